From an optimization exercise on the open Yosys and OpenROAD flow, aimed at small area, a short achievable clock period and few clock cycles; shortcuts taken in it are not production practice.
Where RTL was checked, it was by simulation tests only, not by an equivalence proof against the original.
Runs are listed by start time; runs that overlapped did not see each other's results, and the first one shown may already differ from the original design.
Some runs may be left out. An edit can pass the tests and still lose a function that they never use.
The RTL of runs 3, 5, 6, 10, 11, 13 and 14 was laid out without a check of its function.
Power and IR drop assume default switching activity.

### flow/design.v
package tanimoto_pkg;
    typedef logic [32-1:0]    vec_t;
    typedef logic [6-1:0]    cnt_t;
    typedef logic [7-1:0]    thr_t;
    typedef logic [8-1:0]     qid_t;
    typedef logic [2-1:0] ref_idx_t;
    typedef logic [4-1:0]     mask_t;
    typedef logic [4-1:0] credit_t;
    typedef struct packed {
        logic valid;
        vec_t vec;
        cnt_t cnt;
        qid_t id;
    } query_t;
    typedef struct packed {
        logic  valid;
        qid_t  id;
        mask_t mask;
    } hit_t;
    typedef struct packed {
        qid_t     query_id;
        ref_idx_t ref_idx;
    } id_pair_t;
    typedef struct packed {
        logic en;
        cnt_t addr;
        thr_t data;
    } thr_wr_t;
endpackage
`timescale 1ns/1ps
module popcount_tree (
    input  logic               clk,
    input  logic               rstn,
    input  logic               i_valid,
    input  tanimoto_pkg::vec_t i_vec,
    output logic               o_valid,
    output tanimoto_pkg::cnt_t o_cnt
);
    localparam int NUM_GROUPS = 32 / 8;
    logic [NUM_GROUPS-1:0][3:0] grp_sum_d;
    logic [NUM_GROUPS-1:0][3:0] grp_sum_q;
    logic       valid_q;
    tanimoto_pkg::cnt_t       total;
    always_comb begin
        for (int g = 0; g < NUM_GROUPS; g++) begin
            grp_sum_d[g] = '0;
            for (int b = 0; b < 8; b++) begin
                grp_sum_d[g] = grp_sum_d[g] + {3'b000, i_vec[g*8+b]};
            end
        end
    end
    always_ff @(posedge clk) begin
        grp_sum_q <= grp_sum_d;
        if (!rstn) begin
            valid_q <= 1'b0;
        end else begin
            valid_q <= i_valid;
        end
    end
    always_comb begin
        total = '0;
        for (int g = 0; g < NUM_GROUPS; g++) begin
            total = total + tanimoto_pkg::cnt_t'(grp_sum_q[g]);
        end
    end
    always_ff @(posedge clk) begin
        o_cnt <= total;
        if (!rstn) begin
            o_valid <= 1'b0;
        end else begin
            o_valid <= valid_q;
        end
    end
endmodule
`timescale 1ns/1ps
module ref_store (
    input  logic                 clk,
    input  logic                 rstn,
    input  logic                 i_vec_valid,
    input  tanimoto_pkg::vec_t   i_vec,
    output tanimoto_pkg::query_t o_query,
    output tanimoto_pkg::vec_t [4-1:0] o_ref_vec,
    output tanimoto_pkg::cnt_t [4-1:0] o_ref_cnt
);
    typedef enum logic {
        ST_LOAD,
        ST_COMPARE
    } state_t;
    state_t   state;
    tanimoto_pkg::ref_idx_t load_idx;
    tanimoto_pkg::qid_t     next_qid;
    tanimoto_pkg::vec_t     vec_d1;
    tanimoto_pkg::vec_t     vec_d2;
    logic     cnt_valid;
    tanimoto_pkg::cnt_t     cnt;
    logic     load_en;
    logic     query_en;
    popcount_tree u_popcount (
        .clk     (clk),
        .rstn    (rstn),
        .i_valid (i_vec_valid),
        .i_vec   (i_vec),
        .o_valid (cnt_valid),
        .o_cnt   (cnt)
    );
    assign load_en  = cnt_valid && (state == ST_LOAD);
    assign query_en = cnt_valid && (state == ST_COMPARE);
    always_ff @(posedge clk) begin
        vec_d1 <= i_vec;
        vec_d2 <= vec_d1;
    end
    always_ff @(posedge clk) begin
        if (!rstn) begin
            state    <= ST_LOAD;
            load_idx <= '0;
        end else if (load_en) begin
            load_idx <= load_idx + 1'b1;
            if (load_idx == tanimoto_pkg::ref_idx_t'(4 - 1)) begin
                state <= ST_COMPARE;
            end
        end
    end
    always_ff @(posedge clk) begin
        if (load_en) begin
            o_ref_vec[4-1] <= vec_d2;
            o_ref_cnt[4-1] <= cnt;
            for (int s = 0; s < 4 - 1; s++) begin
                o_ref_vec[s] <= o_ref_vec[s+1];
                o_ref_cnt[s] <= o_ref_cnt[s+1];
            end
        end
    end
    always_ff @(posedge clk) begin
        if (!rstn) begin
            next_qid <= '0;
        end else if (query_en) begin
            next_qid <= next_qid + 1'b1;
        end
    end
    always_ff @(posedge clk) begin
        o_query.vec <= vec_d2;
        o_query.cnt <= cnt;
        o_query.id  <= next_qid;
        if (!rstn) begin
            o_query.valid <= 1'b0;
        end else begin
            o_query.valid <= query_en;
        end
    end
endmodule
`timescale 1ns/1ps
module threshold_table (
    input  logic                  clk,
    input  logic                  rstn,
    input  tanimoto_pkg::thr_wr_t i_thr_wr,
    input  tanimoto_pkg::cnt_t [4-1:0] i_rd_addr,
    output tanimoto_pkg::thr_t [4-1:0] o_rd_data
);
    localparam int NUM_ENTRIES = 32 + 1;
    tanimoto_pkg::thr_t entries [NUM_ENTRIES];
    always_ff @(posedge clk) begin
        if (!rstn) begin
            for (int e = 0; e < NUM_ENTRIES; e++) begin
                entries[e] <= '0;
            end
        end else if (i_thr_wr.en && (int'(i_thr_wr.addr) < NUM_ENTRIES)) begin
            entries[i_thr_wr.addr] <= i_thr_wr.data;
        end
    end
    always_comb begin
        for (int l = 0; l < 4; l++) begin
            if (int'(i_rd_addr[l]) < NUM_ENTRIES) begin
                o_rd_data[l] = entries[i_rd_addr[l]];
            end else begin
                o_rd_data[l] = '0;
            end
        end
    end
endmodule
`timescale 1ns/1ps
module similarity_lane (
    input  logic                 clk,
    input  logic                 rstn,
    input  tanimoto_pkg::query_t i_query,
    input  tanimoto_pkg::vec_t   i_ref_vec,
    input  tanimoto_pkg::cnt_t   i_ref_cnt,
    output tanimoto_pkg::cnt_t   o_thr_addr,
    input  tanimoto_pkg::thr_t   i_thr,
    output logic                 o_hit,
    output logic                 o_valid,
    output tanimoto_pkg::qid_t   o_query_id
);
    tanimoto_pkg::vec_t and_vec;
    logic and_valid;
    tanimoto_pkg::cnt_t and_cnt;
    tanimoto_pkg::thr_t sum_d1;
    tanimoto_pkg::thr_t sum_d2;
    tanimoto_pkg::qid_t id_d1;
    tanimoto_pkg::qid_t id_d2;
    assign and_vec = i_query.vec & i_ref_vec;
    popcount_tree u_popcount (
        .clk     (clk),
        .rstn    (rstn),
        .i_valid (i_query.valid),
        .i_vec   (and_vec),
        .o_valid (and_valid),
        .o_cnt   (and_cnt)
    );
    always_ff @(posedge clk) begin
        sum_d1 <= tanimoto_pkg::thr_t'(i_ref_cnt) + tanimoto_pkg::thr_t'(i_query.cnt);
        sum_d2 <= sum_d1;
        id_d1  <= i_query.id;
        id_d2  <= id_d1;
    end
    assign o_thr_addr = and_cnt;
    always_ff @(posedge clk) begin
        o_query_id <= id_d2;
        if (!rstn) begin
            o_valid <= 1'b0;
            o_hit   <= 1'b0;
        end else begin
            o_valid <= and_valid;
            o_hit   <= and_valid && (sum_d2 <= i_thr);
        end
    end
endmodule
`timescale 1ns/1ps
module match_queue (
    input  logic                   clk,
    input  logic                   rstn,
    input  tanimoto_pkg::hit_t     i_hit,
    input  logic                   i_out_credit,
    output tanimoto_pkg::id_pair_t o_pair,
    output logic                   o_pair_valid,
    output logic                   o_in_credit
);
    localparam int PTR_W = $clog2(4);
    logic [8+4:0] fifo_mem [4];
    logic [PTR_W-1:0] wr_ptr;
    logic [PTR_W-1:0] rd_ptr;
    logic [PTR_W:0]   count;
    logic             full;
    logic             empty;
    logic             push;
    logic             drop;
    logic             send;
    logic             pop;
    tanimoto_pkg::hit_t             head;
    tanimoto_pkg::mask_t            done_mask;
    tanimoto_pkg::mask_t            pending;
    tanimoto_pkg::mask_t            sel_bit;
    tanimoto_pkg::ref_idx_t         sel_idx;
    tanimoto_pkg::credit_t          out_cred;
    tanimoto_pkg::credit_t          ret_cnt;
    tanimoto_pkg::credit_t          ret_total;
    logic [1:0]       ret_inc;
    assign full  = (count == (PTR_W + 1)'(4));
    assign empty = (count == '0);
    assign push  = i_hit.valid && (|i_hit.mask);
    assign drop  = i_hit.valid && !(|i_hit.mask);
    assign head  = fifo_mem[rd_ptr];
    always_comb begin
        pending = head.mask & ~done_mask;
        sel_idx = '0;
        for (int i = 4 - 1; i >= 0; i--) begin
            if (pending[i]) begin
                sel_idx = tanimoto_pkg::ref_idx_t'(i);
            end
        end
        sel_bit = tanimoto_pkg::mask_t'(1) << sel_idx;
        send    = !empty && (out_cred != '0);
        pop     = send && ((pending & ~sel_bit) == '0);
    end
    always_ff @(posedge clk) begin
        if (push) begin
            fifo_mem[wr_ptr] <= i_hit;
        end
    end
    always_ff @(posedge clk) begin
        if (!rstn) begin
            wr_ptr    <= '0;
            rd_ptr    <= '0;
            count     <= '0;
            done_mask <= '0;
        end else begin
            wr_ptr <= wr_ptr + PTR_W'(push);
            rd_ptr <= rd_ptr + PTR_W'(pop);
            count  <= count + (PTR_W + 1)'(push) - (PTR_W + 1)'(pop);
            if (pop) begin
                done_mask <= '0;
            end else if (send) begin
                done_mask <= done_mask | sel_bit;
            end
        end
    end
    always_ff @(posedge clk) begin
        if (!rstn) begin
            out_cred <= '0;
        end else begin
            case ({i_out_credit, send})
                2'b10: begin
                    if (out_cred != '1) begin
                        out_cred <= out_cred + 1'b1;
                    end
                end
                2'b01: out_cred <= out_cred - 1'b1;
                default: out_cred <= out_cred;
            endcase
        end
    end
    assign ret_inc   = {1'b0, drop} + {1'b0, pop};
    assign ret_total = ret_cnt + tanimoto_pkg::credit_t'(ret_inc);
    always_ff @(posedge clk) begin
        if (!rstn) begin
            ret_cnt     <= '0;
            o_in_credit <= 1'b0;
        end else begin
            ret_cnt     <= ret_total - tanimoto_pkg::credit_t'(ret_total != '0);
            o_in_credit <= (ret_total != '0);
        end
    end
    always_ff @(posedge clk) begin
        o_pair <= {head.id, sel_idx};
        if (!rstn) begin
            o_pair_valid <= 1'b0;
        end else begin
            o_pair_valid <= send;
        end
    end
endmodule
`timescale 1ns/1ps
module tanimoto_top (
    input  logic                   clk,
    input  logic                   rstn,
    input  logic                   i_vec_valid,
    input  logic [31:0]            i_vec,
    input  logic [13:0]            i_thr_wr,
    input  logic                   i_out_credit,
    output logic [9:0]             o_pair,
    output logic                   o_pair_valid,
    output logic                   o_in_credit
);
    tanimoto_pkg::query_t     query;
    tanimoto_pkg::vec_t [4-1:0] ref_vec;
    tanimoto_pkg::cnt_t [4-1:0] ref_cnt;
    tanimoto_pkg::cnt_t [4-1:0] thr_addr;
    tanimoto_pkg::thr_t [4-1:0] thr_data;
    logic [4-1:0] lane_hit;
    logic [4-1:0] lane_valid;
    tanimoto_pkg::qid_t [4-1:0] lane_qid;
    tanimoto_pkg::hit_t       hit;
    ref_store u_ref_store (
        .clk         (clk),
        .rstn        (rstn),
        .i_vec_valid (i_vec_valid),
        .i_vec       (i_vec),
        .o_query     (query),
        .o_ref_vec   (ref_vec),
        .o_ref_cnt   (ref_cnt)
    );
    threshold_table u_threshold_table (
        .clk       (clk),
        .rstn      (rstn),
        .i_thr_wr  (i_thr_wr),
        .i_rd_addr (thr_addr),
        .o_rd_data (thr_data)
    );
    for (genvar l = 0; l < 4; l++) begin : g_lane
        similarity_lane u_lane (
            .clk        (clk),
            .rstn       (rstn),
            .i_query    (query),
            .i_ref_vec  (ref_vec[l]),
            .i_ref_cnt  (ref_cnt[l]),
            .o_thr_addr (thr_addr[l]),
            .i_thr      (thr_data[l]),
            .o_hit      (lane_hit[l]),
            .o_valid    (lane_valid[l]),
            .o_query_id (lane_qid[l])
        );
    end
    assign hit = {lane_valid[0], lane_qid[0], lane_hit};
    match_queue u_match_queue (
        .clk          (clk),
        .rstn         (rstn),
        .i_hit        (hit),
        .i_out_credit (i_out_credit),
        .o_pair       (o_pair),
        .o_pair_valid (o_pair_valid),
        .o_in_credit  (o_in_credit)
    );
endmodule
### flow/run.sh
#!/bin/bash
# synth_recipe.tcl (not shown) runs the flow's synth.tcl, then flattens the netlist and writes it again
# the make line also repeats each setting of config.mk as NAME=value (left out here)
make -C /OpenROAD-flow-scripts/flow DESIGN_CONFIG=/design/flow/config.mk WORK_HOME=/design/flow/orfs CLKGATE_MAP_FILE= SYNTH_SCRIPT=/design/flow/synth_recipe.tcl finish
### flow/config.mk
export PLATFORM = sky130hd
export DESIGN_NAME = tanimoto_top
export DESIGN_NICKNAME = tanimoto_top
export VERILOG_FILES = /design/flow/design.v
export SDC_FILE = /design/flow/constraint.sdc
export NUM_CORES = 4
export LEC_CHECK = 0
export CAP_MARGIN = 20
export CORE_MARGIN = 2
export CORE_UTILIZATION = 40
export PLACE_DENSITY = 0.6
export SLEW_MARGIN = 20
### flow/constraint.sdc
create_clock -name core_clock -period 4.0 [get_ports {clk}]
set_input_delay 0.8000 -clock core_clock [delete_from_list [all_inputs] [get_ports {clk}]]
set_output_delay 0.8000 -clock core_clock [all_outputs]
set_load 0.01 [all_outputs]
==> impl_metrics.tcl, run 1 <==
set metrics [dict create \
    path_class "reg -> reg" \
    synth_area_um2 37800 \
    cp-end-kind "register" \
    num_rows 112 \
    drc 0 \
    drt-pass1-iter-count 5 \
    clkSlewWorstSetupHoldPaths_ps 60 \
    dpl_cell_area_um2 40500 \
    antenna_found_initial 6 \
    start_kind "register" \
    holdBufCountCts 0 \
    hold_class "reg -> reg" \
    timing.final.ws_setup_ps 346 \
    gr-total-overflow 0 \
    synth_area_leaders "edfxtp_1 35%, dfxtp_1 19%, mux4_2 16%" \
    fp.dieH_um 311 \
    status "no timing/DRC/antenna violations" \
    ant_nets 0 \
    nFillCells 8220 \
    ys_types 49 \
    via_per_inst 5.32 \
    ff_latch_area_um2 20200 \
    fp.dieW_um 311 \
    dieArea_um2 96900 \
    post-place-ws_ps 252 \
    utilization_pct 46.3 \
    maxSlewViolCount 0 \
    grt_usage_pct 20.0 \
    crit_path_max_fanout 14 \
    crit_start "g_lane[2].u_lane.u_popcount.o_cnt[0]" \
    io_buffers 61 \
    clkSinkCount 790 \
    path_cells "buf_12 -> mux4_2 -> mux4_2 -> a221oi_1 -> buf_4 -> ha_1 -> nor2b_1 -> o21ai_0 -> nand2b_1 -> a21oi_1 -> o21ai_0 -> a31oi_1" \
    multi_input_area_um2 16300 \
    skew_ps 28.4 \
    cpPeakStageDelay_ps 570 \
    timing.rr.start "g_lane[2].u_lane.u_popcount.o_cnt[0]" \
    rr_endpoint "g_lane[2].u_lane.o_hit" \
    holdWs_ps 322 \
    syn_area_per_cell_um2 14.6 \
    cap_violations 0 \
    grt_max_degree 132 \
    num_vias 21604 \
    drive_above_1_share_pct 19.3 \
    slowest_stage "mux4_2" \
    synth-async-reset-ratio_pct 0 \
    grt_pass1_wl_um 145000 \
    tightest_slew_ps 954 \
    place_congestion 0.998 \
    nets 3060 \
    start_util_pct 40.4 \
    grt_setup_unrepaired "no" \
    clock.fmax_mhz 274 \
    wirelength_um 95400 \
    synth-warning-count 5 \
    io_pins 62 \
    fp.coreArea_um2 93500 \
    ys_seq_area_share_pct 53.5 \
    cts_made_buffers 85 \
    p_leak_nw 16.7 \
    post_cts_resized 0 \
    rr_worst_depth 12 \
    postLayoutCellArea_um2 43300 \
    root_buffer "clkbuf_16" \
    critPathCapture "g_lane[2].u_lane.o_hit" \
    synth.top_cell.area_share_pct 34.8 \
    ir_drop_mv 0.400 \
    reg2reg_slack_ps 350 \
    fin_crit_sh_pct 91.4 \
    clk_latency_ps 660 \
    hold_depth 0 \
    area_delta_synth_final_pct 14.6 \
    cts_tree "built" \
    grt_pass1_vias 22933 \
    power_per_cell_area_nw_per_um2 712 \
    clockBufferDepth 3 \
    cp.required_ps 4560 \
    wl_per_cell_um 23.5 \
    ys_ff_latch 790 \
    drt_iter0_drc 1901 \
    ys.flop_type "edfxtp_1" \
    slew_headroom_pct 36.4 \
    synth_edf_count 438 \
    htree_num_levels 3 \
    dp_hpwl_um 70000 \
    arrival_ps 4220 \
    timing.setup.tns_ps 0 \
    finalHoldViolCount 0 \
    setup_viol 0 \
    netlist_instances 2585 \
    synth_top_area_cell "edfxtp_1" \
    period_needed_ps 3650 \
    post_cts_buffers 0 \
]
placed cells by master (no fill, tap or decap), types with 10 or more instances in the layout:
cell type | synthesis | routed
clkbuf_1 | 67 | 20
buf_12 | 0 | 17
o22ai_1 | 21 | 21
nor2b_1 | 47 | 46
nand3_1 | 15 | 15
a21oi_1 | 57 | 57
dfxtp_1 | 352 | 344
mux2i_1 | 66 | 66
mux2_2 | 21 | 21
buf_4 | 8 | 86
nand2_1 | 102 | 102
clkinv_2 | 0 | 11
nor2_1 | 62 | 60
inv_1 | 207 | 207
a221oi_1 | 12 | 12
edfxtp_1 | 438 | 438
or3_1 | 10 | 10
clkbuf_16 | 0 | 86
xor2_1 | 11 | 11
nand2b_1 | 16 | 16
fa_1 | 127 | 127
xnor2_1 | 52 | 52
a21o_1 | 18 | 18
ha_1 | 148 | 148
clkdlybuf4s50_1 | 0 | 53
mux4_2 | 264 | 264
o21ai_0 | 47 | 47
and2_1 | 318 | 318
flip-flops by register name (all words and copies together) (netlist names), 24 cells and up:
signal	cells
g_lane.u_lane.sum_d1	28
g_lane.u_lane.sum_d2	28
g_lane.u_lane.u_popcount.grp_sum_q	64
u_match_queue.fifo_mem	48
u_ref_store.o_query	47
u_ref_store.o_ref_cnt	24
u_ref_store.o_ref_vec	128
u_ref_store.vec_d1	32
u_ref_store.vec_d2	32
u_threshold_table.entries	238
stage by stage:
stage | power [mW] | cells
6_report | 30.8 | 4061
5_1_grt | 32.4 | 4059
4_1_cts | 31.0 | 4059
3_5_place_dp | 23.2 | 3902
3_3_place_gp | 22.9 | 3902
2_1_floorplan | 18.4 | 2591
routing by layer:
| layer | up-vias | routed length [um] | track usage [%] |
|---|---|---|---|
| li1 | 9650 | - | - |
| met1 | 10983 | 38800 | 25.7 |
| met2 | 763 | 46800 | 33.6 |
| met3 | 206 | 5850 | 3.05 |
| met4 | 2 | 3980 | 8.36 |
| met5 | - | 9 | 0 |
kinds of logic after synthesis:
logic type,count (synthesis),synth area share [%]
and+or+nand+nor,604,8.91
muxes,351,18.1
xor gates and xnor gates,63,1.46
buffers and inverters,314,3.37
adders and majority gates,276,11.7
other,1,0.00993
AOI/OAI and AO/OA,186,3.01
DFF,790,53.5
where the power goes:
group | total, mW | switching (mW) | internal (mW) | leakage (nW)
sequential | 10.7 | 1.09 | 9.60 | 7.08
combinational | 12.3 | 6.34 | 5.98 | 8.27
clock | 7.80 | 3.31 | 4.49 | 1.35
total | 30.8 | 10.7 | 20.1 | 16.7
cell type report:
cell class,instances,share of cell area (%)
tap,1254,3.62
clock buffer,114,5.40
timing repair buffer,164,3.60
inverter,207,1.80
sequential,790,46.7
antenna,2,0.0116
clock inverter,43,1.11
multi-input combinational,1487,37.8
cell usage after synthesis, drive strengths merged, types with 47 or more instances:
cell,n
a21oi,57
fa,127
nor2,62
clkbuf,67
ha,148
mux2i,66
nor2b,47
mux4,264
inv,207
dfxtp,352
and2,318
xnor2,52
nand2,102
o21ai,48
edfxtp,438
worst max-delay path, delay by kind of cell (launching register included):
family,cells,cell delay (ps)
mux,2,1090
fa+ha+maj,1,250
buf+inv,2,400
simple gates,2,230
compound gates,5,1040
flops,1,560
how the worst min path moves through the flow:
stage                                          from                              to  slack [ps]
final                     g_lane[0].u_lane.id_d2[1]  g_lane[0].u_lane.o_query_id[1]         320
after global routing         u_ref_store.vec_d1[15]          u_ref_store.vec_d2[15]         330
after CTS                 g_lane[0].u_lane.id_d2[1]  g_lane[0].u_lane.o_query_id[1]         320
after detailed placement     u_ref_store.o_query[0]       g_lane[0].u_lane.id_d1[0]         310
after global placement       u_ref_store.vec_d1[20]          u_ref_store.vec_d2[20]         310
after floorplan              u_ref_store.o_query[0]       g_lane[0].u_lane.id_d1[0]         310
Testbench counts, summed over its fixed seeds: cycles 5,832.
==> inputs of run 2 (changes only) <==
==> flow/design.v (replaced) <==
package tanimoto_pkg;
    typedef logic [32-1:0]    vec_t;
    typedef logic [6-1:0]    cnt_t;
    typedef logic [7-1:0]    thr_t;
    typedef logic [8-1:0]     qid_t;
    typedef logic [2-1:0] ref_idx_t;
    typedef logic [4-1:0]     mask_t;
    typedef logic [4-1:0] credit_t;
    typedef struct packed {
        logic valid;
        vec_t vec;
        cnt_t cnt;
        qid_t id;
    } query_t;
    typedef struct packed {
        logic  valid;
        qid_t  id;
        mask_t mask;
    } hit_t;
    typedef struct packed {
        qid_t     query_id;
        ref_idx_t ref_idx;
    } id_pair_t;
    typedef struct packed {
        logic en;
        cnt_t addr;
        thr_t data;
    } thr_wr_t;
endpackage
`timescale 1ns/1ps
module tanimoto_top (
    input  logic        clk,
    input  logic        rstn,
    input  logic        i_vec_valid,
    input  logic [31:0] i_vec,
    input  logic [13:0] i_thr_wr,
    input  logic        i_out_credit,
    output logic [9:0]  o_pair,
    output logic        o_pair_valid,
    output logic        o_in_credit
);
    localparam int PW = 3;           
    localparam int K  = 1 << PW;     
    function automatic integer ubits(input integer c);
        ubits = (c <= 1) ? 6 : (c <= 17) ? 5 : (c <= 25) ? 4 : (c <= 29) ? 3 : (c <= 31) ? 2 : 1;
    endfunction
    logic [5:0] thr [33];
    logic [8:0] wdiff;        
    logic [5:0] wlim;         
    logic [5:0] wu;
    assign wdiff = {2'b00, i_thr_wr[6:0]} - {2'b00, i_thr_wr[12:7], 1'b0} + 9'd1;
    assign wlim  = 6'd33 - i_thr_wr[12:7];
    assign wu    = wdiff[8] ? 6'd0 : (wdiff > {3'b000, wlim}) ? wlim : wdiff[5:0];
    always_ff @(posedge clk) begin
        for (int e = 0; e < 33; e++) begin
            if (!rstn) thr[e] <= (e == 0) ? 6'd1 : 6'd0;
            else if (i_thr_wr[13] && i_thr_wr[12:7] == 6'(e)) thr[e] <= wu & 6'((1 << ubits(e)) - 1);
        end
    end
    logic [2:0]  nload;       
    logic [31:0] ref_v [4];
    logic [5:0]  ref_a [4];
    always_ff @(posedge clk) begin
        if (!rstn) nload <= '0;
        else if (i_vec_valid && !nload[2]) nload <= nload + 3'd1;
    end
    always_ff @(posedge clk) begin
        for (int r = 0; r < 4; r++)
            if (rstn && i_vec_valid && nload == 3'(r)) ref_v[r] <= i_vec;
    end
    function automatic [3:0] pc8(input [7:0] x);
        pc8 = 4'(x[0]) + 4'(x[1]) + 4'(x[2]) + 4'(x[3]) + 4'(x[4]) + 4'(x[5]) + 4'(x[6]) + 4'(x[7]);
    endfunction
    logic        v1, ld1;
    logic [1:0]  idx1;
    logic [3:0][3:0] pb1;
    logic [3:0][3:0][3:0] pc1;
    always_ff @(posedge clk) begin
        v1   <= rstn & i_vec_valid & nload[2];
        ld1  <= rstn & i_vec_valid & ~nload[2];
        idx1 <= nload[1:0];
        for (int g = 0; g < 4; g++) begin
            pb1[g] <= pc8(i_vec[g*8 +: 8]);
            for (int r = 0; r < 4; r++) pc1[r][g] <= pc8(i_vec[g*8 +: 8] & ref_v[r][g*8 +: 8]);
        end
    end
    logic        v2, ld2;
    logic [1:0]  idx2;
    logic [5:0]  b2;
    logic [3:0][5:0] c2;
    always_ff @(posedge clk) begin
        v2   <= rstn & v1;
        ld2  <= rstn & ld1;
        idx2 <= idx1;
        b2   <= 6'(pb1[0]) + 6'(pb1[1]) + 6'(pb1[2]) + 6'(pb1[3]);
        for (int r = 0; r < 4; r++) c2[r] <= 6'(pc1[r][0]) + 6'(pc1[r][1]) + 6'(pc1[r][2]) + 6'(pc1[r][3]);
    end
    always_ff @(posedge clk) begin
        for (int r = 0; r < 4; r++)
            if (ld2 && idx2 == 2'(r)) ref_a[r] <= b2;
    end
    logic        v3;
    logic [3:0][5:0] u3, x3;
    always_ff @(posedge clk) begin
        v3 <= rstn & v2;
        for (int r = 0; r < 4; r++) begin
            u3[r] <= c2[r][5] ? thr[32] : thr[c2[r][4:0]];
            x3[r] <= ref_a[r] + b2 - {c2[r][4:0], 1'b0};
        end
    end
    logic [3:0] ring [K];
    logic [PW:0] wp;
    always_ff @(posedge clk) begin
        if (v3) for (int r = 0; r < 4; r++) ring[wp[PW-1:0]][r] <= x3[r] < u3[r];
    end
    logic [7:0] rid, hd_id;
    logic [3:0] hd, e0, e1;
    logic [3:0] ocred;
    logic [1:0] sel;
    logic [PW:0] cnt;
    logic       av0, av1, send, last, hfree, load0, load1, skip0, skip1;
    assign cnt   = wp - rid[PW:0];
    assign av0   = cnt != '0;
    assign av1   = cnt > (PW+1)'(1);
    assign e0    = ring[rid[PW-1:0]];
    assign e1    = ring[PW'(rid[PW-1:0] + PW'(1))];
    always_comb begin
        sel = 2'd0;
        for (int i = 3; i >= 0; i--) if (hd[i]) sel = 2'(i);
    end
    assign send  = (hd != 4'd0) && (ocred != 4'd0);
    assign last  = (hd & (hd - 4'd1)) == 4'd0;
    assign hfree = (hd == 4'd0) || (send && last);
    assign skip0 = av0 && (e0 == 4'd0);
    assign load0 = av0 && (e0 != 4'd0) && hfree;
    assign skip1 = skip0 && av1 && (e1 == 4'd0);
    assign load1 = skip0 && av1 && (e1 != 4'd0) && hfree;
    always_ff @(posedge clk) begin
        if (!rstn) begin
            wp    <= '0;
            rid   <= '0;
            hd    <= '0;
            ocred <= '0;
            o_pair_valid <= 1'b0;
        end else begin
            wp    <= wp + (PW+1)'(v3);
            rid   <= rid + 8'(load0 | skip0) + 8'(load1 | skip1);
            hd    <= load0 ? e0 : load1 ? e1 : (send ? (hd & ~(4'd1 << sel)) : hd);
            ocred <= ocred + 4'(i_out_credit) - 4'(send);
            o_pair_valid <= send;
        end
        if (load0) hd_id <= rid;
        else if (load1) hd_id <= rid + 8'd1;
        o_pair <= {hd_id, sel};
    end
    logic [2:0]  owed, owed_e;
    logic [PW:0] free;
    logic        ret;
    assign owed_e = owed + 3'(v1);
    assign ret    = (owed_e != 3'd0) && (free != '0);
    always_ff @(posedge clk) begin
        if (!rstn) begin
            owed <= '0;
            free <= (PW+1)'(K - 4);
            o_in_credit <= 1'b0;
        end else begin
            owed <= owed_e - 3'(ret);
            free <= free - (PW+1)'(ret) + (PW+1)'(skip0) + (PW+1)'(skip1) + (PW+1)'(send & last);
            o_in_credit <= ret;
        end
    end
endmodule
--- a/flow/config.mk
+++ b/flow/config.mk
@@ -7,2 +7,3 @@
 export LEC_CHECK = 0
+export ABC_CLOCK_PERIOD_IN_PS = 2800
 export CAP_MARGIN = 20
@@ -11,2 +12,3 @@
 export PLACE_DENSITY = 0.6
+export SETUP_SLACK_MARGIN = 1.2
 export SLEW_MARGIN = 20
==> impl_metrics.tcl, run 2 <==
set metrics [dict create \
    status "no timing/DRC/antenna violations" \
    drt_iter0_drc 2844 \
    cts_tree "built" \
    power_per_cell_area_nw_per_um2 677 \
    antenna_found_initial 3 \
    fp.coreArea_um2 75700 \
    nets 3627 \
    final_common_cell "dfxtp_1" \
    p_leak_nw 15.0 \
    p_clk_share_pct 23.7 \
    synth_most_common_cell "dfxtp_1" \
    dieArea_um2 78500 \
    wl_met3_um 9670 \
    grt_usage_pct 30.4 \
    wl_per_cell_um 28.2 \
    ys_ff_latch 542 \
    post-place-ws_ps -948 \
    largest_reg_flops 141 \
    io_buffers 61 \
    final_cell_mix "334 x dfxtp_1, 249 x nand2_1, 242 x buf_4" \
    wirelength_um 121000 \
    drt-pass1-iter-count 6 \
    top_regs "thr x141, ref_v x128, pc1 x64" \
    p_switching_mw 10.5 \
    clkSlewWorstSetupHoldPaths_ps 60 \
    fp.dieH_um 280 \
    clk_latency_ps 650 \
    synthTopCellsByCount "350 x dfxtp_1, 281 x inv_1, 255 x nand2_1, 192 x edfxtp_1, 167 x ha_1" \
    crit_path_max_fanout 8 \
    start_kind "input pin" \
    cts_made_buffers 61 \
    p_sw_share_pct 40.6 \
    grt_setup_unrepaired "yes" \
    fin_crit_sh_pct 93.7 \
    path_class "in -> reg" \
    slew_headroom_pct 27.7 \
    synthXorXnorAreaFrac_pct 2.72 \
    num_rows 101 \
    hold_class "reg -> reg" \
    muxShareOfSynthArea_pct 4.31 \
    num_vias 25509 \
    synth_area_um2 30500 \
    syn_area_per_cell_um2 10.2 \
    clockBufferDepth 3 \
    netlist_instances 2995 \
    via_per_inst 5.93 \
    dp_hpwl_um 90300 \
    p_comb_share_pct 46.6 \
    routed.top_layer "met5" \
    cp.required_ps 4570 \
    skew_ps 23.0 \
    grt_pass1_wl_um 174000 \
    synth-async-reset-ratio_pct 0 \
    fin_cells 4300 \
    place_congestion 1.06 \
    maxSlewViolCount 0 \
    root_buffer "clkbuf_16" \
    timing.final.ws_setup_ps 252 \
    cp-end-kind "register" \
    synthAdderAreaFrac_pct 16.2 \
    seq_power_share_pct 29.7 \
    synth_top_area_cell "dfxtp_1" \
    timing.setup.tns_ps 0 \
    start_util_pct 40.3 \
    slowest_stage "fa_2" \
    synth_compound_area_share_pct 15.5 \
    period_needed_ps 3750 \
    holdBufCountCts 0 \
    fp.dieW_um 280 \
    synth_comb_area_leader "adder cells" \
    ys_seq_area_share_pct 41.9 \
    arrival_ps 4320 \
    ant_nets 0 \
    utilization_pct 50.4 \
    synth_area_leaders "dfxtp_1 23%, edfxtp_1 19%, fa_1 9.3%" \
    worst_path_dominant_cell_family "compound AO/OA/AOI/OAI gates" \
    met2_length_um 55500 \
    synth_edf_count 192 \
    synth.top_cell.area_share_pct 23.0 \
    drc 0 \
    clock.fmax_mhz 267 \
    htree_num_levels 2 \
    grt_max_degree 55 \
    ir_drop_mv 0.472 \
    path_cells "buf_8 -> inv_12 -> ha_4 -> fa_2 -> and2b_4 -> o22a_1 -> xor2_2 -> xnor2_4 -> ha_4 -> nor3_4 -> a41oi_2 -> o41ai_4 -> a211oi_2 -> o2bb2ai_2 -> buf_12 -> buf_12 -> or3_1 -> a21oi_1" \
    grt_pass1_vias 25492 \
    power_mw 25.8 \
    dp.cells 4109 \
    met1Wirelength_um 47700 \
    setup_viol 0 \
    io_pins 62 \
    gr-total-overflow 0 \
    nFillCells 6743 \
    cap_violations 0 \
    top_register "thr" \
    synth-warning-count 4 \
    finalHoldViolCount 0 \
    area_delta_synth_final_pct 25.0 \
    clkSinkCount 542 \
    synth-simple-area-share_pct 14.1 \
    ys_types 101 \
    tightest_slew_ps 1060 \
    ys.flop_type "dfxtp_1" \
    path_buf_inv 4 \
    cpPeakStageDelay_ps 400 \
    internal_power_mw 15.3 \
    drive_above_1_share_pct 24.6 \
]
==> run 2: cell type report <==
type / instances / area (um2) / share of cell area (%)
sequential: 542 / 12800 / 33.6
tap: 978 / 1220 / 3.21
antenna: 1 / 2.50 / 0.00656
inverter: 282 / 1080 / 2.83
timing repair buffer: 356 / 3280 / 8.59
clock buffer: 80 / 1750 / 4.58
multi-input combinational: 2025 / 17500 / 46.0
clock inverter: 36 / 460 / 1.21
==> run 2: metal layers <==
metal | vias up | global-route usage (%)
met3 | 421 | 6.37
met5 | - | 0
met4 | 6 | 18.2
met2 | 1246 | 48.5
li1 | 11291 | -
met1 | 12545 | 37.9
==> run 2: cells by family (layout without fill, tap and decap cells) <==
family	Yosys count	after routing
xor+xnor	94	94
mux	97	97
simple gates	862	862
compound gates	661	662
other cells	0	1
flops	542	542
fa+ha+maj	310	310
buf+inv	429	754
==> run 2: through the flow <==
stage	area, um2	hold slack, ps
finish	38100	326
global route	38100	334
CTS	36800	327
detailed placement	34000	312
global placement	34000	313
floorplan	31000	310
==> run 2: final timing paths <==
check              startpoint          to  slack (ps)  cells past startpoint
setup / recovery  i_thr_wr[1]  thr[27][1]         250                     18
setup reg to reg       rid[0]     free[1]         490                     13
hold / removal        idx1[0]     idx2[0]         330                      0
hold reg to reg       idx1[0]     idx2[0]         330                      0
==> run 2: power by group through the flow <==
stage / logic [mW] / clock network [mW] / registers, mW
5_1_grt: 13.0 / 6.44 / 7.76
3_5_place_dp: 10.6 / 0 / 7.76
2_1_floorplan: 6.82 / 0 / 7.15
3_3_place_gp: 10.3 / 0 / 7.76
6_report: 12.0 / 6.11 / 7.67
4_1_cts: 11.0 / 6.19 / 7.64
==> run 2: timing repair <==
action                                  in CTS  in global routing
pin swaps                                   91                138
resized for setup                           89                296
setup buffers                               32                 33
endpoints found under the setup margin     246                260
cloned                                       2                  7
==> run 2: worst register-to-register path: stages (launching register included) <==
cell and delay [ps]:
dfxtp_4 390, ha_4 310, buf_6 130, mux4_2 500
mux2i_1 230, and4_4 300, nand2_4 60, ha_4 270
fa_2 430, inv_2 80, ha_4 130, inv_2 30
fa_2 500, nor2_1 40
Testbench counts for the RTL of run 2, summed over its fixed seeds: cycles 3,198.
==> inputs of run 3 (changes only) <==
==> flow/design.v (replaced) <==
package tanimoto_pkg;
    typedef logic [32-1:0]    vec_t;
    typedef logic [6-1:0]    cnt_t;
    typedef logic [7-1:0]    thr_t;
    typedef logic [8-1:0]     qid_t;
    typedef logic [2-1:0] ref_idx_t;
    typedef logic [4-1:0]     mask_t;
    typedef logic [4-1:0] credit_t;
    typedef struct packed {
        logic valid;
        vec_t vec;
        cnt_t cnt;
        qid_t id;
    } query_t;
    typedef struct packed {
        logic  valid;
        qid_t  id;
        mask_t mask;
    } hit_t;
    typedef struct packed {
        qid_t     query_id;
        ref_idx_t ref_idx;
    } id_pair_t;
    typedef struct packed {
        logic en;
        cnt_t addr;
        thr_t data;
    } thr_wr_t;
endpackage
`timescale 1ns/1ps
module tanimoto_top (
    input  logic        clk,
    input  logic        rstn,
    input  logic        i_vec_valid,
    input  logic [31:0] i_vec,
    input  logic [13:0] i_thr_wr,
    input  logic        i_out_credit,
    output logic [9:0]  o_pair,
    output logic        o_pair_valid,
    output logic        o_in_credit
);
    localparam int K  = 10;          
    localparam int PW = $clog2(K);   
    function automatic integer ubits(input integer c);
        ubits = (c <= 1) ? 6 : (c <= 17) ? 5 : (c <= 25) ? 4 : (c <= 29) ? 3 : (c <= 31) ? 2 : 1;
    endfunction
    logic [8:0] wd;           
    logic [7:0] wh;           
    logic [5:0] wu;
    logic       wen;
    logic [5:0] waddr, wdata;
    assign wd = {2'b00, i_thr_wr[6:0]} + 9'd1 - {2'b00, i_thr_wr[12:7], 1'b0};
    assign wh = {1'b0, i_thr_wr[6:0]} - 8'd32 - {2'b00, i_thr_wr[12:7]};
    assign wu = wd[8] ? 6'd0 : !wh[7] ? 6'd33 - i_thr_wr[12:7] : wd[5:0];
    always_ff @(posedge clk) begin
        wen   <= rstn & i_thr_wr[13];
        waddr <= i_thr_wr[12:7];
        wdata <= wu;
    end
    logic [5:0] thr [33];
    always_ff @(posedge clk) begin
        for (int e = 0; e < 33; e++) begin
            if (!rstn) thr[e] <= (e == 0) ? 6'd1 : 6'd0;
            else if (wen && waddr == 6'(e)) thr[e] <= wdata & 6'((1 << ubits(e)) - 1);
        end
    end
    logic        v0;
    logic [31:0] q0;
    logic [2:0]  nload;       
    logic        ld0;
    logic [31:0] ref_v [4];
    logic [5:0]  ref_a [4];
    always_ff @(posedge clk) begin
        q0 <= i_vec;
        v0 <= rstn & i_vec_valid;
    end
    assign ld0 = ~nload[2];
    always_ff @(posedge clk) begin
        if (!rstn) nload <= '0;
        else if (v0 && ld0) nload <= nload + 3'd1;
    end
    always_ff @(posedge clk) begin
        for (int r = 0; r < 4; r++)
            if (v0 && ld0 && nload[1:0] == 2'(r)) ref_v[r] <= q0;
    end
    function automatic [2:0] pc4(input [3:0] x);
        logic s, c, h;
        s = x[0] ^ x[1] ^ x[2];
        c = (x[0] & x[1]) | (x[0] & x[2]) | (x[1] & x[2]);
        h = s & x[3];
        pc4 = {c & h, c ^ h, s ^ x[3]};
    endfunction
    function automatic [3:0] pc8(input [7:0] x);
        pc8 = 4'(pc4(x[3:0])) + 4'(pc4(x[7:4]));
    endfunction
    logic        v1, ld1;
    logic [1:0]  idx1;
    logic [3:0][3:0] pb1;
    logic [3:0][3:0][3:0] pc1;
    always_ff @(posedge clk) begin
        v1   <= rstn & v0 & ~ld0;
        ld1  <= rstn & v0 & ld0;
        idx1 <= nload[1:0];
        for (int g = 0; g < 4; g++) begin
            pb1[g] <= pc8(q0[g*8 +: 8]);
            for (int r = 0; r < 4; r++) pc1[r][g] <= pc8(q0[g*8 +: 8] & ref_v[r][g*8 +: 8]);
        end
    end
    function automatic [5:0] add4(input [3:0] p0, input [3:0] p1, input [3:0] p2, input [3:0] p3);
        logic [4:0] s1, k1, s2, k2, a, b, d;
        a  = {1'b0, p0};
        b  = {1'b0, p1};
        d  = {1'b0, p2};
        s1 = a ^ b ^ d;
        k1 = ((a & b) | (a & d) | (b & d)) << 1;
        a  = {1'b0, p3};
        s2 = s1 ^ k1 ^ a;
        k2 = ((s1 & k1) | (s1 & a) | (k1 & a)) << 1;
        add4 = 6'(s2) + 6'(k2);
    endfunction
    logic        v2, ld2;
    logic [1:0]  idx2;
    logic [5:0]  b2;
    logic [3:0][5:0] c2;
    logic [3:0][7:0] lo2;
    always_ff @(posedge clk) begin
        v2   <= rstn & v1;
        ld2  <= rstn & ld1;
        idx2 <= idx1;
        b2   <= add4(pb1[0], pb1[1], pb1[2], pb1[3]);
        for (int r = 0; r < 4; r++) begin
            logic [5:0] c;
            c = add4(pc1[r][0], pc1[r][1], pc1[r][2], pc1[r][3]);
            c2[r]  <= c;
            lo2[r] <= 8'd1 << c[2:0];
        end
    end
    always_ff @(posedge clk) begin
        for (int r = 0; r < 4; r++)
            if (ld2 && idx2 == 2'(r)) ref_a[r] <= b2;
    end
    logic        v3;
    logic [3:0][5:0] u3, x3;
    always_ff @(posedge clk) begin
        v3 <= rstn & v2;
        for (int r = 0; r < 4; r++) begin
            logic [5:0] u;
            logic [4:0] hi;
            hi = 5'd1 << c2[r][5:3];
            u = '0;
            for (int e = 0; e < 33; e++)
                u = u | ((lo2[r][e % 8] && hi[e / 8]) ? thr[e] : 6'd0);
            u3[r] <= u;
            x3[r] <= ref_a[r] + b2 - {c2[r][4:0], 1'b0};
        end
    end
    logic [3:0]   ring [K];
    logic [K-1:0] nz;
    logic [K-1:0] wp;
    always_ff @(posedge clk) begin
        for (int i = 0; i < K; i++) begin
            if (v3 && wp[i]) begin
                for (int r = 0; r < 4; r++) ring[i][r] <= x3[r] < u3[r];
                nz[i] <= (x3[0] < u3[0]) | (x3[1] < u3[1]) | (x3[2] < u3[2]) | (x3[3] < u3[3]);
            end
        end
    end
    logic [7:0]   rid, hd_id;
    logic [K-1:0] rp;
    logic [PW:0]  cnt;
    logic [3:0]   hd, e0, e1;
    logic         nz0, nz1;
    logic [3:0]   ocred;
    logic [1:0]   sel;
    logic         av0, av1, send, last, hfree, load0, load1, skip0, skip1, take1, take2;
    always_comb begin
        e0 = '0; e1 = '0; nz0 = 1'b0; nz1 = 1'b0;
        for (int i = 0; i < K; i++) begin
            e0  = e0  | (rp[i] ? ring[i] : 4'd0);
            e1  = e1  | (rp[i] ? ring[(i + 1) % K] : 4'd0);
            nz0 = nz0 | (rp[i] & nz[i]);
            nz1 = nz1 | (rp[i] & nz[(i + 1) % K]);
        end
    end
    assign av0   = cnt != '0;
    assign av1   = cnt[PW:1] != '0;
    always_comb begin
        sel = 2'd0;
        for (int i = 3; i >= 0; i--) if (hd[i]) sel = 2'(i);
    end
    assign send  = (hd != 4'd0) && (ocred != 4'd0);
    assign last  = (hd & (hd - 4'd1)) == 4'd0;
    assign hfree = (hd == 4'd0) || (send && last);
    assign skip0 = av0 && !nz0;
    assign load0 = av0 && nz0 && hfree;
    assign skip1 = skip0 && av1 && !nz1;
    assign load1 = skip0 && av1 && nz1 && hfree;
    assign take2 = skip1 | load1;
    assign take1 = (skip0 | load0) & ~take2;
    always_ff @(posedge clk) begin
        if (!rstn) begin
            wp    <= K'(1);
            rp    <= K'(1);
            cnt   <= '0;
            rid   <= '0;
            hd    <= '0;
            ocred <= '0;
            o_pair_valid <= 1'b0;
        end else begin
            if (v3) wp <= {wp[K-2:0], wp[K-1]};
            if (take1) rp <= {rp[K-2:0], rp[K-1]};
            else if (take2) rp <= {rp[K-3:0], rp[K-1:K-2]};
            cnt   <= take2 ? cnt + (PW+1)'(v3) - (PW+1)'(2) :
                     take1 ? cnt + (PW+1)'(v3) - (PW+1)'(1) : cnt + (PW+1)'(v3);
            rid   <= take2 ? rid + 8'd2 : take1 ? rid + 8'd1 : rid;
            hd    <= load0 ? e0 : load1 ? e1 : (send ? (hd & ~(4'd1 << sel)) : hd);
            ocred <= ocred + 4'(i_out_credit) - 4'(send);
            o_pair_valid <= send;
        end
        if (load0) hd_id <= rid;
        else if (load1) hd_id <= rid + 8'd1;
        o_pair <= {hd_id, sel};
    end
    logic [2:0]  owed;
    logic [PW:0] free, fr0, fr1;
    logic [1:0]  rel;
    logic        ret;
    assign ret = ((owed != 3'd0) || v1) && (free != '0);
    assign fr0 = free + (PW+1)'(rel);
    assign fr1 = free + (PW+1)'(rel) - (PW+1)'(1);
    always_ff @(posedge clk) begin
        if (!rstn) begin
            owed <= '0;
            free <= (PW+1)'(K - 4);
            rel  <= '0;
            o_in_credit <= 1'b0;
        end else begin
            case ({v1, ret})
                2'b10:   owed <= owed + 3'd1;
                2'b01:   owed <= owed - 3'd1;
                default: owed <= owed;
            endcase
            rel  <= 2'(skip0) + 2'(skip1) + 2'(send & last);
            free <= ret ? fr1 : fr0;
            o_in_credit <= ret;
        end
    end
endmodule
--- a/flow/config.mk
+++ b/flow/config.mk
@@ -7,8 +7,10 @@
 export LEC_CHECK = 0
-export ABC_CLOCK_PERIOD_IN_PS = 2800
+export ABC_CLOCK_PERIOD_IN_PS = 2200
 export CAP_MARGIN = 20
 export CORE_MARGIN = 2
-export CORE_UTILIZATION = 40
-export PLACE_DENSITY = 0.6
-export SETUP_SLACK_MARGIN = 1.2
+export CORE_UTILIZATION = 30
+export CTS_BUF_LIST = sky130_fd_sc_hd__clkbuf_8
+export CTS_CLUSTER_SIZE = 30
+export PLACE_DENSITY = 0.55
+export SETUP_SLACK_MARGIN = 1.7
 export SLEW_MARGIN = 20
==> impl_metrics.tcl, run 3 <==
set metrics [dict create \
    ys.flop_type "dfxtp_1" \
    drive_above_1_share_pct 21.9 \
    met1Wirelength_um 47500 \
    final_common_cell "dfxtp_1" \
    cp-end-kind "register" \
    grt_max_degree 85 \
    clkSlewWorstSetupHoldPaths_ps 70 \
    setup_viol 0 \
    final_cell_mix "389 x dfxtp_1, 242 x inv_1, 210 x edfxtp_1" \
    met2_length_um 50600 \
    dp.cells 4447 \
    rr_worst_depth 7 \
    synth.top_cell.area_share_pct 27.4 \
    synth-async-reset-ratio_pct 0 \
    reg2reg_slack_ps 1480 \
    critPathCapture "lo2[31]" \
    via_per_inst 5.19 \
    synth_area_leaders "dfxtp_1 27%, edfxtp_1 19%, ha_1 9.3%" \
    crit_path_max_fanout 4 \
    ys_ff_latch 662 \
    fp.dieH_um 336 \
    nFillCells 10670 \
    cts_made_buffers 113 \
    tightest_slew_ps 1140 \
    num_vias 24695 \
    area_delta_synth_final_pct 23.1 \
    nets 3658 \
    grt_setup_unrepaired "yes" \
    clk_latency_ps 800 \
    cp.depth 7 \
    ir_drop_mv 0.534 \
    wl_met3_um 8540 \
    period_needed_ps 2520 \
    slew_headroom_pct 23.6 \
    status "no timing/DRC/antenna violations" \
    io_buffers 61 \
    ys_seq_area_share_pct 46.5 \
    timing.rr.start "pc1[49]" \
    fin_cells 4756 \
    synth_top_area_cell "dfxtp_1" \
    fin_crit_sh_pct 63.0 \
    ff_latch_area_um2 15500 \
    io_pins 62 \
    cp.required_ps 4650 \
    drt-pass1-iter-count 10 \
    wirelength_um 112000 \
    syn_area_per_cell_um2 10.9 \
    drc 0 \
    top_regs "thr x141, ref_v x128, pc1 x64" \
    cpPeakStageDelay_ps 590 \
    fp.dieW_um 336 \
    synthTopCellsByCount "452 x dfxtp_1, 246 x ha_1, 244 x inv_1, 210 x edfxtp_1, 210 x nor2_1" \
    cap_violations 0 \
    timing.setup.tns_ps 0 \
    crit_start "pc1[49]" \
    clockBufferDepth 3 \
    arrival_ps 3170 \
    grt_pass1_vias 24922 \
    hold_class "in -> reg" \
    slowest_stage "fa_2" \
    dp_hpwl_um 80700 \
    grt_pass1_wl_um 163000 \
    root_buffer "clkbuf_8" \
    drt_iter0_drc 2301 \
    start_kind "register" \
    clkSinkCount 662 \
    power_per_cell_area_nw_per_um2 671 \
    synth-warning-count 5 \
    synth_edf_count 210 \
    dieArea_um2 113000 \
    rr_endpoint "lo2[31]" \
    path_class "reg -> reg" \
    finalHoldViolCount 0 \
    place_congestion 1.04 \
    routed.top_layer "met5" \
    grt_usage_pct 19.3 \
    fp.coreArea_um2 109000 \
    multi_input_area_um2 18000 \
    start_util_pct 30.3 \
    wl_per_cell_um 23.5 \
    top_register "thr" \
    antenna_found_initial 3 \
    ant_nets 0 \
    p_leak_nw 16.3 \
    cts_tree "built" \
    maxSlewViolCount 0 \
    ys_types 74 \
    skew_ps 80.3 \
    worst_path_dominant_cell_family "adder cells" \
    synth_area_um2 33000 \
    htree_num_levels 3 \
    clock.fmax_mhz 397 \
    netlist_instances 3032 \
    synth_most_common_cell "dfxtp_1" \
    path_buf_inv 2 \
    num_rows 121 \
    path_cells "fa_1 -> fa_1 -> ha_2 -> inv_2 -> fa_2 -> inv_2 -> and3_1" \
    gr-total-overflow 0 \
    largest_reg_flops 141 \
]
[run 3: cell types whose count changed after synthesis, moves of 36 or more]
cell and change:
o21ai_0 -51, nand2_1 -105, a22o_1 +44, ha_1 +79, a222oi_1 +36, a21o_1 +43
nor2_1 +71, a22oi_1 +46, mux2i_1 +110, nand3_1 -80, and2_1 +66, dfxtp_1 +102
inv_1 -37
[run 3: power breakdown]
part	leakage, nW	internal, mW	switching [mW]	total [mW]
registers	5.65	8.15	1.09	9.23
logic	9.26	5.31	6.26	11.6
clock network	1.35	3.51	2.95	6.47
total	16.3	17.0	10.3	27.3
[run 3: layout make-up]
class | instances | area share, %
multi-input cells | 1987 | 44.2
flip-flops and latches | 662 | 38.2
repair buffers | 230 | 4.96
clock buffers | 129 | 4.37
well taps | 1414 | 4.35
inverters | 246 | 2.34
clock inverters | 86 | 1.58
diodes | 2 | 0.0123
[run 3: what timing repair did]
action / 4_1_cts / 5_1_grt
cloned: 0 / 3
hold endpoints to repair: 0 / 0
setup endpoints to repair: 197 / 244
hold buffers: 0 / 0
gates resized for setup: 190 / 270
setup buffers: 45 / 44
pin swaps: 58 / 136
[run 3: how the worst min path moves through the flow]
stage / from / endpoint / slack, ps / depth (start not counted)
after floorplan: idx1[0] / idx2[0] / 310 / 0
after global placement: idx1[0] / idx2[0] / 310 / 0
after detailed placement: idx1[0] / idx2[0] / 310 / 0
after CTS: idx1[0] / idx2[0] / 330 / 0
after global routing: i_thr_wr[9] / waddr[2] / 250 / 1
final: i_thr_wr[10] / waddr[3] / 290 / 1
[run 3: kinds of logic (layout without fill, tap and decap cells)]
| kind of cell | Yosys count | after routing | synth area share, % |
|---|---|---|---|
| AOI/OAI and AO/OA | 599 | 599 | 13.2 |
| buffers and inverters | 384 | 691 | 4.41 |
| and+or+nand+nor | 762 | 763 | 11.7 |
| xor gates and xnor gates | 90 | 90 | 2.39 |
| muxes | 166 | 166 | 5.13 |
| adders and majority gates | 369 | 369 | 16.7 |
| other | 0 | 2 | 0 |
| DFF | 662 | 662 | 46.5 |
[run 3: metrics by stage]
stage | hold slack (ps) | util, % | worst slack, ps | instance area [um2] | power, mW
after floorplan | 310 | - | 1640 | 33200 | 15.0
after global placement | 313 | 32.7 | 919 | 35700 | 18.2
after detailed placement | 312 | 32.7 | 909 | 35700 | 18.2
after CTS | 326 | 35.8 | 1460 | 39100 | 25.8
after global routing | 250 | 37.3 | 1390 | 40700 | 28.9
final | 293 | 37.3 | 1480 | 40700 | 27.3
[run 3: layer usage]
layer | global-route usage, % | up-vias
met2 | 30.5 | 1006
met3 | 4.33 | 277
met4 | 9.26 | 2
met1 | 25.0 | 12132
met5 | 0 | -
li1 | - | 11278
==> inputs of run 4 (changes only) <==
--- a/flow/design.v
+++ b/flow/design.v
@@ -123,4 +123,4 @@
     logic [5:0]  b2;
-    logic [3:0][5:0] c2;
     logic [3:0][7:0] lo2;
+    logic [3:0][4:0] hi2;
     always_ff @(posedge clk) begin
@@ -133,4 +133,4 @@
             c = add4(pc1[r][0], pc1[r][1], pc1[r][2], pc1[r][3]);
-            c2[r]  <= c;
             lo2[r] <= 8'd1 << c[2:0];
+            hi2[r] <= 5'd1 << c[5:3];
         end
@@ -146,10 +146,14 @@
         for (int r = 0; r < 4; r++) begin
-            logic [5:0] u;
-            logic [4:0] hi;
-            hi = 5'd1 << c2[r][5:3];
+            logic [5:0] u, c;
             u = '0;
             for (int e = 0; e < 33; e++)
-                u = u | ((lo2[r][e % 8] && hi[e / 8]) ? thr[e] : 6'd0);
+                u = u | ((lo2[r][e % 8] && hi2[r][e / 8]) ? thr[e] : 6'd0);
+            c[2:0] = 3'((lo2[r][1] | lo2[r][3] | lo2[r][5] | lo2[r][7]) ? 1 : 0)
+                   | 3'((lo2[r][2] | lo2[r][3] | lo2[r][6] | lo2[r][7]) ? 2 : 0)
+                   | 3'((lo2[r][4] | lo2[r][5] | lo2[r][6] | lo2[r][7]) ? 4 : 0);
+            c[5:3] = 3'((hi2[r][1] | hi2[r][3]) ? 1 : 0)
+                   | 3'((hi2[r][2] | hi2[r][3]) ? 2 : 0)
+                   | 3'(hi2[r][4] ? 4 : 0);
             u3[r] <= u;
-            x3[r] <= ref_a[r] + b2 - {c2[r][4:0], 1'b0};
+            x3[r] <= ref_a[r] + b2 - {c[4:0], 1'b0};
         end
@@ -223,9 +227,8 @@
     end
-    logic [2:0]  owed;
-    logic [PW:0] free, fr0, fr1;
+    logic [2:0]  owed, owed_e;
+    logic [PW:0] free;
     logic [1:0]  rel;
     logic        ret;
-    assign ret = ((owed != 3'd0) || v1) && (free != '0);
-    assign fr0 = free + (PW+1)'(rel);
-    assign fr1 = free + (PW+1)'(rel) - (PW+1)'(1);
+    assign owed_e = owed + 3'(v1);
+    assign ret    = (owed_e != 3'd0) && (free != '0);
     always_ff @(posedge clk) begin
@@ -237,9 +240,5 @@
         end else begin
-            case ({v1, ret})
-                2'b10:   owed <= owed + 3'd1;
-                2'b01:   owed <= owed - 3'd1;
-                default: owed <= owed;
-            endcase
+            owed <= owed_e - 3'(ret);
             rel  <= 2'(skip0) + 2'(skip1) + 2'(send & last);
-            free <= ret ? fr1 : fr0;
+            free <= free - (PW+1)'(ret) + (PW+1)'(rel);
             o_in_credit <= ret;
--- a/flow/config.mk
+++ b/flow/config.mk
@@ -10,7 +10,7 @@
 export CORE_MARGIN = 2
-export CORE_UTILIZATION = 30
+export CORE_UTILIZATION = 35
 export CTS_BUF_LIST = sky130_fd_sc_hd__clkbuf_8
 export CTS_CLUSTER_SIZE = 30
-export PLACE_DENSITY = 0.55
-export SETUP_SLACK_MARGIN = 1.7
+export PLACE_DENSITY = 0.6
+export SETUP_SLACK_MARGIN = 1.6
 export SLEW_MARGIN = 20
==> impl_metrics.tcl, run 4 <==
set metrics [dict create \
    finalHoldViolCount 0 \
    dpl_cell_area_um2 34300 \
    path_cells "fa_1 -> fa_1 -> ha_2 -> inv_2 -> fa_2 -> a21boi_1 -> mux2i_1 -> nor3_1" \
    synth.top_cell.area_share_pct 27.7 \
    top_regs "thr x141, ref_v x128, pc1 x64" \
    timing.setup.tns_ps 0 \
    root_buffer "clkbuf_8" \
    fp.coreArea_um2 91700 \
    grt_use_met1_pct 25.4 \
    timing.rr.start "pc1[17]" \
    worst_path_most_repeated_cell "fa_1" \
    use_met3_pct 5.16 \
    power_per_cell_area_nw_per_um2 664 \
    cpPeakStageDelay_ps 520 \
    drt-pass1-iter-count 11 \
    slowest_stage "fa_1" \
    io_pins 62 \
    antenna_found_initial 2 \
    arrival_ps 3190 \
    top_usage_layer "met2" \
    cts_made_buffers 111 \
    ant_nets 0 \
    cap_violations 0 \
    io_buffers 61 \
    period_needed_ps 2570 \
    rr_worst_depth 8 \
    synth_top_area_cell "dfxtp_1" \
    largest_reg_flops 141 \
    nets 3446 \
    clkSlewWorstSetupHoldPaths_ps 60 \
    use_met2_pct 30.8 \
    hold_class "in -> reg" \
    postLayoutCellArea_um2 37800 \
    wl_per_cell_um 22.0 \
    maxSlewViolCount 0 \
    fin_crit_sh_pct 64.3 \
    top_register "thr" \
    crit_path_max_fanout 4 \
    slew_headroom_pct 31.6 \
    path_class "reg -> reg" \
    tightest_slew_ps 1020 \
    clkSinkCount 658 \
    setup_viol 0 \
    grt_max_degree 99 \
    synth_area_um2 32300 \
    syn_area_per_cell_um2 11.1 \
    ys_ff_latch 658 \
    grt_pass1_vias 23231 \
    grt_setup_unrepaired "yes" \
    synth_area_leaders "dfxtp_1 28%, edfxtp_1 20%, ha_1 9.8%" \
    start_kind "register" \
    reg2reg_slack_ps 1430 \
    clk_latency_ps 750 \
    synth-warning-count 5 \
    start_util_pct 35.3 \
    hold_depth 1 \
    dp_hpwl_um 63700 \
    synthTopCellsByCount "448 x dfxtp_1, 253 x ha_1, 226 x nor2_1, 223 x a22oi_1, 210 x edfxtp_1" \
    num_vias 23462 \
    ir_drop_mv 0.414 \
    fp.dieH_um 308 \
    drive_above_1_share_pct 14.4 \
    cts_tree "built" \
    hold_end "waddr[2]" \
    grt_usage_pct 19.7 \
    final_common_cell "dfxtp_1" \
    fp.dieW_um 308 \
    final_cell_mix "393 x dfxtp_1, 237 x inv_1, 229 x ha_1" \
    synth_most_common_cell "dfxtp_1" \
    ys_types 67 \
    clock.fmax_mhz 389 \
    area_delta_synth_final_pct 16.8 \
    netlist_instances 2917 \
    holdBufCountCts 0 \
    grt_pass1_wl_um 142000 \
    cp.required_ps 4620 \
    htree_num_levels 3 \
    p_leak_nw 15.8 \
    cp-end-kind "register" \
    wirelength_um 94600 \
    hold_start "i_thr_wr[9]" \
    ys.flop_type "dfxtp_1" \
    synth-async-reset-ratio_pct 0 \
    dieArea_um2 94800 \
    status "no timing/DRC/antenna violations" \
    drt_iter0_drc 2588 \
    skew_ps 36.5 \
    via_per_inst 5.44 \
    gr-total-overflow 0 \
    ys_seq_area_share_pct 47.2 \
    num_rows 111 \
    place_congestion 0.961 \
    drc 0 \
    clockBufferDepth 3 \
    synth_edf_count 210 \
    rr_endpoint "hi2[5]" \
]
run 4: cell types whose count changed in the layout (fill, tap and decap cells not counted), sizes merged, moves of 25 or more:
cell / delta
a21oi: -34
buf: -85
o21ai: -25
a22oi: +104
nand2: -28
inv: -30
run 4: worst max path at each step:
stage / from / to / slack (ps)
4_1_cts: v1 / free[4] / 1390
3_5_place_dp: i_thr_wr[8] / wdata[5] / 790
6_report: pc1[17] / hi2[5] / 1430
5_1_grt: pc1[17] / hi2[5] / 1350
3_3_place_gp: i_thr_wr[8] / wdata[5] / 800
2_1_floorplan: owed[0] / free[4] / 1560
run 4: per-layer routing:
metal | wire, um | up-vias | part of all wire (%)
met5 | 13 | - | 0.014
li1 | - | 10698 | -
met1 | 38900 | 11173 | 41
met4 | 4930 | 2 | 5.2
met2 | 42200 | 1223 | 45
met3 | 8600 | 366 | 9.1
run 4: what timing repair did:
action | 4_1_cts | 5_1_grt
gates resized for setup | 136 | 99
pin swaps | 41 | 46
setup buffers | 14 | 17
endpoints found under the setup margin | 186 | 131
gates cloned | 0 | 1
run 4: power breakdown:
group / internal (mW) / switching, mW
Combinational: 4.29 / 5.19
Sequential: 8.05 / 1.28
Clock: 3.46 / 2.82
run 4: layout make-up:
cell class / count / area, um2
Clock inverter: 70 / 458
Clock buffer: 141 / 1940
Tap cell: 1186 / 1480
Fill cell: 8733 / 53900
Sequential cell: 658 / 15400
Inverter: 211 / 797
Antenna cell: 3 / 7.51
Multi-Input combinational cell: 1902 / 16400
Timing Repair Buffer: 138 / 1230
run 4: critical path: cells and delay by family (launching register included):
family / cells / cell delay [ps]
compound gates: 1 / 140
fa+ha+maj: 4 / 1590
buf+inv: 1 / 40
flops: 1 / 320
mux: 1 / 260
simple gates: 1 / 80
run 4: per-stage QoR:
stage          utilization (%)  setup WS, ps  total power [mW]  hold slack (ps)  instances
2_1_floorplan                -          1560              15.0              310       2917
3_3_place_gp              37.5           799              17.6              323       4063
3_5_place_dp              37.5           792              17.7              328       4063
4_1_cts                   40.6          1390              24.5              342       4288
5_1_grt                   41.2          1350              26.7              237       4307
6_report                  41.2          1430              25.1              251       4309
run 4: kinds of logic (layout without fill, tap and decap cells):
group / after synthesis / count (layout) / share of synthesized area [%]
buf+inv: 358 / 560 / 4.18
mux: 140 / 140 / 4.34
other cells: 0 / 3 / 0
xor+xnor: 92 / 92 / 2.49
simple gates: 710 / 711 / 10.9
flops: 658 / 658 / 47.2
compound gates: 584 / 584 / 13.5
fa+ha+maj: 375 / 375 / 17.3
Testbench counts for the RTL of run 4, summed over its fixed seeds: cycles 3,204.
==> inputs of run 5 (changes only) <==
--- a/flow/design.v
+++ b/flow/design.v
@@ -123,4 +123,4 @@
     logic [5:0]  b2;
+    logic [3:0][5:0] c2;
     logic [3:0][7:0] lo2;
-    logic [3:0][4:0] hi2;
     always_ff @(posedge clk) begin
@@ -133,4 +133,4 @@
             c = add4(pc1[r][0], pc1[r][1], pc1[r][2], pc1[r][3]);
+            c2[r]  <= c;
             lo2[r] <= 8'd1 << c[2:0];
-            hi2[r] <= 5'd1 << c[5:3];
         end
@@ -146,14 +146,10 @@
         for (int r = 0; r < 4; r++) begin
-            logic [5:0] u, c;
+            logic [5:0] u;
+            logic [4:0] hi;
+            hi = 5'd1 << c2[r][5:3];
             u = '0;
             for (int e = 0; e < 33; e++)
-                u = u | ((lo2[r][e % 8] && hi2[r][e / 8]) ? thr[e] : 6'd0);
-            c[2:0] = 3'((lo2[r][1] | lo2[r][3] | lo2[r][5] | lo2[r][7]) ? 1 : 0)
-                   | 3'((lo2[r][2] | lo2[r][3] | lo2[r][6] | lo2[r][7]) ? 2 : 0)
-                   | 3'((lo2[r][4] | lo2[r][5] | lo2[r][6] | lo2[r][7]) ? 4 : 0);
-            c[5:3] = 3'((hi2[r][1] | hi2[r][3]) ? 1 : 0)
-                   | 3'((hi2[r][2] | hi2[r][3]) ? 2 : 0)
-                   | 3'(hi2[r][4] ? 4 : 0);
+                u = u | ((lo2[r][e % 8] && hi[e / 8]) ? thr[e] : 6'd0);
             u3[r] <= u;
-            x3[r] <= ref_a[r] + b2 - {c[4:0], 1'b0};
+            x3[r] <= ref_a[r] + b2 - {c2[r][4:0], 1'b0};
         end
@@ -227,8 +223,9 @@
     end
-    logic [2:0]  owed, owed_e;
-    logic [PW:0] free;
+    logic [2:0]  owed;
+    logic [PW:0] free, fr0, fr1;
     logic [1:0]  rel;
     logic        ret;
-    assign owed_e = owed + 3'(v1);
-    assign ret    = (owed_e != 3'd0) && (free != '0);
+    assign ret = ((owed != 3'd0) || v1) && (free != '0);
+    assign fr0 = free + (PW+1)'(rel);
+    assign fr1 = free + (PW+1)'(rel) - (PW+1)'(1);
     always_ff @(posedge clk) begin
@@ -240,5 +237,9 @@
         end else begin
-            owed <= owed_e - 3'(ret);
+            case ({v1, ret})
+                2'b10:   owed <= owed + 3'd1;
+                2'b01:   owed <= owed - 3'd1;
+                default: owed <= owed;
+            endcase
             rel  <= 2'(skip0) + 2'(skip1) + 2'(send & last);
-            free <= free - (PW+1)'(ret) + (PW+1)'(rel);
+            free <= ret ? fr1 : fr0;
             o_in_credit <= ret;
--- a/flow/config.mk
+++ b/flow/config.mk
@@ -7,10 +7,10 @@
 export LEC_CHECK = 0
-export ABC_CLOCK_PERIOD_IN_PS = 2200
+export ABC_AREA = 1
 export CAP_MARGIN = 20
 export CORE_MARGIN = 2
-export CORE_UTILIZATION = 35
+export CORE_UTILIZATION = 30
 export CTS_BUF_LIST = sky130_fd_sc_hd__clkbuf_8
 export CTS_CLUSTER_SIZE = 30
-export PLACE_DENSITY = 0.6
-export SETUP_SLACK_MARGIN = 1.6
+export PLACE_DENSITY = 0.55
+export SETUP_SLACK_MARGIN = 1.3
 export SLEW_MARGIN = 20
==> impl_metrics.tcl, run 5 <==
set metrics [dict create \
    path_class "reg -> reg" \
    cp.required_ps 4600 \
    status "no timing/DRC/antenna violations" \
    start_util_pct 30.3 \
    synth_compound_area_share_pct 12.0 \
    cts_made_buffers 117 \
    start_kind "register" \
    synth_top_area_cell "dfxtp_1" \
    synth.top_cell.area_share_pct 27.4 \
    crit_start "c2[23]" \
    synth-async-reset-ratio_pct 0 \
    netlist_instances 3672 \
    fp.dieW_um 336 \
    final_cell_mix "721 x inv_1, 607 x nand2_1, 448 x dfxtp_1" \
    drt-pass1-iter-count 6 \
    critPathCapture "u3[20]" \
    fin_cells 5342 \
    cp-end-kind "register" \
    final_common_cell "inv_1" \
    power_per_cell_area_nw_per_um2 634 \
    ys_seq_area_share_pct 46.5 \
    timing.setup.tns_ps 0 \
    drc 0 \
    cts_tree "built" \
    grt_setup_unrepaired "yes" \
    skew_ps 59.1 \
    finalHoldViolCount 0 \
    tightest_slew_ps 1040 \
    ys.flop_type "dfxtp_1" \
    fin_crit_sh_pct 66.8 \
    grt_pass1_wl_um 186000 \
    hold_depth 0 \
    fp.coreArea_um2 109000 \
    synth-warning-count 5 \
    io_buffers 61 \
    muxShareOfSynthArea_pct 0 \
    ir_drop_mv 0.303 \
    cap_violations 0 \
    maxSlewViolCount 0 \
    synthTopCellsByCount "691 x inv_1, 607 x nand2_1, 452 x dfxtp_1, 246 x ha_1, 219 x nor2_1" \
    synthAdderAreaFrac_pct 16.7 \
    synth_comb_area_leader "adder cells" \
    antenna_found_initial 5 \
    clk_latency_ps 810 \
    syn_area_per_cell_um2 9.00 \
    grt_pass1_vias 26090 \
    arrival_ps 3270 \
    clockBufferDepth 3 \
    p_leak_nw 16.5 \
    clkSlewWorstSetupHoldPaths_ps 60 \
    nFillCells 11297 \
    dieArea_um2 113000 \
    num_rows 121 \
    dp.cells 5113 \
    dp_hpwl_um 101000 \
    timing.rr.start "c2[23]" \
    utilization_pct 34.9 \
    synth_area_um2 33100 \
    drt_iter0_drc 2284 \
    clock.fmax_mhz 374 \
    via_per_inst 4.95 \
    synth-simple-area-share_pct 13.8 \
    synth_most_common_cell "inv_1" \
    htree_num_levels 3 \
    num_vias 26420 \
    top_register "thr" \
    place_congestion 1.06 \
    grt_max_degree 72 \
    ys_types 52 \
    clkSinkCount 662 \
    largest_reg_flops 141 \
    wl_per_cell_um 24.3 \
    synth_edf_count 210 \
    fp.dieH_um 336 \
    ys_ff_latch 662 \
    reg2reg_slack_ps 1330 \
    grt_usage_pct 23.0 \
    slew_headroom_pct 30.5 \
    nets 4238 \
    drive_above_1_share_pct 6.50 \
    synthXorXnorAreaFrac_pct 2.12 \
    rr_worst_depth 9 \
    io_pins 62 \
    rr_endpoint "u3[20]" \
    crit_path_max_fanout 13 \
    root_buffer "clkbuf_8" \
    period_needed_ps 2670 \
    top_regs "thr x141, ref_v x128, pc1 x64" \
    area_delta_synth_final_pct 15.1 \
    ant_nets 0 \
    wirelength_um 130000 \
    gr-total-overflow 0 \
    synth_area_leaders "dfxtp_1 27%, edfxtp_1 19%, ha_1 9.3%" \
    setup_viol 0 \
    hold_class "reg -> reg" \
]
## run 5: layer usage
layer	share of wire, %	wire (um)	vias to the layer above	GRT usage, %
li1	-	-	12443	-
met1	44	56700	12640	30.2
met2	44	57000	1000	35.7
met3	6.8	8790	333	4.69
met4	5.7	7470	4	12.1
met5	0.018	23	-	0
## run 5: kinds of logic after synthesis
family / count (synthesis)
compound gates: 696
xor+xnor: 80
fa+ha+maj: 368
buf+inv: 775
flops: 662
simple gates: 1091
## run 5: how the worst min path moves through the flow
stage,from,endpoint
3_5_place_dp,idx1[0],idx2[0]
6_report,idx1[0],idx2[0]
2_1_floorplan,idx1[0],idx2[0]
5_1_grt,idx1[0],idx2[0]
4_1_cts,idx1[0],idx2[0]
3_3_place_gp,idx1[0],idx2[0]
## run 5: layout make-up
class	instances	area [um2]	area share, %
Sequential cell	662	15400	40.4
Tap cell	1414	1770	4.65
Inverter	714	2690	7.06
Multi-Input combinational cell	2235	14800	38.9
Clock buffer	135	1860	4.88
Timing Repair Buffer	90	863	2.27
Clock inverter	88	701	1.84
Antenna cell	4	10.0	0.0263
## run 5: worst max-delay path, stage by stage, from the launching register on
cell and delay [ps]:
dfxtp_1 480, nor2_1 80, nand2_1 220, clkinvlp_4 390, nand2_1 290, o22ai_1 120, nor2_1 390, nand2_1 90
nor3_1 190, nand3_1 250
## run 5: per-stage QoR
| step | hold slack (ps) | power [mW] | setup WS, ps | area, um2 |
|---|---|---|---|---|
| floorplan | 310 | 14.5 | 1600 | 33100 |
| global placement | 311 | 17.3 | 972 | 35400 |
| detailed placement | 314 | 17.4 | 963 | 35400 |
| CTS | 330 | 24.3 | 1350 | 38000 |
| global route | 337 | 25.8 | 1280 | 38100 |
| finish | 327 | 24.1 | 1330 | 38100 |
## run 5: timing repair
item	4_1_cts	5_1_grt
setup buffers	0	0
hold buffers	0	0
endpoints found under the setup margin	0	10
gates resized for setup	0	9
## run 5: power breakdown
part / total (mW) / internal (mW) / switching (mW)
Sequential: 9.11 / 8.11 / 1.00
Clock: 6.82 / 3.81 / 3.01
Combinational: 8.21 / 2.98 / 5.23
==> inputs of run 6 (changes only) <==
--- a/flow/design.v
+++ b/flow/design.v
@@ -41,3 +41,3 @@
 );
-    localparam int K  = 10;          
+    localparam int K  = 9;           
     localparam int PW = $clog2(K);   
@@ -54,6 +54,8 @@
     assign wu = wd[8] ? 6'd0 : !wh[7] ? 6'd33 - i_thr_wr[12:7] : wd[5:0];
-    always_ff @(posedge clk) begin
+    logic wall;
+    always_ff @(posedge clk) begin
+        wall  <= ~rstn;
         wen   <= rstn & i_thr_wr[13];
         waddr <= i_thr_wr[12:7];
-        wdata <= wu;
+        wdata <= rstn ? wu : 6'd0;
     end
@@ -62,8 +64,6 @@
         for (int e = 0; e < 33; e++) begin
-            if (!rstn) thr[e] <= (e == 0) ? 6'd1 : 6'd0;
-            else if (wen && waddr == 6'(e)) thr[e] <= wdata & 6'((1 << ubits(e)) - 1);
-        end
-    end
-    logic        v0;
-    logic [31:0] q0;
+            if (wall || (wen && waddr == 6'(e)))
+                thr[e] <= (wdata | ((e == 0) ? 6'(wall) : 6'd0)) & 6'((1 << ubits(e)) - 1);
+        end
+    end
     logic [2:0]  nload;       
@@ -72,6 +72,2 @@
     logic [5:0]  ref_a [4];
-    always_ff @(posedge clk) begin
-        q0 <= i_vec;
-        v0 <= rstn & i_vec_valid;
-    end
     assign ld0 = ~nload[2];
@@ -79,3 +75,3 @@
         if (!rstn) nload <= '0;
-        else if (v0 && ld0) nload <= nload + 3'd1;
+        else if (i_vec_valid && ld0) nload <= nload + 3'd1;
     end
@@ -83,3 +79,3 @@
         for (int r = 0; r < 4; r++)
-            if (v0 && ld0 && nload[1:0] == 2'(r)) ref_v[r] <= q0;
+            if (rstn && i_vec_valid && ld0 && nload[1:0] == 2'(r)) ref_v[r] <= i_vec;
     end
@@ -100,8 +96,8 @@
     always_ff @(posedge clk) begin
-        v1   <= rstn & v0 & ~ld0;
-        ld1  <= rstn & v0 & ld0;
+        v1   <= rstn & i_vec_valid & ~ld0;
+        ld1  <= rstn & i_vec_valid & ld0;
         idx1 <= nload[1:0];
         for (int g = 0; g < 4; g++) begin
-            pb1[g] <= pc8(q0[g*8 +: 8]);
-            for (int r = 0; r < 4; r++) pc1[r][g] <= pc8(q0[g*8 +: 8] & ref_v[r][g*8 +: 8]);
+            pb1[g] <= pc8(i_vec[g*8 +: 8]);
+            for (int r = 0; r < 4; r++) pc1[r][g] <= pc8(i_vec[g*8 +: 8] & ref_v[r][g*8 +: 8]);
         end
@@ -123,3 +119,3 @@
     logic [5:0]  b2;
-    logic [3:0][5:0] c2;
+    logic [3:0][5:3] c2;
     logic [3:0][7:0] lo2;
@@ -133,3 +129,3 @@
             c = add4(pc1[r][0], pc1[r][1], pc1[r][2], pc1[r][3]);
-            c2[r]  <= c;
+            c2[r]  <= c[5:3];
             lo2[r] <= 8'd1 << c[2:0];
@@ -148,3 +144,4 @@
             logic [4:0] hi;
-            hi = 5'd1 << c2[r][5:3];
+            logic [2:0] cl;
+            hi = 5'd1 << c2[r];
             u = '0;
@@ -153,3 +150,6 @@
             u3[r] <= u;
-            x3[r] <= ref_a[r] + b2 - {c2[r][4:0], 1'b0};
+            cl = {lo2[r][4] | lo2[r][5] | lo2[r][6] | lo2[r][7],
+                  lo2[r][2] | lo2[r][3] | lo2[r][6] | lo2[r][7],
+                  lo2[r][1] | lo2[r][3] | lo2[r][5] | lo2[r][7]};
+            x3[r] <= ref_a[r] + b2 - {c2[r][4:3], cl, 1'b0};
         end
--- a/flow/config.mk
+++ b/flow/config.mk
@@ -7,10 +7,10 @@
 export LEC_CHECK = 0
-export ABC_AREA = 1
+export ABC_CLOCK_PERIOD_IN_PS = 2200
 export CAP_MARGIN = 20
 export CORE_MARGIN = 2
-export CORE_UTILIZATION = 30
+export CORE_UTILIZATION = 35
 export CTS_BUF_LIST = sky130_fd_sc_hd__clkbuf_8
 export CTS_CLUSTER_SIZE = 30
-export PLACE_DENSITY = 0.55
-export SETUP_SLACK_MARGIN = 1.3
+export PLACE_DENSITY = 0.6
+export SETUP_SLACK_MARGIN = 1.6
 export SLEW_MARGIN = 20
==> impl_metrics.tcl, run 6 <==
set metrics [dict create \
    status "no timing/DRC/antenna violations" \
    synth.top_cell.area_share_pct 33.3 \
    holdBufCountCts 0 \
    p_clk_share_pct 21.7 \
    cap_violations 0 \
    cpPeakStageDelay_ps 610 \
    synth-async-reset-ratio_pct 0 \
    tightest_slew_ps 1150 \
    drive_above_1_share_pct 22.1 \
    maxSlewViolCount 0 \
    ys_ff_latch 611 \
    utilization_pct 43.0 \
    timing.setup.tns_ps 0 \
    p_leak_nw 14.7 \
    holdWs_ps 237 \
    synth_most_common_cell "edfxtp_1" \
    hold_class "in -> reg" \
    nets 3178 \
    ys_types 71 \
    drt-pass1-iter-count 9 \
    slowest_stage "fa_2" \
    ant_nets 0 \
    drt_iter0_drc 3038 \
    htree_num_levels 3 \
    finalHoldViolCount 0 \
    grt_pass1_vias 23150 \
    postLayoutCellArea_um2 38000 \
    reg2reg_slack_ps 1480 \
    root_buffer "clkbuf_8" \
    clkSinkCount 611 \
    clk_latency_ps 780 \
    clkSlewWorstSetupHoldPaths_ps 70 \
    skew_ps 70.6 \
    netlist_instances 2608 \
    start_kind "register" \
    io_buffers 61 \
    arrival_ps 3190 \
    p_switching_mw 10.9 \
    place_congestion 0.989 \
    drc 0 \
    setup_viol 0 \
    final_common_cell "edfxtp_1" \
    syn_area_per_cell_um2 12.0 \
    grt_usage_pct 22.8 \
    grt_pass1_wl_um 153000 \
    fp.dieW_um 303 \
    worst_path_most_repeated_cell "fa_2" \
    area_delta_synth_final_pct 21.7 \
    internal_power_mw 16.7 \
    start_util_pct 35.4 \
    largest_reg_flops 141 \
    path_class "reg -> reg" \
    synthTopCellsByCount "346 x edfxtp_1, 265 x dfxtp_1, 246 x ha_1, 211 x inv_1, 150 x and2_1" \
    dieArea_um2 91700 \
    worst_path_dominant_cell_family "adder cells" \
    synth_area_um2 31200 \
    antenna_found_initial 6 \
    grt_setup_unrepaired "yes" \
    ir_drop_mv 0.739 \
    fp.coreArea_um2 88400 \
    period_needed_ps 2520 \
    power_per_cell_area_nw_per_um2 726 \
    top_register "thr" \
    clockBufferDepth 3 \
    fp.dieH_um 303 \
    crit_path_max_fanout 8 \
    gr-total-overflow 0 \
    slew_headroom_pct 23.2 \
    final_cell_mix "346 x edfxtp_1, 232 x dfxtp_1, 195 x inv_1" \
    path_buf_inv 1 \
    cts_made_buffers 106 \
    seq_power_share_pct 34.0 \
    wl_per_cell_um 26.1 \
    num_vias 22681 \
    p_sw_share_pct 39.5 \
    cp-end-kind "register" \
    top_regs "thr x141, ref_v x128, pc1 x64" \
    p_comb_share_pct 44.3 \
    cp.required_ps 4670 \
    synth_area_leaders "edfxtp_1 33%, dfxtp_1 17%, ha_1 9.9%" \
    via_per_inst 5.64 \
    clock.fmax_mhz 397 \
    synth-warning-count 5 \
    wirelength_um 105000 \
    nFillCells 8090 \
    ys_seq_area_share_pct 50.2 \
    path_cells "fa_2 -> fa_1 -> ha_2 -> inv_2 -> fa_2 -> and3b_1" \
    dpl_cell_area_um2 34900 \
    fin_crit_sh_pct 63.0 \
    dp_hpwl_um 74000 \
    synth_top_area_cell "edfxtp_1" \
    synth_edf_count 346 \
    grt_max_degree 35 \
    io_pins 62 \
    ys.flop_type "edfxtp_1" \
    num_rows 109 \
    cts_tree "built" \
]
## run 6: cell count changes after synthesis, sizes merged, moves of 123 or more
cell    delta
nand2    -511
edfxtp   +136
inv      -483
and2     +149
a21oi    -123
nor2     -133
a22oi    +130
dfxtp    -187
o21ai    -149
o22ai    -195
## run 6: final timing paths
kind	end	cells past startpoint	start
hold reg to reg	idx2[0]	0	idx1[0]
hold / removal	waddr[1]	1	i_thr_wr[8]
setup / recovery	lo2[7]	6	pc1[5]
setup reg to reg	lo2[7]	6	pc1[5]
## run 6: power by group through the flow
stage,Clock (mW),Sequential [mW],Combinational [mW]
finish,5.99,9.39,12.2
global route,6.40,9.48,13.3
CTS,6.14,9.34,11.3
detailed placement,0,9.41,10.8
global placement,0,9.41,10.5
floorplan,0,8.66,7.58
## run 6: layer usage
metal  vias up  GRT usage [%]  part of all wire, %
li1       9905              -                    -
met1     11222           30.1                   41
met2      1191           34.4                   44
met3       361           6.13                  9.2
met4         2           11.5                  5.3
met5         -          0.104                 0.14
## run 6: repair_timing
action / CTS / global route
setup buffers: 9 / 18
endpoints found under the setup margin: 196 / 110
pin swaps: 19 / 34
gates resized for setup: 126 / 82
gates cloned: 1 / 0
## run 6: kinds of logic after synthesis
group / share of synthesized area (%)
adder cells (fa/ha/maj): 17.7
multiplexers: 1.90
flip-flops: 50.2
XOR/XNOR: 2.64
buffers and inverters: 3.93
AO/OA/AOI/OAI: 14.1
AND/OR/NAND/NOR: 9.45
## run 6: layout make-up
| cell class | instances | area, um2 | area share [%] |
|---|---|---|---|
| antenna | 3 | 7.51 | 0.0198 |
| clock buffer | 119 | 1640 | 4.31 |
| clock inverter | 82 | 606 | 1.59 |
| inverter | 213 | 800 | 2.10 |
| multi-input combinational | 1672 | 16400 | 43.1 |
| sequential | 611 | 15800 | 41.5 |
| tap | 1165 | 1460 | 3.83 |
| timing repair buffer | 156 | 1340 | 3.53 |
## run 6: per-stage QoR
stage	worst slack (ps)	power (mW)	instances
after floorplan	1420	16.2	2608
final	1480	27.6	4021
after global routing	1420	29.2	4019
after CTS	1450	26.8	4000
after detailed placement	602	20.2	3789
after global placement	649	19.9	3789
==> inputs of run 7 (changes only) <==
--- a/flow/design.v
+++ b/flow/design.v
@@ -119,3 +119,3 @@
     logic [5:0]  b2;
-    logic [3:0][5:3] c2;
+    logic [3:0][5:0] c2;
     logic [3:0][7:0] lo2;
@@ -129,3 +129,3 @@
             c = add4(pc1[r][0], pc1[r][1], pc1[r][2], pc1[r][3]);
-            c2[r]  <= c[5:3];
+            c2[r]  <= c;
             lo2[r] <= 8'd1 << c[2:0];
@@ -144,4 +144,3 @@
             logic [4:0] hi;
-            logic [2:0] cl;
-            hi = 5'd1 << c2[r];
+            hi = 5'd1 << c2[r][5:3];
             u = '0;
@@ -150,6 +149,3 @@
             u3[r] <= u;
-            cl = {lo2[r][4] | lo2[r][5] | lo2[r][6] | lo2[r][7],
-                  lo2[r][2] | lo2[r][3] | lo2[r][6] | lo2[r][7],
-                  lo2[r][1] | lo2[r][3] | lo2[r][5] | lo2[r][7]};
-            x3[r] <= ref_a[r] + b2 - {c2[r][4:3], cl, 1'b0};
+            x3[r] <= ref_a[r] + b2 - {c2[r][4:0], 1'b0};
         end
--- a/flow/config.mk
+++ b/flow/config.mk
@@ -10,7 +10,7 @@
 export CORE_MARGIN = 2
-export CORE_UTILIZATION = 35
+export CORE_UTILIZATION = 30
 export CTS_BUF_LIST = sky130_fd_sc_hd__clkbuf_8
 export CTS_CLUSTER_SIZE = 30
-export PLACE_DENSITY = 0.6
-export SETUP_SLACK_MARGIN = 1.6
+export PLACE_DENSITY = 0.55
+export SETUP_SLACK_MARGIN = 1.5
 export SLEW_MARGIN = 20
==> impl_metrics.tcl, run 7 <==
set metrics [dict create \
    fp.coreArea_um2 104000 \
    grt_use_met1_pct 23.4 \
    start_kind "register" \
    ys.flop_type "edfxtp_1" \
    htree_num_levels 3 \
    clockBufferDepth 3 \
    antenna_found_initial 4 \
    synth-async-reset-ratio_pct 0 \
    fp.dieW_um 328 \
    use_met3_pct 4.08 \
    top_regs "thr x141, ref_v x128, pc1 x64" \
    tightest_slew_ps 1210 \
    top_register "thr" \
    synth_top_area_cell "edfxtp_1" \
    syn_area_per_cell_um2 11.9 \
    via_per_inst 5.14 \
    cp-end-kind "register" \
    num_vias 21860 \
    use_met2_pct 26.5 \
    holdBufCountCts 0 \
    grt_pass1_vias 21768 \
    clkSlewWorstSetupHoldPaths_ps 60 \
    worst_path_most_repeated_cell "fa_1" \
    slowest_stage "fa_2" \
    drt_iter0_drc 2546 \
    grt_setup_unrepaired "yes" \
    synth_area_leaders "edfxtp_1 33%, dfxtp_1 18%, ha_1 9.8%" \
    synthTopCellsByCount "346 x edfxtp_1, 277 x dfxtp_1, 251 x inv_1, 246 x ha_1, 149 x and2_1" \
    netlist_instances 2651 \
    area_delta_synth_final_pct 19.1 \
    slew_headroom_pct 19.1 \
    place_congestion 1.02 \
    cpPeakStageDelay_ps 600 \
    fp.dieH_um 328 \
    final_cell_mix "346 x edfxtp_1, 258 x dfxtp_1, 243 x inv_1" \
    top_usage_layer "met2" \
    drt-pass1-iter-count 9 \
    synth_edf_count 346 \
    synth_most_common_cell "edfxtp_1" \
    postLayoutCellArea_um2 37500 \
    cap_violations 0 \
    drive_above_1_share_pct 17.0 \
    grt_pass1_wl_um 140000 \
    power_per_cell_area_nw_per_um2 717 \
    ys_ff_latch 623 \
    gr-total-overflow 0 \
    ir_drop_mv 0.355 \
    grt_usage_pct 17.4 \
    clk_latency_ps 780 \
    cts_tree "built" \
    drc 0 \
    cts_made_buffers 108 \
    hold_class "in -> reg" \
    period_needed_ps 2530 \
    nFillCells 10119 \
    timing.final.ws_setup_ps 1470 \
    io_pins 62 \
    ant_nets 0 \
    ys_types 73 \
    wl_per_cell_um 22.1 \
    path_class "reg -> reg" \
    clock.fmax_mhz 396 \
    synth_area_um2 31500 \
    finalHoldViolCount 0 \
    grt_max_degree 34 \
    ys_seq_area_share_pct 50.6 \
    dpl_cell_area_um2 34900 \
    utilization_pct 36.1 \
    largest_reg_flops 141 \
    hold_depth 1 \
    dp_hpwl_um 67900 \
    root_buffer "clkbuf_8" \
    setup_viol 0 \
    fin_crit_sh_pct 63.2 \
    arrival_ps 3220 \
    wirelength_um 94100 \
    status "no timing/DRC/antenna violations" \
    post-place-ws_ps 562 \
    clkSinkCount 623 \
    io_buffers 61 \
    rr_worst_depth 8 \
    nets 3198 \
    p_leak_nw 14.6 \
    synth.top_cell.area_share_pct 33.0 \
    cp.required_ps 4690 \
    final_common_cell "edfxtp_1" \
    timing.setup.tns_ps 0 \
    num_rows 118 \
    crit_path_max_fanout 5 \
    dieArea_um2 108000 \
    start_util_pct 30.3 \
    maxSlewViolCount 0 \
    path_cells "fa_1 -> fa_1 -> ha_2 -> inv_2 -> fa_2 -> buf_6 -> nand2_1 -> nor2_1" \
    synth-warning-count 5 \
    skew_ps 41.4 \
]
-- run 7: cell types whose count changed in the layout (fill, tap and decap cells not counted), sizes merged, moves of 9 or more --
cell           before  now
buf                95   64
dfxtp             265  277
a22oi             131  113
nand4               4   13
o22ai               9   24
a22o               55   35
mux2               31   14
dlygate4sd2        34   22
inv               245  285
clkdlybuf4s50      21   37
nand2             102  120
mux2i              20   38
a222oi             45   55
-- run 7: layout make-up --
type	count	area (um2)	share of cell area [%]
sequential	623	16000	42.6
multi-input combinational	1669	15400	41.2
tap	1380	1730	4.60
clock buffer	119	1640	4.37
timing repair buffer	125	1120	2.98
inverter	253	952	2.54
clock inverter	84	667	1.78
antenna	3	7.51	0.0200
-- run 7: repair_timing --
| item | CTS | global route |
|---|---|---|
| setup buffers | 5 | 5 |
| endpoints found under the setup margin | 94 | 81 |
| pin swaps | 8 | 14 |
| gates resized for setup | 57 | 54 |
-- run 7: per-stage QoR --
| stage | total power, mW | hold WS (ps) | instances |
|---|---|---|---|
| after global routing | 28.7 | 280 | 4255 |
| after global placement | 19.9 | 313 | 4040 |
| final | 26.9 | 266 | 4256 |
| after detailed placement | 20.0 | 316 | 4040 |
| after CTS | 26.7 | 327 | 4248 |
| after floorplan | 16.3 | 310 | 2651 |
-- run 7: final timing paths --
path	start	to	slack, ps
setup / recovery	pc1[5]	lo2[1]	1470
hold / removal	i_thr_wr[8]	waddr[1]	270
setup reg to reg	pc1[5]	lo2[1]	1470
hold reg to reg	idx1[0]	idx2[0]	330
-- run 7: routing by layer --
| layer | wire length, um | part of all wire, % | vias to the layer above |
|---|---|---|---|
| met5 | 36 | 0.038 | - |
| met2 | 41600 | 44 | 1044 |
| li1 | - | - | 9945 |
| met1 | 41000 | 44 | 10618 |
| met3 | 7590 | 8.1 | 247 |
| met4 | 3870 | 4.1 | 6 |
-- run 7: logic make-up (layout without fill, tap and decap cells) --
family,after synthesis,count (layout),synth area share (%)
AOI/OAI and AO/OA,594,594,13.8
DFF,623,623,50.6
and+or+nand+nor,560,560,9.35
other,0,3,0
buffers and inverters,359,581,4.35
adders and majority gates,369,369,17.6
xor gates and xnor gates,93,93,2.59
muxes,53,53,1.78
-- run 7: power by group --
group	leakage (nW)	switching, mW	internal (mW)
sequential	5.52	1.44	8.26
combinational	7.84	6.22	4.82
clock	1.29	2.76	3.41
-- run 7: critical path: cells and delay by family (launching register included) --
kind                     cells  cell delay [ps]
adder cells (fa/ha/maj)      4             1780
flip-flops                   1              360
buffers and inverters        2              180
AND/OR/NAND/NOR              2              140
Testbench counts for the RTL of run 7, summed over its fixed seeds: cycles 3,197.
==> inputs of run 8 (changes only) <==
--- a/flow/design.v
+++ b/flow/design.v
@@ -41,3 +41,3 @@
 );
-    localparam int K  = 9;           
+    localparam int K  = 10;          
     localparam int PW = $clog2(K);   
@@ -104,3 +104,3 @@
     end
-    function automatic [5:0] add4(input [3:0] p0, input [3:0] p1, input [3:0] p2, input [3:0] p3);
+    function automatic [9:0] csa4(input [3:0] p0, input [3:0] p1, input [3:0] p2, input [3:0] p3);
         logic [4:0] s1, k1, s2, k2, a, b, d;
@@ -113,4 +113,4 @@
         s2 = s1 ^ k1 ^ a;
-        k2 = ((s1 & k1) | (s1 & a) | (k1 & a)) << 1;
-        add4 = 6'(s2) + 6'(k2);
+        k2 = (s1 & k1) | (s1 & a) | (k1 & a);
+        csa4 = {k2, s2};
     endfunction
@@ -118,5 +118,4 @@
     logic [1:0]  idx2;
-    logic [5:0]  b2;
-    logic [3:0][5:0] c2;
-    logic [3:0][7:0] lo2;
+    logic [9:0]  bsk2;
+    logic [3:0][9:0] csk2;
     always_ff @(posedge clk) begin
@@ -125,7 +124,19 @@
         idx2 <= idx1;
-        b2   <= add4(pb1[0], pb1[1], pb1[2], pb1[3]);
+        bsk2 <= csa4(pb1[0], pb1[1], pb1[2], pb1[3]);
+        for (int r = 0; r < 4; r++) csk2[r] <= csa4(pc1[r][0], pc1[r][1], pc1[r][2], pc1[r][3]);
+    end
+    logic        v2b, ld2b;
+    logic [1:0]  idx2b;
+    logic [5:0]  b2;
+    logic [3:0][5:3] c2;
+    logic [3:0][7:0] lo2;
+    always_ff @(posedge clk) begin
+        v2b   <= rstn & v2;
+        ld2b  <= rstn & ld2;
+        idx2b <= idx2;
+        b2    <= 6'(bsk2[4:0]) + {bsk2[9:5], 1'b0};
         for (int r = 0; r < 4; r++) begin
             logic [5:0] c;
-            c = add4(pc1[r][0], pc1[r][1], pc1[r][2], pc1[r][3]);
-            c2[r]  <= c;
+            c = 6'(csk2[r][4:0]) + {csk2[r][9:5], 1'b0};
+            c2[r]  <= c[5:3];
             lo2[r] <= 8'd1 << c[2:0];
@@ -135,3 +146,3 @@
         for (int r = 0; r < 4; r++)
-            if (ld2 && idx2 == 2'(r)) ref_a[r] <= b2;
+            if (ld2b && idx2b == 2'(r)) ref_a[r] <= b2;
     end
@@ -140,3 +151,3 @@
     always_ff @(posedge clk) begin
-        v3 <= rstn & v2;
+        v3 <= rstn & v2b;
         for (int r = 0; r < 4; r++) begin
@@ -144,3 +155,4 @@
             logic [4:0] hi;
-            hi = 5'd1 << c2[r][5:3];
+            logic [2:0] cl;
+            hi = 5'd1 << c2[r];
             u = '0;
@@ -149,3 +161,6 @@
             u3[r] <= u;
-            x3[r] <= ref_a[r] + b2 - {c2[r][4:0], 1'b0};
+            cl = {lo2[r][4] | lo2[r][5] | lo2[r][6] | lo2[r][7],
+                  lo2[r][2] | lo2[r][3] | lo2[r][6] | lo2[r][7],
+                  lo2[r][1] | lo2[r][3] | lo2[r][5] | lo2[r][7]};
+            x3[r] <= ref_a[r] + b2 - {c2[r][4:3], cl, 1'b0};
         end
@@ -186,5 +201,8 @@
     end
-    assign send  = (hd != 4'd0) && (ocred != 4'd0);
-    assign last  = (hd & (hd - 4'd1)) == 4'd0;
-    assign hfree = (hd == 4'd0) || (send && last);
+    logic hz, hs, ocnz;
+    logic [3:0] hd_n;
+    assign send  = hz && ocnz;
+    assign last  = hs;
+    assign hfree = !hz || (send && hs);
+    assign hd_n  = load0 ? e0 : load1 ? e1 : (send ? (hd & ~(4'd1 << sel)) : hd);
     assign skip0 = av0 && !nz0;
@@ -202,3 +220,6 @@
             hd    <= '0;
+            hz    <= 1'b0;
+            hs    <= 1'b1;
             ocred <= '0;
+            ocnz  <= 1'b0;
             o_pair_valid <= 1'b0;
@@ -211,4 +232,7 @@
             rid   <= take2 ? rid + 8'd2 : take1 ? rid + 8'd1 : rid;
-            hd    <= load0 ? e0 : load1 ? e1 : (send ? (hd & ~(4'd1 << sel)) : hd);
+            hd    <= hd_n;
+            hz    <= hd_n != 4'd0;
+            hs    <= (hd_n & (hd_n - 4'd1)) == 4'd0;
             ocred <= ocred + 4'(i_out_credit) - 4'(send);
+            ocnz  <= i_out_credit || (ocred > 4'd1) || (ocred == 4'd1 && !send);
             o_pair_valid <= send;
--- a/flow/config.mk
+++ b/flow/config.mk
@@ -7,10 +7,10 @@
 export LEC_CHECK = 0
-export ABC_CLOCK_PERIOD_IN_PS = 2200
+export ABC_CLOCK_PERIOD_IN_PS = 2000
 export CAP_MARGIN = 20
 export CORE_MARGIN = 2
-export CORE_UTILIZATION = 30
+export CORE_UTILIZATION = 35
 export CTS_BUF_LIST = sky130_fd_sc_hd__clkbuf_8
 export CTS_CLUSTER_SIZE = 30
-export PLACE_DENSITY = 0.55
-export SETUP_SLACK_MARGIN = 1.5
+export PLACE_DENSITY = 0.6
+export SETUP_SLACK_MARGIN = 1.9
 export SLEW_MARGIN = 20
==> impl_metrics.tcl, run 8 <==
set metrics [dict create \
    post-place-ws_ps 455 \
    clockBufferDepth 3 \
    synth_area_leaders "edfxtp_1 33%, dfxtp_1 20%, ha_1 9.6%" \
    grt_max_degree 40 \
    synth_area_um2 32100 \
    cp.required_ps 4670 \
    area_delta_synth_final_pct 27.0 \
    worst_path_dominant_cell_family "simple AND/OR/NAND/NOR gates" \
    path_buf_inv 1 \
    ys_ff_latch 670 \
    ff_latch_area_um2 17100 \
    start_util_pct 35.1 \
    final_common_cell "edfxtp_1" \
    timing.rr.start "rp[9]" \
    period_needed_ps 2290 \
    drt_iter0_drc 2752 \
    multi_input_area_um2 16700 \
    tightest_slew_ps 971 \
    arrival_ps 2960 \
    gr-total-overflow 0 \
    synth_edf_count 351 \
    skew_ps 45.2 \
    drc 0 \
    clkSinkCount 670 \
    p_leak_nw 15.8 \
    top_register "thr" \
    cap_violations 0 \
    syn_area_per_cell_um2 12.3 \
    holdWs_ps 198 \
    ant_nets 0 \
    root_buffer "clkbuf_8" \
    timing.final.ws_setup_ps 1710 \
    synth-async-reset-ratio_pct 0 \
    nets 3255 \
    clkSlewWorstSetupHoldPaths_ps 60 \
    status "no timing/DRC/antenna violations" \
    io_pins 62 \
    cts_tree "built" \
    internal_power_mw 18.5 \
    largest_reg_flops 141 \
    final_cell_mix "351 x edfxtp_1, 265 x dfxtp_1, 162 x inv_1" \
    p_switching_mw 11.0 \
    antenna_found_initial 2 \
    clk_latency_ps 790 \
    wl_per_cell_um 25.7 \
    holdBufCountCts 0 \
    fp.dieH_um 307 \
    clock.fmax_mhz 436 \
    seq_power_share_pct 34.4 \
    fp.coreArea_um2 91200 \
    nFillCells 8071 \
    num_vias 23034 \
    synthTopCellsByCount "351 x edfxtp_1, 319 x dfxtp_1, 247 x ha_1, 207 x inv_1, 169 x a22oi_1" \
    grt_setup_unrepaired "yes" \
    path_class "reg -> reg" \
    finalHoldViolCount 0 \
    io_buffers 61 \
    ys_types 66 \
    crit_start "rp[9]" \
    synth_most_common_cell "edfxtp_1" \
    p_sw_share_pct 37.3 \
    place_congestion 0.976 \
    maxSlewViolCount 0 \
    synth-warning-count 5 \
    num_rows 111 \
    ir_drop_mv 0.387 \
    ys.flop_type "edfxtp_1" \
    grt_pass1_vias 23830 \
    cpPeakStageDelay_ps 480 \
    drt-pass1-iter-count 10 \
    grt_usage_pct 22.2 \
    htree_num_levels 3 \
    via_per_inst 5.58 \
    cts_made_buffers 115 \
    wirelength_um 106000 \
    timing.setup.tns_ps 0 \
    netlist_instances 2598 \
    crit_path_max_fanout 13 \
    p_clk_share_pct 24.2 \
    drive_above_1_share_pct 30.7 \
    path_cells "a22oi_2 -> nand3_2 -> or3_4 -> a21oi_4 -> buf_12 -> mux2i_1 -> and3_1 -> xnor2_1 -> nor2_1" \
    cp-end-kind "register" \
    p_comb_share_pct 41.3 \
    fp.dieW_um 307 \
    ys_seq_area_share_pct 52.8 \
    start_kind "register" \
    grt_pass1_wl_um 155000 \
    dp_hpwl_um 71400 \
    top_regs "thr x141, ref_v x128, pc1 x64" \
    slew_headroom_pct 35.2 \
    synth.top_cell.area_share_pct 32.9 \
    slowest_stage "or3_4" \
    hold_class "in -> reg" \
    synth_top_area_cell "edfxtp_1" \
    dieArea_um2 94100 \
    hold_start "i_thr_wr[9]" \
    power_per_cell_area_nw_per_um2 725 \
    setup_viol 0 \
    fin_crit_sh_pct 57.3 \
]
run 8: changes by cell type in the layout (fill, tap and decap cells not counted), sizes merged, moves of 17 or more:
| cell | delta |
|---|---|
| a22o | +37 |
| a22oi | +58 |
| buf | +127 |
| clkbuf | +32 |
| clkdlybuf4s50 | -26 |
| dfxtp | +42 |
| dlygate4sd2 | -22 |
| inv | -53 |
| mux2i | -28 |
| nand2 | -48 |
| nand3 | -17 |
| o21ai | -23 |
run 8: final cells by class:
| type | count | area share, % |
|---|---|---|
| Clock buffer | 138 | 4.66 |
| Antenna cell | 3 | 0.0184 |
| Clock inverter | 82 | 1.96 |
| Timing Repair Buffer | 229 | 4.91 |
| Multi-Input combinational cell | 1611 | 40.9 |
| Tap cell | 1186 | 3.64 |
| Sequential cell | 670 | 41.9 |
| Inverter | 209 | 1.96 |
run 8: metal layers:
metal  global-route usage [%]  routed length [um]  part of all wire (%)
met1                     27.9               41900                    40
met2                     35.5               48200                    46
met3                     5.92               10300                   9.8
met4                     10.7                5400                   5.1
met5                        0                  13                 0.012
run 8: repair_timing:
| action | in CTS | in global routing |
|---|---|---|
| gates resized for setup | 369 | 190 |
| setup endpoints to repair | 388 | 298 |
| pin swaps | 179 | 139 |
| cloned | 3 | 1 |
| setup buffers | 63 | 48 |
run 8: path summary, 6_finish.rpt:
path | to | slack (ps) | cells past startpoint
worst max-delay path | cnt[4] | 1710 | 9
worst min-delay path | waddr[2] | 200 | 1
worst max register to register | cnt[4] | 1710 | 9
worst min register to register | b2[0] | 330 | 0
run 8: kinds of logic after synthesis:
| logic type | synth area share, % |
|---|---|
| XOR/XNOR | 2.59 |
| adder cells (fa/ha/maj) | 17.3 |
| flip-flops | 52.8 |
| AND/OR/NAND/NOR | 8.68 |
| AO/OA/AOI/OAI | 14.5 |
| buffers and inverters | 3.78 |
| multiplexers | 0.417 |
run 8: power by group through the flow:
stage	clock network (mW)	registers, mW	logic [mW]
after global routing	7.61	10.3	13.2
final	7.15	10.2	12.2
after floorplan	0	9.51	6.85
after CTS	7.31	10.1	11.0
after global placement	0	10.3	9.41
after detailed placement	0	10.3	9.64
run 8: metrics by stage:
stage | std cells | power (mW) | area [um2] | util (%)
2_1_floorplan | 2598 | 16.4 | 33600 | -
3_3_place_gp | 3790 | 19.7 | 35700 | 39.1
3_5_place_dp | 3790 | 19.9 | 35700 | 39.1
4_1_cts | 4076 | 28.4 | 39800 | 43.6
5_1_grt | 4127 | 31.0 | 40700 | 44.6
6_report | 4128 | 29.5 | 40700 | 44.6
Testbench counts for the RTL of run 8, summed over its fixed seeds: cycles 3,204.
==> inputs of run 9 (changes only) <==
--- a/flow/config.mk
+++ b/flow/config.mk
@@ -14,3 +14,3 @@
 export PLACE_DENSITY = 0.6
-export SETUP_SLACK_MARGIN = 1.9
+export SETUP_SLACK_MARGIN = 1.75
 export SLEW_MARGIN = 20
==> impl_metrics.tcl, run 9 <==
set metrics [dict create \
    num_vias 22527 \
    hold_start "i_thr_wr[8]" \
    clk_latency_ps 770 \
    hold_depth 1 \
    fp.dieW_um 307 \
    hold_class "in -> reg" \
    power_per_cell_area_nw_per_um2 704 \
    synth_area_leaders "edfxtp_1 33%, dfxtp_1 20%, ha_1 9.6%" \
    skew_ps 63.1 \
    crit_path_max_fanout 3 \
    clockBufferDepth 3 \
    synth-async-reset-ratio_pct 0 \
    grt_max_degree 34 \
    clkSlewWorstSetupHoldPaths_ps 60 \
    grt_usage_pct 21.4 \
    io_pins 62 \
    antenna_found_initial 4 \
    clock.fmax_mhz 433 \
    p_leak_nw 15.2 \
    rr_endpoint "x3[17]" \
    fp.coreArea_um2 91200 \
    cts_made_buffers 113 \
    routed.top_layer "met5" \
    syn_area_per_cell_um2 12.3 \
    path_class "reg -> reg" \
    arrival_ps 2970 \
    slew_headroom_pct 29.7 \
    synth_area_um2 32100 \
    via_per_inst 5.58 \
    synth_top_area_cell "edfxtp_1" \
    synth_edf_count 351 \
    clkSinkCount 670 \
    grt_pass1_wl_um 150000 \
    ys_seq_area_share_pct 52.8 \
    ys_ff_latch 670 \
    final_cell_mix "351 x edfxtp_1, 280 x dfxtp_1, 182 x inv_1" \
    wl_per_cell_um 25.3 \
    synth-warning-count 5 \
    utilization_pct 43.0 \
    top_regs "thr x141, ref_v x128, pc1 x64" \
    ff_latch_area_um2 17000 \
    reg2reg_slack_ps 1690 \
    maxSlewViolCount 0 \
    rr_worst_depth 8 \
    met2_length_um 46300 \
    start_util_pct 35.1 \
    drive_above_1_share_pct 24.9 \
    drc 0 \
    ys.flop_type "edfxtp_1" \
    grt_setup_unrepaired "yes" \
    synthTopCellsByCount "351 x edfxtp_1, 319 x dfxtp_1, 247 x ha_1, 207 x inv_1, 169 x a22oi_1" \
    ir_drop_mv 0.347 \
    cp.required_ps 4660 \
    start_kind "register" \
    cts_tree "built" \
    hold_end "waddr[1]" \
    dieArea_um2 94100 \
    met1Wirelength_um 40600 \
    gr-total-overflow 0 \
    cp-end-kind "register" \
    nFillCells 8196 \
    wl_met3_um 9260 \
    finalHoldViolCount 0 \
    timing.setup.tns_ps 0 \
    ant_nets 0 \
    period_needed_ps 2310 \
    cap_violations 0 \
    timing.rr.start "lo2[22]" \
    dp_hpwl_um 70700 \
    netlist_instances 2598 \
    wirelength_um 102000 \
    place_congestion 0.978 \
    grt_pass1_vias 23353 \
    power_mw 27.6 \
    area_delta_synth_final_pct 22.5 \
    num_rows 111 \
    io_buffers 61 \
    ys_types 66 \
    synth.top_cell.area_share_pct 32.9 \
    tightest_slew_ps 1050 \
    final_common_cell "edfxtp_1" \
    synth_most_common_cell "edfxtp_1" \
    fin_crit_sh_pct 57.8 \
    largest_reg_flops 141 \
    fp.dieH_um 307 \
    setup_viol 0 \
    htree_num_levels 3 \
    top_register "thr" \
    multi_input_area_um2 16300 \
    root_buffer "clkbuf_8" \
    status "no timing/DRC/antenna violations" \
    drt-pass1-iter-count 9 \
    nets 3171 \
    drt_iter0_drc 2451 \
]
==> run 9: cell counts after synthesis <==
No cell type changed its count.
==> run 9: repair_timing <==
action / CTS / global route
resized for setup: 203 / 150
pin swaps: 36 / 104
gates cloned: 1 / 1
setup buffers: 17 / 12
hold buffers: 0 / 0
setup endpoints to repair: 237 / 198
==> run 9: cells by family (layout without fill, tap and decap cells) <==
kind of cell               count (synthesis)  count (layout)  share of synthesized area, %
AOI/OAI and AO/OA                        628             629                          14.5
xor gates and xnor gates                  95              95                          2.59
adders and majority gates                370             370                          17.3
buffers and inverters                    320             569                          3.78
DFF                                      670             670                          52.8
muxes                                     13              13                         0.417
other                                      0               1                             0
and+or+nand+nor                          502             503                          8.68
==> run 9: power by group <==
part	internal, mW	switching (mW)	total [mW]
clock network	3.57	2.93	6.49
registers	8.82	1.37	10.2
logic	4.85	6.12	11.0
==> run 9: metrics by stage <==
| stage | hold WS, ps | setup slack, ps | cells | cell area (um2) |
|---|---|---|---|---|
| global placement | 319 | 508 | 3791 | 35600 |
| detailed placement | 314 | 448 | 3792 | 35600 |
| global route | 211 | 1600 | 4036 | 39300 |
| CTS | 328 | 1640 | 4022 | 38600 |
| finish | 228 | 1690 | 4036 | 39300 |
| floorplan | 310 | 1420 | 2598 | 33500 |
==> run 9: worst max path at each step <==
stage                startpoint       end  slack, ps
CTS                     lo2[15]     u3[7]       1640
global placement    i_thr_wr[8]  wdata[5]        510
global route            lo2[18]    x3[17]       1600
floorplan              i_vec[0]   pc1[33]       1420
detailed placement    i_vec[28]   pc1[61]        450
finish                  lo2[22]    x3[17]       1690
==> run 9: cell type report <==
class | instances | share of cell area [%]
Multi-Input combinational cell | 1610 | 41.5
Sequential cell | 670 | 43.3
Antenna cell | 1 | 0.00637
Inverter | 209 | 2.02
Timing Repair Buffer | 148 | 3.23
Tap cell | 1186 | 3.78
Clock inverter | 76 | 1.43
Clock buffer | 136 | 4.77
==> run 9: critical path: stages, from the launching register on <==
cell	delay (ps)
dfxtp_2	350
nor4_4	520
fa_1	550
ha_4	240
o21a_1	130
o21ai_2	110
nand2b_1	80
a21oi_2	150
xnor2_1	140
==> run 9: routing by layer <==
layer,vias up,global-route usage (%)
met5,-,0
met4,2,11.4
met3,371,5.59
met2,1197,34.0
met1,11063,26.8
li1,9894,-
==> inputs of run 10 (changes only) <==
--- a/flow/design.v
+++ b/flow/design.v
@@ -81,11 +81,15 @@
     end
-    function automatic [2:0] pc4(input [3:0] x);
-        logic s, c, h;
-        s = x[0] ^ x[1] ^ x[2];
-        c = (x[0] & x[1]) | (x[0] & x[2]) | (x[1] & x[2]);
-        h = s & x[3];
-        pc4 = {c & h, c ^ h, s ^ x[3]};
-    endfunction
     function automatic [3:0] pc8(input [7:0] x);
-        pc8 = 4'(pc4(x[3:0])) + 4'(pc4(x[7:4]));
+        logic s1, c1, s2, c2, s3, c3, c4, s5, c5, c6;
+        s1 = x[0] ^ x[1] ^ x[2];
+        c1 = (x[0] & x[1]) | (x[0] & x[2]) | (x[1] & x[2]);
+        s2 = x[3] ^ x[4] ^ x[5];
+        c2 = (x[3] & x[4]) | (x[3] & x[5]) | (x[4] & x[5]);
+        s3 = s1 ^ s2 ^ x[6];
+        c3 = (s1 & s2) | (s1 & x[6]) | (s2 & x[6]);
+        c4 = s3 & x[7];
+        s5 = c1 ^ c2 ^ c3;
+        c5 = (c1 & c2) | (c1 & c3) | (c2 & c3);
+        c6 = s5 & c4;
+        pc8 = {c5 & c6, c5 ^ c6, s5 ^ c4, s3 ^ x[7]};
     endfunction
@@ -130,3 +134,3 @@
     logic [5:0]  b2;
-    logic [3:0][5:3] c2;
+    logic [3:0][5:0] c2;
     logic [3:0][7:0] lo2;
@@ -140,3 +144,3 @@
             c = 6'(csk2[r][4:0]) + {csk2[r][9:5], 1'b0};
-            c2[r]  <= c[5:3];
+            c2[r]  <= c;
             lo2[r] <= 8'd1 << c[2:0];
@@ -155,4 +159,3 @@
             logic [4:0] hi;
-            logic [2:0] cl;
-            hi = 5'd1 << c2[r];
+            hi = 5'd1 << c2[r][5:3];
             u = '0;
@@ -161,6 +164,3 @@
             u3[r] <= u;
-            cl = {lo2[r][4] | lo2[r][5] | lo2[r][6] | lo2[r][7],
-                  lo2[r][2] | lo2[r][3] | lo2[r][6] | lo2[r][7],
-                  lo2[r][1] | lo2[r][3] | lo2[r][5] | lo2[r][7]};
-            x3[r] <= ref_a[r] + b2 - {c2[r][4:3], cl, 1'b0};
+            x3[r] <= ref_a[r] + b2 - {c2[r][4:0], 1'b0};
         end
@@ -180,3 +180,3 @@
     logic [K-1:0] rp;
-    logic [PW:0]  cnt;
+    logic [K-1:0] cnt;        
     logic [3:0]   hd, e0, e1;
@@ -195,4 +195,4 @@
     end
-    assign av0   = cnt != '0;
-    assign av1   = cnt[PW:1] != '0;
+    assign av0   = cnt[0];
+    assign av1   = cnt[1];
     always_comb begin
@@ -202,2 +202,5 @@
     logic hz, hs, ocnz;
+    function automatic single(input [3:0] m);
+        single = (m & (m - 4'd1)) == 4'd0;
+    endfunction
     logic [3:0] hd_n;
@@ -229,4 +232,9 @@
             else if (take2) rp <= {rp[K-3:0], rp[K-1:K-2]};
-            cnt   <= take2 ? cnt + (PW+1)'(v3) - (PW+1)'(2) :
-                     take1 ? cnt + (PW+1)'(v3) - (PW+1)'(1) : cnt + (PW+1)'(v3);
+            case ({v3, take2, take1})
+                3'b100:  cnt <= {cnt[K-2:0], 1'b1};
+                3'b001:  cnt <= {1'b0, cnt[K-1:1]};
+                3'b010:  cnt <= {2'b00, cnt[K-1:2]};
+                3'b110:  cnt <= {1'b0, cnt[K-1:1]};
+                default: cnt <= cnt;
+            endcase
             rid   <= take2 ? rid + 8'd2 : take1 ? rid + 8'd1 : rid;
@@ -234,3 +242,3 @@
             hz    <= hd_n != 4'd0;
-            hs    <= (hd_n & (hd_n - 4'd1)) == 4'd0;
+            hs    <= load0 ? single(e0) : load1 ? single(e1) : send ? single(hd & ~(4'd1 << sel)) : hs;
             ocred <= ocred + 4'(i_out_credit) - 4'(send);
--- a/flow/config.mk
+++ b/flow/config.mk
@@ -14,3 +14,3 @@
 export PLACE_DENSITY = 0.6
-export SETUP_SLACK_MARGIN = 1.75
+export SETUP_SLACK_MARGIN = 1.8
 export SLEW_MARGIN = 20
==> impl_metrics.tcl, run 10 <==
set metrics [dict create \
    status "no timing/DRC/antenna violations" \
    setup_viol 0 \
    timing.final.ws_setup_ps 1590 \
    clock.fmax_mhz 415 \
    path_buf_inv 2 \
    crit_start "ref_v[1][13]" \
    io_pins 62 \
    htree_num_levels 3 \
    antenna_found_initial 1 \
    drt_iter0_drc 3019 \
    grt_pass1_vias 22026 \
    slew_headroom_pct 26.5 \
    dp_hpwl_um 65500 \
    post-place-ws_ps 324 \
    wl_per_cell_um 23.4 \
    wirelength_um 95100 \
    met1Wirelength_um 38100 \
    synth.top_cell.area_share_pct 33.2 \
    place_congestion 1.04 \
    drive_above_1_share_pct 20.4 \
    p_leak_nw 14.7 \
    cp.required_ps 4610 \
    synthTopCellsByCount "351 x edfxtp_1, 336 x dfxtp_1, 288 x inv_1, 173 x nand2_1, 163 x ha_1" \
    timing.setup.tns_ps 0 \
    worst_path_dominant_cell_family "adder cells" \
    rr_endpoint "pc1[22]" \
    final_cell_mix "351 x edfxtp_1, 302 x dfxtp_1, 273 x inv_1" \
    top_regs "thr x141, ref_v x128, pc1 x64" \
    ys_seq_area_share_pct 54.3 \
    crit_path_max_fanout 1 \
    start_kind "register" \
    nets 3151 \
    timing.rr.start "ref_v[1][13]" \
    cpPeakStageDelay_ps 500 \
    nFillCells 8393 \
    grt_max_degree 45 \
    clkSinkCount 687 \
    path_class "reg -> reg" \
    reg2reg_slack_ps 1590 \
    rr_worst_depth 8 \
    power_mw 24.3 \
    fin_crit_sh_pct 60.3 \
    cts_made_buffers 110 \
    start_util_pct 35.3 \
    synth_area_leaders "edfxtp_1 33%, dfxtp_1 21%, fa_1 8.9%" \
    synth_edf_count 351 \
    cap_violations 0 \
    gr-total-overflow 0 \
    netlist_instances 2626 \
    synth_area_um2 31800 \
    synth_top_area_cell "edfxtp_1" \
    ys_ff_latch 687 \
    largest_reg_flops 141 \
    ys.flop_type "edfxtp_1" \
    io_buffers 61 \
    top_register "thr" \
    ir_drop_mv 0.329 \
    dieArea_um2 93200 \
    fp.dieH_um 305 \
    wl_met3_um 9550 \
    maxSlewViolCount 0 \
    fp.coreArea_um2 90000 \
    synth_most_common_cell "edfxtp_1" \
    synth-async-reset-ratio_pct 0 \
    final_common_cell "edfxtp_1" \
    synth-warning-count 5 \
    met2_length_um 42500 \
    critPathCapture "pc1[22]" \
    via_per_inst 5.48 \
    drc 0 \
    grt_setup_unrepaired "yes" \
    finalHoldViolCount 0 \
    cp-end-kind "register" \
    ys_types 77 \
    root_buffer "clkbuf_8" \
    cp.depth 8 \
    hold_start "i_vec[17]" \
    skew_ps 54.7 \
    path_cells "and2_4 -> fa_1 -> fa_2 -> inv_2 -> fa_1 -> inv_2 -> ha_4 -> ha_4" \
    clk_latency_ps 740 \
    grt_usage_pct 20.2 \
    ant_nets 0 \
    cts_tree "built" \
    power_per_cell_area_nw_per_um2 643 \
    num_vias 22303 \
    num_rows 110 \
    routed.top_layer "met4" \
    arrival_ps 3020 \
    hold_class "in -> reg" \
    slowest_stage "fa_1" \
    area_delta_synth_final_pct 19.0 \
    clkSlewWorstSetupHoldPaths_ps 60 \
    grt_pass1_wl_um 142000 \
    tightest_slew_ps 1100 \
    drt-pass1-iter-count 15 \
    syn_area_per_cell_um2 12.1 \
    fp.dieW_um 305 \
    utilization_pct 42.0 \
    period_needed_ps 2410 \
    clockBufferDepth 3 \
]
[run 10: timing repair]
action	4_1_cts	5_1_grt
gates resized for setup	248	124
gates cloned	1	2
hold buffers	0	0
endpoints found under the setup margin	248	196
pin swaps	59	76
setup buffers	12	33
[run 10: per-layer routing]
metal	up-vias	global-route usage, %
met1	10769	26.7
met5	-	0
li1	9872	-
met2	1288	31.0
met3	374	4.93
met4	0	9.85
[run 10: cells by family after synthesis]
| group | after synthesis | share of synthesized area, % |
|---|---|---|
| adders and majority gates | 307 | 15.4 |
| muxes | 30 | 1.07 |
| AOI/OAI and AO/OA | 605 | 14.1 |
| xor gates and xnor gates | 67 | 1.85 |
| and+or+nand+nor | 541 | 8.57 |
| buffers and inverters | 389 | 4.62 |
| DFF | 687 | 54.3 |
[run 10: worst min path at each step]
stage | endpoint | slack [ps] | cells past startpoint
after global placement | b2[0] | 310 | 0
after detailed placement | b2[0] | 310 | 0
after CTS | ref_v[2][2] | 240 | 1
after global routing | ref_v[3][17] | 220 | 1
after floorplan | b2[0] | 310 | 0
final | ref_v[3][17] | 280 | 1
[run 10: area by class of cell]
cell class / count / area (um2) / share of cell area (%)
sequential: 687 / 17300 / 45.8
multi-input combinational: 1552 / 14200 / 37.7
clock buffer: 127 / 1750 / 4.62
tap: 1176 / 1470 / 3.89
timing repair buffer: 156 / 1340 / 3.53
inverter: 289 / 1130 / 2.99
clock inverter: 81 / 546 / 1.44
antenna: 3 / 7.51 / 0.0199
[run 10: report_power, final]
part / internal (mW) / total (mW) / switching (mW)
combinational: 3.42 / 7.89 / 4.46
clock: 3.36 / 6.19 / 2.83
sequential: 8.82 / 10.2 / 1.42
total: 15.6 / 24.3 / 8.72
[run 10: stage by stage]
step	cells	instance area, um2	hold WS, ps
finish	4071	37800	282
CTS	4033	37100	244
global placement	3812	34400	310
global route	4071	37800	224
detailed placement	3812	34400	315
floorplan	2626	32300	310
==> inputs of run 11 (changes only) <==
--- a/flow/design.v
+++ b/flow/design.v
@@ -68,10 +68,12 @@
     end
-    logic [2:0]  nload;       
+    logic [3:0]  lsel;
     logic        ld0;
+    logic [1:0]  lidx;
     logic [31:0] ref_v [4];
     logic [5:0]  ref_a [4];
-    assign ld0 = ~nload[2];
-    always_ff @(posedge clk) begin
-        if (!rstn) nload <= '0;
-        else if (i_vec_valid && ld0) nload <= nload + 3'd1;
+    assign ld0  = lsel != 4'd0;
+    assign lidx = {lsel[2] | lsel[3], lsel[1] | lsel[3]};
+    always_ff @(posedge clk) begin
+        if (!rstn) lsel <= 4'd1;
+        else if (i_vec_valid) lsel <= {lsel[2:0], 1'b0};
     end
@@ -79,3 +81,3 @@
         for (int r = 0; r < 4; r++)
-            if (rstn && i_vec_valid && ld0 && nload[1:0] == 2'(r)) ref_v[r] <= i_vec;
+            if (i_vec_valid && lsel[r]) ref_v[r] <= i_vec;
     end
@@ -102,3 +104,3 @@
         ld1  <= rstn & i_vec_valid & ld0;
-        idx1 <= nload[1:0];
+        idx1 <= lidx;
         for (int g = 0; g < 4; g++) begin
--- a/flow/config.mk
+++ b/flow/config.mk
@@ -10,6 +10,6 @@
 export CORE_MARGIN = 2
-export CORE_UTILIZATION = 35
+export CORE_UTILIZATION = 30
 export CTS_BUF_LIST = sky130_fd_sc_hd__clkbuf_8
 export CTS_CLUSTER_SIZE = 30
-export PLACE_DENSITY = 0.6
+export PLACE_DENSITY = 0.55
 export SETUP_SLACK_MARGIN = 1.8
==> impl_metrics.tcl, run 11 <==
set metrics [dict create \
    cts_tree "built" \
    synth_top_area_cell "edfxtp_1" \
    drt_iter0_drc 3043 \
    via_per_inst 5.16 \
    ir_drop_mv 0.325 \
    synth_area_leaders "edfxtp_1 33%, dfxtp_1 21%, fa_1 9.0%" \
    root_buffer "clkbuf_8" \
    antenna_found_initial 5 \
    reg2reg_slack_ps 1580 \
    synth_most_common_cell "edfxtp_1" \
    synthTopCellsByCount "351 x edfxtp_1, 337 x dfxtp_1, 280 x inv_1, 159 x ha_1, 152 x a22oi_1" \
    fin_crit_sh_pct 60.6 \
    crit_path_max_fanout 1 \
    clkSinkCount 688 \
    timing.setup.tns_ps 0 \
    power_per_cell_area_nw_per_um2 645 \
    num_vias 21792 \
    dp_hpwl_um 68800 \
    tightest_slew_ps 1230 \
    dpl_cell_area_um2 34500 \
    clock.fmax_mhz 413 \
    synth-warning-count 5 \
    io_buffers 61 \
    finalHoldViolCount 0 \
    cts_made_buffers 111 \
    start_util_pct 30.1 \
    slowest_stage "fa_1" \
    status "no timing/DRC/antenna violations" \
    synth-async-reset-ratio_pct 0 \
    maxSlewViolCount 0 \
    hold_start "i_thr_wr[10]" \
    grt_pass1_vias 21715 \
    postLayoutCellArea_um2 37700 \
    drive_above_1_share_pct 19.7 \
    largest_reg_flops 141 \
    arrival_ps 3060 \
    hold_class "in -> reg" \
    setup_viol 0 \
    timing.rr.start "ref_v[2][21]" \
    synth.top_cell.area_share_pct 33.4 \
    ys_ff_latch 688 \
    syn_area_per_cell_um2 12.2 \
    clockBufferDepth 3 \
    ant_nets 0 \
    rr_endpoint "pc1[42]" \
    fp.dieW_um 328 \
    path_cells "and2_4 -> fa_1 -> fa_2 -> inv_2 -> fa_1 -> inv_2 -> ha_4 -> ha_4" \
    skew_ps 61.4 \
    nets 3089 \
    synth_area_um2 31600 \
    rr_worst_depth 8 \
    drt-pass1-iter-count 12 \
    holdBufCountCts 0 \
    start_kind "register" \
    wl_per_cell_um 23.1 \
    period_needed_ps 2420 \
    fp.coreArea_um2 105000 \
    ys_types 70 \
    hold_end "waddr[3]" \
    grt_setup_unrepaired "yes" \
    io_pins 62 \
    wirelength_um 97800 \
    cpPeakStageDelay_ps 510 \
    grt_usage_pct 17.9 \
    cp.required_ps 4630 \
    final_cell_mix "351 x edfxtp_1, 307 x dfxtp_1, 269 x inv_1" \
    p_leak_nw 14.6 \
    slew_headroom_pct 17.7 \
    grt_pass1_wl_um 143000 \
    drc 0 \
    final_common_cell "edfxtp_1" \
    htree_num_levels 3 \
    place_congestion 1.04 \
    synth_edf_count 351 \
    ys_seq_area_share_pct 54.7 \
    fp.dieH_um 328 \
    power_mw 24.3 \
    area_delta_synth_final_pct 19.4 \
    top_regs "thr x141, ref_v x128, pc1 x64" \
    dieArea_um2 108000 \
    ys.flop_type "edfxtp_1" \
    clkSlewWorstSetupHoldPaths_ps 60 \
    path_class "reg -> reg" \
    gr-total-overflow 0 \
    hold_depth 1 \
    grt_max_degree 34 \
    num_rows 119 \
    cp-end-kind "register" \
    top_register "thr" \
    cap_violations 0 \
    clk_latency_ps 780 \
    netlist_instances 2585 \
]
## run 11: critical path, delay by kind of cell, from the launching register on
kind / cells / cell delay, ps
adders and majority gates: 5 / 1610
DFF: 1 / 360
and+or+nand+nor: 1 / 170
buffers and inverters: 2 / 150
## run 11: how the worst max path moves through the flow
stage	to	slack, ps	from	cells after the start
final	pc1[42]	1580	ref_v[2][21]	8
after global routing	pc1[42]	1520	ref_v[2][21]	8
after CTS	pc1[42]	1560	ref_v[2][19]	8
after detailed placement	pc1[62]	290	i_vec[24]	10
after global placement	pc1[30]	330	i_vec[24]	10
after floorplan	pc1[22]	1230	i_vec[13]	8
## run 11: cell type report
class | instances | area (um2)
fill | 10303 | 67100
sequential | 688 | 17300
multi-input combinational | 1512 | 13900
clock buffer | 128 | 1760
tap | 1391 | 1740
timing repair buffer | 144 | 1230
inverter | 281 | 1090
clock inverter | 81 | 629
antenna | 2 | 5.00
## run 11: repair_timing
item | CTS | global route
resized for setup | 254 | 129
pin swaps | 55 | 52
setup buffers | 11 | 14
setup endpoints to repair | 267 | 158
## run 11: routing by layer
metal / global-route usage [%] / wire length [um]
met5: 0 / 40
met4: 10.6 / 6000
met3: 4.17 / 8700
met2: 27.6 / 43600
met1: 22.8 / 39500
## run 11: metrics by stage
step | hold WS, ps | std cells | utilization (%) | setup slack (ps)
2_1_floorplan | 310 | 2585 | - | 1230
4_1_cts | 243 | 4211 | 35.6 | 1560
5_1_grt | 204 | 4226 | 36.0 | 1520
6_report | 234 | 4227 | 36.0 | 1580
3_5_place_dp | 312 | 3991 | 32.9 | 286
3_3_place_gp | 313 | 3991 | 32.9 | 331
## run 11: cell families after synthesis
kind of cell / synth area share, %
compound gates: 14.3
xor+xnor: 1.89
fa+ha+maj: 15.4
buf+inv: 4.61
flops: 54.7
mux: 0.983
simple gates: 8.11
## run 11: where the power goes
| part | internal (mW) | total [mW] | switching (mW) |
|---|---|---|---|
| Combinational | 3.26 | 7.80 | 4.54 |
| Sequential | 8.82 | 10.1 | 1.25 |
| Clock | 3.53 | 6.45 | 2.92 |
==> inputs of run 12 (changes only) <==
--- a/flow/design.v
+++ b/flow/design.v
@@ -68,12 +68,10 @@
     end
-    logic [3:0]  lsel;
+    logic [2:0]  nload;       
     logic        ld0;
-    logic [1:0]  lidx;
     logic [31:0] ref_v [4];
     logic [5:0]  ref_a [4];
-    assign ld0  = lsel != 4'd0;
-    assign lidx = {lsel[2] | lsel[3], lsel[1] | lsel[3]};
-    always_ff @(posedge clk) begin
-        if (!rstn) lsel <= 4'd1;
-        else if (i_vec_valid) lsel <= {lsel[2:0], 1'b0};
+    assign ld0 = ~nload[2];
+    always_ff @(posedge clk) begin
+        if (!rstn) nload <= '0;
+        else if (i_vec_valid && ld0) nload <= nload + 3'd1;
     end
@@ -81,3 +79,3 @@
         for (int r = 0; r < 4; r++)
-            if (i_vec_valid && lsel[r]) ref_v[r] <= i_vec;
+            if (rstn && i_vec_valid && ld0 && nload[1:0] == 2'(r)) ref_v[r] <= i_vec;
     end
@@ -104,3 +102,3 @@
         ld1  <= rstn & i_vec_valid & ld0;
-        idx1 <= lidx;
+        idx1 <= nload[1:0];
         for (int g = 0; g < 4; g++) begin
@@ -136,3 +134,3 @@
     logic [5:0]  b2;
-    logic [3:0][5:0] c2;
+    logic [3:0][5:3] c2;
     logic [3:0][7:0] lo2;
@@ -146,3 +144,3 @@
             c = 6'(csk2[r][4:0]) + {csk2[r][9:5], 1'b0};
-            c2[r]  <= c;
+            c2[r]  <= c[5:3];
             lo2[r] <= 8'd1 << c[2:0];
@@ -161,3 +159,4 @@
             logic [4:0] hi;
-            hi = 5'd1 << c2[r][5:3];
+            logic [2:0] cl;
+            hi = 5'd1 << c2[r];
             u = '0;
@@ -166,3 +165,6 @@
             u3[r] <= u;
-            x3[r] <= ref_a[r] + b2 - {c2[r][4:0], 1'b0};
+            cl = {lo2[r][4] | lo2[r][5] | lo2[r][6] | lo2[r][7],
+                  lo2[r][2] | lo2[r][3] | lo2[r][6] | lo2[r][7],
+                  lo2[r][1] | lo2[r][3] | lo2[r][5] | lo2[r][7]};
+            x3[r] <= ref_a[r] + b2 - {c2[r][4:3], cl, 1'b0};
         end
@@ -182,3 +184,3 @@
     logic [K-1:0] rp;
-    logic [K-1:0] cnt;        
+    logic [PW:0]  cnt;
     logic [3:0]   hd, e0, e1;
@@ -197,4 +199,4 @@
     end
-    assign av0   = cnt[0];
-    assign av1   = cnt[1];
+    assign av0   = cnt != '0;
+    assign av1   = cnt[PW:1] != '0;
     always_comb begin
@@ -204,5 +206,2 @@
     logic hz, hs, ocnz;
-    function automatic single(input [3:0] m);
-        single = (m & (m - 4'd1)) == 4'd0;
-    endfunction
     logic [3:0] hd_n;
@@ -234,9 +233,4 @@
             else if (take2) rp <= {rp[K-3:0], rp[K-1:K-2]};
-            case ({v3, take2, take1})
-                3'b100:  cnt <= {cnt[K-2:0], 1'b1};
-                3'b001:  cnt <= {1'b0, cnt[K-1:1]};
-                3'b010:  cnt <= {2'b00, cnt[K-1:2]};
-                3'b110:  cnt <= {1'b0, cnt[K-1:1]};
-                default: cnt <= cnt;
-            endcase
+            cnt   <= take2 ? cnt + (PW+1)'(v3) - (PW+1)'(2) :
+                     take1 ? cnt + (PW+1)'(v3) - (PW+1)'(1) : cnt + (PW+1)'(v3);
             rid   <= take2 ? rid + 8'd2 : take1 ? rid + 8'd1 : rid;
@@ -244,3 +238,3 @@
             hz    <= hd_n != 4'd0;
-            hs    <= load0 ? single(e0) : load1 ? single(e1) : send ? single(hd & ~(4'd1 << sel)) : hs;
+            hs    <= (hd_n & (hd_n - 4'd1)) == 4'd0;
             ocred <= ocred + 4'(i_out_credit) - 4'(send);
--- a/flow/config.mk
+++ b/flow/config.mk
@@ -14,3 +14,3 @@
 export PLACE_DENSITY = 0.55
-export SETUP_SLACK_MARGIN = 1.8
+export SETUP_SLACK_MARGIN = 1.75
 export SLEW_MARGIN = 20
==> impl_metrics.tcl, run 12 <==
set metrics [dict create \
    status "no timing/DRC/antenna violations" \
    ff_latch_area_um2 17000 \
    p_comb_share_pct 39.8 \
    ys.flop_type "edfxtp_1" \
    drive_above_1_share_pct 21.3 \
    antenna_found_initial 2 \
    largest_reg_flops 141 \
    cp.required_ps 4530 \
    final_cell_mix "351 x edfxtp_1, 277 x dfxtp_1, 239 x inv_1" \
    synth_area_um2 31000 \
    setup_viol 0 \
    cts_tree "built" \
    place_congestion 1.04 \
    grt_max_degree 35 \
    top_regs "thr x141, ref_v x128, pc1 x64" \
    area_delta_synth_final_pct 20.5 \
    skew_ps 46.1 \
    wirelength_um 95600 \
    num_rows 117 \
    top_register "thr" \
    synth-warning-count 5 \
    drc 0 \
    grt_usage_pct 17.7 \
    fin_crit_sh_pct 60.1 \
    top_usage_layer "met2" \
    clock.fmax_mhz 416 \
    maxSlewViolCount 0 \
    synth-async-reset-ratio_pct 0 \
    drt_iter0_drc 2683 \
    seq_power_share_pct 38.1 \
    finalHoldViolCount 0 \
    fp.dieH_um 325 \
    syn_area_per_cell_um2 12.4 \
    internal_power_mw 16.8 \
    crit_path_max_fanout 8 \
    synth_area_leaders "edfxtp_1 34%, dfxtp_1 21%, fa_1 9.2%" \
    via_per_inst 5.21 \
    final_common_cell "edfxtp_1" \
    clockBufferDepth 3 \
    holdWs_ps 237 \
    dieArea_um2 106000 \
    ant_nets 0 \
    timing.setup.tns_ps 0 \
    power_mw 26.8 \
    dp_hpwl_um 65400 \
    grt_pass1_vias 21617 \
    hold_depth 1 \
    period_needed_ps 2400 \
    hold_class "in -> reg" \
    arrival_ps 2930 \
    htree_num_levels 3 \
    holdBufCountCts 0 \
    fp.dieW_um 325 \
    p_leak_nw 14.4 \
    ys_types 75 \
    cts_made_buffers 107 \
    gr-total-overflow 0 \
    synthTopCellsByCount "351 x edfxtp_1, 319 x dfxtp_1, 238 x inv_1, 179 x a22oi_1, 167 x ha_1" \
    grt_use_met1_pct 22.1 \
    rr_worst_depth 5 \
    use_met2_pct 27.8 \
    io_pins 62 \
    ys_seq_area_share_pct 54.7 \
    use_met3_pct 5.39 \
    clkSinkCount 670 \
    wl_per_cell_um 23.1 \
    synth_most_common_cell "edfxtp_1" \
    multi_input_area_um2 14000 \
    slew_headroom_pct 29.4 \
    p_sw_share_pct 37.4 \
    ys_ff_latch 670 \
    start_util_pct 30.3 \
    clkSlewWorstSetupHoldPaths_ps 60 \
    grt_pass1_wl_um 141000 \
    root_buffer "clkbuf_8" \
    drt-pass1-iter-count 10 \
    netlist_instances 2497 \
    synth.top_cell.area_share_pct 34.0 \
    nFillCells 9958 \
    fp.coreArea_um2 102000 \
    p_switching_mw 9.99 \
    io_buffers 61 \
    start_kind "register" \
    tightest_slew_ps 1060 \
    grt_setup_unrepaired "yes" \
    clk_latency_ps 750 \
    path_class "reg -> reg" \
    synth_top_area_cell "edfxtp_1" \
    num_vias 21545 \
    nets 3032 \
    cp-end-kind "register" \
    ir_drop_mv 0.352 \
    power_per_cell_area_nw_per_um2 717 \
    synth_edf_count 351 \
    p_clk_share_pct 22.2 \
    cap_violations 0 \
]
run 12: final cells by class:
type,instances,share of cell area [%]
Clock inverter,77,1.24
Timing Repair Buffer,173,3.92
Inverter,240,2.48
Multi-Input combinational cell,1481,37.5
Clock buffer,124,4.57
Antenna cell,3,0.0201
Tap cell,1368,4.59
Sequential cell,670,45.6
run 12: cells by family after synthesis:
| group | count (synthesis) | synth area share [%] |
|---|---|---|
| AOI/OAI and AO/OA | 589 | 14.1 |
| xor gates and xnor gates | 74 | 2.09 |
| adders and majority gates | 310 | 16.0 |
| buffers and inverters | 347 | 4.36 |
| DFF | 670 | 54.7 |
| muxes | 12 | 0.400 |
| and+or+nand+nor | 495 | 8.40 |
run 12: what timing repair did:
item                       4_1_cts  5_1_grt
pin swaps                       81       68
setup buffers                   18       37
resized for setup              260      148
setup endpoints to repair      188      125
gates cloned                     1        1
run 12: worst max-delay path: stages, from the launching register on:
cell and delay (ps):
dfxtp_2 410, inv_1 360, or3_1 420, a31oi_1 180, a2111oi_1 490, nand2_1 320
run 12: worst paths after layout:
check              start  slack (ps)        to
max                c2[0]        1600     u3[2]
min          i_thr_wr[8]         240  waddr[1]
max reg2reg        c2[0]        1600     u3[2]
min reg2reg      bsk2[0]         330     b2[0]
run 12: layer usage:
metal  wire [um]  share of wire [%]
met5          10              0.010
met4        5070                5.3
met3       10000                 11
met2       43100                 45
met1       37300                 39
run 12: per-stage QoR:
stage	utilization (%)	instances	setup WS [ps]	cell area, um2
2_1_floorplan	-	2497	1230	31600
3_3_place_gp	33.2	3875	345	33800
3_5_place_dp	33.2	3875	296	33800
4_1_cts	35.9	4095	1570	36700
5_1_grt	36.6	4135	1510	37300
6_report	36.6	4136	1600	37300
run 12: power by group through the flow:
stage / combinational (mW) / sequential, mW / clock [mW]
floorplan: 6.46 / 9.50 / 0
global placement: 8.86 / 10.3 / 0
detailed placement: 8.90 / 10.3 / 0
CTS: 9.47 / 10.2 / 6.12
global route: 11.6 / 10.3 / 6.42
finish: 10.6 / 10.2 / 5.93
Testbench counts for the RTL of run 12, summed over its fixed seeds: cycles 3,204.
==> inputs of run 13 (changes only) <==
--- a/flow/design.v
+++ b/flow/design.v
@@ -68,10 +68,12 @@
     end
-    logic [2:0]  nload;       
+    logic [3:0]  lsel;
     logic        ld0;
+    logic [1:0]  lidx;
     logic [31:0] ref_v [4];
     logic [5:0]  ref_a [4];
-    assign ld0 = ~nload[2];
-    always_ff @(posedge clk) begin
-        if (!rstn) nload <= '0;
-        else if (i_vec_valid && ld0) nload <= nload + 3'd1;
+    assign ld0  = lsel != 4'd0;
+    assign lidx = {lsel[2] | lsel[3], lsel[1] | lsel[3]};
+    always_ff @(posedge clk) begin
+        if (!rstn) lsel <= 4'd1;
+        else if (i_vec_valid) lsel <= {lsel[2:0], 1'b0};
     end
@@ -79,17 +81,13 @@
         for (int r = 0; r < 4; r++)
-            if (rstn && i_vec_valid && ld0 && nload[1:0] == 2'(r)) ref_v[r] <= i_vec;
-    end
+            if (i_vec_valid && lsel[r]) ref_v[r] <= i_vec;
+    end
+    function automatic [2:0] pc4(input [3:0] x);
+        logic s, c, h;
+        s = x[0] ^ x[1] ^ x[2];
+        c = (x[0] & x[1]) | (x[0] & x[2]) | (x[1] & x[2]);
+        h = s & x[3];
+        pc4 = {c & h, c ^ h, s ^ x[3]};
+    endfunction
     function automatic [3:0] pc8(input [7:0] x);
-        logic s1, c1, s2, c2, s3, c3, c4, s5, c5, c6;
-        s1 = x[0] ^ x[1] ^ x[2];
-        c1 = (x[0] & x[1]) | (x[0] & x[2]) | (x[1] & x[2]);
-        s2 = x[3] ^ x[4] ^ x[5];
-        c2 = (x[3] & x[4]) | (x[3] & x[5]) | (x[4] & x[5]);
-        s3 = s1 ^ s2 ^ x[6];
-        c3 = (s1 & s2) | (s1 & x[6]) | (s2 & x[6]);
-        c4 = s3 & x[7];
-        s5 = c1 ^ c2 ^ c3;
-        c5 = (c1 & c2) | (c1 & c3) | (c2 & c3);
-        c6 = s5 & c4;
-        pc8 = {c5 & c6, c5 ^ c6, s5 ^ c4, s3 ^ x[7]};
+        pc8 = 4'(pc4(x[3:0])) + 4'(pc4(x[7:4]));
     endfunction
@@ -102,3 +100,3 @@
         ld1  <= rstn & i_vec_valid & ld0;
-        idx1 <= nload[1:0];
+        idx1 <= lidx;
         for (int g = 0; g < 4; g++) begin
@@ -134,4 +132,5 @@
     logic [5:0]  b2;
-    logic [3:0][5:3] c2;
+    logic [3:0][5:0] c2;
     logic [3:0][7:0] lo2;
+    logic [3:0][4:0] hi2;
     always_ff @(posedge clk) begin
@@ -144,4 +143,5 @@
             c = 6'(csk2[r][4:0]) + {csk2[r][9:5], 1'b0};
-            c2[r]  <= c[5:3];
+            c2[r]  <= c;
             lo2[r] <= 8'd1 << c[2:0];
+            hi2[r] <= 5'd1 << c[5:3];
         end
@@ -158,13 +158,7 @@
             logic [5:0] u;
-            logic [4:0] hi;
-            logic [2:0] cl;
-            hi = 5'd1 << c2[r];
             u = '0;
             for (int e = 0; e < 33; e++)
-                u = u | ((lo2[r][e % 8] && hi[e / 8]) ? thr[e] : 6'd0);
+                u = u | ((lo2[r][e % 8] && hi2[r][e / 8]) ? thr[e] : 6'd0);
             u3[r] <= u;
-            cl = {lo2[r][4] | lo2[r][5] | lo2[r][6] | lo2[r][7],
-                  lo2[r][2] | lo2[r][3] | lo2[r][6] | lo2[r][7],
-                  lo2[r][1] | lo2[r][3] | lo2[r][5] | lo2[r][7]};
-            x3[r] <= ref_a[r] + b2 - {c2[r][4:3], cl, 1'b0};
+            x3[r] <= ref_a[r] + b2 - {c2[r][4:0], 1'b0};
         end
@@ -184,3 +178,3 @@
     logic [K-1:0] rp;
-    logic [PW:0]  cnt;
+    logic [K-1:0] cnt;        
     logic [3:0]   hd, e0, e1;
@@ -199,4 +193,4 @@
     end
-    assign av0   = cnt != '0;
-    assign av1   = cnt[PW:1] != '0;
+    assign av0   = cnt[0];
+    assign av1   = cnt[1];
     always_comb begin
@@ -206,2 +200,5 @@
     logic hz, hs, ocnz;
+    function automatic single(input [3:0] m);
+        single = (m & (m - 4'd1)) == 4'd0;
+    endfunction
     logic [3:0] hd_n;
@@ -233,4 +230,9 @@
             else if (take2) rp <= {rp[K-3:0], rp[K-1:K-2]};
-            cnt   <= take2 ? cnt + (PW+1)'(v3) - (PW+1)'(2) :
-                     take1 ? cnt + (PW+1)'(v3) - (PW+1)'(1) : cnt + (PW+1)'(v3);
+            case ({v3, take2, take1})
+                3'b100:  cnt <= {cnt[K-2:0], 1'b1};
+                3'b001:  cnt <= {1'b0, cnt[K-1:1]};
+                3'b010:  cnt <= {2'b00, cnt[K-1:2]};
+                3'b110:  cnt <= {1'b0, cnt[K-1:1]};
+                default: cnt <= cnt;
+            endcase
             rid   <= take2 ? rid + 8'd2 : take1 ? rid + 8'd1 : rid;
@@ -238,3 +240,3 @@
             hz    <= hd_n != 4'd0;
-            hs    <= (hd_n & (hd_n - 4'd1)) == 4'd0;
+            hs    <= load0 ? single(e0) : load1 ? single(e1) : send ? single(hd & ~(4'd1 << sel)) : hs;
             ocred <= ocred + 4'(i_out_credit) - 4'(send);
--- a/flow/config.mk
+++ b/flow/config.mk
@@ -14,3 +14,3 @@
 export PLACE_DENSITY = 0.55
-export SETUP_SLACK_MARGIN = 1.75
+export SETUP_SLACK_MARGIN = 1.8
 export SLEW_MARGIN = 20
==> impl_metrics.tcl, run 13 <==
set metrics [dict create \
    p_leak_nw 15.7 \
    timing.rr.start "ref_v[0][0]" \
    drive_above_1_share_pct 22.4 \
    via_per_inst 5.08 \
    place_congestion 0.951 \
    synth_most_common_cell "dfxtp_1" \
    period_needed_ps 2240 \
    antenna_found_initial 1 \
    path_class "reg -> reg" \
    synth_top_area_cell "edfxtp_1" \
    synth_area_leaders "edfxtp_1 32%, dfxtp_1 21%, ha_1 9.0%" \
    drt_iter0_drc 2656 \
    wl_per_cell_um 21.7 \
    largest_reg_flops 141 \
    synthTopCellsByCount "353 x dfxtp_1, 351 x edfxtp_1, 264 x inv_1, 239 x ha_1, 164 x a22oi_1" \
    dp_hpwl_um 66900 \
    htree_num_levels 3 \
    start_util_pct 30.3 \
    skew_ps 62.0 \
    synth_area_um2 33100 \
    maxSlewViolCount 0 \
    fp.dieW_um 336 \
    gr-total-overflow 0 \
    ir_drop_mv 0.306 \
    crit_path_max_fanout 2 \
    clkSinkCount 704 \
    fp.coreArea_um2 109000 \
    clock.fmax_mhz 447 \
    syn_area_per_cell_um2 12.1 \
    start_kind "register" \
    cap_violations 0 \
    slew_headroom_pct 24.4 \
    ys.flop_type "dfxtp_1" \
    clk_latency_ps 780 \
    root_buffer "clkbuf_8" \
    cts_tree "built" \
    synth_edf_count 351 \
    clockBufferDepth 3 \
    final_cell_mix "351 x edfxtp_1, 332 x dfxtp_1, 245 x inv_1" \
    fp.dieH_um 336 \
    dieArea_um2 113000 \
    arrival_ps 2910 \
    drc 0 \
    grt_usage_pct 17.0 \
    ant_nets 0 \
    cts_made_buffers 115 \
    hold_class "in -> reg" \
    io_pins 62 \
    cp-end-kind "register" \
    synth-async-reset-ratio_pct 0 \
    num_vias 22728 \
    tightest_slew_ps 1130 \
    wirelength_um 96900 \
    hold_start "i_thr_wr[11]" \
    setup_viol 0 \
    timing.setup.tns_ps 0 \
    num_rows 121 \
    grt_pass1_vias 22712 \
    io_buffers 61 \
    synth.top_cell.area_share_pct 31.8 \
    top_regs "thr x141, ref_v x128, pc1 x64" \
    utilization_pct 37.0 \
    crit_start "ref_v[0][0]" \
    ys_types 70 \
    netlist_instances 2747 \
    cpPeakStageDelay_ps 530 \
    status "no timing/DRC/antenna violations" \
    synth-warning-count 5 \
    path_cells "and2_4 -> fa_1 -> ha_4 -> ha_4 -> inv_2 -> fa_2 -> inv_2" \
    nets 3306 \
    ys_ff_latch 704 \
    power_per_cell_area_nw_per_um2 625 \
    nFillCells 10599 \
    top_register "thr" \
    finalHoldViolCount 0 \
    clkSlewWorstSetupHoldPaths_ps 70 \
    area_delta_synth_final_pct 22.1 \
    cp.required_ps 4670 \
    fin_crit_sh_pct 55.9 \
    ys_seq_area_share_pct 53.2 \
    grt_setup_unrepaired "yes" \
    grt_max_degree 36 \
    final_common_cell "edfxtp_1" \
    grt_pass1_wl_um 144000 \
    drt-pass1-iter-count 10 \
    slowest_stage "fa_2" \
]
==> run 13: changes by cell type in the layout (fill, tap and decap cells not counted), sizes merged, moves of 20 or more <==
cell / delta
clkdlybuf4s15: +27
ha: +72
nand3: +42
and2: +48
a222oi: +20
dfxtp: +34
fa: -20
a21o: +37
buf: -50
==> run 13: layout make-up <==
class | instances | area, um2 | share of cell area, %
antenna | 1 | 2.50 | 0.00619
clock buffer | 140 | 1930 | 4.77
clock inverter | 79 | 569 | 1.41
inverter | 267 | 1040 | 2.58
multi-input combinational | 1671 | 16200 | 40.0
sequential | 704 | 17700 | 43.7
tap | 1476 | 1850 | 4.57
timing repair buffer | 136 | 1190 | 2.93
==> run 13: timing repair <==
action / 4_1_cts / 5_1_grt
cloned: 1 / 1
endpoints found under the setup margin: 227 / 124
hold buffers: 0 / 0
pin swaps: 56 / 108
resized for setup: 194 / 114
setup buffers: 14 / 27
hold endpoints to repair: 0 / 0
==> run 13: power by group <==
group | total, mW | switching, mW | leakage (nW) | internal (mW)
combinational | 7.94 | 4.33 | 8.11 | 3.61
clock | 6.63 | 3.02 | 1.44 | 3.61
sequential | 10.7 | 1.62 | 6.19 | 9.07
total | 25.3 | 8.97 | 15.7 | 16.3
==> run 13: path summary, 6_finish.rpt <==
check	end	slack [ps]	cells past startpoint
min	waddr[4]	260	1
min reg2reg	b2[0]	330	0
max	pc1[1]	1760	7
max reg2reg	pc1[1]	1760	7
==> run 13: per-stage QoR <==
step	worst slack (ps)	instance area (um2)	hold WS [ps]	total power, mW	std cells
floorplan	1420	34700	310	15.0	2747
global placement	594	37000	313	17.9	4211
detailed placement	575	37000	313	17.9	4211
CTS	1760	39900	327	24.9	4445
global route	1680	40400	231	26.7	4474
finish	1760	40400	264	25.3	4474
==> run 13: logic make-up after synthesis <==
family | Yosys count | synth area share [%]
and+or+nand+nor | 588 | 9.13
muxes | 15 | 0.465
AOI/OAI and AO/OA | 618 | 14.2
buffers and inverters | 373 | 4.25
adders and majority gates | 363 | 16.5
xor gates and xnor gates | 86 | 2.28
DFF | 704 | 53.2
==> run 13: worst max-delay path: cells and delay by family, from the launching register on <==
family                     cells  cell delay (ps)
adders and majority gates      4             1520
buffers and inverters          2               70
DFF                            1              370
and+or+nand+nor                1              170
==> run 13: metal layers <==
metal / vias up / share of wire [%] / GRT usage (%)
met2: 1083 / 45 / 26.4
met1: 11039 / 42 / 22.3
met5: - / 0 / 0
met4: 0 / 4.6 / 7.92
met3: 286 / 8.7 / 3.95
li1: 10320 / - / -
==> inputs of run 14 (changes only) <==
--- a/flow/design.v
+++ b/flow/design.v
@@ -132,3 +132,2 @@
     logic [5:0]  b2;
-    logic [3:0][5:0] c2;
     logic [3:0][7:0] lo2;
@@ -143,3 +142,2 @@
             c = 6'(csk2[r][4:0]) + {csk2[r][9:5], 1'b0};
-            c2[r]  <= c;
             lo2[r] <= 8'd1 << c[2:0];
@@ -158,2 +156,4 @@
             logic [5:0] u;
+            logic [2:0] cl;
+            logic [1:0] ch;
             u = '0;
@@ -162,3 +162,7 @@
             u3[r] <= u;
-            x3[r] <= ref_a[r] + b2 - {c2[r][4:0], 1'b0};
+            cl = {lo2[r][4] | lo2[r][5] | lo2[r][6] | lo2[r][7],
+                  lo2[r][2] | lo2[r][3] | lo2[r][6] | lo2[r][7],
+                  lo2[r][1] | lo2[r][3] | lo2[r][5] | lo2[r][7]};
+            ch = {hi2[r][2] | hi2[r][3], hi2[r][1] | hi2[r][3]};
+            x3[r] <= ref_a[r] + b2 - {ch, cl, 1'b0};
         end
@@ -240,3 +244,3 @@
             hz    <= hd_n != 4'd0;
-            hs    <= load0 ? single(e0) : load1 ? single(e1) : send ? single(hd & ~(4'd1 << sel)) : hs;
+            hs    <= single(hd_n);
             ocred <= ocred + 4'(i_out_credit) - 4'(send);
==> impl_metrics.tcl, run 14 <==
set metrics [dict create \
    largest_reg_flops 141 \
    fp.coreArea_um2 107000 \
    p_sw_share_pct 35.2 \
    wirelength_um 96100 \
    internal_power_mw 16.1 \
    root_buffer "clkbuf_8" \
    drc 0 \
    wl_per_cell_um 22.2 \
    period_needed_ps 2320 \
    top_regs "thr x141, ref_v x128, pc1 x64" \
    synth_top_area_cell "edfxtp_1" \
    clkSinkCount 684 \
    area_delta_synth_final_pct 23.9 \
    num_vias 22458 \
    start_util_pct 30.2 \
    postLayoutCellArea_um2 40100 \
    clkSlewWorstSetupHoldPaths_ps 60 \
    netlist_instances 2655 \
    finalHoldViolCount 0 \
    p_clk_share_pct 26.1 \
    dp_hpwl_um 63800 \
    ir_drop_mv 0.317 \
    num_rows 120 \
    hold_end "waddr[3]" \
    dieArea_um2 111000 \
    ys_ff_latch 684 \
    final_cell_mix "351 x edfxtp_1, 301 x dfxtp_1, 218 x a22oi_1" \
    status "no timing/DRC/antenna violations" \
    gr-total-overflow 0 \
    reg2reg_slack_ps 1680 \
    synth.top_cell.area_share_pct 32.6 \
    cts_made_buffers 114 \
    rr_endpoint "thr[12][4]" \
    crit_path_max_fanout 5 \
    synth-async-reset-ratio_pct 0 \
    crit_start "wen" \
    grt_usage_pct 17.1 \
    clk_latency_ps 750 \
    drt-pass1-iter-count 13 \
    clock.fmax_mhz 431 \
    timing.rr.start "wen" \
    start_kind "register" \
    fp.dieW_um 332 \
    ant_nets 0 \
    cap_violations 0 \
    nets 3243 \
    cp.required_ps 4350 \
    grt_pass1_vias 23064 \
    synth_edf_count 351 \
    cts_tree "built" \
    grt_pass1_wl_um 144000 \
    clockBufferDepth 3 \
    place_congestion 0.985 \
    tightest_slew_ps 1140 \
    syn_area_per_cell_um2 12.2 \
    io_buffers 61 \
    path_class "reg -> reg" \
    multi_input_area_um2 16200 \
    maxSlewViolCount 0 \
    p_switching_mw 8.75 \
    cp-end-kind "register" \
    fin_cells 4334 \
    antenna_found_initial 4 \
    arrival_ps 2670 \
    dp.cells 4057 \
    p_comb_share_pct 33.8 \
    io_pins 62 \
    slew_headroom_pct 23.9 \
    ys_types 65 \
    power_per_cell_area_nw_per_um2 620 \
    power_mw 24.9 \
    nFillCells 10270 \
    grt_max_degree 52 \
    timing.setup.tns_ps 0 \
    htree_num_levels 3 \
    grt_setup_unrepaired "yes" \
    drive_above_1_share_pct 23.5 \
    fin_crit_sh_pct 58.1 \
    hold_depth 1 \
    drt_iter0_drc 3107 \
    hold_start "i_thr_wr[10]" \
    dpl_cell_area_um2 36200 \
    synth-warning-count 5 \
    hold_class "in -> reg" \
    ff_latch_area_um2 17300 \
    final_common_cell "edfxtp_1" \
    skew_ps 38.4 \
    seq_power_share_pct 40.2 \
    synth_most_common_cell "edfxtp_1" \
    synth_area_leaders "edfxtp_1 33%, dfxtp_1 21%, ha_1 9.2%" \
    ys.flop_type "edfxtp_1" \
    setup_viol 0 \
    synthTopCellsByCount "351 x edfxtp_1, 333 x dfxtp_1, 239 x ha_1, 218 x a22oi_1, 207 x inv_1" \
    fp.dieH_um 332 \
    top_register "thr" \
    synth_area_um2 32400 \
    rr_worst_depth 3 \
    p_leak_nw 15.5 \
    via_per_inst 5.18 \
    ys_seq_area_share_pct 53.2 \
]
==> run 14: logic make-up (layout without fill, tap and decap cells) <==
kind of cell	after synthesis	after routing	synth area share [%]
AOI/OAI and AO/OA	616	617	14.3
xor gates and xnor gates	86	86	2.33
adders and majority gates	362	362	16.8
buffers and inverters	322	592	3.77
DFF	684	684	53.2
muxes	8	8	0.251
other	0	2	0
and+or+nand+nor	577	580	9.36
==> run 14: worst max path at each step <==
stage                 endpoint  slack (ps)  cells after the start
detailed placement     pc1[50]         570                      8
global route         thr[8][1]        1550                      3
finish              thr[12][4]        1680                      3
global placement       pc1[45]         600                      8
floorplan              pc1[10]        1460                      7
CTS                 thr[12][4]        1700                      3
==> run 14: area by class of cell <==
cell class                 instances  share of cell area [%]
timing repair buffer             170                    3.99
antenna                            2                  0.0125
inverter                         209                    2.02
sequential                       684                    43.1
clock buffer                     130                    4.46
multi-input combinational       1653                    40.5
tap                             1403                    4.38
clock inverter                    83                    1.54
==> run 14: power by group through the flow <==
stage | Combinational [mW] | Clock [mW] | Sequential, mW
2_1_floorplan | 5.64 | 0 | 9.35
3_3_place_gp | 7.62 | 0 | 10.0
3_5_place_dp | 7.67 | 0 | 10.0
4_1_cts | 7.93 | 6.66 | 9.92
5_1_grt | 9.29 | 6.98 | 10.1
6_report | 8.39 | 6.48 | 9.99
==> run 14: critical path, stage by stage, from the launching register on <==
cell and delay (ps):
dfxtp_1 350, nor3b_1 470, nand2_1 210, o21bai_1 900
==> run 14: routing by layer <==
layer	up-vias	global-route usage, %	wire length [um]
li1	10132	-	-
met1	10805	21.5	38700
met2	1171	26.9	43100
met3	348	5.10	9350
met4	2	7.59	4880
met5	-	0.0868	83
==> run 14: metrics by stage <==
| step | worst slack, ps | util, % | hold slack [ps] |
|---|---|---|---|
| after floorplan | 1460 | - | 310 |
| after global routing | 1550 | 37.5 | 197 |
| final | 1680 | 37.5 | 250 |
| after CTS | 1700 | 36.7 | 242 |
| after detailed placement | 569 | 33.8 | 316 |
| after global placement | 598 | 33.8 | 312 |
==> run 14: what timing repair did <==
action | in CTS | in global routing
pin swaps | 68 | 119
hold buffers | 0 | 0
gates resized for setup | 225 | 159
gates cloned | 2 | 4
setup buffers | 24 | 32
setup endpoints to repair | 175 | 115
==> inputs of run 15 (changes only) <==
--- a/flow/design.v
+++ b/flow/design.v
@@ -83,11 +83,15 @@
     end
-    function automatic [2:0] pc4(input [3:0] x);
-        logic s, c, h;
-        s = x[0] ^ x[1] ^ x[2];
-        c = (x[0] & x[1]) | (x[0] & x[2]) | (x[1] & x[2]);
-        h = s & x[3];
-        pc4 = {c & h, c ^ h, s ^ x[3]};
-    endfunction
     function automatic [3:0] pc8(input [7:0] x);
-        pc8 = 4'(pc4(x[3:0])) + 4'(pc4(x[7:4]));
+        logic s1, c1, s2, c2, s3, c3, c4, s5, c5, c6;
+        s1 = x[0] ^ x[1] ^ x[2];
+        c1 = (x[0] & x[1]) | (x[0] & x[2]) | (x[1] & x[2]);
+        s2 = x[3] ^ x[4] ^ x[5];
+        c2 = (x[3] & x[4]) | (x[3] & x[5]) | (x[4] & x[5]);
+        s3 = s1 ^ s2 ^ x[6];
+        c3 = (s1 & s2) | (s1 & x[6]) | (s2 & x[6]);
+        c4 = s3 & x[7];
+        s5 = c1 ^ c2 ^ c3;
+        c5 = (c1 & c2) | (c1 & c3) | (c2 & c3);
+        c6 = s5 & c4;
+        pc8 = {c5 & c6, c5 ^ c6, s5 ^ c4, s3 ^ x[7]};
     endfunction
@@ -132,4 +136,4 @@
     logic [5:0]  b2;
+    logic [3:0][4:0] hi2;
     logic [3:0][7:0] lo2;
-    logic [3:0][4:0] hi2;
     always_ff @(posedge clk) begin
@@ -142,4 +146,4 @@
             c = 6'(csk2[r][4:0]) + {csk2[r][9:5], 1'b0};
+            hi2[r] <= 5'd1 << c[5:3];
             lo2[r] <= 8'd1 << c[2:0];
-            hi2[r] <= 5'd1 << c[5:3];
         end
@@ -182,3 +186,3 @@
     logic [K-1:0] rp;
-    logic [K-1:0] cnt;        
+    logic [PW:0]  cnt;
     logic [3:0]   hd, e0, e1;
@@ -197,4 +201,4 @@
     end
-    assign av0   = cnt[0];
-    assign av1   = cnt[1];
+    assign av0   = cnt != '0;
+    assign av1   = cnt[PW:1] != '0;
     always_comb begin
@@ -204,5 +208,2 @@
     logic hz, hs, ocnz;
-    function automatic single(input [3:0] m);
-        single = (m & (m - 4'd1)) == 4'd0;
-    endfunction
     logic [3:0] hd_n;
@@ -234,9 +235,4 @@
             else if (take2) rp <= {rp[K-3:0], rp[K-1:K-2]};
-            case ({v3, take2, take1})
-                3'b100:  cnt <= {cnt[K-2:0], 1'b1};
-                3'b001:  cnt <= {1'b0, cnt[K-1:1]};
-                3'b010:  cnt <= {2'b00, cnt[K-1:2]};
-                3'b110:  cnt <= {1'b0, cnt[K-1:1]};
-                default: cnt <= cnt;
-            endcase
+            cnt   <= take2 ? cnt + (PW+1)'(v3) - (PW+1)'(2) :
+                     take1 ? cnt + (PW+1)'(v3) - (PW+1)'(1) : cnt + (PW+1)'(v3);
             rid   <= take2 ? rid + 8'd2 : take1 ? rid + 8'd1 : rid;
@@ -244,3 +240,3 @@
             hz    <= hd_n != 4'd0;
-            hs    <= single(hd_n);
+            hs    <= (hd_n & (hd_n - 4'd1)) == 4'd0;
             ocred <= ocred + 4'(i_out_credit) - 4'(send);
--- a/flow/config.mk
+++ b/flow/config.mk
@@ -14,3 +14,3 @@
 export PLACE_DENSITY = 0.55
-export SETUP_SLACK_MARGIN = 1.8
+export SETUP_SLACK_MARGIN = 1.75
 export SLEW_MARGIN = 20
==> impl_metrics.tcl, run 15 <==
set metrics [dict create \
    grt_pass1_vias 21393 \
    largest_reg_flops 141 \
    top_register "thr" \
    fp.coreArea_um2 103000 \
    timing.rr.start "ref_v[2][11]" \
    htree_num_levels 3 \
    grt_max_degree 38 \
    cts_tree "built" \
    start_kind "register" \
    slew_headroom_pct 26.9 \
    arrival_ps 2980 \
    ys.flop_type "edfxtp_1" \
    crit_path_max_fanout 1 \
    clockBufferDepth 3 \
    final_common_cell "edfxtp_1" \
    holdBufCountCts 0 \
    skew_ps 32.1 \
    final_cell_mix "351 x edfxtp_1, 306 x dfxtp_1, 238 x inv_1" \
    wirelength_um 90300 \
    wl_per_cell_um 21.7 \
    utilization_pct 36.1 \
    synthTopCellsByCount "351 x edfxtp_1, 328 x dfxtp_1, 248 x inv_1, 220 x a22oi_1, 163 x ha_1" \
    hold_class "in -> reg" \
    place_congestion 0.995 \
    synth-warning-count 5 \
    status "no timing/DRC/antenna violations" \
    grt_setup_unrepaired "yes" \
    setup_viol 0 \
    drt-pass1-iter-count 11 \
    cts_made_buffers 111 \
    via_per_inst 5.11 \
    postLayoutCellArea_um2 37200 \
    top_regs "thr x141, ref_v x128, pc1 x64" \
    nets 3036 \
    reg2reg_slack_ps 1630 \
    root_buffer "clkbuf_8" \
    cp-end-kind "register" \
    path_class "reg -> reg" \
    ys_ff_latch 679 \
    dpl_cell_area_um2 33900 \
    ant_nets 0 \
    syn_area_per_cell_um2 12.3 \
    dp_hpwl_um 61200 \
    synth_edf_count 351 \
    clock.fmax_mhz 423 \
    fp.dieW_um 326 \
    ys_seq_area_share_pct 55.1 \
    ff_latch_area_um2 17200 \
    synth_area_um2 31100 \
    multi_input_area_um2 13800 \
    ys_types 68 \
    io_pins 62 \
    dieArea_um2 106000 \
    drt_iter0_drc 3098 \
    synth_top_area_cell "edfxtp_1" \
    power_per_cell_area_nw_per_um2 705 \
    drive_above_1_share_pct 19.6 \
    hold_end "waddr[3]" \
    hold_depth 1 \
    p_leak_nw 14.5 \
    cp.required_ps 4610 \
    clk_latency_ps 740 \
    grt_usage_pct 16.7 \
    tightest_slew_ps 1090 \
    ir_drop_mv 0.328 \
    synth_area_leaders "edfxtp_1 34%, dfxtp_1 21%, fa_1 9.2%" \
    synth_most_common_cell "edfxtp_1" \
    rr_endpoint "pc1[38]" \
    clkSinkCount 679 \
    fin_cells 4158 \
    synth-async-reset-ratio_pct 0 \
    fp.dieH_um 326 \
    drc 0 \
    period_needed_ps 2370 \
    area_delta_synth_final_pct 19.8 \
    start_util_pct 30.1 \
    dp.cells 3921 \
    power_mw 26.2 \
    antenna_found_initial 2 \
    num_vias 21237 \
    io_buffers 61 \
    timing.setup.tns_ps 0 \
    clkSlewWorstSetupHoldPaths_ps 60 \
    num_rows 118 \
    fin_crit_sh_pct 59.2 \
    netlist_instances 2527 \
    rr_worst_depth 8 \
    grt_pass1_wl_um 135000 \
    cap_violations 0 \
    finalHoldViolCount 0 \
    gr-total-overflow 0 \
    maxSlewViolCount 0 \
    hold_start "i_thr_wr[10]" \
    synth.top_cell.area_share_pct 33.9 \
    nFillCells 10159 \
]
-- run 15: cell types whose count changed after synthesis, moves of 7 or more --
cell	before	now
xnor2_1	71	58
a32oi_1	10	0
a21oi_1	78	71
a31oi_1	18	6
nand2_1	115	146
a222oi_1	46	56
a221oi_1	17	24
and2_1	157	105
nand3_1	60	46
ha_1	239	163
fa_1	122	142
a21o_1	75	36
inv_1	207	248
-- run 15: metal layers --
layer  share of wire [%]  global-route usage [%]
met1                  40                    21.2
met2                  44                    26.1
met3                  11                    5.06
met4                 5.3                    8.17
met5               0.042                       0
-- run 15: cell type report --
cell class | instances | area share, %
sequential | 679 | 46.2
multi-input combinational | 1493 | 37.2
clock buffer | 130 | 4.81
tap | 1380 | 4.64
timing repair buffer | 146 | 3.21
inverter | 250 | 2.58
clock inverter | 78 | 1.42
antenna | 2 | 0.0135
-- run 15: critical path: stages (launching register included) --
cell      delay, ps
edfxtp_1        360
and2_4          170
fa_1            550
fa_2            200
inv_2            40
fa_1            540
inv_2            50
ha_4            150
ha_4            200
-- run 15: report_power, final --
part	leakage [nW]	switching (mW)	internal, mW
clock network	1.32	2.87	3.37
logic	7.14	5.27	4.30
registers	6.00	1.51	8.92
total	14.5	9.64	16.6
-- run 15: per-stage QoR --
stage | hold WS, ps | worst slack [ps]
after floorplan | 310 | 1230
after global placement | 313 | 351
after detailed placement | 312 | 345
final | 253 | 1630
after CTS | 240 | 1600
after global routing | 224 | 1550
-- run 15: logic make-up after synthesis --
kind of cell,share of synthesized area [%]
and+or+nand+nor,8.98
muxes,0.197
DFF,55.1
xor gates and xnor gates,2.09
AOI/OAI and AO/OA,13.6
buffers and inverters,4.32
adders and majority gates,15.8
-- run 15: worst max-delay path by stage --
stage | startpoint | to | cells after the start | slack (ps)
2_1_floorplan | i_vec[13] | pc1[22] | 8 | 1230
3_3_place_gp | i_vec[24] | pc1[14] | 10 | 350
3_5_place_dp | i_vec[24] | pb1[14] | 10 | 340
4_1_cts | ref_v[1][5] | pc1[18] | 8 | 1600
5_1_grt | ref_v[2][11] | pc1[38] | 8 | 1550
6_report | ref_v[2][11] | pc1[38] | 8 | 1630
-- run 15: repair_timing --
action | CTS | global route
pin swaps | 63 | 54
setup buffers | 6 | 19
setup endpoints to repair | 203 | 122
gates resized for setup | 234 | 124
cloned | 0 | 2
Testbench counts for the RTL of run 15, summed over its fixed seeds: cycles 3,204.
==> inputs of run 16 (changes only) <==
--- a/flow/config.mk
+++ b/flow/config.mk
@@ -14,3 +14,3 @@
 export PLACE_DENSITY = 0.55
-export SETUP_SLACK_MARGIN = 1.75
+export SETUP_SLACK_MARGIN = 1.65
 export SLEW_MARGIN = 20
==> impl_metrics.tcl, run 16 <==
set metrics [dict create \
    p_leak_nw 14.4 \
    num_rows 118 \
    grt_setup_unrepaired "yes" \
    place_congestion 1.00 \
    dp_hpwl_um 61400 \
    area_delta_synth_final_pct 19.1 \
    clk_latency_ps 760 \
    fp.coreArea_um2 103000 \
    final_cell_mix "351 x edfxtp_1, 305 x dfxtp_1, 230 x inv_1" \
    ys_seq_area_share_pct 55.1 \
    maxSlewViolCount 0 \
    p_clk_share_pct 24.5 \
    start_kind "register" \
    cp.required_ps 4650 \
    p_sw_share_pct 36.6 \
    finalHoldViolCount 0 \
    grt_usage_pct 16.8 \
    path_class "reg -> reg" \
    crit_path_max_fanout 1 \
    cts_made_buffers 109 \
    setup_viol 0 \
    grt_pass1_vias 21105 \
    via_per_inst 5.12 \
    drt_iter0_drc 3076 \
    htree_num_levels 3 \
    tightest_slew_ps 1090 \
    root_buffer "clkbuf_8" \
    ys_ff_latch 679 \
    synth.top_cell.area_share_pct 33.9 \
    io_buffers 61 \
    synth_top_area_cell "edfxtp_1" \
    period_needed_ps 2390 \
    top_register "thr" \
    clkSlewWorstSetupHoldPaths_ps 60 \
    drt-pass1-iter-count 13 \
    slowest_stage "fa_1" \
    synth_most_common_cell "edfxtp_1" \
    ir_drop_mv 0.394 \
    ys_types 68 \
    dieArea_um2 106000 \
    clockBufferDepth 3 \
    post-place-ws_ps 321 \
    cpPeakStageDelay_ps 570 \
    clock.fmax_mhz 419 \
    drive_above_1_share_pct 18.6 \
    grt_max_degree 37 \
    ys.flop_type "edfxtp_1" \
    grt_pass1_wl_um 135000 \
    antenna_found_initial 3 \
    path_cells "and2_4 -> fa_1 -> fa_2 -> inv_2 -> fa_1 -> inv_2 -> ha_4 -> ha_4" \
    wirelength_um 90800 \
    synth_area_um2 31100 \
    slew_headroom_pct 27.4 \
    arrival_ps 3030 \
    gr-total-overflow 0 \
    top_regs "thr x141, ref_v x128, pc1 x64" \
    synth_edf_count 351 \
    final_common_cell "edfxtp_1" \
    holdBufCountCts 0 \
    cp-end-kind "register" \
    timing.setup.tns_ps 0 \
    wl_per_cell_um 21.9 \
    start_util_pct 30.1 \
    synthTopCellsByCount "351 x edfxtp_1, 328 x dfxtp_1, 248 x inv_1, 220 x a22oi_1, 163 x ha_1" \
    synth_area_leaders "edfxtp_1 34%, dfxtp_1 21%, fa_1 9.2%" \
    fp.dieW_um 326 \
    synth-async-reset-ratio_pct 0 \
    p_switching_mw 9.55 \
    hold_class "in -> reg" \
    largest_reg_flops 141 \
    cts_tree "built" \
    status "no timing/DRC/antenna violations" \
    clkSinkCount 679 \
    drc 0 \
    skew_ps 58.9 \
    netlist_instances 2527 \
    nets 3019 \
    num_vias 21182 \
    syn_area_per_cell_um2 12.3 \
    ant_nets 0 \
    cap_violations 0 \
    timing.final.ws_setup_ps 1610 \
    power_per_cell_area_nw_per_um2 705 \
    seq_power_share_pct 39.7 \
    io_pins 62 \
    fin_crit_sh_pct 59.6 \
    synth-warning-count 5 \
    fp.dieH_um 326 \
    p_comb_share_pct 35.7 \
    internal_power_mw 16.5 \
]
[run 16: cell counts after synthesis]
No cell type changed its count.
[run 16: kinds of logic (layout without fill, tap and decap cells)]
family,Yosys count,after routing,synth area share (%)
buffers and inverters,356,587,4.32
muxes,6,6,0.197
DFF,679,679,55.1
adders and majority gates,306,306,15.8
AOI/OAI and AO/OA,557,557,13.6
other,0,2,0
and+or+nand+nor,549,549,8.98
xor gates and xnor gates,74,74,2.09
[run 16: timing repair]
item	4_1_cts	5_1_grt
setup buffers	3	7
endpoints found under the setup margin	165	100
gates resized for setup	175	95
pin swaps	52	44
[run 16: worst paths after layout]
path / startpoint / to / slack, ps / cells after the start
worst max-delay path: ref_v[0][3] / pc1[2] / 1610 / 8
worst min-delay path: i_thr_wr[7] / waddr[0] / 290 / 1
worst max register to register: ref_v[0][3] / pc1[2] / 1610 / 8
worst min register to register: idx1[0] / idx2[0] / 320 / 0
[run 16: through the flow]
stage	std cells	hold WS [ps]	utilization (%)	total power, mW	cell area (um2)
floorplan	2527	310	-	15.9	31500
global placement	3923	313	32.9	19.0	33900
global route	4139	278	35.9	27.7	37000
detailed placement	3923	313	32.9	19.0	33900
finish	4140	287	35.9	26.1	37000
CTS	4131	310	35.7	25.7	36800
[run 16: power by group through the flow]
| stage | clock, mW | sequential [mW] | combinational (mW) |
|---|---|---|---|
| global placement | 0 | 10.4 | 8.57 |
| floorplan | 0 | 9.62 | 6.26 |
| finish | 6.40 | 10.4 | 9.33 |
| global route | 6.87 | 10.5 | 10.3 |
| detailed placement | 0 | 10.4 | 8.59 |
| CTS | 6.58 | 10.3 | 8.87 |
[run 16: worst max-delay path: cells and delay by family, from the launching register on]
kind                       cells  cell delay (ps)
buffers and inverters          2               90
adders and majority gates      5             1670
and+or+nand+nor                1              170
DFF                            1              360
[run 16: area by class of cell]
class	instances	area [um2]
fillers	10125	66100
flip-flops and latches	679	17200
multi-input cells	1492	13700
clock buffers	138	1900
well taps	1380	1730
repair buffers	132	1090
inverters	250	961
clock inverters	67	497
diodes	2	5.00
[run 16: routing by layer]
metal  wire, um  part of all wire, %  track usage, %
met1      36100                   40            21.5
met2      39800                   44            25.8
met3       9960                   11            5.28
met4       4850                  5.3            7.98
met5         23                0.025               0

afterwards: timing with drivers on the ports:
In the flow no input, the clock included, has a driving cell. The finished layouts below were timed again as built, in two steps.
Step 1, drivers: a clkbuf_16 drives clk and a buf_2 each remaining input, both assumed.
Step 2 moves the port delays by t, midway between the first and last clock arrival at a register: inputs arrive t later, outputs are due t later. That takes back most of the time a late clock gives input paths.
Three values: ideal, step 1, step 2; two values: the first two.
run	shift t [ns]	slack for setup (ns)	slew at the worst register clock pin (ns)	worst slew at a driven data input, ns	pins driven straight from the clock port
run 1	0.705	0.346 / 0.346 / 0.249	0.07 / 0.07	0.04	1
run 2	0.702	0.252 / 0.263 / -0.439	0.08 / 0.08	0.11	1
run 3	0.821	1.479 / 1.479 / 0.984	0.08 / 0.08	0.06	1
run 4	0.794	1.426 / 1.426 / 0.943	0.07 / 0.07	0.05	1
run 5	0.842	1.328 / 1.328 / 0.962	0.08 / 0.08	0.05	1
run 6	0.806	1.478 / 1.478 / 0.894	0.07 / 0.07	0.04	1
run 7	0.830	1.472 / 1.472 / 0.740	0.07 / 0.07	0.04	1
run 8	0.825	1.708 / 1.708 / 0.933	0.07 / 0.07	0.06	1
run 9	0.796	1.688 / 1.688 / 1.007	0.07 / 0.07	0.06	1
run 10	0.776	1.589 / 1.589 / 0.906	0.07 / 0.07	0.07	1
run 11	0.816	1.576 / 1.576 / 0.990	0.07 / 0.07	0.16	1
run 12	0.800	1.596 / 1.596 / 0.950	0.07 / 0.07	0.08	1
run 13	0.820	1.762 / 1.762 / 1.018	0.07 / 0.07	0.06	1
run 14	0.792	1.677 / 1.677 / 0.984	0.07 / 0.07	0.11	1
run 15	0.786	1.634 / 1.634 / 0.947	0.07 / 0.07	0.07	1
run 16	0.791	1.614 / 1.614 / 0.882	0.07 / 0.07	0.07	1
Met with ideal ports but missed after step 2: setup timing in run 2. The setup slack of run 8, which loses most, moves by 0.000 ns with the drivers and by -0.775 ns with both steps.
